Context: an optimization exercise on an open-source flow, tuned for a short achievable clock period and few clock cycles. The choices shown serve that exercise and are no tape-out recipe. Function was checked by simulation only, so behaviour that the tests miss may differ from the original. Order is by start time. A run may have started before the one above it ended, and the first run may already hold edits. Not every run is shown, and edits may drop behaviour that the tests do not exercise.

**flow/design.v**
```verilog
package ttx_pkg;
   localparam logic CMD_LOAD = 1'b0;
   localparam logic CMD_BYTE = 1'b1;
   localparam logic [2:0] STAT_OK     = 3'd0;
   localparam logic [2:0] STAT_SHORT  = 3'd1;
   localparam logic [2:0] STAT_DUP    = 3'd2;
   localparam logic [2:0] STAT_OVFL   = 3'd3;
   localparam logic [2:0] STAT_TRUNC  = 3'd4;
endpackage
module ttx_tag_cell (
   input  logic        clock,
   input  logic        load_en,
   input  logic [23:0] load_tag,
   input  logic [7:0]  byte_in,
   input  logic        hex_ok,      
   input  logic [3:0]  hex_val,     
   output logic        is_hex,
   output logic        is_two,
   output logic [5:0]  match
);
   logic [23:0] tag_ff;
   logic        hex_ff;
   logic        two_ff;
   always_ff @(posedge clock) begin
      if (load_en) begin
         tag_ff <= load_tag;
         hex_ff <= (load_tag[23:16] == 8'hFF);
         two_ff <= (load_tag[23:16] != 8'hFF) && (load_tag[20:16] == 5'h1F);
      end
   end
   assign is_hex = hex_ff;
   assign is_two = two_ff;
   always_comb begin
      for (int k = 0; k < 6; k++) begin
         match[k] = hex_ok && (hex_val == tag_ff[23-4*k -: 4]);
      end
      if (!hex_ff) begin
         match[0] = (byte_in == tag_ff[23:16]);
         match[1] = !two_ff || (byte_in == tag_ff[15:8]);
         for (int k = 2; k < 6; k++) match[k] = 1'b1;
      end
   end
endmodule
module tlv_tag_table_extractor #(
   parameter int MAX_TAGS    = 32,
   parameter int STORE_BYTES = 1024
) (
   input  logic        clock,
   input  logic        reset,
   input  logic        req_valid,
   output logic        req_ready,
   input  logic        req_command,
   input  logic [4:0]  req_tag_slot,
   input  logic [23:0] req_tag_bytes,
   input  logic [7:0]  req_data_byte,
   input  logic        req_last_byte,
   output logic        rsp_valid,
   input  logic        rsp_ready,
   output logic [4:0]  rsp_tag_index,
   output logic [7:0]  rsp_value_byte,
   output logic        rsp_value_valid,
   output logic        rsp_value_end,
   output logic [9:0]  rsp_store_offset,
   output logic        rsp_message_done,
   output logic [2:0]  rsp_status,
   input  logic        csr_wr_en,
   input  logic [5:0]  csr_wr_data
);
   localparam int NT = 32;    
   localparam int W  = 14;    
   localparam int QD = 4;     
   localparam int RW = 29;    
   localparam logic [2:0] PH_SCAN  = 3'd0;
   localparam logic [2:0] PH_BER1  = 3'd1;
   localparam logic [2:0] PH_BERN  = 3'd2;
   localparam logic [2:0] PH_ALEN  = 3'd3;
   localparam logic [2:0] PH_VALUE = 3'd4;
   localparam logic [2:0] PH_LCHK  = 3'd5;
   localparam logic [2:0] PH_EDUP  = 3'd6;
   localparam logic [2:0] PH_EOVF  = 3'd7;
   logic        rdy;
   logic        i_v;
   logic        i_cmd;
   logic [4:0]  i_slot;
   logic [23:0] i_tag;
   logic [7:0]  i_byte;
   logic        i_last;
   logic        c_v;
   logic [5:0]  c_data;
   assign req_ready = rdy;
   always_ff @(posedge clock) begin
      i_cmd  <= req_command;
      i_slot <= req_tag_slot;
      i_tag  <= req_tag_bytes;
      i_byte <= req_data_byte;
      i_last <= req_last_byte;
      c_data <= csr_wr_data;
      if (reset) begin
         i_v <= 1'b0;
         c_v <= 1'b0;
      end else begin
         i_v <= req_valid & rdy;
         c_v <= csr_wr_en;
      end
   end
   logic [NT-1:0] active;
   always_ff @(posedge clock) begin
      if (reset) active <= '0;
      else if (c_v) begin
         for (int i = 0; i < NT; i++) active[i] <= (7'(i) < 7'(c_data));
      end
   end
   logic        hex_ok;
   logic [3:0]  hex_v;
   logic [NT-1:0] t_hex;
   logic [NT-1:0] t_two;
   logic [6*NT-1:0] t_match;
   always_comb begin
      hex_ok = 1'b1;
      hex_v  = i_byte[3:0];
      if (i_byte >= 8'h30 && i_byte <= 8'h39) hex_v = i_byte[3:0];
      else if ((i_byte >= 8'h41 && i_byte <= 8'h46) || (i_byte >= 8'h61 && i_byte <= 8'h66))
         hex_v = i_byte[3:0] + 4'd9;
      else hex_ok = 1'b0;
   end
   for (genvar i = 0; i < NT; i++) begin : g_cell
      ttx_tag_cell u_cell (
         .clock   (clock),
         .load_en (i_v && i_cmd == ttx_pkg::CMD_LOAD && i_slot == 5'(i)),
         .load_tag(i_tag),
         .byte_in (i_byte),
         .hex_ok  (hex_ok),
         .hex_val (hex_v),
         .is_hex  (t_hex[i]),
         .is_two  (t_two[i]),
         .match   (t_match[6*i +: 6])
      );
   end
   logic          e_v;
   logic [7:0]    e_byte;
   logic          e_last;
   logic [NT-1:0] e_hex;
   logic [NT-1:0] e_two;
   logic [NT-1:0] e_m [6];    
   always_ff @(posedge clock) begin
      if (reset) e_v <= 1'b0;
      else e_v <= i_v && i_cmd == ttx_pkg::CMD_BYTE;
      e_byte <= i_byte;
      e_last <= i_last;
      e_hex  <= t_hex;
      e_two  <= t_two;
      for (int k = 0; k < 6; k++)
         for (int i = 0; i < NT; i++) e_m[k][i] <= t_match[6*i+k];
   end
   logic [W-1:0]  w_v;
   logic [7:0]    w_b   [W];
   logic [W-1:0]  w_l;
   logic [NT-1:0] w_c   [W];    
   logic [NT-1:0] w_h   [W];    
   logic [NT-1:0] w_t   [W];
   logic [4:0]    w_n   [W];    
   logic [W-1:0]  w_cl;         
   logic [4:0]    cnt;
   logic          adv;          
   logic [W-1:0]  nw_v;
   logic [7:0]    nw_b  [W];
   logic [W-1:0]  nw_l;
   logic [NT-1:0] nw_c  [W];
   logic [NT-1:0] nw_h  [W];
   logic [NT-1:0] nw_t  [W];
   logic [4:0]    nw_n  [W];
   logic [W-1:0]  nw_cl;
   logic [NT-1:0] u_c   [W];
   logic [4:0]    u_n   [W];
   logic [W-1:0]  u_cl;
   always_comb begin
      for (int s = 0; s < W; s++) begin
         logic upd;
         logic [NT-1:0] sel;
         upd = e_v && !w_cl[s] && !w_n[s][4];
         sel = e_m[1];
         if (w_n[s][0]) sel = e_m[2];
         if (w_n[s][1]) sel = e_m[3];
         if (w_n[s][2]) sel = e_m[4];
         if (w_n[s][3]) sel = e_m[5];
         u_c[s]  = upd ? (w_c[s] & sel) : w_c[s];
         u_n[s]  = upd ? {w_n[s][3:0], 1'b1} : w_n[s];
         u_cl[s] = w_cl[s] | (e_v & e_last);
      end
   end
   always_comb begin
      for (int j = 0; j < W; j++) begin
         if (adv) begin
            if (j < W - 1) begin
               nw_v[j]  = w_v[j+1];
               nw_b[j]  = w_b[j+1];
               nw_l[j]  = w_l[j+1];
               nw_c[j]  = u_c[j+1];
               nw_h[j]  = w_h[j+1];
               nw_t[j]  = w_t[j+1];
               nw_n[j]  = u_n[j+1];
               nw_cl[j] = u_cl[j+1];
            end else begin
               nw_v[j]  = 1'b0;
               nw_b[j]  = w_b[j];
               nw_l[j]  = w_l[j];
               nw_c[j]  = u_c[j];
               nw_h[j]  = w_h[j];
               nw_t[j]  = w_t[j];
               nw_n[j]  = u_n[j];
               nw_cl[j] = u_cl[j];
            end
         end else begin
            nw_v[j]  = w_v[j];
            nw_b[j]  = w_b[j];
            nw_l[j]  = w_l[j];
            nw_c[j]  = u_c[j];
            nw_h[j]  = w_h[j];
            nw_t[j]  = w_t[j];
            nw_n[j]  = u_n[j];
            nw_cl[j] = u_cl[j];
         end
         if (e_v && 5'(j) == (adv ? cnt - 5'd1 : cnt)) begin
            nw_v[j]  = 1'b1;
            nw_b[j]  = e_byte;
            nw_l[j]  = e_last;
            nw_c[j]  = e_m[0];
            nw_h[j]  = e_hex;
            nw_t[j]  = e_two;
            nw_n[j]  = 5'd0;
            nw_cl[j] = e_last;
         end
      end
   end
   always_ff @(posedge clock) begin
      if (reset) begin
         w_v <= '0;
         cnt <= '0;
      end else begin
         w_v <= nw_v;
         cnt <= cnt - 5'(adv) + 5'(e_v);
      end
      w_l  <= nw_l;
      w_cl <= nw_cl;
      for (int j = 0; j < W; j++) begin
         w_b[j] <= nw_b[j];
         w_c[j] <= nw_c[j];
         w_h[j] <= nw_h[j];
         w_t[j] <= nw_t[j];
         w_n[j] <= nw_n[j];
      end
   end
   logic          p_pend [2];
   logic          p_none [2];
   logic          p_hex  [2];
   logic          p_two  [2];
   logic [4:0]    p_slot [2];
   logic [NT-1:0] p_win  [2];
   always_comb begin
      for (int s = 0; s < 2; s++) begin
         logic [NT-1:0] cmp;
         logic [NT-1:0] nf;
         logic [NT-1:0] pre;
         for (int i = 0; i < NT; i++)
            cmp[i] = w_h[s][i] ? w_n[s][4] : (w_t[s][i] ? w_n[s][0] : 1'b1);
         nf = active & w_c[s] & (w_cl[s] ? cmp : {NT{1'b1}});
         pre = {nf[NT-2:0], 1'b0};
         for (int d = 1; d < NT; d = d * 2) pre = pre | (pre << d);
         p_win[s]  = nf & ~pre;
         p_none[s] = ~|nf;
         p_pend[s] = |(p_win[s] & ~cmp);
         p_hex[s]  = |(p_win[s] & w_h[s]);
         p_two[s]  = |(p_win[s] & w_t[s]);
         for (int b = 0; b < 5; b++) begin
            logic [NT-1:0] m;
            for (int i = 0; i < NT; i++) m[i] = i[b];
            p_slot[s][b] = |(p_win[s] & m);
         end
      end
   end
   logic          d_ok;
   logic          d_pend;
   logic          d_none;
   logic          d_hex;
   logic          d_two;
   logic [4:0]    d_slot;
   logic [NT-1:0] d_win;
   always_ff @(posedge clock) begin
      if (reset) d_ok <= 1'b0;
      else d_ok <= adv ? w_v[1] : w_v[0];
      d_pend <= adv ? p_pend[1] : p_pend[0];
      d_none <= adv ? p_none[1] : p_none[0];
      d_hex  <= adv ? p_hex[1]  : p_hex[0];
      d_two  <= adv ? p_two[1]  : p_two[0];
      d_slot <= adv ? p_slot[1] : p_slot[0];
      d_win  <= adv ? p_win[1]  : p_win[0];
   end
   logic [2:0]    ph;
   logic [2:0]    skip;
   logic [15:0]   acc;
   logic [6:0]    kc;
   logic [15:0]   rem;
   logic [10:0]   off;
   logic [10:0]   rr;        
   logic [4:0]    slot;
   logic [NT-1:0] seen;
   logic          first;
   logic          pend_end;
   logic [2:0]    n_ph;
   logic [2:0]    n_skip;
   logic [15:0]   n_acc;
   logic [6:0]    n_kc;
   logic [15:0]   n_rem;
   logic [10:0]   n_off;
   logic [10:0]   n_rr;
   logic [4:0]    n_slot;
   logic [NT-1:0] n_seen;
   logic          n_first;
   logic          n_pend_end;
   logic          room;
   logic          pa;
   logic          pb;
   logic [RW-1:0] ra;
   logic [RW-1:0] rb;
   function automatic logic [RW-1:0] mk_res(input logic [4:0] ti, input logic [7:0] vb,
                                            input logic vv, input logic ve,
                                            input logic [9:0] so, input logic md,
                                            input logic [2:0] st);
      mk_res = {ti, vb, vv, ve, so, md, st};
   endfunction
   logic [7:0]  b0;
   logic        l0;
   logic        v0;
   logic        ovf;
   logic        zlen;
   logic        rem1;
   logic        seen_hit;
   logic [15:0] alen_v;
   logic [2:0]  ph_a;
   logic        go;
   logic        clr;
   logic [2:0]  st_a;
   assign b0 = w_b[0];
   assign l0 = w_l[0];
   assign v0 = w_v[0];
   always_comb begin
      ovf      = (rem[15:11] != 5'd0) || (rem[10:0] > rr);
      zlen     = (rem == 16'd0);
      rem1     = (rem == 16'd1);
      seen_hit = |(d_win & seen);
      alen_v   = (acc << 3) + (acc << 1) + {8'd0, b0} - 16'h30;
   end
   always_comb begin
      n_ph       = ph;
      n_skip     = skip;
      n_acc      = acc;
      n_kc       = kc;
      n_rem      = rem;
      n_off      = off;
      n_rr       = rr;
      n_slot     = slot;
      n_seen     = seen;
      n_first    = first;
      n_pend_end = pend_end;
      adv        = 1'b0;
      pa         = 1'b0;
      pb         = 1'b0;
      ra         = '0;
      rb         = '0;
      clr        = 1'b0;
      go         = 1'b0;
      ph_a       = ph;
      st_a       = ttx_pkg::STAT_OK;
      if (room) begin
         if (ph == PH_LCHK) begin
            if (pend_end) begin
               pb = 1'b1;
               if (ovf) rb = mk_res('0, '0, 1'b0, 1'b0, '0, 1'b1, ttx_pkg::STAT_OVFL);
               else if (zlen) begin
                  pa = 1'b1;
                  ra = mk_res(slot, '0, 1'b0, 1'b1, off[9:0], 1'b0, '0);
                  rb = mk_res('0, '0, 1'b0, 1'b0, '0, 1'b1, ttx_pkg::STAT_OK);
               end else
                  rb = mk_res('0, '0, 1'b0, 1'b0, '0, 1'b1, ttx_pkg::STAT_TRUNC);
               clr = 1'b1;
            end else if (ovf) begin
               n_ph = PH_EOVF;
            end else if (zlen) begin
               pa = 1'b1;
               ra = mk_res(slot, '0, 1'b0, 1'b1, off[9:0], 1'b0, '0);
               n_ph = PH_SCAN;
            end else begin
               n_seen = seen | (NT'(1) << slot);
               n_ph = PH_VALUE;
               if (v0) begin
                  adv = 1'b1;
                  pa = 1'b1;
                  ra = mk_res(slot, b0, 1'b1, rem1, off[9:0], 1'b0, '0);
                  n_off = off + 11'd1;
                  n_rr = rr - 11'd1;
                  n_rem = rem - 16'd1;
                  if (rem1) n_ph = PH_SCAN;
                  if (l0) begin
                     pb = 1'b1;
                     rb = mk_res('0, '0, 1'b0, 1'b0, '0, 1'b1,
                                 rem1 ? ttx_pkg::STAT_OK : ttx_pkg::STAT_TRUNC);
                     clr = 1'b1;
                  end
               end
            end
         end else if (v0) begin
            if (first && l0) begin
               adv = 1'b1;
               pb = 1'b1;
               rb = mk_res('0, '0, 1'b0, 1'b0, '0, 1'b1, ttx_pkg::STAT_SHORT);
               clr = 1'b1;
            end else begin
               go = 1'b1;
               if (skip != 3'd0) begin
                  n_skip = skip - 3'd1;
               end else begin
                  case (ph)
                     PH_SCAN: begin
                        if (!d_ok || d_pend) go = 1'b0;
                        else if (!d_none) begin
                           if (seen_hit) ph_a = PH_EDUP;
                           else begin
                              n_slot = d_slot;
                              n_acc = '0;
                              if (d_hex) begin
                                 ph_a = PH_ALEN;
                                 n_kc = 7'd3;
                                 n_skip = 3'd5;
                              end else begin
                                 ph_a = PH_BER1;
                                 n_skip = d_two ? 3'd1 : 3'd0;
                              end
                           end
                        end
                     end
                     PH_BER1: begin
                        if (!b0[7]) begin
                           n_rem = {8'd0, b0};
                           ph_a = PH_LCHK;
                        end else if (b0[6:0] == 7'd0) begin
                           n_rem = '0;
                           ph_a = PH_LCHK;
                        end else begin
                           n_kc = b0[6:0];
                           n_acc = '0;
                           ph_a = PH_BERN;
                        end
                     end
                     PH_BERN: begin
                        n_acc = {acc[7:0], b0};
                        n_kc = kc - 7'd1;
                        if (kc == 7'd1) begin
                           n_rem = {acc[7:0], b0};
                           ph_a = PH_LCHK;
                        end
                     end
                     PH_ALEN: begin
                        n_acc = alen_v;
                        n_kc = kc - 7'd1;
                        if (kc == 7'd1) begin
                           n_rem = alen_v;
                           ph_a = PH_LCHK;
                        end
                     end
                     PH_VALUE: begin
                        pa = 1'b1;
                        ra = mk_res(slot, b0, 1'b1, rem1, off[9:0], 1'b0, '0);
                        n_off = off + 11'd1;
                        n_rr = rr - 11'd1;
                        n_rem = rem - 16'd1;
                        if (rem1) ph_a = PH_SCAN;
                     end
                     default: begin
                     end
                  endcase
               end
               if (go) begin
                  adv = 1'b1;
                  n_first = 1'b0;
                  n_ph = ph_a;
                  if (l0) begin
                     case (ph_a)
                        PH_SCAN: st_a = ttx_pkg::STAT_OK;
                        PH_EDUP: st_a = ttx_pkg::STAT_DUP;
                        PH_EOVF: st_a = ttx_pkg::STAT_OVFL;
                        default: st_a = ttx_pkg::STAT_TRUNC;
                     endcase
                     if (ph_a == PH_LCHK) n_pend_end = 1'b1;
                     else begin
                        pb = 1'b1;
                        rb = mk_res('0, '0, 1'b0, 1'b0, '0, 1'b1, st_a);
                        clr = 1'b1;
                     end
                  end
               end
            end
         end
      end
      if (clr) begin
         n_ph       = PH_SCAN;
         n_skip     = '0;
         n_acc      = '0;
         n_kc       = '0;
         n_rem      = '0;
         n_off      = '0;
         n_rr       = 11'(STORE_BYTES);
         n_slot     = '0;
         n_seen     = '0;
         n_first    = 1'b1;
         n_pend_end = 1'b0;
      end
   end
   always_ff @(posedge clock) begin
      if (reset) begin
         ph       <= PH_SCAN;
         skip     <= '0;
         acc      <= '0;
         kc       <= '0;
         rem      <= '0;
         off      <= '0;
         rr       <= 11'(STORE_BYTES);
         slot     <= '0;
         seen     <= '0;
         first    <= 1'b1;
         pend_end <= 1'b0;
      end else begin
         ph       <= n_ph;
         skip     <= n_skip;
         acc      <= n_acc;
         kc       <= n_kc;
         rem      <= n_rem;
         off      <= n_off;
         rr       <= n_rr;
         slot     <= n_slot;
         seen     <= n_seen;
         first    <= n_first;
         pend_end <= n_pend_end;
      end
   end
   always_ff @(posedge clock) begin
      if (reset) rdy <= 1'b0;
      else rdy <= (5'(cnt) + 5'(e_v) + 5'(i_v) + 5'(rdy) + 5'd1) <= 5'(W);
   end
   logic [RW-1:0] q [QD];
   logic [1:0]    q_wp;
   logic [1:0]    q_rp;
   logic [2:0]    q_n;
   logic          o_v;
   logic [RW-1:0] o_r;
   logic          o_ld;
   logic          q_pop;
   assign room  = (q_n <= 3'(QD - 2));
   assign o_ld  = !o_v || rsp_ready;
   assign q_pop = o_ld && (q_n != 3'd0);
   always_ff @(posedge clock) begin
      if (reset) begin
         q_wp <= '0;
         q_rp <= '0;
         q_n  <= '0;
         o_v  <= 1'b0;
      end else begin
         q_wp <= q_wp + 2'(pa) + 2'(pb);
         q_rp <= q_rp + 2'(q_pop);
         q_n  <= q_n + 3'(pa) + 3'(pb) - 3'(q_pop);
         if (o_ld) o_v <= (q_n != 3'd0);
      end
      if (pa) q[q_wp] <= ra;
      if (pb) q[pa ? q_wp + 2'd1 : q_wp] <= rb;
      if (q_pop) o_r <= q[q_rp];
   end
   assign rsp_valid = o_v;
   assign {rsp_tag_index, rsp_value_byte, rsp_value_valid, rsp_value_end, rsp_store_offset,
           rsp_message_done, rsp_status} = o_r;
endmodule
```
**flow/run.sh**
```bash
#!/bin/bash
# synth_recipe.tcl (not shown) runs the flow's synth.tcl, then flattens the netlist and writes it again
# the make line also repeats each setting of config.mk as NAME=value (left out here)
make -C /OpenROAD-flow-scripts/flow DESIGN_CONFIG=/design/flow/config.mk WORK_HOME=/design/flow/orfs CLKGATE_MAP_FILE= SYNTH_SCRIPT=/design/flow/synth_recipe.tcl finish
```
**flow/config.mk**
```make
export PLATFORM = sky130hd
export DESIGN_NAME = tlv_tag_table_extractor
export DESIGN_NICKNAME = tlv_tag_table_extractor
export VERILOG_FILES = /design/flow/design.v
export SDC_FILE = /design/flow/constraint.sdc
export NUM_CORES = 4
export LEC_CHECK = 0
export CAP_MARGIN = 40
export CORE_MARGIN = 2
export CORE_UTILIZATION = 30
export SLEW_MARGIN = 20
```
**flow/constraint.sdc**
```tcl
create_clock -name core_clock -period 10.0 [get_ports {clock}]
set_input_delay 2.0000 -clock core_clock [delete_from_list [all_inputs] [get_ports {clock}]]
set_output_delay 2.0000 -clock core_clock [all_outputs]
set_load 0.01 [all_outputs]
```
==> flow_summary.html, run 1 <==
<table>
<tr><th>Metric</th><th>Value</th></tr>
<tr><th colspan="2">Drt</th></tr>
<tr><td>Final routed wire length divided by cell count</td><td>24.6 µm</td></tr>
<tr><td>Detailed-route vias per instance</td><td>between 5 and 6</td></tr>
<tr><td>Post-route antenna net violation count</td><td>1</td></tr>
<tr><td>DRT Wirelength</td><td>approximately 530000 µm</td></tr>
<tr><td>Pre-antenna DRT Iters</td><td>6</td></tr>
<tr><td>DRC violations left</td><td>0</td></tr>
<tr><td>Via total after detailed routing</td><td>about 120k</td></tr>
<tr><td>DR iter-0 viols</td><td>roughly 14000</td></tr>
<tr><th colspan="2">Yosys</th></tr>
<tr><td>Cell variety after synth</td><td>between 100 and 150</td></tr>
<tr><td>Warnings from Yosys</td><td>21</td></tr>
<tr><td>Net count of the mapped netlist</td><td>between 15000 and 20000</td></tr>
<tr><td>Cell with the most instances after synthesis</td><td>sky130_fd_sc_hd__nor2_1</td></tr>
<tr><td>Biggest area contributors in the synthesized netlist</td><td>sky130_fd_sc_hd__edfxtp_1, sky130_fd_sc_hd__dfxtp_1, sky130_fd_sc_hd__mux2_2</td></tr>
<tr><td>Mux contribution to synthesized area</td><td>around 14%</td></tr>
<tr><td>Synth top area share</td><td>between 30% and 40%</td></tr>
<tr><td>Share of synthesized cell area in full adder, half adder and majority cells</td><td>less than 1%</td></tr>
<tr><td>Share of the synthesized area in compound gates (AO/OA/AOI/OAI)</td><td>a little over a tenth</td></tr>
<tr><td>Top_reg_cell synth</td><td>sky130_fd_sc_hd__edfxtp_1</td></tr>
<tr><td>Mean Syn Cell Area</td><td>around 10 µm²</td></tr>
<tr><td>Share of flip-flops with an asynchronous set or reset after synthesis</td><td>0%</td></tr>
<tr><td>Simple-gate area share of the yosys netlist</td><td>12.7%</td></tr>
<tr><td>Share of synthesized area occupied by flip-flops and latches</td><td>approximately half</td></tr>
<tr><td>Synthesized cell area</td><td>around 0.15 mm²</td></tr>
<tr><td>Xor/xnor share of the synthesized area</td><td>~6.6%</td></tr>
<tr><td>Largest area contributor in the synthesized netlist</td><td>sky130_fd_sc_hd__edfxtp_1</td></tr>
<tr><td>Number of instances in the synthesized netlist</td><td>15097</td></tr>
<tr><td>Number of enable flip-flop cells after synthesis</td><td>1931</td></tr>
<tr><td>Synthesized flop and latch total</td><td>approximately 3000</td></tr>
<tr><td>Dominant combinational cell family by area after synthesis</td><td>multiplexers</td></tr>
<tr><td>Synth cell count leaders</td><td>sky130_fd_sc_hd__nor2_1, sky130_fd_sc_hd__edfxtp_1, sky130_fd_sc_hd__nand2_1</td></tr>
<tr><th colspan="2">Floorplan</th></tr>
<tr><td>Number of top-level pins</td><td>81</td></tr>
<tr><td>Core area</td><td>about 0.5 mm²</td></tr>
<tr><td>Die width</td><td>722 µm</td></tr>
<tr><td>Die Height</td><td>722 µm</td></tr>
<tr><td>Row count</td><td>roughly 260</td></tr>
<tr><td>Starting density of the core</td><td>30.1%</td></tr>
<tr><td>Die area</td><td>0.521 mm²</td></tr>
<tr><th colspan="2">Critical path</th></tr>
<tr><td>Data arrival time at the worst-slack endpoint</td><td>between 7 and 8 ns</td></tr>
<tr><td>Maximum fanout encountered on the critical timing path</td><td>84</td></tr>
<tr><td>Critical path capture point type</td><td>register</td></tr>
<tr><td>Critical Path Start Type</td><td>register</td></tr>
<tr><td>Classification of the worst setup path</td><td>register to register</td></tr>
<tr><td>Stage delay of the slowest cell on the critical path</td><td>approximately 0.63 ns</td></tr>
<tr><td>Worst setup path startpoint</td><td>ph[2]$_SDFFE_PP0P_</td></tr>
<tr><td>Internal reg-to-reg setup slack</td><td>about 3.0 ns</td></tr>
<tr><td>Standard cell with the maximum stage delay on the critical path</td><td>sky130_fd_sc_hd__dfxtp_1</td></tr>
<tr><td>Cell breakdown of the critical path</td><td>nor2b_1 &gt; and2_1 &gt; o41a_4 &gt; or2_4 &gt; inv_8 &gt; ha_1 &gt; inv_1 &gt; nand4_4 &gt; buf_4 &gt; buf_16 &gt; or2_4 &gt; nand2_4 &gt; buf_4</td></tr>
<tr><td>Required time at the endpoint of the critical path</td><td>between 10 and 15 ns</td></tr>
<tr><td>Launch point of the worst reg-to-reg path</td><td>ph[2]$_SDFFE_PP0P_</td></tr>
<tr><th colspan="2">GRT</th></tr>
<tr><td>Maximum number of pins on one net before global-route repair</td><td>208</td></tr>
<tr><td>Wire length of the first global-routing pass</td><td>about 770000 µm</td></tr>
<tr><td>Number of antenna violations at the first check in global routing</td><td>36</td></tr>
<tr><td>Total grt overflow</td><td>0</td></tr>
<tr><td>Aggregate global-route resource usage</td><td>~20%</td></tr>
<tr><td>Via count of the first global-routing pass</td><td>between 100k and 150k</td></tr>
<tr><th colspan="2">STA</th></tr>
<tr><td>Hold Violations, Final</td><td>0</td></tr>
<tr><td>Period minus WS final</td><td>about 7 ns</td></tr>
<tr><td>Sum of negative setup slack</td><td>0 ns</td></tr>
<tr><td>RSZ-0062 raised after global routing</td><td>no</td></tr>
<tr><td>Maximum clock frequency</td><td>144 MHz</td></tr>
<tr><td>Share of the cycle needed by the critical path after routing</td><td>between 60% and 70%</td></tr>
<tr><td>Slew at the pin with the worst max-slew slack</td><td>approximately 1.1 ns</td></tr>
<tr><td>Worst clock skew</td><td>0.0745 ns</td></tr>
<tr><td>Number of max-slew violations in the final report</td><td>0</td></tr>
<tr><td>Worst slew slack as a fraction of its limit</td><td>approximately a quarter</td></tr>
<tr><td>Setup violators final</td><td>0</td></tr>
<tr><th colspan="2">Clocking</th></tr>
<tr><td>Deepest level of the CTS H-tree</td><td>5</td></tr>
<tr><td>Clock Tree Root</td><td>sky130_fd_sc_hd__clkbuf_16</td></tr>
<tr><td>Total clock buffers created by CTS</td><td>326</td></tr>
<tr><td>Number of hold buffers added after CTS</td><td>0</td></tr>
<tr><td>Worst skew pair latency</td><td>around 0.98 ns</td></tr>
<tr><td>Max Root-Sink Buffers</td><td>4</td></tr>
<tr><td>Number of setup buffers added after CTS</td><td>0</td></tr>
<tr><td>Post-CTS clock slew at the launch and capture registers of the worst setup and hold paths</td><td>roughly 0.070 ns</td></tr>
<tr><td>CTS tree</td><td>built</td></tr>
<tr><td>Post_cts resized</td><td>0</td></tr>
<tr><td>Number of clock sinks</td><td>just over 3000</td></tr>
<tr><th colspan="2">Min path</th></tr>
<tr><td>Hold Path Origin</td><td>i_last$_DFF_P_</td></tr>
<tr><td>Worst hold-check path type</td><td>register to register</td></tr>
<tr><th colspan="2">Final layout</th></tr>
<tr><td>Fraction of layout cells with a size suffix above 1</td><td>~16%</td></tr>
<tr><td>Relative area change from synthesis to final layout</td><td>12.7%</td></tr>
<tr><td>NumNets Final</td><td>approximately 15000</td></tr>
<tr><th colspan="2">Job</th></tr>
<tr><td>Total of max-cap violations</td><td>0</td></tr>
<tr><th colspan="2">Placed design</th></tr>
<tr><td>Port Buf Inserts</td><td>80</td></tr>
<tr><td>Detailed placer's ending HPWL</td><td>342000 µm</td></tr>
<tr><td>GPL Wtd Cong</td><td>0.927</td></tr>
<tr><th colspan="2">Outcome</th></tr>
<tr><td>Status</td><td>complete, but fails checks</td></tr>
<tr><td>Layout check failures</td><td>antenna violations</td></tr>
</table>
## stage by stage
stage | utilization [%] | instance area, µm² | instances | setup slack, ns | hold slack, ns
global route | 34.0 | 174000 | 21610 | 2.74 | 0.361
global placement | 31.5 | 161000 | 20906 | 2.79 | 0.316
detailed placement | 31.7 | 163000 | 20975 | 3.01 | 0.322
floorplan | - | 155000 | 15097 | 2.46 | 0.310
finish | 34.0 | 174000 | 21624 | 3.03 | 0.324
CTS | 33.8 | 174000 | 21575 | 2.92 | 0.343
## final cells by class
type / instances / area (µm²)
Antenna cell: 15 / 37.5
Clock buffer: 461 / 9220
Clock inverter: 139 / 1480
Fill cell: 51104 / 339000
Inverter: 117 / 447
Multi-Input combinational cell: 10641 / 69200
Sequential cell: 3050 / 80500
Tap cell: 6757 / 8450
Timing Repair Buffer: 444 / 4930
## registers in the layout, summed over array words and instances, names as in the netlist, 15 cells and up
name                  flops
seen                     32
w_c                     448
w_b                     112
e_m                     192
w_n                      70
rem                      16
active                   32
o_r                      29
e_two                    32
i_tag                    24
g_cell.u_cell.two_ff     32
g_cell.u_cell.tag_ff    768
q                       116
w_t                     448
e_hex                    32
w_h                     448
g_cell.u_cell.hex_ff     32
acc                      15
d_win                    32
## worst max-delay path: cells and delay by family (launching register included)
kind	cells	cell delay [ns]
simple gates	6	3.13
buf+inv	5	1.77
flops	1	0.63
compound gates	1	0.28
fa+ha+maj	1	0.48
## kinds of logic after synthesis
| family | count (synthesis) |
|---|---|
| simple gates | 4574 |
| fa+ha+maj | 86 |
| compound gates | 2895 |
| buf+inv | 1406 |
| xor+xnor | 1162 |
| mux | 1924 |
| flops | 3050 |
## layer usage
metal,share of wire [%],routed length (µm),track usage (%),vias up
met1,42,226000,26.9,57299
li1,-,-,-,52551
met4,4.0,21500,7.33,8
met5,0.0099,53,0,-
met3,9.3,49600,3.61,1219
met2,44,235000,30.6,5848
## placed cells by master, fill, tap and decap left out, types with 62 or more instances in the layout
cell type,n
sky130_fd_sc_hd__o21ai_0,1237
sky130_fd_sc_hd__a21oi_1,1051
sky130_fd_sc_hd__nor3b_1,62
sky130_fd_sc_hd__dfxtp_1,1027
sky130_fd_sc_hd__xor2_1,693
sky130_fd_sc_hd__xnor2_1,465
sky130_fd_sc_hd__a31oi_1,88
sky130_fd_sc_hd__a211oi_1,62
sky130_fd_sc_hd__inv_1,114
sky130_fd_sc_hd__nor2_1,1943
sky130_fd_sc_hd__edfxtp_1,1931
sky130_fd_sc_hd__buf_4,253
sky130_fd_sc_hd__nor3_1,198
sky130_fd_sc_hd__nand4_1,166
sky130_fd_sc_hd__nand2_1,1542
sky130_fd_sc_hd__mux2_1,64
sky130_fd_sc_hd__mux2_2,1195
sky130_fd_sc_hd__nor2b_1,83
sky130_fd_sc_hd__clkbuf_16,334
sky130_fd_sc_hd__clkdlybuf4s50_1,79
sky130_fd_sc_hd__ha_1,74
sky130_fd_sc_hd__clkbuf_1,89
sky130_fd_sc_hd__mux2i_1,598
sky130_fd_sc_hd__dfxtp_2,77
sky130_fd_sc_hd__nand3_1,200
## worst paths after layout
| path | depth (start not counted) | to |
|---|---|---|
| hold / removal | 0 | e_last$_DFF_P_ |
| setup reg to reg | 13 | w_h[1][29]$_DFFE_PP_ |
| hold reg to reg | 0 | e_last$_DFF_P_ |
| setup / recovery | 13 | w_h[1][29]$_DFFE_PP_ |
Testbench counts, summed over its fixed seeds: cycles 104,875.
Power of run 1 is not shown: the default activity estimate is doubtful for this run.
==> run 2, diff against run 1 <==
--- a/flow/design.v
+++ b/flow/design.v
@@ -113,7 +113,4 @@
    logic        hex_ok;
    logic [3:0]  hex_v;
-   logic [NT-1:0] t_hex;
-   logic [NT-1:0] t_two;
-   logic [6*NT-1:0] t_match;
    always_comb begin
       hex_ok = 1'b1;
@@ -124,23 +121,9 @@
       else hex_ok = 1'b0;
    end
-   for (genvar i = 0; i < NT; i++) begin : g_cell
-      ttx_tag_cell u_cell (
-         .clock   (clock),
-         .load_en (i_v && i_cmd == ttx_pkg::CMD_LOAD && i_slot == 5'(i)),
-         .load_tag(i_tag),
-         .byte_in (i_byte),
-         .hex_ok  (hex_ok),
-         .hex_val (hex_v),
-         .is_hex  (t_hex[i]),
-         .is_two  (t_two[i]),
-         .match   (t_match[6*i +: 6])
-      );
-   end
    logic          e_v;
    logic [7:0]    e_byte;
    logic          e_last;
-   logic [NT-1:0] e_hex;
-   logic [NT-1:0] e_two;
-   logic [NT-1:0] e_m [6];    
+   logic          e_hok;
+   logic [3:0]    e_hv;
    always_ff @(posedge clock) begin
       if (reset) e_v <= 1'b0;
@@ -148,8 +131,26 @@
       e_byte <= i_byte;
       e_last <= i_last;
-      e_hex  <= t_hex;
-      e_two  <= t_two;
-      for (int k = 0; k < 6; k++)
-         for (int i = 0; i < NT; i++) e_m[k][i] <= t_match[6*i+k];
+      e_hok  <= hex_ok;
+      e_hv   <= hex_v;
+   end
+   logic [NT-1:0] e_hex;
+   logic [NT-1:0] e_two;
+   logic [6*NT-1:0] t_match;
+   logic [NT-1:0] e_m [6];    
+   for (genvar i = 0; i < NT; i++) begin : g_cell
+      ttx_tag_cell u_cell (
+         .clock   (clock),
+         .load_en (i_v && i_cmd == ttx_pkg::CMD_LOAD && i_slot == 5'(i)),
+         .load_tag(i_tag),
+         .byte_in (e_byte),
+         .hex_ok  (e_hok),
+         .hex_val (e_hv),
+         .is_hex  (e_hex[i]),
+         .is_two  (e_two[i]),
+         .match   (t_match[6*i +: 6])
+      );
+      for (genvar k = 0; k < 6; k++) begin : g_m
+         assign e_m[k][i] = t_match[6*i+k];
+      end
    end
    logic [W-1:0]  w_v;
@@ -338,5 +339,4 @@
    logic [15:0] alen_v;
    logic [2:0]  ph_a;
-   logic        go;
    logic        clr;
    logic [2:0]  st_a;
@@ -351,4 +351,7 @@
       alen_v   = (acc << 3) + (acc << 1) + {8'd0, b0} - 16'h30;
    end
+   logic        d_rdy;
+   logic [2:0]  eph;         
+   assign d_rdy = d_ok && !d_pend;
    always_comb begin
       n_ph       = ph;
@@ -363,5 +366,4 @@
       n_first    = first;
       n_pend_end = pend_end;
-      adv        = 1'b0;
       pa         = 1'b0;
       pb         = 1'b0;
@@ -369,133 +371,115 @@
       rb         = '0;
       clr        = 1'b0;
-      go         = 1'b0;
-      ph_a       = ph;
       st_a       = ttx_pkg::STAT_OK;
-      if (room) begin
-         if (ph == PH_LCHK) begin
-            if (pend_end) begin
-               pb = 1'b1;
-               if (ovf) rb = mk_res('0, '0, 1'b0, 1'b0, '0, 1'b1, ttx_pkg::STAT_OVFL);
-               else if (zlen) begin
-                  pa = 1'b1;
-                  ra = mk_res(slot, '0, 1'b0, 1'b1, off[9:0], 1'b0, '0);
-                  rb = mk_res('0, '0, 1'b0, 1'b0, '0, 1'b1, ttx_pkg::STAT_OK);
-               end else
-                  rb = mk_res('0, '0, 1'b0, 1'b0, '0, 1'b1, ttx_pkg::STAT_TRUNC);
-               clr = 1'b1;
-            end else if (ovf) begin
-               n_ph = PH_EOVF;
-            end else if (zlen) begin
+      if (ph == PH_LCHK)
+         adv = room && v0 && !pend_end && (!zlen || d_rdy);
+      else
+         adv = room && v0 && ((first && l0) || skip != 3'd0 || ph != PH_SCAN || d_rdy);
+      eph = ph;
+      if (ph == PH_LCHK) eph = ovf ? PH_EOVF : (zlen ? PH_SCAN : PH_VALUE);
+      ph_a = eph;
+      if (room && ph == PH_LCHK) begin
+         if (pend_end) begin
+            pb = 1'b1;
+            if (ovf) rb = mk_res('0, '0, 1'b0, 1'b0, '0, 1'b1, ttx_pkg::STAT_OVFL);
+            else if (zlen) begin
                pa = 1'b1;
                ra = mk_res(slot, '0, 1'b0, 1'b1, off[9:0], 1'b0, '0);
-               n_ph = PH_SCAN;
-            end else begin
+               rb = mk_res('0, '0, 1'b0, 1'b0, '0, 1'b1, ttx_pkg::STAT_OK);
+            end else
+               rb = mk_res('0, '0, 1'b0, 1'b0, '0, 1'b1, ttx_pkg::STAT_TRUNC);
+            clr = 1'b1;
+         end else begin
+            if (zlen) begin
+               pa = 1'b1;
+               ra = mk_res(slot, '0, 1'b0, 1'b1, off[9:0], 1'b0, '0);
+            end else if (!ovf) begin
                n_seen = seen | (NT'(1) << slot);
-               n_ph = PH_VALUE;
-               if (v0) begin
-                  adv = 1'b1;
-                  pa = 1'b1;
-                  ra = mk_res(slot, b0, 1'b1, rem1, off[9:0], 1'b0, '0);
-                  n_off = off + 11'd1;
-                  n_rr = rr - 11'd1;
-                  n_rem = rem - 16'd1;
-                  if (rem1) n_ph = PH_SCAN;
-                  if (l0) begin
-                     pb = 1'b1;
-                     rb = mk_res('0, '0, 1'b0, 1'b0, '0, 1'b1,
-                                 rem1 ? ttx_pkg::STAT_OK : ttx_pkg::STAT_TRUNC);
-                     clr = 1'b1;
-                  end
-               end
             end
-         end else if (v0) begin
-            if (first && l0) begin
-               adv = 1'b1;
-               pb = 1'b1;
-               rb = mk_res('0, '0, 1'b0, 1'b0, '0, 1'b1, ttx_pkg::STAT_SHORT);
-               clr = 1'b1;
+            n_ph = eph;
+         end
+      end
+      if (adv) begin
+         if (first && l0) begin
+            pb = 1'b1;
+            rb = mk_res('0, '0, 1'b0, 1'b0, '0, 1'b1, ttx_pkg::STAT_SHORT);
+            clr = 1'b1;
+         end else begin
+            if (skip != 3'd0) begin
+               n_skip = skip - 3'd1;
             end else begin
-               go = 1'b1;
-               if (skip != 3'd0) begin
-                  n_skip = skip - 3'd1;
-               end else begin
-                  case (ph)
-                     PH_SCAN: begin
-                        if (!d_ok || d_pend) go = 1'b0;
-                        else if (!d_none) begin
-                           if (seen_hit) ph_a = PH_EDUP;
-                           else begin
-                              n_slot = d_slot;
-                              n_acc = '0;
-                              if (d_hex) begin
-                                 ph_a = PH_ALEN;
-                                 n_kc = 7'd3;
-                                 n_skip = 3'd5;
-                              end else begin
-                                 ph_a = PH_BER1;
-                                 n_skip = d_two ? 3'd1 : 3'd0;
-                              end
-                           end
-                        end
-                     end
-                     PH_BER1: begin
-                        if (!b0[7]) begin
-                           n_rem = {8'd0, b0};
-                           ph_a = PH_LCHK;
-                        end else if (b0[6:0] == 7'd0) begin
-                           n_rem = '0;
-                           ph_a = PH_LCHK;
-                        end else begin
-                           n_kc = b0[6:0];
+               case (eph)
+                  PH_SCAN: begin
+                     if (!d_none) begin
+                        if (seen_hit) ph_a = PH_EDUP;
+                        else begin
+                           n_slot = d_slot;
                            n_acc = '0;
-                           ph_a = PH_BERN;
-                        end
-                     end
-                     PH_BERN: begin
-                        n_acc = {acc[7:0], b0};
-                        n_kc = kc - 7'd1;
-                        if (kc == 7'd1) begin
-                           n_rem = {acc[7:0], b0};
-                           ph_a = PH_LCHK;
-                        end
-                     end
-                     PH_ALEN: begin
-                        n_acc = alen_v;
-                        n_kc = kc - 7'd1;
-                        if (kc == 7'd1) begin
-                           n_rem = alen_v;
-                           ph_a = PH_LCHK;
+                           if (d_hex) begin
+                              ph_a = PH_ALEN;
+                              n_kc = 7'd3;
+                              n_skip = 3'd5;
+                           end else begin
+                              ph_a = PH_BER1;
+                              n_skip = d_two ? 3'd1 : 3'd0;
+                           end
                         end
                      end
-                     PH_VALUE: begin
-                        pa = 1'b1;
-                        ra = mk_res(slot, b0, 1'b1, rem1, off[9:0], 1'b0, '0);
-                        n_off = off + 11'd1;
-                        n_rr = rr - 11'd1;
-                        n_rem = rem - 16'd1;
-                        if (rem1) ph_a = PH_SCAN;
+                  end
+                  PH_BER1: begin
+                     if (!b0[7]) begin
+                        n_rem = {8'd0, b0};
+                        ph_a = PH_LCHK;
+                     end else if (b0[6:0] == 7'd0) begin
+                        n_rem = '0;
+                        ph_a = PH_LCHK;
+                     end else begin
+                        n_kc = b0[6:0];
+                        n_acc = '0;
+                        ph_a = PH_BERN;
                      end
-                     default: begin
+                  end
+                  PH_BERN: begin
+                     n_acc = {acc[7:0], b0};
+                     n_kc = kc - 7'd1;
+                     if (kc == 7'd1) begin
+                        n_rem = {acc[7:0], b0};
+                        ph_a = PH_LCHK;
                      end
-                  endcase
-               end
-               if (go) begin
-                  adv = 1'b1;
-                  n_first = 1'b0;
-                  n_ph = ph_a;
-                  if (l0) begin
-                     case (ph_a)
-                        PH_SCAN: st_a = ttx_pkg::STAT_OK;
-                        PH_EDUP: st_a = ttx_pkg::STAT_DUP;
-                        PH_EOVF: st_a = ttx_pkg::STAT_OVFL;
-                        default: st_a = ttx_pkg::STAT_TRUNC;
-                     endcase
-                     if (ph_a == PH_LCHK) n_pend_end = 1'b1;
-                     else begin
-                        pb = 1'b1;
-                        rb = mk_res('0, '0, 1'b0, 1'b0, '0, 1'b1, st_a);
-                        clr = 1'b1;
+                  end
+                  PH_ALEN: begin
+                     n_acc = alen_v;
+                     n_kc = kc - 7'd1;
+                     if (kc == 7'd1) begin
+                        n_rem = alen_v;
+                        ph_a = PH_LCHK;
                      end
                   end
+                  PH_VALUE: begin
+                     pa = 1'b1;
+                     ra = mk_res(slot, b0, 1'b1, rem1, off[9:0], 1'b0, '0);
+                     n_off = off + 11'd1;
+                     n_rr = rr - 11'd1;
+                     n_rem = rem - 16'd1;
+                     if (rem1) ph_a = PH_SCAN;
+                  end
+                  default: begin
+                  end
+               endcase
+            end
+            n_first = 1'b0;
+            n_ph = ph_a;
+            if (l0) begin
+               case (ph_a)
+                  PH_SCAN: st_a = ttx_pkg::STAT_OK;
+                  PH_EDUP: st_a = ttx_pkg::STAT_DUP;
+                  PH_EOVF: st_a = ttx_pkg::STAT_OVFL;
+                  default: st_a = ttx_pkg::STAT_TRUNC;
+               endcase
+               if (ph_a == PH_LCHK) n_pend_end = 1'b1;
+               else begin
+                  pb = 1'b1;
+                  rb = mk_res('0, '0, 1'b0, 1'b0, '0, 1'b1, st_a);
+                  clr = 1'b1;
                end
             end
--- a/flow/config.mk
+++ b/flow/config.mk
@@ -9,3 +9,5 @@
 export CORE_MARGIN = 2
 export CORE_UTILIZATION = 30
+export SETUP_SLACK_MARGIN = 5
 export SLEW_MARGIN = 20
+export TNS_END_PERCENT = 100
==> flow_summary.html, run 2 <==
<table>
<tr><th>Metric</th><th>Value</th></tr>
<tr><th colspan="2">Yosys</th></tr>
<tr><td>Top_reg_cell synth</td><td>sky130_fd_sc_hd__edfxtp_1</td></tr>
<tr><td>Largest area contributor in the synthesized netlist</td><td>sky130_fd_sc_hd__edfxtp_1</td></tr>
<tr><td>Share of synthesized area occupied by flip-flops and latches</td><td>a little over half</td></tr>
<tr><td>Number of instances in the synthesized netlist</td><td>14705</td></tr>
<tr><td>Number of enable flip-flop cells after synthesis</td><td>approximately 1900</td></tr>
<tr><td>Synth top area share</td><td>40.5%</td></tr>
<tr><td>Mean Syn Cell Area</td><td>between 9 and 10 µm²</td></tr>
<tr><td>Share of flip-flops with an asynchronous set or reset after synthesis</td><td>0%</td></tr>
<tr><td>Biggest area contributors in the synthesized netlist</td><td>sky130_fd_sc_hd__edfxtp_1, sky130_fd_sc_hd__dfxtp_1, sky130_fd_sc_hd__nand2_1</td></tr>
<tr><td>Warnings from Yosys</td><td>21</td></tr>
<tr><td>Synthesized flop and latch total</td><td>~2800</td></tr>
<tr><td>Synth cell count leaders</td><td>sky130_fd_sc_hd__nand2_1, sky130_fd_sc_hd__edfxtp_1, sky130_fd_sc_hd__o21ai_0</td></tr>
<tr><td>Synthesized cell area</td><td>0.143 mm²</td></tr>
<tr><td>Cell variety after synth</td><td>~110</td></tr>
<tr><td>Net count of the mapped netlist</td><td>14841</td></tr>
<tr><td>Cell with the most instances after synthesis</td><td>sky130_fd_sc_hd__nand2_1</td></tr>
<tr><th colspan="2">Drt</th></tr>
<tr><td>Post-route antenna net violation count</td><td>0</td></tr>
<tr><td>DRT Wirelength</td><td>580000 µm</td></tr>
<tr><td>DRC violations left</td><td>0</td></tr>
<tr><td>DR iter-0 viols</td><td>between 15000 and 20000</td></tr>
<tr><td>Pre-antenna DRT Iters</td><td>7</td></tr>
<tr><td>Detailed-route vias per instance</td><td>roughly 5.7</td></tr>
<tr><td>Final routed wire length divided by cell count</td><td>27.6 µm</td></tr>
<tr><td>Via total after detailed routing</td><td>~120k</td></tr>
<tr><th colspan="2">Final layout</th></tr>
<tr><td>FILL cells</td><td>about 47000</td></tr>
<tr><td>NumNets Final</td><td>about 14000</td></tr>
<tr><td>Most common cell after layout, fill and taps aside</td><td>sky130_fd_sc_hd__nand2_1</td></tr>
<tr><td>Top library cells by usage in the layout, fill and taps aside</td><td>sky130_fd_sc_hd__nand2_1, sky130_fd_sc_hd__edfxtp_1, sky130_fd_sc_hd__o21ai_0, sky130_fd_sc_hd__a21oi_1, sky130_fd_sc_hd__nor2_1</td></tr>
<tr><td>Largest Register</td><td>g_cell.u_cell.tag_ff</td></tr>
<tr><td>Number of flip-flops under the largest register name</td><td>between 700 and 800</td></tr>
<tr><td>Fraction of layout cells with a size suffix above 1</td><td>about an eighth</td></tr>
<tr><td>Relative area change from synthesis to final layout</td><td>14.8%</td></tr>
<tr><td>Design Area, Final</td><td>0.165 mm²</td></tr>
<tr><th colspan="2">GRT</th></tr>
<tr><td>Wire length of the first global-routing pass</td><td>~800000 µm</td></tr>
<tr><td>Maximum number of pins on one net before global-route repair</td><td>about 160</td></tr>
<tr><td>Number of antenna violations at the first check in global routing</td><td>29</td></tr>
<tr><td>Total grt overflow</td><td>0</td></tr>
<tr><td>Aggregate global-route resource usage</td><td>a little under a quarter</td></tr>
<tr><td>Via count of the first global-routing pass</td><td>around 110k</td></tr>
<tr><th colspan="2">Critical path</th></tr>
<tr><td>Termination of the worst setup path</td><td>w_c[11][6]$_DFF_P_</td></tr>
<tr><td>Launch point of the worst reg-to-reg path</td><td>rem[0]$_SDFFE_PP0P_</td></tr>
<tr><td>Critical path capture point type</td><td>register</td></tr>
<tr><td>Required time at the endpoint of the critical path</td><td>10.82 ns</td></tr>
<tr><td>Maximum fanout encountered on the critical timing path</td><td>approximately 160</td></tr>
<tr><td>Critical Path Start Type</td><td>register</td></tr>
<tr><td>Reg2Reg Depth</td><td>14</td></tr>
<tr><td>R2R Path End</td><td>w_c[11][6]$_DFF_P_</td></tr>
<tr><td>Classification of the worst setup path</td><td>register to register</td></tr>
<tr><td>Internal reg-to-reg setup slack</td><td>roughly 5.1 ns</td></tr>
<tr><td>Worst setup path startpoint</td><td>rem[0]$_SDFFE_PP0P_</td></tr>
<tr><td>Data arrival time at the worst-slack endpoint</td><td>~5.7 ns</td></tr>
<tr><th colspan="2">Floorplan</th></tr>
<tr><td>Starting density of the core</td><td>30.2%</td></tr>
<tr><td>Row count</td><td>253</td></tr>
<tr><td>Number of top-level pins</td><td>81</td></tr>
<tr><td>Die Height</td><td>approximately 700 µm</td></tr>
<tr><td>Die area</td><td>roughly 0.48 mm²</td></tr>
<tr><td>Core area</td><td>around 0.48 mm²</td></tr>
<tr><td>Die width</td><td>just under 700 µm</td></tr>
<tr><th colspan="2">Clocking</th></tr>
<tr><td>Post-CTS clock slew at the launch and capture registers of the worst setup and hold paths</td><td>0.06 ns</td></tr>
<tr><td>Max Root-Sink Buffers</td><td>4</td></tr>
<tr><td>CTS tree</td><td>built</td></tr>
<tr><td>Worst skew pair latency</td><td>0.99 ns</td></tr>
<tr><td>Clock Tree Root</td><td>sky130_fd_sc_hd__clkbuf_16</td></tr>
<tr><td>Deepest level of the CTS H-tree</td><td>5</td></tr>
<tr><td>Number of clock sinks</td><td>around 2800</td></tr>
<tr><td>Total clock buffers created by CTS</td><td>313</td></tr>
<tr><td>Number of hold buffers added after CTS</td><td>0</td></tr>
<tr><th colspan="2">STA</th></tr>
<tr><td>Worst hold slack after final layout</td><td>around 0.33 ns</td></tr>
<tr><td>Number of max-slew violations in the final report</td><td>0</td></tr>
<tr><td>Setup violators final</td><td>0</td></tr>
<tr><td>Maximum clock frequency</td><td>roughly 210 MHz</td></tr>
<tr><td>Share of the cycle needed by the critical path after routing</td><td>between 40% and 50%</td></tr>
<tr><td>Period minus WS final</td><td>approximately 4.9 ns</td></tr>
<tr><td>RSZ-0062 raised after global routing</td><td>yes</td></tr>
<tr><td>Slew at the pin with the worst max-slew slack</td><td>1.02 ns</td></tr>
<tr><td>Worst slew slack as a fraction of its limit</td><td>about a third</td></tr>
<tr><td>Hold Violations, Final</td><td>0</td></tr>
<tr><td>Sum of negative setup slack</td><td>0 ns</td></tr>
<tr><td>Worst clock skew</td><td>about 0.085 ns</td></tr>
<tr><th colspan="2">Min path</th></tr>
<tr><td>Worst hold-check path type</td><td>register to register</td></tr>
<tr><th colspan="2">Placed design</th></tr>
<tr><td>Post-DP Area</td><td>0.153 mm²</td></tr>
<tr><td>Port Buf Inserts</td><td>80</td></tr>
<tr><td>GPL Wtd Cong</td><td>a little under 1</td></tr>
<tr><td>Detailed placer's ending HPWL</td><td>371000 µm</td></tr>
<tr><th colspan="2">Job</th></tr>
<tr><td>Total of max-cap violations</td><td>0</td></tr>
<tr><th colspan="2">Outcome</th></tr>
<tr><td>Status</td><td>no timing/DRC/antenna violations</td></tr>
</table>
## run 2: cell count changes in the layout (fill, tap and decap cells not counted), moves of 159 or more
cell	delta
sky130_fd_sc_hd__nor2_1	-1138
sky130_fd_sc_hd__a221oi_1	+169
sky130_fd_sc_hd__nand2_1	+1011
sky130_fd_sc_hd__dfxtp_1	-234
sky130_fd_sc_hd__o2111ai_1	+160
sky130_fd_sc_hd__xnor2_1	+268
sky130_fd_sc_hd__buf_4	+218
sky130_fd_sc_hd__a21oi_1	-192
sky130_fd_sc_hd__mux2_2	-949
sky130_fd_sc_hd__nand3_1	+159
sky130_fd_sc_hd__mux2i_1	-509
sky130_fd_sc_hd__o211ai_1	+167
## run 2: critical path, stage by stage, from the launching register on
cell,delay (ns)
sky130_fd_sc_hd__dfxtp_1,0.45
sky130_fd_sc_hd__inv_1,0.11
sky130_fd_sc_hd__ha_1,0.26
sky130_fd_sc_hd__nor3b_1,0.16
sky130_fd_sc_hd__and2_1,0.23
sky130_fd_sc_hd__a31o_2,0.28
sky130_fd_sc_hd__a21oi_4,0.33
sky130_fd_sc_hd__nand2_8,0.27
sky130_fd_sc_hd__inv_16,0.25
sky130_fd_sc_hd__buf_6,0.49
sky130_fd_sc_hd__buf_6,0.58
sky130_fd_sc_hd__buf_16,0.48
sky130_fd_sc_hd__nor2_1,0.13
sky130_fd_sc_hd__a211oi_1,0.26
sky130_fd_sc_hd__a21oi_1,0.06
## run 2: logic make-up after synthesis
| kind of cell | Yosys count | share of synthesized area [%] |
|---|---|---|
| fa+ha+maj | 86 | 0.814 |
| mux | 364 | 3.01 |
| buf+inv | 1531 | 4.19 |
| simple gates | 4704 | 14.2 |
| compound gates | 3894 | 17.1 |
| xor+xnor | 1327 | 8.11 |
| flops | 2799 | 52.6 |
## run 2: final cells by class
class	instances	area, µm²	share of cell area [%]
Clock buffer	423	8680	5.28
Multi-Input combinational cell	10386	63800	38.8
Sequential cell	2799	75500	45.9
Inverter	187	724	0.440
Tap cell	6375	7980	4.85
Antenna cell	18	45.0	0.0274
Timing Repair Buffer	671	6220	3.78
Clock inverter	147	1530	0.927
## run 2: worst min path at each step
stage,startpoint,end,slack (ns),depth (start not counted)
global route,i_last$_DFF_P_,e_last$_DFF_P_,0.33,0
floorplan,i_last$_DFF_P_,e_last$_DFF_P_,0.31,0
CTS,i_last$_DFF_P_,e_last$_DFF_P_,0.33,0
global placement,i_last$_DFF_P_,e_last$_DFF_P_,0.31,0
detailed placement,i_last$_DFF_P_,e_last$_DFF_P_,0.32,0
finish,i_last$_DFF_P_,e_last$_DFF_P_,0.33,0
## run 2: repair_timing
action | in CTS | in global routing
setup buffers | 0 | 12
setup endpoints to repair | 2129 | 1372
resized for setup | 39 | 47
cloned | 4 | 9
pin swaps | 6 | 12
## run 2: layer usage
layer / up-vias / wire [µm] / track usage, %
met2: 7671 / 241000 / 33.5
met5: - / 52 / 0
met3: 1705 / 65500 / 5.23
met1: 57854 / 230000 / 30.5
li1: 52421 / - / -
met4: 8 / 43100 / 14.4
## run 2: metrics by stage
step           util (%)  setup slack, ns  instances
6_report           34.6             5.12      21006
5_1_grt            34.6             4.95      20989
4_1_cts            34.5             4.87      20943
3_5_place_dp       32.3             3.97      20369
3_3_place_gp       32.1             3.89      20304
2_1_floorplan         -             4.16      14705
Testbench counts for the RTL of run 2, summed over its fixed seeds: cycles 104,713.
Power of run 2 is not shown: the default activity estimate is doubtful for this run.
==> run 3, diff against run 2 <==
--- a/flow/design.v
+++ b/flow/design.v
@@ -121,21 +121,7 @@
       else hex_ok = 1'b0;
    end
-   logic          e_v;
-   logic [7:0]    e_byte;
-   logic          e_last;
-   logic          e_hok;
-   logic [3:0]    e_hv;
-   always_ff @(posedge clock) begin
-      if (reset) e_v <= 1'b0;
-      else e_v <= i_v && i_cmd == ttx_pkg::CMD_BYTE;
-      e_byte <= i_byte;
-      e_last <= i_last;
-      e_hok  <= hex_ok;
-      e_hv   <= hex_v;
-   end
-   logic [NT-1:0] e_hex;
-   logic [NT-1:0] e_two;
+   logic [NT-1:0] t_hex;
+   logic [NT-1:0] t_two;
    logic [6*NT-1:0] t_match;
-   logic [NT-1:0] e_m [6];    
    for (genvar i = 0; i < NT; i++) begin : g_cell
       ttx_tag_cell u_cell (
@@ -143,15 +129,29 @@
          .load_en (i_v && i_cmd == ttx_pkg::CMD_LOAD && i_slot == 5'(i)),
          .load_tag(i_tag),
-         .byte_in (e_byte),
-         .hex_ok  (e_hok),
-         .hex_val (e_hv),
-         .is_hex  (e_hex[i]),
-         .is_two  (e_two[i]),
+         .byte_in (i_byte),
+         .hex_ok  (hex_ok),
+         .hex_val (hex_v),
+         .is_hex  (t_hex[i]),
+         .is_two  (t_two[i]),
          .match   (t_match[6*i +: 6])
       );
-      for (genvar k = 0; k < 6; k++) begin : g_m
-         assign e_m[k][i] = t_match[6*i+k];
-      end
    end
+   logic          e_v;
+   logic [7:0]    e_byte;
+   logic          e_last;
+   logic [NT-1:0] e_hex;
+   logic [NT-1:0] e_two;
+   logic [NT-1:0] e_m [6];    
+   always_ff @(posedge clock) begin
+      if (reset) e_v <= 1'b0;
+      else e_v <= i_v && i_cmd == ttx_pkg::CMD_BYTE;
+      e_byte <= i_byte;
+      e_last <= i_last;
+      e_hex  <= t_hex;
+      e_two  <= t_two;
+      for (int k = 0; k < 6; k++)
+         for (int i = 0; i < NT; i++) e_m[k][i] <= t_match[6*i+k];
+   end
+   localparam int EW = 3*NT + 16;    
    logic [W-1:0]  w_v;
    logic [7:0]    w_b   [W];
@@ -162,92 +162,109 @@
    logic [4:0]    w_n   [W];    
    logic [W-1:0]  w_cl;         
+   logic [W-1:0]  tp;           
+   logic [W-1:0]  hp;           
    logic [4:0]    cnt;
    logic          adv;          
-   logic [W-1:0]  nw_v;
-   logic [7:0]    nw_b  [W];
-   logic [W-1:0]  nw_l;
-   logic [NT-1:0] nw_c  [W];
-   logic [NT-1:0] nw_h  [W];
-   logic [NT-1:0] nw_t  [W];
-   logic [4:0]    nw_n  [W];
-   logic [W-1:0]  nw_cl;
-   logic [NT-1:0] u_c   [W];
-   logic [4:0]    u_n   [W];
-   logic [W-1:0]  u_cl;
+   logic [EW-1:0] u [W];
    always_comb begin
-      for (int s = 0; s < W; s++) begin
+      for (int j = 0; j < W; j++) begin
          logic upd;
          logic [NT-1:0] sel;
-         upd = e_v && !w_cl[s] && !w_n[s][4];
+         logic [NT-1:0] c;
+         logic [4:0]    n;
+         upd = e_v && !w_cl[j] && !w_n[j][4];
          sel = e_m[1];
-         if (w_n[s][0]) sel = e_m[2];
-         if (w_n[s][1]) sel = e_m[3];
-         if (w_n[s][2]) sel = e_m[4];
-         if (w_n[s][3]) sel = e_m[5];
-         u_c[s]  = upd ? (w_c[s] & sel) : w_c[s];
-         u_n[s]  = upd ? {w_n[s][3:0], 1'b1} : w_n[s];
-         u_cl[s] = w_cl[s] | (e_v & e_last);
-      end
-   end
+         if (w_n[j][0]) sel = e_m[2];
+         if (w_n[j][1]) sel = e_m[3];
+         if (w_n[j][2]) sel = e_m[4];
+         if (w_n[j][3]) sel = e_m[5];
+         c = upd ? (w_c[j] & sel) : w_c[j];
+         n = upd ? {w_n[j][3:0], 1'b1} : w_n[j];
+         if (e_v && tp[j])
+            u[j] = {e_m[0], e_hex, e_two, 5'd0, e_last, e_last, e_byte, 1'b1};
+         else
+            u[j] = {c, w_h[j], w_t[j], n, w_cl[j] | (e_v & e_last), w_l[j], w_b[j], w_v[j]};
+      end
+   end
+   logic [W-1:0]  hp1;
+   logic [W-1:0]  hp2;
+   logic [EW-1:0] m_h2;
+   assign hp1 = {hp[W-2:0], hp[W-1]};
+   assign hp2 = {hp1[W-2:0], hp1[W-1]};
    always_comb begin
-      for (int j = 0; j < W; j++) begin
-         if (adv) begin
-            if (j < W - 1) begin
-               nw_v[j]  = w_v[j+1];
-               nw_b[j]  = w_b[j+1];
-               nw_l[j]  = w_l[j+1];
-               nw_c[j]  = u_c[j+1];
-               nw_h[j]  = w_h[j+1];
-               nw_t[j]  = w_t[j+1];
-               nw_n[j]  = u_n[j+1];
-               nw_cl[j] = u_cl[j+1];
-            end else begin
-               nw_v[j]  = 1'b0;
-               nw_b[j]  = w_b[j];
-               nw_l[j]  = w_l[j];
-               nw_c[j]  = u_c[j];
-               nw_h[j]  = w_h[j];
-               nw_t[j]  = w_t[j];
-               nw_n[j]  = u_n[j];
-               nw_cl[j] = u_cl[j];
-            end
-         end else begin
-            nw_v[j]  = w_v[j];
-            nw_b[j]  = w_b[j];
-            nw_l[j]  = w_l[j];
-            nw_c[j]  = u_c[j];
-            nw_h[j]  = w_h[j];
-            nw_t[j]  = w_t[j];
-            nw_n[j]  = u_n[j];
-            nw_cl[j] = u_cl[j];
-         end
-         if (e_v && 5'(j) == (adv ? cnt - 5'd1 : cnt)) begin
-            nw_v[j]  = 1'b1;
-            nw_b[j]  = e_byte;
-            nw_l[j]  = e_last;
-            nw_c[j]  = e_m[0];
-            nw_h[j]  = e_hex;
-            nw_t[j]  = e_two;
-            nw_n[j]  = 5'd0;
-            nw_cl[j] = e_last;
-         end
+      m_h2 = '0;
+      for (int j = 0; j < W; j++)
+         m_h2 = m_h2 | ({EW{hp2[j]}} & {w_c[j], w_h[j], w_t[j], w_n[j], w_cl[j], w_l[j], w_b[j],
+                                        w_v[j]});
+   end
+   logic [EW-1:0] u_h0;
+   logic [EW-1:0] u_h1;
+   logic [EW-1:0] u_h2;
+   logic [EW-1:0] h0;
+   logic [EW-1:0] h1;
+   logic          ins_h [3];
+   logic [EW-1:0] src_h [3];
+   logic [EW-1:0] dst_h [3];
+   assign ins_h[0] = e_v && |(tp & hp);
+   assign ins_h[1] = e_v && |(tp & hp1);
+   assign ins_h[2] = e_v && |(tp & hp2);
+   assign src_h[0] = h0;
+   assign src_h[1] = h1;
+   assign src_h[2] = m_h2;
+   always_comb begin
+      for (int x = 0; x < 3; x++) begin
+         logic [NT-1:0] c;
+         logic [NT-1:0] h;
+         logic [NT-1:0] t;
+         logic [4:0]    n;
+         logic          cl;
+         logic          l;
+         logic [7:0]    bb;
+         logic          v;
+         logic          up;
+         logic [NT-1:0] sel;
+         {c, h, t, n, cl, l, bb, v} = src_h[x];
+         up = e_v && !cl && !n[4];
+         sel = e_m[1];
+         if (n[0]) sel = e_m[2];
+         if (n[1]) sel = e_m[3];
+         if (n[2]) sel = e_m[4];
+         if (n[3]) sel = e_m[5];
+         if (ins_h[x])
+            dst_h[x] = {e_m[0], e_hex, e_two, 5'd0, e_last, e_last, e_byte, 1'b1};
+         else
+            dst_h[x] = {up ? (c & sel) : c, h, t, up ? {n[3:0], 1'b1} : n, cl | (e_v & e_last),
+                        l, bb, v};
       end
    end
+   assign u_h0 = dst_h[0];
+   assign u_h1 = dst_h[1];
+   assign u_h2 = dst_h[2];
    always_ff @(posedge clock) begin
       if (reset) begin
          w_v <= '0;
          cnt <= '0;
+         tp  <= W'(1);
+         hp  <= W'(1);
       end else begin
-         w_v <= nw_v;
+         for (int j = 0; j < W; j++) w_v[j] <= u[j][0] && !(adv && hp[j]);
          cnt <= cnt - 5'(adv) + 5'(e_v);
+         if (e_v) tp <= {tp[W-2:0], tp[W-1]};
+         if (adv) hp <= hp1;
       end
-      w_l  <= nw_l;
-      w_cl <= nw_cl;
       for (int j = 0; j < W; j++) begin
-         w_b[j] <= nw_b[j];
-         w_c[j] <= nw_c[j];
-         w_h[j] <= nw_h[j];
-         w_t[j] <= nw_t[j];
-         w_n[j] <= nw_n[j];
+         {w_c[j], w_h[j], w_t[j], w_n[j], w_cl[j], w_l[j], w_b[j]} <= u[j][EW-1:1];
+      end
+   end
+   always_ff @(posedge clock) begin
+      if (reset) begin
+         h0 <= '0;
+         h1 <= '0;
+      end else if (adv) begin
+         h0 <= u_h1;
+         h1 <= u_h2;
+      end else begin
+         h0 <= u_h0;
+         h1 <= u_h1;
       end
    end
@@ -260,10 +277,18 @@
    always_comb begin
       for (int s = 0; s < 2; s++) begin
+         logic [EW-1:0] e;
+         logic [NT-1:0] ec;
+         logic [NT-1:0] eh;
+         logic [NT-1:0] et;
+         logic [4:0]    en;
+         logic          ecl;
          logic [NT-1:0] cmp;
          logic [NT-1:0] nf;
          logic [NT-1:0] pre;
+         e = (s == 0) ? h0 : h1;
+         {ec, eh, et, en, ecl} = e[EW-1:10];
          for (int i = 0; i < NT; i++)
-            cmp[i] = w_h[s][i] ? w_n[s][4] : (w_t[s][i] ? w_n[s][0] : 1'b1);
-         nf = active & w_c[s] & (w_cl[s] ? cmp : {NT{1'b1}});
+            cmp[i] = eh[i] ? en[4] : (et[i] ? en[0] : 1'b1);
+         nf = active & ec & (ecl ? cmp : {NT{1'b1}});
          pre = {nf[NT-2:0], 1'b0};
          for (int d = 1; d < NT; d = d * 2) pre = pre | (pre << d);
@@ -271,6 +296,6 @@
          p_none[s] = ~|nf;
          p_pend[s] = |(p_win[s] & ~cmp);
-         p_hex[s]  = |(p_win[s] & w_h[s]);
-         p_two[s]  = |(p_win[s] & w_t[s]);
+         p_hex[s]  = |(p_win[s] & eh);
+         p_two[s]  = |(p_win[s] & et);
          for (int b = 0; b < 5; b++) begin
             logic [NT-1:0] m;
@@ -289,5 +314,5 @@
    always_ff @(posedge clock) begin
       if (reset) d_ok <= 1'b0;
-      else d_ok <= adv ? w_v[1] : w_v[0];
+      else d_ok <= adv ? h1[0] : h0[0];
       d_pend <= adv ? p_pend[1] : p_pend[0];
       d_none <= adv ? p_none[1] : p_none[0];
@@ -341,7 +366,7 @@
    logic        clr;
    logic [2:0]  st_a;
-   assign b0 = w_b[0];
-   assign l0 = w_l[0];
-   assign v0 = w_v[0];
+   assign b0 = h0[8:1];
+   assign l0 = h0[9];
+   assign v0 = h0[0];
    always_comb begin
       ovf      = (rem[15:11] != 5'd0) || (rem[10:0] > rr);
@@ -373,5 +398,5 @@
       st_a       = ttx_pkg::STAT_OK;
       if (ph == PH_LCHK)
-         adv = room && v0 && !pend_end && (!zlen || d_rdy);
+         adv = room && v0 && !pend_end && d_rdy;
       else
          adv = room && v0 && ((first && l0) || skip != 3'd0 || ph != PH_SCAN || d_rdy);
@@ -532,29 +557,44 @@
    end
    logic [RW-1:0] q [QD];
-   logic [1:0]    q_wp;
-   logic [1:0]    q_rp;
-   logic [2:0]    q_n;
+   logic [QD-1:0] q_wp;      
+   logic [QD-1:0] q_rp;      
+   logic [QD-1:0] q_t;       
    logic          o_v;
    logic [RW-1:0] o_r;
    logic          o_ld;
    logic          q_pop;
-   assign room  = (q_n <= 3'(QD - 2));
+   logic [QD-1:0] q_wp1;
+   logic [RW-1:0] q_head;
+   assign q_wp1 = {q_wp[QD-2:0], q_wp[QD-1]};
+   assign room  = !q_t[QD-2];
    assign o_ld  = !o_v || rsp_ready;
-   assign q_pop = o_ld && (q_n != 3'd0);
+   assign q_pop = o_ld && q_t[0];
+   always_comb begin
+      q_head = '0;
+      for (int k = 0; k < QD; k++) q_head = q_head | ({RW{q_rp[k]}} & q[k]);
+   end
    always_ff @(posedge clock) begin
       if (reset) begin
-         q_wp <= '0;
-         q_rp <= '0;
-         q_n  <= '0;
+         q_wp <= QD'(1);
+         q_rp <= QD'(1);
+         q_t  <= '0;
          o_v  <= 1'b0;
       end else begin
-         q_wp <= q_wp + 2'(pa) + 2'(pb);
-         q_rp <= q_rp + 2'(q_pop);
-         q_n  <= q_n + 3'(pa) + 3'(pb) - 3'(q_pop);
-         if (o_ld) o_v <= (q_n != 3'd0);
-      end
-      if (pa) q[q_wp] <= ra;
-      if (pb) q[pa ? q_wp + 2'd1 : q_wp] <= rb;
-      if (q_pop) o_r <= q[q_rp];
+         if (pa && pb) q_wp <= {q_wp1[QD-2:0], q_wp1[QD-1]};
+         else if (pa || pb) q_wp <= q_wp1;
+         if (q_pop) q_rp <= {q_rp[QD-2:0], q_rp[QD-1]};
+         case ({pa && pb, pa ^ pb, q_pop})
+            3'b100: q_t <= {q_t[QD-3:0], 2'b11};
+            3'b101, 3'b010: q_t <= {q_t[QD-2:0], 1'b1};
+            3'b001: q_t <= {1'b0, q_t[QD-1:1]};
+            default: q_t <= q_t;
+         endcase
+         if (o_ld) o_v <= q_t[0];
+      end
+      for (int k = 0; k < QD; k++) begin
+         if (pa && q_wp[k]) q[k] <= ra;
+         else if (pb && (pa ? q_wp1[k] : q_wp[k])) q[k] <= rb;
+      end
+      if (q_pop) o_r <= q_head;
    end
    assign rsp_valid = o_v;
==> flow/flow/run.sh (new file) <==
#!/bin/bash
# Layout flow: the standard ORFS flow (standard synthesis, placement, CTS,
# routing) at the design's clock period and constraints. Only the repair
# settings differ: timing repair aims for a larger setup slack, and the
# post-route antenna repair may iterate more often.
# make's full output goes to flow_make.log in this folder; each ORFS step
# keeps its own log under orfs/logs/.
set -euo pipefail
bash standard.sh SETUP_SLACK_MARGIN=6.5 MAX_REPAIR_ANTENNAS_ITER_DRT=10 finish > flow_make.log 2>&1
==> flow/standard.sh (new file) <==
#!/bin/bash
# synth_recipe.tcl (not shown) runs the flow's synth.tcl, then flattens the netlist and writes it again
# the make line also repeats each setting of config.mk as NAME=value (left out here)
make -C /OpenROAD-flow-scripts/flow DESIGN_CONFIG=/design/flow/config.mk WORK_HOME=/design/flow/orfs CLKGATE_MAP_FILE= SYNTH_SCRIPT=/design/flow/synth_recipe.tcl "${@:-finish}"
--- a/flow/config.mk
+++ b/flow/config.mk
@@ -9,5 +9,4 @@
 export CORE_MARGIN = 2
 export CORE_UTILIZATION = 30
-export SETUP_SLACK_MARGIN = 5
 export SLEW_MARGIN = 20
 export TNS_END_PERCENT = 100
removed: flow/run.sh
==> flow_summary.html, run 3 <==
<table>
<tr><th>Metric</th><th>Value</th></tr>
<tr><th colspan="2">Outcome</th></tr>
<tr><td>Status</td><td>no timing/DRC/antenna violations</td></tr>
<tr><th colspan="2">Clocking</th></tr>
<tr><td>Total clock buffers created by CTS</td><td>approximately 350</td></tr>
<tr><td>Deepest level of the CTS H-tree</td><td>5</td></tr>
<tr><td>Number of clock sinks</td><td>roughly 3300</td></tr>
<tr><td>Post-CTS clock slew at the launch and capture registers of the worst setup and hold paths</td><td>around 0.06 ns</td></tr>
<tr><td>CTS tree</td><td>built</td></tr>
<tr><td>Max Root-Sink Buffers</td><td>4</td></tr>
<tr><td>Clock Tree Root</td><td>sky130_fd_sc_hd__clkbuf_16</td></tr>
<tr><td>Worst skew pair latency</td><td>1.03 ns</td></tr>
<tr><th colspan="2">Critical path</th></tr>
<tr><td>Critical Path Start Type</td><td>register</td></tr>
<tr><td>WP depth</td><td>9</td></tr>
<tr><td>Cell family with the largest share of critical-path delay</td><td>buffers and inverters</td></tr>
<tr><td>Cell breakdown of the critical path</td><td>buf_4 &gt; buf_4 &gt; a22oi_1 &gt; nand3_2 &gt; buf_6 &gt; o21ai_0 &gt; a31oi_1 &gt; a21oi_1 &gt; nor3_1</td></tr>
<tr><td>Critical path capture point type</td><td>register</td></tr>
<tr><td>Reg2Reg Depth</td><td>9</td></tr>
<tr><td>Data arrival time at the worst-slack endpoint</td><td>4.61 ns</td></tr>
<tr><td>Required time at the endpoint of the critical path</td><td>roughly 11 ns</td></tr>
<tr><td>Maximum fanout encountered on the critical timing path</td><td>32</td></tr>
<tr><td>Standard cell with the maximum stage delay on the critical path</td><td>sky130_fd_sc_hd__dfxtp_4</td></tr>
<tr><td>Classification of the worst setup path</td><td>register to register</td></tr>
<tr><td>Cell type with the highest occurrence count on the critical path</td><td>sky130_fd_sc_hd__buf_4</td></tr>
<tr><td>Number of buffers and inverters on the critical path</td><td>3</td></tr>
<tr><td>Stage delay of the slowest cell on the critical path</td><td>approximately 0.68 ns</td></tr>
<tr><th colspan="2">Placed design</th></tr>
<tr><td>Detailed placer's ending HPWL</td><td>431000 µm</td></tr>
<tr><td>Port Buf Inserts</td><td>80</td></tr>
<tr><td>GPL Wtd Cong</td><td>just over 1</td></tr>
<tr><th colspan="2">STA</th></tr>
<tr><td>Worst slew slack as a fraction of its limit</td><td>between 20% and 30%</td></tr>
<tr><td>Setup violators final</td><td>0</td></tr>
<tr><td>RSZ-0062 raised after global routing</td><td>yes</td></tr>
<tr><td>Sum of negative setup slack</td><td>0 ns</td></tr>
<tr><td>Hold Violations, Final</td><td>0</td></tr>
<tr><td>Maximum clock frequency</td><td>270 MHz</td></tr>
<tr><td>Period minus WS final</td><td>3.70 ns</td></tr>
<tr><td>Worst clock skew</td><td>around 0.10 ns</td></tr>
<tr><td>Slew at the pin with the worst max-slew slack</td><td>~1.1 ns</td></tr>
<tr><td>Number of max-slew violations in the final report</td><td>0</td></tr>
<tr><td>Share of the cycle needed by the critical path after routing</td><td>approximately 37%</td></tr>
<tr><th colspan="2">Floorplan</th></tr>
<tr><td>Number of top-level pins</td><td>between 80 and 90</td></tr>
<tr><td>Die width</td><td>around 740 µm</td></tr>
<tr><td>Row count</td><td>269</td></tr>
<tr><td>Core area</td><td>about 0.54 mm²</td></tr>
<tr><td>Die area</td><td>between 0.5 and 0.6 mm²</td></tr>
<tr><td>Die Height</td><td>approximately 740 µm</td></tr>
<tr><td>Starting density of the core</td><td>30.1%</td></tr>
<tr><th colspan="2">Min path</th></tr>
<tr><td>Hold Path Stages</td><td>0</td></tr>
<tr><td>Worst hold-check path type</td><td>register to register</td></tr>
<tr><th colspan="2">GRT</th></tr>
<tr><td>Aggregate global-route resource usage</td><td>around a quarter</td></tr>
<tr><td>Maximum number of pins on one net before global-route repair</td><td>163</td></tr>
<tr><td>Via count of the first global-routing pass</td><td>approximately 120k</td></tr>
<tr><td>Number of antenna violations at the first check in global routing</td><td>61</td></tr>
<tr><td>Total grt overflow</td><td>0</td></tr>
<tr><td>Wire length of the first global-routing pass</td><td>approximately 990000 µm</td></tr>
<tr><th colspan="2">Drt</th></tr>
<tr><td>Via total after detailed routing</td><td>roughly 140k</td></tr>
<tr><td>Final routed wire length divided by cell count</td><td>roughly 32 µm</td></tr>
<tr><td>Detailed-route vias per instance</td><td>roughly 6</td></tr>
<tr><td>Post-route antenna net violation count</td><td>0</td></tr>
<tr><td>DRT Wirelength</td><td>about 730000 µm</td></tr>
<tr><td>Pre-antenna DRT Iters</td><td>15</td></tr>
<tr><td>DR iter-0 viols</td><td>around 24000</td></tr>
<tr><td>DRC violations left</td><td>0</td></tr>
<tr><th colspan="2">Yosys</th></tr>
<tr><td>Net count of the mapped netlist</td><td>between 15000 and 20000</td></tr>
<tr><td>Largest area contributor in the synthesized netlist</td><td>sky130_fd_sc_hd__edfxtp_1</td></tr>
<tr><td>Share of flip-flops with an asynchronous set or reset after synthesis</td><td>0%</td></tr>
<tr><td>Mean Syn Cell Area</td><td>just over 10 µm²</td></tr>
<tr><td>Cell variety after synth</td><td>89</td></tr>
<tr><td>Synth cell count leaders</td><td>sky130_fd_sc_hd__edfxtp_1, sky130_fd_sc_hd__nor2_1, sky130_fd_sc_hd__o21ai_0</td></tr>
<tr><td>Share of synthesized area occupied by flip-flops and latches</td><td>between 50% and 60%</td></tr>
<tr><td>Cell with the most instances after synthesis</td><td>sky130_fd_sc_hd__edfxtp_1</td></tr>
<tr><td>Warnings from Yosys</td><td>19</td></tr>
<tr><td>Synthesized cell area</td><td>around 0.16 mm²</td></tr>
<tr><td>Biggest area contributors in the synthesized netlist</td><td>sky130_fd_sc_hd__edfxtp_1, sky130_fd_sc_hd__dfxtp_1, sky130_fd_sc_hd__xor2_1</td></tr>
<tr><td>Synthesized flop and latch total</td><td>3307</td></tr>
<tr><td>Synth top area share</td><td>around 45%</td></tr>
<tr><td>Top_reg_cell synth</td><td>sky130_fd_sc_hd__edfxtp_1</td></tr>
<tr><td>Number of enable flip-flop cells after synthesis</td><td>approximately 2400</td></tr>
<tr><td>Number of instances in the synthesized netlist</td><td>approximately 16000</td></tr>
<tr><th colspan="2">Final layout</th></tr>
<tr><td>Relative area change from synthesis to final layout</td><td>15.9%</td></tr>
<tr><td>Top library cells by usage in the layout, fill and taps aside</td><td>sky130_fd_sc_hd__edfxtp_1, sky130_fd_sc_hd__nor2_1, sky130_fd_sc_hd__o21ai_0, sky130_fd_sc_hd__a21oi_1, sky130_fd_sc_hd__nand2_1</td></tr>
<tr><td>Most common cell after layout, fill and taps aside</td><td>sky130_fd_sc_hd__edfxtp_1</td></tr>
<tr><td>Fraction of layout cells with a size suffix above 1</td><td>10.8%</td></tr>
<tr><td>Number of flip-flops under the largest register name</td><td>768</td></tr>
<tr><td>NumNets Final</td><td>~15000</td></tr>
<tr><td>Largest Register</td><td>g_cell.u_cell.tag_ff</td></tr>
<tr><td>FILL cells</td><td>52827</td></tr>
<tr><th colspan="2">Job</th></tr>
<tr><td>Total of max-cap violations</td><td>0</td></tr>
</table>
[run 3: cell count changes after synthesis, moves of 132 or more]
cell	change
sky130_fd_sc_hd__xnor2_1	-325
sky130_fd_sc_hd__a211oi_1	-132
sky130_fd_sc_hd__nand4_1	+136
sky130_fd_sc_hd__xor2_1	+188
sky130_fd_sc_hd__edfxtp_1	+516
sky130_fd_sc_hd__mux2_2	-207
sky130_fd_sc_hd__o2111ai_1	-167
sky130_fd_sc_hd__a21oi_1	+408
sky130_fd_sc_hd__buf_1	+235
sky130_fd_sc_hd__a22oi_1	+492
sky130_fd_sc_hd__nand2_1	-1554
sky130_fd_sc_hd__mux2i_1	+571
sky130_fd_sc_hd__nor2_1	+835
sky130_fd_sc_hd__nand3_1	+326
[run 3: final timing paths]
kind | endpoint | slack (ns) | start
setup / recovery | h1[84]$_SDFF_PP0_ | 6.30 | hp[4]$_SDFFE_PP0P_
hold / removal | e_last$_DFF_P_ | 0.33 | i_last$_DFF_P_
setup reg to reg | h1[84]$_SDFF_PP0_ | 6.30 | hp[4]$_SDFFE_PP0P_
hold reg to reg | e_last$_DFF_P_ | 0.33 | i_last$_DFF_P_
[run 3: logic make-up (layout without fill, tap and decap cells)]
family / Yosys count / in the layout / share of synthesized area [%]
adder cells (fa/ha/maj): 74 / 74 / 0.615
XOR/XNOR: 1190 / 1190 / 6.45
buffers and inverters: 1674 / 1610 / 3.91
other: 0 / 53 / 0
multiplexers: 699 / 699 / 4.36
AND/OR/NAND/NOR: 4465 / 4467 / 12.5
flip-flops: 3307 / 3307 / 56.2
AO/OA/AOI/OAI: 4252 / 4252 / 16.0
[run 3: layout make-up]
type / count / area (µm²) / area share [%]
Timing Repair Buffer: 763 / 9130 / 4.87
Inverter: 190 / 790 / 0.422
Clock inverter: 152 / 1560 / 0.831
Sequential cell: 3307 / 91000 / 48.6
Timing Repair inverter: 2 / 17.5 / 0.00936
Clock buffer: 503 / 9940 / 5.31
Tap cell: 7181 / 8980 / 4.80
Multi-Input combinational cell: 10682 / 65700 / 35.1
Antenna cell: 53 / 133 / 0.0708
[run 3: layer usage]
metal | wire, µm | up-vias | track usage (%) | part of all wire, %
met5 | 1360 | - | 1.39 | 0.19
met4 | 59700 | 60 | 16.2 | 8.2
met3 | 113000 | 3240 | 10.9 | 16
met2 | 291000 | 11248 | 36.0 | 40
met1 | 261000 | 66439 | 31.2 | 36
li1 | - | 56830 | - | -
[run 3: through the flow]
step | std cells | utilization, % | hold slack (ns) | setup WS (ns) | area (µm²)
global placement | 21796 | 31.5 | 0.315 | 4.86 | 169000
detailed placement | 21941 | 32.1 | 0.314 | 4.81 | 172000
global route | 22784 | 34.9 | 0.344 | 6.26 | 187000
CTS | 22668 | 34.5 | 0.331 | 6.22 | 185000
floorplan | 15661 | - | 0.310 | 6.51 | 162000
finish | 22833 | 34.9 | 0.326 | 6.30 | 187000
[run 3: what timing repair did]
item	CTS	global route
pin swaps	40	49
setup buffers	61	53
gates cloned	11	4
endpoints found under the hold margin	0	0
hold buffers	0	0
setup endpoints to repair	816	524
gates resized for setup	306	110
[run 3: worst reg2reg max path: stages (launching register included)]
cell,delay [ns]
sky130_fd_sc_hd__dfxtp_4,0.68
sky130_fd_sc_hd__buf_4,0.63
sky130_fd_sc_hd__buf_4,0.49
sky130_fd_sc_hd__a22oi_1,0.17
sky130_fd_sc_hd__nand3_2,0.22
sky130_fd_sc_hd__buf_6,0.51
sky130_fd_sc_hd__o21ai_0,0.25
sky130_fd_sc_hd__a31oi_1,0.25
sky130_fd_sc_hd__a21oi_1,0.10
sky130_fd_sc_hd__nor3_1,0.32
Testbench counts for the RTL of run 3, summed over its fixed seeds: cycles 104,713.
Power of run 3 is not shown: the default activity estimate is doubtful for this run.
==> run 4, diff against run 3 <==
--- a/flow/design.v
+++ b/flow/design.v
@@ -23,10 +23,8 @@
    logic        two_ff;
    always_ff @(posedge clock) begin
-      if (load_en) begin
-         tag_ff <= load_tag;
-         hex_ff <= (load_tag[23:16] == 8'hFF);
-         two_ff <= (load_tag[23:16] != 8'hFF) && (load_tag[20:16] == 5'h1F);
-      end
+      if (load_en) tag_ff <= load_tag;
    end
+   assign hex_ff = (tag_ff[23:16] == 8'hFF);
+   assign two_ff = (tag_ff[23:16] != 8'hFF) && (tag_ff[20:16] == 5'h1F);
    assign is_hex = hex_ff;
    assign is_two = two_ff;
@@ -68,5 +66,5 @@
 );
    localparam int NT = 32;    
-   localparam int W  = 14;    
+   localparam int W  = 12;    
    localparam int QD = 4;     
    localparam int RW = 29;    
@@ -140,6 +138,6 @@
    logic [7:0]    e_byte;
    logic          e_last;
-   logic [NT-1:0] e_hex;
-   logic [NT-1:0] e_two;
+   logic [NT-1:0] e_s1;       
+   logic [NT-1:0] e_s0;       
    logic [NT-1:0] e_m [6];    
    always_ff @(posedge clock) begin
@@ -148,16 +146,17 @@
       e_byte <= i_byte;
       e_last <= i_last;
-      e_hex  <= t_hex;
-      e_two  <= t_two;
+      for (int i = 0; i < NT; i++) begin
+         e_s1[i] <= t_match[6*i] && (t_hex[i] || t_two[i]);
+         e_s0[i] <= t_match[6*i] && !t_two[i];
+      end
       for (int k = 0; k < 6; k++)
          for (int i = 0; i < NT; i++) e_m[k][i] <= t_match[6*i+k];
    end
-   localparam int EW = 3*NT + 16;    
+   localparam int EW = 2*NT + 16;    
    logic [W-1:0]  w_v;
    logic [7:0]    w_b   [W];
    logic [W-1:0]  w_l;
-   logic [NT-1:0] w_c   [W];    
-   logic [NT-1:0] w_h   [W];    
-   logic [NT-1:0] w_t   [W];
+   logic [NT-1:0] w_s1  [W];    
+   logic [NT-1:0] w_s0  [W];    
    logic [4:0]    w_n   [W];    
    logic [W-1:0]  w_cl;         
@@ -171,5 +170,4 @@
          logic upd;
          logic [NT-1:0] sel;
-         logic [NT-1:0] c;
          logic [4:0]    n;
          upd = e_v && !w_cl[j] && !w_n[j][4];
@@ -179,10 +177,11 @@
          if (w_n[j][2]) sel = e_m[4];
          if (w_n[j][3]) sel = e_m[5];
-         c = upd ? (w_c[j] & sel) : w_c[j];
+         if (!upd) sel = '1;
          n = upd ? {w_n[j][3:0], 1'b1} : w_n[j];
          if (e_v && tp[j])
-            u[j] = {e_m[0], e_hex, e_two, 5'd0, e_last, e_last, e_byte, 1'b1};
+            u[j] = {e_s1, e_s0, 5'd0, e_last, e_last, e_byte, 1'b1};
          else
-            u[j] = {c, w_h[j], w_t[j], n, w_cl[j] | (e_v & e_last), w_l[j], w_b[j], w_v[j]};
+            u[j] = {w_s1[j] & sel, w_s0[j] & sel, n, w_cl[j] | (e_v & e_last), w_l[j], w_b[j],
+                    w_v[j]};
       end
    end
@@ -195,5 +194,5 @@
       m_h2 = '0;
       for (int j = 0; j < W; j++)
-         m_h2 = m_h2 | ({EW{hp2[j]}} & {w_c[j], w_h[j], w_t[j], w_n[j], w_cl[j], w_l[j], w_b[j],
+         m_h2 = m_h2 | ({EW{hp2[j]}} & {w_s1[j], w_s0[j], w_n[j], w_cl[j], w_l[j], w_b[j],
                                         w_v[j]});
    end
@@ -214,7 +213,6 @@
    always_comb begin
       for (int x = 0; x < 3; x++) begin
-         logic [NT-1:0] c;
-         logic [NT-1:0] h;
-         logic [NT-1:0] t;
+         logic [NT-1:0] s1;
+         logic [NT-1:0] s0;
          logic [4:0]    n;
          logic          cl;
@@ -224,5 +222,5 @@
          logic          up;
          logic [NT-1:0] sel;
-         {c, h, t, n, cl, l, bb, v} = src_h[x];
+         {s1, s0, n, cl, l, bb, v} = src_h[x];
          up = e_v && !cl && !n[4];
          sel = e_m[1];
@@ -231,8 +229,9 @@
          if (n[2]) sel = e_m[4];
          if (n[3]) sel = e_m[5];
+         if (!up) sel = '1;
          if (ins_h[x])
-            dst_h[x] = {e_m[0], e_hex, e_two, 5'd0, e_last, e_last, e_byte, 1'b1};
+            dst_h[x] = {e_s1, e_s0, 5'd0, e_last, e_last, e_byte, 1'b1};
          else
-            dst_h[x] = {up ? (c & sel) : c, h, t, up ? {n[3:0], 1'b1} : n, cl | (e_v & e_last),
+            dst_h[x] = {s1 & sel, s0 & sel, up ? {n[3:0], 1'b1} : n, cl | (e_v & e_last),
                         l, bb, v};
       end
@@ -254,5 +253,5 @@
       end
       for (int j = 0; j < W; j++) begin
-         {w_c[j], w_h[j], w_t[j], w_n[j], w_cl[j], w_l[j], w_b[j]} <= u[j][EW-1:1];
+         {w_s1[j], w_s0[j], w_n[j], w_cl[j], w_l[j], w_b[j]} <= u[j][EW-1:1];
       end
    end
@@ -278,5 +277,6 @@
       for (int s = 0; s < 2; s++) begin
          logic [EW-1:0] e;
-         logic [NT-1:0] ec;
+         logic [NT-1:0] es1;
+         logic [NT-1:0] es0;
          logic [NT-1:0] eh;
          logic [NT-1:0] et;
@@ -287,8 +287,10 @@
          logic [NT-1:0] pre;
          e = (s == 0) ? h0 : h1;
-         {ec, eh, et, en, ecl} = e[EW-1:10];
+         {es1, es0, en, ecl} = e[EW-1:10];
+         eh = es1 & es0;
+         et = es1 & ~es0;
          for (int i = 0; i < NT; i++)
             cmp[i] = eh[i] ? en[4] : (et[i] ? en[0] : 1'b1);
-         nf = active & ec & (ecl ? cmp : {NT{1'b1}});
+         nf = active & (es1 | es0) & (ecl ? cmp : {NT{1'b1}});
          pre = {nf[NT-2:0], 1'b0};
          for (int d = 1; d < NT; d = d * 2) pre = pre | (pre << d);
@@ -333,4 +335,6 @@
    logic          first;
    logic          pend_end;
+   logic          ovf_r;     
+   logic          zl_r;      
    logic [2:0]    n_ph;
    logic [2:0]    n_skip;
@@ -362,5 +366,17 @@
    logic        rem1;
    logic        seen_hit;
-   logic [15:0] alen_v;
+   logic [15:0] alen_1;
+   logic [15:0] alen_2;
+   logic [15:0] alen_3;
+   logic [8:0]  alen_lo;
+   logic [7:0]  alen_h0;
+   logic [7:0]  alen_h1;
+   logic        alen_gt0;
+   logic        alen_gt1;
+   logic        alen_ovf;
+   logic        alen_zl;
+   logic [15:0] ber_n;
+   logic        n_ovf;
+   logic        n_zl;
    logic [2:0]  ph_a;
    logic        clr;
@@ -370,12 +386,23 @@
    assign v0 = h0[0];
    always_comb begin
-      ovf      = (rem[15:11] != 5'd0) || (rem[10:0] > rr);
-      zlen     = (rem == 16'd0);
+      ovf      = ovf_r;
+      zlen     = zl_r;
       rem1     = (rem == 16'd1);
       seen_hit = |(d_win & seen);
-      alen_v   = (acc << 3) + (acc << 1) + {8'd0, b0} - 16'h30;
+      alen_1   = ({8'd0, b0} << 6) + ({8'd0, b0} << 5) + ({8'd0, b0} << 2) - 16'd5328;
+      alen_2   = acc + ({8'd0, b0} << 3) + ({8'd0, b0} << 1);
+      alen_lo  = {1'b0, acc[7:0]} + {1'b0, b0};
+      alen_h0  = acc[15:8];
+      alen_h1  = acc[15:8] + 8'd1;
+      alen_3   = {alen_lo[8] ? alen_h1 : alen_h0, alen_lo[7:0]};
+      alen_gt0 = (alen_h0[7:3] != 5'd0) || ({alen_h0[2:0], alen_lo[7:0]} > rr);
+      alen_gt1 = (alen_h1[7:3] != 5'd0) || ({alen_h1[2:0], alen_lo[7:0]} > rr);
+      alen_ovf = alen_lo[8] ? alen_gt1 : alen_gt0;
+      alen_zl  = (alen_lo[7:0] == 8'd0) && (alen_lo[8] ? (alen_h1 == 8'd0) : (alen_h0 == 8'd0));
+      ber_n    = {acc[7:0], b0};
    end
    logic        d_rdy;
    logic [2:0]  eph;         
+   logic        goes_lchk;   
    assign d_rdy = d_ok && !d_pend;
    always_comb begin
@@ -391,4 +418,6 @@
       n_first    = first;
       n_pend_end = pend_end;
+      n_ovf      = ovf_r;
+      n_zl       = zl_r;
       pa         = 1'b0;
       pb         = 1'b0;
@@ -455,7 +484,11 @@
                      if (!b0[7]) begin
                         n_rem = {8'd0, b0};
+                        n_ovf = ({3'd0, b0} > rr);
+                        n_zl  = (b0 == 8'd0);
                         ph_a = PH_LCHK;
                      end else if (b0[6:0] == 7'd0) begin
                         n_rem = '0;
+                        n_ovf = 1'b0;
+                        n_zl  = 1'b1;
                         ph_a = PH_LCHK;
                      end else begin
@@ -466,16 +499,21 @@
                   end
                   PH_BERN: begin
-                     n_acc = {acc[7:0], b0};
+                     n_acc = ber_n;
                      n_kc = kc - 7'd1;
                      if (kc == 7'd1) begin
-                        n_rem = {acc[7:0], b0};
+                        n_rem = ber_n;
+                        n_ovf = (ber_n[15:11] != 5'd0) || (ber_n[10:0] > rr);
+                        n_zl  = (ber_n == 16'd0);
                         ph_a = PH_LCHK;
                      end
                   end
                   PH_ALEN: begin
-                     n_acc = alen_v;
                      n_kc = kc - 7'd1;
+                     if (kc == 7'd3) n_acc = alen_1;
+                     else n_acc = alen_2;
                      if (kc == 7'd1) begin
-                        n_rem = alen_v;
+                        n_rem = alen_3;
+                        n_ovf = alen_ovf;
+                        n_zl  = alen_zl;
                         ph_a = PH_LCHK;
                      end
@@ -511,4 +549,10 @@
          end
       end
+      goes_lchk = (skip == 3'd0) && !(first && l0) &&
+                  ((eph == PH_BER1 && (!b0[7] || b0[6:0] == 7'd0)) ||
+                   ((eph == PH_BERN || eph == PH_ALEN) && kc == 7'd1));
+      pa = (room && ph == PH_LCHK && zlen) ||
+           (adv && eph == PH_VALUE && skip == 3'd0 && !(first && l0));
+      pb = (room && ph == PH_LCHK && pend_end) || (adv && l0 && !goes_lchk);
       if (clr) begin
          n_ph       = PH_SCAN;
@@ -538,4 +582,6 @@
          first    <= 1'b1;
          pend_end <= 1'b0;
+         ovf_r    <= 1'b0;
+         zl_r     <= 1'b1;
       end else begin
          ph       <= n_ph;
@@ -550,4 +596,6 @@
          first    <= n_first;
          pend_end <= n_pend_end;
+         ovf_r    <= n_ovf;
+         zl_r     <= n_zl;
       end
    end
@@ -566,4 +614,5 @@
    logic [QD-1:0] q_wp1;
    logic [RW-1:0] q_head;
+   logic [RW-1:0] o_diff;
    assign q_wp1 = {q_wp[QD-2:0], q_wp[QD-1]};
    assign room  = !q_t[QD-2];
@@ -573,4 +622,5 @@
       q_head = '0;
       for (int k = 0; k < QD; k++) q_head = q_head | ({RW{q_rp[k]}} & q[k]);
+      o_diff = q_pop ? (q_head ^ o_r) : '0;
    end
    always_ff @(posedge clock) begin
@@ -596,5 +646,6 @@
          else if (pb && (pa ? q_wp1[k] : q_wp[k])) q[k] <= rb;
       end
-      if (q_pop) o_r <= q_head;
+      if (reset) o_r <= '0;
+      else o_r <= o_r ^ o_diff;
    end
    assign rsp_valid = o_v;
==> flow_summary.html, run 4 <==
<table>
<tr><th>Metric</th><th>Value</th></tr>
<tr><th colspan="2">Floorplan</th></tr>
<tr><td>Die area</td><td>about 0.45 mm²</td></tr>
<tr><td>Row count</td><td>about 250</td></tr>
<tr><td>Die width</td><td>about 670 µm</td></tr>
<tr><td>Core area</td><td>~0.44 mm²</td></tr>
<tr><td>Starting density of the core</td><td>a little under a third</td></tr>
<tr><td>Number of top-level pins</td><td>81</td></tr>
<tr><td>Die Height</td><td>around 670 µm</td></tr>
<tr><th colspan="2">Job</th></tr>
<tr><td>Total of max-cap violations</td><td>0</td></tr>
<tr><th colspan="2">Critical path</th></tr>
<tr><td>Number of buffers and inverters on the critical path</td><td>3</td></tr>
<tr><td>Maximum fanout encountered on the critical timing path</td><td>42</td></tr>
<tr><td>Internal reg-to-reg setup slack</td><td>roughly 6.4 ns</td></tr>
<tr><td>Cell family with the largest share of critical-path delay</td><td>buffers and inverters</td></tr>
<tr><td>Cell breakdown of the critical path</td><td>buf_4 &gt; nand2_4 &gt; inv_6 &gt; buf_4 &gt; nor2_1 &gt; a211oi_1</td></tr>
<tr><td>Required time at the endpoint of the critical path</td><td>approximately 11 ns</td></tr>
<tr><td>Critical path capture point type</td><td>register</td></tr>
<tr><td>Cell type with the highest occurrence count on the critical path</td><td>sky130_fd_sc_hd__buf_4</td></tr>
<tr><td>Reg2Reg Depth</td><td>6</td></tr>
<tr><td>R2R Path End</td><td>w_v[7]$_SDFF_PP0_</td></tr>
<tr><td>Stage delay of the slowest cell on the critical path</td><td>roughly 0.89 ns</td></tr>
<tr><td>Termination of the worst setup path</td><td>w_v[7]$_SDFF_PP0_</td></tr>
<tr><td>WP depth</td><td>6</td></tr>
<tr><td>Standard cell with the maximum stage delay on the critical path</td><td>sky130_fd_sc_hd__buf_4</td></tr>
<tr><td>Worst setup path startpoint</td><td>e_v$_SDFF_PP0_</td></tr>
<tr><td>Classification of the worst setup path</td><td>register to register</td></tr>
<tr><td>Data arrival time at the worst-slack endpoint</td><td>4.32 ns</td></tr>
<tr><td>Critical Path Start Type</td><td>register</td></tr>
<tr><td>Launch point of the worst reg-to-reg path</td><td>e_v$_SDFF_PP0_</td></tr>
<tr><th colspan="2">Clocking</th></tr>
<tr><td>CTS tree</td><td>built</td></tr>
<tr><td>Number of clock sinks</td><td>2538</td></tr>
<tr><td>Total clock buffers created by CTS</td><td>roughly 280</td></tr>
<tr><td>Post-CTS clock slew at the launch and capture registers of the worst setup and hold paths</td><td>~0.060 ns</td></tr>
<tr><td>Number of hold buffers added after CTS</td><td>0</td></tr>
<tr><td>Clock Tree Root</td><td>sky130_fd_sc_hd__clkbuf_16</td></tr>
<tr><td>Max Root-Sink Buffers</td><td>4</td></tr>
<tr><td>Worst skew pair latency</td><td>around 0.90 ns</td></tr>
<tr><td>Deepest level of the CTS H-tree</td><td>5</td></tr>
<tr><th colspan="2">GRT</th></tr>
<tr><td>Via count of the first global-routing pass</td><td>roughly 110k</td></tr>
<tr><td>Number of antenna violations at the first check in global routing</td><td>34</td></tr>
<tr><td>Wire length of the first global-routing pass</td><td>864000 µm</td></tr>
<tr><td>Maximum number of pins on one net before global-route repair</td><td>116</td></tr>
<tr><td>Total grt overflow</td><td>0</td></tr>
<tr><td>Aggregate global-route resource usage</td><td>26.4%</td></tr>
<tr><th colspan="2">Drt</th></tr>
<tr><td>Via total after detailed routing</td><td>around 130k</td></tr>
<tr><td>DRT Wirelength</td><td>~630000 µm</td></tr>
<tr><td>Detailed-route vias per instance</td><td>just under 6</td></tr>
<tr><td>DRC violations left</td><td>0</td></tr>
<tr><td>Final routed wire length divided by cell count</td><td>just under 30 µm</td></tr>
<tr><td>Post-route antenna net violation count</td><td>0</td></tr>
<tr><td>DR iter-0 viols</td><td>between 20000 and 25000</td></tr>
<tr><td>Pre-antenna DRT Iters</td><td>10</td></tr>
<tr><th colspan="2">Yosys</th></tr>
<tr><td>Cell with the most instances after synthesis</td><td>sky130_fd_sc_hd__nand2_1</td></tr>
<tr><td>Synth top area share</td><td>between 20% and 30%</td></tr>
<tr><td>Share of flip-flops with an asynchronous set or reset after synthesis</td><td>0%</td></tr>
<tr><td>Warnings from Yosys</td><td>18</td></tr>
<tr><td>Cell variety after synth</td><td>100</td></tr>
<tr><td>Synthesized cell area</td><td>roughly 0.13 mm²</td></tr>
<tr><td>Biggest area contributors in the synthesized netlist</td><td>sky130_fd_sc_hd__dfxtp_1, sky130_fd_sc_hd__edfxtp_1, sky130_fd_sc_hd__nand2_1</td></tr>
<tr><td>Net count of the mapped netlist</td><td>between 15000 and 20000</td></tr>
<tr><td>Largest area contributor in the synthesized netlist</td><td>sky130_fd_sc_hd__dfxtp_1</td></tr>
<tr><td>Synthesized flop and latch total</td><td>between 2000 and 3000</td></tr>
<tr><td>Number of enable flip-flop cells after synthesis</td><td>roughly 990</td></tr>
<tr><td>Mean Syn Cell Area</td><td>around 8.7 µm²</td></tr>
<tr><td>Share of synthesized area occupied by flip-flops and latches</td><td>approximately 45%</td></tr>
<tr><td>Top_reg_cell synth</td><td>sky130_fd_sc_hd__dfxtp_1</td></tr>
<tr><td>Number of instances in the synthesized netlist</td><td>15340</td></tr>
<tr><td>Synth cell count leaders</td><td>sky130_fd_sc_hd__nand2_1, sky130_fd_sc_hd__dfxtp_1, sky130_fd_sc_hd__nor2_1</td></tr>
<tr><th colspan="2">STA</th></tr>
<tr><td>Setup violators final</td><td>0</td></tr>
<tr><td>Worst slew slack as a fraction of its limit</td><td>between 20 and 30%</td></tr>
<tr><td>Maximum clock frequency</td><td>about 280 MHz</td></tr>
<tr><td>Sum of negative setup slack</td><td>0 ns</td></tr>
<tr><td>Number of max-slew violations in the final report</td><td>0</td></tr>
<tr><td>Period minus WS final</td><td>~3.6 ns</td></tr>
<tr><td>Worst clock skew</td><td>0.0862 ns</td></tr>
<tr><td>RSZ-0062 raised after global routing</td><td>yes</td></tr>
<tr><td>Hold Violations, Final</td><td>0</td></tr>
<tr><td>Slew at the pin with the worst max-slew slack</td><td>1.08 ns</td></tr>
<tr><td>Share of the cycle needed by the critical path after routing</td><td>a little over a third</td></tr>
<tr><th colspan="2">Final layout</th></tr>
<tr><td>Number of flip-flops under the largest register name</td><td>768</td></tr>
<tr><td>FILL cells</td><td>around 45000</td></tr>
<tr><td>Largest Register</td><td>g_cell.u_cell.tag_ff</td></tr>
<tr><td>Top library cells by usage in the layout, fill and taps aside</td><td>sky130_fd_sc_hd__nand2_1, sky130_fd_sc_hd__dfxtp_1, sky130_fd_sc_hd__nor2_1, sky130_fd_sc_hd__edfxtp_1, sky130_fd_sc_hd__mux2i_1</td></tr>
<tr><td>Most common cell after layout, fill and taps aside</td><td>sky130_fd_sc_hd__nand2_1</td></tr>
<tr><td>NumNets Final</td><td>roughly 15000</td></tr>
<tr><td>Fraction of layout cells with a size suffix above 1</td><td>about a tenth</td></tr>
<tr><td>Relative area change from synthesis to final layout</td><td>15.7%</td></tr>
<tr><th colspan="2">Min path</th></tr>
<tr><td>Hold Path Origin</td><td>i_last$_DFF_P_</td></tr>
<tr><td>Worst hold-check path type</td><td>register to register</td></tr>
<tr><th colspan="2">Outcome</th></tr>
<tr><td>Status</td><td>no timing/DRC/antenna violations</td></tr>
<tr><th colspan="2">Placed design</th></tr>
<tr><td>Port Buf Inserts</td><td>80</td></tr>
<tr><td>Detailed placer's ending HPWL</td><td>394000 µm</td></tr>
<tr><td>GPL Wtd Cong</td><td>~1.0</td></tr>
</table>
## run 4: changes by cell type after synthesis, sizes merged, moves of 131 or more
cell    before   now
nand2     1032  2984
edfxtp    2447   992
dfxtp      860  1546
o21ai     1335   776
nor2      1687  1236
a21oi     1269   859
mux2i      660   963
nand3      688   964
xor2       782   561
xnor2      408   622
clkbuf    1103   933
a22oi      587   456
## run 4: worst min-delay path by stage
stage / end / cells after the start
global placement: e_last$_DFF_P_ / 0
floorplan: e_last$_DFF_P_ / 0
global route: e_last$_DFF_P_ / 0
CTS: e_last$_DFF_P_ / 0
detailed placement: e_last$_DFF_P_ / 0
finish: e_last$_DFF_P_ / 0
## run 4: metrics by stage
step,hold WS [ns],cells,instance area (µm²),utilization (%),setup WS [ns]
final,0.332,21208,155000,34.8,6.40
after global routing,0.349,21193,155000,34.8,6.40
after CTS,0.340,21126,153000,34.5,6.50
after detailed placement,0.320,20579,143000,32.3,4.76
after global placement,0.318,20433,140000,31.6,4.56
after floorplan,0.310,15340,134000,-,6.52
## run 4: worst reg2reg max path: cells and delay by family, from the launching register on
family | cells | cell delay (ns)
AND/OR/NAND/NOR | 2 | 0.79
AO/OA/AOI/OAI | 1 | 0.22
buffers and inverters | 3 | 2.12
flip-flops | 1 | 0.31
## run 4: kinds of logic after synthesis
group | synth area share (%)
AOI/OAI and AO/OA | 14.0
xor gates and xnor gates | 7.76
adders and majority gates | 1.14
buffers and inverters | 4.13
DFF | 45.5
muxes | 7.77
and+or+nand+nor | 19.8
## run 4: timing repair
item,in CTS,in global routing
setup endpoints to repair,739,332
pin swaps,16,20
resized for setup,274,70
gates cloned,5,3
setup buffers,37,31
## run 4: metal layers
layer  track usage [%]  share of wire, %  vias up
met4              16.5               7.8       20
met5            0.0744             0.043        -
met2              38.4                41     9727
li1                  -                 -    53470
met1              33.8                38    59736
met3              8.30                14     2575
## run 4: cell type report
class | count | area (µm²) | share of cell area, %
diodes | 16 | 40.0 | 0.0259
clock buffers | 409 | 8160 | 5.28
clock inverters | 96 | 986 | 0.638
inverters | 163 | 682 | 0.441
multi-input cells | 11373 | 68300 | 44.2
flip-flops and latches | 2538 | 61000 | 39.5
well taps | 5928 | 7420 | 4.80
repair buffers | 685 | 7990 | 5.17
Testbench counts for the RTL of run 4, summed over its fixed seeds: cycles 104,722.
Power of run 4 is not shown: the default activity estimate is doubtful for this run.
==> run 5, diff against run 4 <==
--- a/flow/design.v
+++ b/flow/design.v
@@ -86,4 +86,6 @@
    logic        c_v;
    logic [5:0]  c_data;
+   logic        hex_ok;      
+   logic [3:0]  hex_v;       
    assign req_ready = rdy;
    always_ff @(posedge clock) begin
@@ -94,4 +96,11 @@
       i_last <= req_last_byte;
       c_data <= csr_wr_data;
+      hex_ok <= 1'b1;
+      hex_v  <= req_data_byte[3:0];
+      if (req_data_byte >= 8'h30 && req_data_byte <= 8'h39) hex_v <= req_data_byte[3:0];
+      else if ((req_data_byte >= 8'h41 && req_data_byte <= 8'h46) ||
+               (req_data_byte >= 8'h61 && req_data_byte <= 8'h66))
+         hex_v <= req_data_byte[3:0] + 4'd9;
+      else hex_ok <= 1'b0;
       if (reset) begin
          i_v <= 1'b0;
@@ -109,14 +118,4 @@
       end
    end
-   logic        hex_ok;
-   logic [3:0]  hex_v;
-   always_comb begin
-      hex_ok = 1'b1;
-      hex_v  = i_byte[3:0];
-      if (i_byte >= 8'h30 && i_byte <= 8'h39) hex_v = i_byte[3:0];
-      else if ((i_byte >= 8'h41 && i_byte <= 8'h46) || (i_byte >= 8'h61 && i_byte <= 8'h66))
-         hex_v = i_byte[3:0] + 4'd9;
-      else hex_ok = 1'b0;
-   end
    logic [NT-1:0] t_hex;
    logic [NT-1:0] t_two;
@@ -205,7 +204,7 @@
    logic [EW-1:0] src_h [3];
    logic [EW-1:0] dst_h [3];
-   assign ins_h[0] = e_v && |(tp & hp);
-   assign ins_h[1] = e_v && |(tp & hp1);
-   assign ins_h[2] = e_v && |(tp & hp2);
+   assign ins_h[0] = e_v && cnt == 5'd0;
+   assign ins_h[1] = e_v && cnt == 5'd1;
+   assign ins_h[2] = e_v && cnt == 5'd2;
    assign src_h[0] = h0;
    assign src_h[1] = h1;
==> flow_summary.html, run 5 <==
<table>
<tr><th>Metric</th><th>Value</th></tr>
<tr><th colspan="2">Drt</th></tr>
<tr><td>Post-route antenna net violation count</td><td>0</td></tr>
<tr><td>Detailed-route vias per instance</td><td>5.89</td></tr>
<tr><td>Via total after detailed routing</td><td>124265</td></tr>
<tr><td>Pre-antenna DRT Iters</td><td>9</td></tr>
<tr><td>DRC violations left</td><td>0</td></tr>
<tr><td>DR iter-0 viols</td><td>~20000</td></tr>
<tr><td>Final routed wire length divided by cell count</td><td>29.0 µm</td></tr>
<tr><td>DRT Wirelength</td><td>between 600000 and 700000 µm</td></tr>
<tr><th colspan="2">Floorplan</th></tr>
<tr><td>Die area</td><td>0.455 mm²</td></tr>
<tr><td>Starting density of the core</td><td>30.1%</td></tr>
<tr><td>Number of top-level pins</td><td>81</td></tr>
<tr><td>Die Height</td><td>a little under 700 µm</td></tr>
<tr><td>Row count</td><td>approximately 250</td></tr>
<tr><td>Core area</td><td>between 0.4 and 0.5 mm²</td></tr>
<tr><td>Die width</td><td>between 600 and 700 µm</td></tr>
<tr><th colspan="2">Clocking</th></tr>
<tr><td>Worst skew pair latency</td><td>between 0.9 and 1 ns</td></tr>
<tr><td>Deepest level of the CTS H-tree</td><td>5</td></tr>
<tr><td>Clock Tree Root</td><td>sky130_fd_sc_hd__clkbuf_16</td></tr>
<tr><td>Post-CTS clock slew at the launch and capture registers of the worst setup and hold paths</td><td>around 0.06 ns</td></tr>
<tr><td>Max Root-Sink Buffers</td><td>4</td></tr>
<tr><td>CTS tree</td><td>built</td></tr>
<tr><td>Total clock buffers created by CTS</td><td>roughly 280</td></tr>
<tr><td>Number of clock sinks</td><td>approximately 2500</td></tr>
<tr><th colspan="2">Critical path</th></tr>
<tr><td>Classification of the worst setup path</td><td>register to register</td></tr>
<tr><td>Data arrival time at the worst-slack endpoint</td><td>roughly 4.4 ns</td></tr>
<tr><td>Cell breakdown of the critical path</td><td>buf_6 &gt; a22oi_1 &gt; nand4_1 &gt; nor2_4 &gt; buf_8 &gt; nor2_1 &gt; a211oi_1 &gt; a21oi_1 &gt; nand2_1 &gt; o2111ai_1 &gt; a221oi_1</td></tr>
<tr><td>Maximum fanout encountered on the critical timing path</td><td>44</td></tr>
<tr><td>Critical Path Start Type</td><td>register</td></tr>
<tr><td>Required time at the endpoint of the critical path</td><td>10.83 ns</td></tr>
<tr><td>Stage delay of the slowest cell on the critical path</td><td>roughly 0.53 ns</td></tr>
<tr><td>Standard cell with the maximum stage delay on the critical path</td><td>sky130_fd_sc_hd__dfxtp_4</td></tr>
<tr><td>Critical path capture point type</td><td>register</td></tr>
<tr><th colspan="2">Job</th></tr>
<tr><td>Total of max-cap violations</td><td>0</td></tr>
<tr><th colspan="2">Yosys</th></tr>
<tr><td>Top_reg_cell synth</td><td>sky130_fd_sc_hd__dfxtp_1</td></tr>
<tr><td>Number of enable flip-flop cells after synthesis</td><td>between 900 and 1000</td></tr>
<tr><td>Warnings from Yosys</td><td>18</td></tr>
<tr><td>Cell with the most instances after synthesis</td><td>sky130_fd_sc_hd__nand2_1</td></tr>
<tr><td>Number of instances in the synthesized netlist</td><td>between 15000 and 20000</td></tr>
<tr><td>Biggest area contributors in the synthesized netlist</td><td>sky130_fd_sc_hd__dfxtp_1, sky130_fd_sc_hd__edfxtp_1, sky130_fd_sc_hd__nand2_1</td></tr>
<tr><td>Net count of the mapped netlist</td><td>approximately 15000</td></tr>
<tr><td>Share of flip-flops with an asynchronous set or reset after synthesis</td><td>0%</td></tr>
<tr><td>Share of synthesized area occupied by flip-flops and latches</td><td>between 40% and 50%</td></tr>
<tr><td>Synth cell count leaders</td><td>sky130_fd_sc_hd__nand2_1, sky130_fd_sc_hd__dfxtp_1, sky130_fd_sc_hd__nor2_1</td></tr>
<tr><td>Mean Syn Cell Area</td><td>between 8 and 9 µm²</td></tr>
<tr><td>Synth top area share</td><td>a little under a quarter</td></tr>
<tr><td>Synthesized flop and latch total</td><td>2543</td></tr>
<tr><td>Synthesized cell area</td><td>about 0.13 mm²</td></tr>
<tr><td>Largest area contributor in the synthesized netlist</td><td>sky130_fd_sc_hd__dfxtp_1</td></tr>
<tr><td>Cell variety after synth</td><td>roughly 100</td></tr>
<tr><th colspan="2">Placed design</th></tr>
<tr><td>Pre-CTS setup slack</td><td>roughly 5.2 ns</td></tr>
<tr><td>GPL Wtd Cong</td><td>roughly 1.1</td></tr>
<tr><td>Detailed placer's ending HPWL</td><td>approximately 390000 µm</td></tr>
<tr><td>Port Buf Inserts</td><td>80</td></tr>
<tr><th colspan="2">STA</th></tr>
<tr><td>Setup violators final</td><td>0</td></tr>
<tr><td>Hold Violations, Final</td><td>0</td></tr>
<tr><td>Period minus WS final</td><td>between 3 and 4 ns</td></tr>
<tr><td>Setup slack after layout</td><td>6.44 ns</td></tr>
<tr><td>Number of max-slew violations in the final report</td><td>0</td></tr>
<tr><td>RSZ-0062 raised after global routing</td><td>yes</td></tr>
<tr><td>Worst hold slack after final layout</td><td>around 0.31 ns</td></tr>
<tr><td>Sum of negative setup slack</td><td>0 ns</td></tr>
<tr><td>Worst slew slack as a fraction of its limit</td><td>roughly 29%</td></tr>
<tr><td>Worst clock skew</td><td>0.0906 ns</td></tr>
<tr><td>Slew at the pin with the worst max-slew slack</td><td>between 1 and 1.5 ns</td></tr>
<tr><td>Maximum clock frequency</td><td>281 MHz</td></tr>
<tr><td>Share of the cycle needed by the critical path after routing</td><td>35.6%</td></tr>
<tr><th colspan="2">GRT</th></tr>
<tr><td>Maximum number of pins on one net before global-route repair</td><td>98</td></tr>
<tr><td>Total grt overflow</td><td>0</td></tr>
<tr><td>Via count of the first global-routing pass</td><td>about 110k</td></tr>
<tr><td>Number of antenna violations at the first check in global routing</td><td>37</td></tr>
<tr><td>Aggregate global-route resource usage</td><td>around a quarter</td></tr>
<tr><td>Wire length of the first global-routing pass</td><td>between 800000 and 900000 µm</td></tr>
<tr><th colspan="2">Min path</th></tr>
<tr><td>Worst hold-check path type</td><td>register to register</td></tr>
<tr><th colspan="2">Final layout</th></tr>
<tr><td>Area of the multi-input gates</td><td>just under 0.07 mm²</td></tr>
<tr><td>Post-layout util</td><td>between 30% and 40%</td></tr>
<tr><td>Most common cell after layout, fill and taps aside</td><td>sky130_fd_sc_hd__nand2_1</td></tr>
<tr><td>Fraction of layout cells with a size suffix above 1</td><td>9.58%</td></tr>
<tr><td>Sequential cell area</td><td>0.0611 mm²</td></tr>
<tr><td>Top library cells by usage in the layout, fill and taps aside</td><td>sky130_fd_sc_hd__nand2_1, sky130_fd_sc_hd__dfxtp_1, sky130_fd_sc_hd__nor2_1, sky130_fd_sc_hd__nand3_1, sky130_fd_sc_hd__edfxtp_1</td></tr>
<tr><td>FILL cells</td><td>around 46000</td></tr>
<tr><td>Largest Register</td><td>g_cell.u_cell.tag_ff</td></tr>
<tr><td>Number of flip-flops under the largest register name</td><td>768</td></tr>
<tr><td>NumNets Final</td><td>around 15000</td></tr>
<tr><td>Relative area change from synthesis to final layout</td><td>14.6%</td></tr>
<tr><th colspan="2">Outcome</th></tr>
<tr><td>Status</td><td>no timing/DRC/antenna violations</td></tr>
</table>
## run 5: cell count changes after synthesis, sizes merged, moves of 106 or more
cell    before   now
xor2       561   776
o41ai       14   132
a22o        45   204
a221oi      82   290
nor2      1236  1090
nand4      271   115
a22oi      456   122
o21ai      776   670
## run 5: timing repair
action                     CTS  global route
setup buffers               27            21
gates resized for setup    249            84
gates cloned                 5             4
pin swaps                   13            24
hold buffers                 0             0
setup endpoints to repair  582           323
## run 5: per-stage QoR
step,instance area (µm²),std cells
finish,154000,21107
CTS,153000,21023
global placement,141000,20348
global route,154000,21092
detailed placement,143000,20476
floorplan,135000,15290
## run 5: worst max-delay path: cells and delay by family (launching register included)
family	cells	cell delay, ns
AO/OA/AOI/OAI	5	0.92
AND/OR/NAND/NOR	4	1.13
flip-flops	1	0.53
buffers and inverters	2	0.77
## run 5: logic make-up (layout without fill, tap and decap cells)
group | count (synthesis) | count (layout) | share of synthesized area, %
AO/OA/AOI/OAI | 2919 | 2920 | 14.3
buffers and inverters | 1430 | 1270 | 4.06
adder cells (fa/ha/maj) | 113 | 113 | 1.14
AND/OR/NAND/NOR | 5943 | 5950 | 19.2
multiplexers | 995 | 995 | 7.43
flip-flops | 2543 | 2543 | 45.1
XOR/XNOR | 1347 | 1347 | 8.75
other | 0 | 17 | 0
## run 5: layout make-up
cell class / count / area share [%]
Multi-Input combinational cell: 11325 / 45.0
Tap cell: 5952 / 4.82
Clock inverter: 111 / 0.768
Antenna cell: 17 / 0.0275
Sequential cell: 2543 / 39.6
Inverter: 124 / 0.348
Clock buffer: 404 / 5.30
Timing Repair inverter: 1 / 0.00729
Timing Repair Buffer: 630 / 4.10
## run 5: per-layer routing
metal,share of wire [%],vias to the layer above,track usage (%)
li1,-,53451,-
met1,38,59441,32.8
met2,41,9142,37.2
met3,13,2209,8.40
met4,7.3,22,15.3
met5,0.046,-,0.457
## run 5: final timing paths
check                     startpoint           endpoint  slack (ns)  cells after the start
setup / recovery  hp[9]$_SDFFE_PP0N_  h1[45]$_SDFF_PP0_        6.44                     11
hold / removal        i_last$_DFF_P_     e_last$_DFF_P_        0.31                      0
setup reg to reg  hp[9]$_SDFFE_PP0N_  h1[45]$_SDFF_PP0_        6.44                     11
hold reg to reg       i_last$_DFF_P_     e_last$_DFF_P_        0.31                      0
Testbench counts for the RTL of run 5, summed over its fixed seeds: cycles 104,722.
Power of run 5 is not shown: the default activity estimate is doubtful for this run.
==> run 6, diff against run 5 <==
==> flow/flow/run.sh (replaced) <==
#!/bin/bash
# Layout flow: the standard ORFS flow (standard synthesis, placement, CTS,
# routing) at the design's clock period and constraints. Only these settings
# differ: timing repair aims for a larger setup slack, the clock tree uses
# smaller sink clusters with buffers at most 200 um apart (a shorter clock
# insertion delay for every register alike), and the post-route antenna
# repair may iterate more often.
# make's full output goes to flow_make.log in this folder; each ORFS step
# keeps its own log under orfs/logs/.
set -euo pipefail
bash standard.sh SETUP_SLACK_MARGIN=6.7 CTS_CLUSTER_SIZE=20 CTS_CLUSTER_DIAMETER=150 \
   CTS_BUF_DISTANCE=200 MAX_REPAIR_ANTENNAS_ITER_DRT=10 finish > flow_make.log 2>&1
==> flow_summary.html, run 6 <==
<table>
<tr><th>Metric</th><th>Value</th></tr>
<tr><th colspan="2">Drt</th></tr>
<tr><td>DRT Wirelength</td><td>approximately 620000 µm</td></tr>
<tr><td>Via total after detailed routing</td><td>about 120k</td></tr>
<tr><td>Detailed-route vias per instance</td><td>between 5 and 6</td></tr>
<tr><td>Final routed wire length divided by cell count</td><td>roughly 30 µm</td></tr>
<tr><td>Post-route antenna net violation count</td><td>0</td></tr>
<tr><td>Pre-antenna DRT Iters</td><td>9</td></tr>
<tr><td>DR iter-0 viols</td><td>19601</td></tr>
<tr><td>DRC violations left</td><td>0</td></tr>
<tr><th colspan="2">Placed design</th></tr>
<tr><td>Port Buf Inserts</td><td>80</td></tr>
<tr><td>GPL Wtd Cong</td><td>~1.0</td></tr>
<tr><td>Detailed placer's ending HPWL</td><td>387000 µm</td></tr>
<tr><th colspan="2">Clocking</th></tr>
<tr><td>Worst skew pair latency</td><td>approximately 0.9 ns</td></tr>
<tr><td>Clock Tree Root</td><td>sky130_fd_sc_hd__clkbuf_16</td></tr>
<tr><td>Total clock buffers created by CTS</td><td>about 150</td></tr>
<tr><td>CTS tree</td><td>built</td></tr>
<tr><td>Number of clock sinks</td><td>2543</td></tr>
<tr><td>Deepest level of the CTS H-tree</td><td>4</td></tr>
<tr><td>Post-CTS clock slew at the launch and capture registers of the worst setup and hold paths</td><td>0.09 ns</td></tr>
<tr><td>Max Root-Sink Buffers</td><td>4</td></tr>
<tr><td>Number of hold buffers added after CTS</td><td>0</td></tr>
<tr><th colspan="2">STA</th></tr>
<tr><td>Sum of negative setup slack</td><td>0 ns</td></tr>
<tr><td>Maximum clock frequency</td><td>between 200 and 300 MHz</td></tr>
<tr><td>Worst hold slack after final layout</td><td>approximately 0.35 ns</td></tr>
<tr><td>Slew at the pin with the worst max-slew slack</td><td>roughly 1.0 ns</td></tr>
<tr><td>RSZ-0062 raised after global routing</td><td>yes</td></tr>
<tr><td>Worst clock skew</td><td>roughly 0.096 ns</td></tr>
<tr><td>Worst slew slack as a fraction of its limit</td><td>30.8%</td></tr>
<tr><td>Hold Violations, Final</td><td>0</td></tr>
<tr><td>Period minus WS final</td><td>roughly 3.5 ns</td></tr>
<tr><td>Share of the cycle needed by the critical path after routing</td><td>a little over a third</td></tr>
<tr><td>Setup violators final</td><td>0</td></tr>
<tr><td>Number of max-slew violations in the final report</td><td>0</td></tr>
<tr><th colspan="2">Floorplan</th></tr>
<tr><td>Die Height</td><td>slightly below 700 µm</td></tr>
<tr><td>Core area</td><td>0.448 mm²</td></tr>
<tr><td>Die width</td><td>674 µm</td></tr>
<tr><td>Starting density of the core</td><td>between 30% and 40%</td></tr>
<tr><td>Number of top-level pins</td><td>just over 80</td></tr>
<tr><td>Die area</td><td>about 0.45 mm²</td></tr>
<tr><td>Row count</td><td>around 250</td></tr>
<tr><th colspan="2">Yosys</th></tr>
<tr><td>Net count of the mapped netlist</td><td>15453</td></tr>
<tr><td>Biggest area contributors in the synthesized netlist</td><td>sky130_fd_sc_hd__dfxtp_1, sky130_fd_sc_hd__edfxtp_1, sky130_fd_sc_hd__nand2_1</td></tr>
<tr><td>Synthesized cell area</td><td>about 0.13 mm²</td></tr>
<tr><td>Number of enable flip-flop cells after synthesis</td><td>just under 1000</td></tr>
<tr><td>Synth top area share</td><td>between 20% and 30%</td></tr>
<tr><td>Largest area contributor in the synthesized netlist</td><td>sky130_fd_sc_hd__dfxtp_1</td></tr>
<tr><td>Mean Syn Cell Area</td><td>just under 9 µm²</td></tr>
<tr><td>Warnings from Yosys</td><td>18</td></tr>
<tr><td>Top_reg_cell synth</td><td>sky130_fd_sc_hd__dfxtp_1</td></tr>
<tr><td>Number of instances in the synthesized netlist</td><td>about 15000</td></tr>
<tr><td>Synthesized flop and latch total</td><td>2543</td></tr>
<tr><td>Share of synthesized area occupied by flip-flops and latches</td><td>between 40% and 50%</td></tr>
<tr><td>Synth cell count leaders</td><td>sky130_fd_sc_hd__nand2_1, sky130_fd_sc_hd__dfxtp_1, sky130_fd_sc_hd__nor2_1</td></tr>
<tr><td>Cell with the most instances after synthesis</td><td>sky130_fd_sc_hd__nand2_1</td></tr>
<tr><td>Share of flip-flops with an asynchronous set or reset after synthesis</td><td>0%</td></tr>
<tr><td>Cell variety after synth</td><td>99</td></tr>
<tr><th colspan="2">Final layout</th></tr>
<tr><td>NumNets Final</td><td>around 15000</td></tr>
<tr><td>Fraction of layout cells with a size suffix above 1</td><td>roughly 8.6%</td></tr>
<tr><td>Top library cells by usage in the layout, fill and taps aside</td><td>sky130_fd_sc_hd__nand2_1, sky130_fd_sc_hd__dfxtp_1, sky130_fd_sc_hd__nor2_1, sky130_fd_sc_hd__nand3_1, sky130_fd_sc_hd__edfxtp_1</td></tr>
<tr><td>Largest Register</td><td>g_cell.u_cell.tag_ff</td></tr>
<tr><td>Relative area change from synthesis to final layout</td><td>11.6%</td></tr>
<tr><td>Number of flip-flops under the largest register name</td><td>~770</td></tr>
<tr><td>FILL cells</td><td>about 46000</td></tr>
<tr><td>Sequential cell area</td><td>0.0612 mm²</td></tr>
<tr><td>Area of the multi-input gates</td><td>between 0.06 and 0.07 mm²</td></tr>
<tr><td>Most common cell after layout, fill and taps aside</td><td>sky130_fd_sc_hd__nand2_1</td></tr>
<tr><th colspan="2">GRT</th></tr>
<tr><td>Via count of the first global-routing pass</td><td>111603</td></tr>
<tr><td>Maximum number of pins on one net before global-route repair</td><td>93</td></tr>
<tr><td>Aggregate global-route resource usage</td><td>between 20% and 30%</td></tr>
<tr><td>Total grt overflow</td><td>0</td></tr>
<tr><td>Number of antenna violations at the first check in global routing</td><td>slightly above 40</td></tr>
<tr><td>Wire length of the first global-routing pass</td><td>856000 µm</td></tr>
<tr><th colspan="2">Critical path</th></tr>
<tr><td>Required time at the endpoint of the critical path</td><td>10.79 ns</td></tr>
<tr><td>Data arrival time at the worst-slack endpoint</td><td>approximately 4.3 ns</td></tr>
<tr><td>Standard cell with the maximum stage delay on the critical path</td><td>sky130_fd_sc_hd__dfxtp_4</td></tr>
<tr><td>Critical path capture point type</td><td>register</td></tr>
<tr><td>Cell breakdown of the critical path</td><td>buf_6 &gt; a22o_1 &gt; a221oi_1 &gt; nand3_1 &gt; nand4_1 &gt; buf_6 &gt; buf_12 &gt; o2111ai_1 &gt; a221oi_1</td></tr>
<tr><td>Classification of the worst setup path</td><td>register to register</td></tr>
<tr><td>Stage delay of the slowest cell on the critical path</td><td>about 0.57 ns</td></tr>
<tr><td>Number of buffers and inverters on the critical path</td><td>3</td></tr>
<tr><td>Maximum fanout encountered on the critical timing path</td><td>33</td></tr>
<tr><td>Critical Path Start Type</td><td>register</td></tr>
<tr><td>Cell family with the largest share of critical-path delay</td><td>compound AO/OA/AOI/OAI gates</td></tr>
<tr><th colspan="2">Outcome</th></tr>
<tr><td>Status</td><td>no timing/DRC/antenna violations</td></tr>
<tr><th colspan="2">Min path</th></tr>
<tr><td>Worst hold-check path type</td><td>register to register</td></tr>
<tr><th colspan="2">Job</th></tr>
<tr><td>Total of max-cap violations</td><td>0</td></tr>
</table>
## run 6: cell counts after synthesis
Identical to the previous run, type by type.
## run 6: layout make-up
| type | count | share of cell area, % |
|---|---|---|
| timing repair buffer | 663 | 4.69 |
| antenna | 22 | 0.0366 |
| clock buffer | 213 | 2.67 |
| timing repair inverter | 2 | 0.0116 |
| sequential | 2543 | 40.7 |
| multi-input combinational | 11326 | 46.5 |
| inverter | 124 | 0.352 |
| clock inverter | 11 | 0.0865 |
| tap | 5952 | 4.95 |
## run 6: routing by layer
metal	global-route usage (%)	wire [µm]	vias up
met5	0.244	120	-
met4	15.2	45200	18
met3	8.61	86200	2274
met2	38.0	254000	9071
met1	33.0	234000	58901
li1	-	-	53104
## run 6: kinds of logic after synthesis
group           Yosys count  synth area share, %
compound gates         2919                 14.3
fa+ha+maj               113                 1.14
xor+xnor               1347                 8.75
mux                     995                 7.43
flops                  2543                 45.1
buf+inv                1430                 4.06
simple gates           5943                 19.2
## run 6: what timing repair did
action / in CTS / in global routing
resized for setup: 377 / 127
setup buffers: 55 / 51
pin swaps: 30 / 27
gates cloned: 18 / 0
endpoints found under the setup margin: 802 / 319
## run 6: worst paths after layout
kind / end / slack (ns) / start / cells after the start
worst max register to register: h1[61]$_SDFF_PP0_ / 6.48 / hp[6]$_SDFFE_PP0N_ / 9
worst min-delay path: e_last$_DFF_P_ / 0.35 / i_last$_DFF_P_ / 0
worst min register to register: e_last$_DFF_P_ / 0.35 / i_last$_DFF_P_ / 0
worst max-delay path: h1[61]$_SDFF_PP0_ / 6.48 / hp[6]$_SDFFE_PP0N_ / 9
## run 6: stage by stage
stage               instances  utilization, %  setup WS, ns  cell area [µm²]
finish                  20856            33.6          6.48           150000
global route            20839            33.6          6.43           150000
CTS                     20753            33.3          6.54           149000
detailed placement      20456            32.0          4.87           143000
global placement        20336            31.5          5.05           141000
floorplan               15290               -          6.73           135000
## run 6: worst reg2reg max path, stage by stage (launching register included)
cell	delay, ns
sky130_fd_sc_hd__dfxtp_4	0.57
sky130_fd_sc_hd__buf_6	0.37
sky130_fd_sc_hd__a22o_1	0.25
sky130_fd_sc_hd__a221oi_1	0.49
sky130_fd_sc_hd__nand3_1	0.39
sky130_fd_sc_hd__nand4_1	0.22
sky130_fd_sc_hd__buf_6	0.41
sky130_fd_sc_hd__buf_12	0.29
sky130_fd_sc_hd__o2111ai_1	0.23
sky130_fd_sc_hd__a221oi_1	0.30
Power of run 6 is not shown: the default activity estimate is doubtful for this run.
==> run 7, diff against run 6 <==
--- a/flow/design.v
+++ b/flow/design.v
@@ -164,4 +164,7 @@
    logic [4:0]    cnt;
    logic          adv;          
+   logic [W-1:0]  insr;         
+   logic [W-1:0]  updr;         
+   logic [W-1:0]  hp2r;         
    logic [EW-1:0] u [W];
    always_comb begin
@@ -170,5 +173,5 @@
          logic [NT-1:0] sel;
          logic [4:0]    n;
-         upd = e_v && !w_cl[j] && !w_n[j][4];
+         upd = updr[j];
          sel = e_m[1];
          if (w_n[j][0]) sel = e_m[2];
@@ -178,5 +181,5 @@
          if (!upd) sel = '1;
          n = upd ? {w_n[j][3:0], 1'b1} : w_n[j];
-         if (e_v && tp[j])
+         if (insr[j])
             u[j] = {e_s1, e_s0, 5'd0, e_last, e_last, e_byte, 1'b1};
          else
@@ -193,5 +196,5 @@
       m_h2 = '0;
       for (int j = 0; j < W; j++)
-         m_h2 = m_h2 | ({EW{hp2[j]}} & {w_s1[j], w_s0[j], w_n[j], w_cl[j], w_l[j], w_b[j],
+         m_h2 = m_h2 | ({EW{hp2r[j]}} & {w_s1[j], w_s0[j], w_n[j], w_cl[j], w_l[j], w_b[j],
                                         w_v[j]});
    end
@@ -244,4 +247,7 @@
          cnt <= '0;
          tp  <= W'(1);
+         insr <= '0;
+         updr <= '0;
+         hp2r <= W'(4);
          hp  <= W'(1);
       end else begin
@@ -250,4 +256,9 @@
          if (e_v) tp <= {tp[W-2:0], tp[W-1]};
          if (adv) hp <= hp1;
+         if (adv) hp2r <= {hp2r[W-2:0], hp2r[W-1]};
+         for (int j = 0; j < W; j++) begin
+            updr[j] <= i_v && i_cmd == ttx_pkg::CMD_BYTE && !u[j][10] && !u[j][15];
+            insr[j] <= i_v && i_cmd == ttx_pkg::CMD_BYTE && (e_v ? tp[(j+W-1)%W] : tp[j]);
+         end
       end
       for (int j = 0; j < W; j++) begin
==> flow_summary.html, run 7 <==
<table>
<tr><th>Metric</th><th>Value</th></tr>
<tr><th colspan="2">Outcome</th></tr>
<tr><td>Status</td><td>no timing/DRC/antenna violations</td></tr>
<tr><th colspan="2">STA</th></tr>
<tr><td>Share of the cycle needed by the critical path after routing</td><td>around 34%</td></tr>
<tr><td>Slew at the pin with the worst max-slew slack</td><td>approximately 1.0 ns</td></tr>
<tr><td>Number of max-slew violations in the final report</td><td>0</td></tr>
<tr><td>Maximum clock frequency</td><td>approximately 290 MHz</td></tr>
<tr><td>Setup violators final</td><td>0</td></tr>
<tr><td>Worst clock skew</td><td>roughly 0.08 ns</td></tr>
<tr><td>Worst slew slack as a fraction of its limit</td><td>roughly a third</td></tr>
<tr><td>Hold Violations, Final</td><td>0</td></tr>
<tr><td>Period minus WS final</td><td>3.44 ns</td></tr>
<tr><td>RSZ-0062 raised after global routing</td><td>yes</td></tr>
<tr><td>Sum of negative setup slack</td><td>0 ns</td></tr>
<tr><th colspan="2">Job</th></tr>
<tr><td>Total of max-cap violations</td><td>0</td></tr>
<tr><th colspan="2">Final layout</th></tr>
<tr><td>Largest Register</td><td>g_cell.u_cell.tag_ff</td></tr>
<tr><td>Fraction of layout cells with a size suffix above 1</td><td>slightly above 8%</td></tr>
<tr><td>Top library cells by usage in the layout, fill and taps aside</td><td>sky130_fd_sc_hd__nand2_1, sky130_fd_sc_hd__dfxtp_1, sky130_fd_sc_hd__o21ai_0, sky130_fd_sc_hd__nor2_1, sky130_fd_sc_hd__mux2i_1</td></tr>
<tr><td>Relative area change from synthesis to final layout</td><td>11.6%</td></tr>
<tr><td>Most common cell after layout, fill and taps aside</td><td>sky130_fd_sc_hd__nand2_1</td></tr>
<tr><td>NumNets Final</td><td>15084</td></tr>
<tr><td>Number of flip-flops under the largest register name</td><td>around 770</td></tr>
<tr><th colspan="2">Yosys</th></tr>
<tr><td>Biggest area contributors in the synthesized netlist</td><td>sky130_fd_sc_hd__dfxtp_1, sky130_fd_sc_hd__edfxtp_1, sky130_fd_sc_hd__nand2_1</td></tr>
<tr><td>Synth cell count leaders</td><td>sky130_fd_sc_hd__nand2_1, sky130_fd_sc_hd__dfxtp_1, sky130_fd_sc_hd__o21ai_0</td></tr>
<tr><td>Number of enable flip-flop cells after synthesis</td><td>992</td></tr>
<tr><td>Synthesized flop and latch total</td><td>approximately 2600</td></tr>
<tr><td>Cell with the most instances after synthesis</td><td>sky130_fd_sc_hd__nand2_1</td></tr>
<tr><td>Synth top area share</td><td>around a quarter</td></tr>
<tr><td>Mean Syn Cell Area</td><td>around 8.8 µm²</td></tr>
<tr><td>Share of synthesized area occupied by flip-flops and latches</td><td>a little under half</td></tr>
<tr><td>Largest area contributor in the synthesized netlist</td><td>sky130_fd_sc_hd__dfxtp_1</td></tr>
<tr><td>Net count of the mapped netlist</td><td>approximately 16000</td></tr>
<tr><td>Share of flip-flops with an asynchronous set or reset after synthesis</td><td>0%</td></tr>
<tr><td>Synthesized cell area</td><td>around 0.14 mm²</td></tr>
<tr><td>Cell variety after synth</td><td>92</td></tr>
<tr><td>Warnings from Yosys</td><td>18</td></tr>
<tr><td>Number of instances in the synthesized netlist</td><td>15432</td></tr>
<tr><td>Top_reg_cell synth</td><td>sky130_fd_sc_hd__dfxtp_1</td></tr>
<tr><th colspan="2">Clocking</th></tr>
<tr><td>Deepest level of the CTS H-tree</td><td>4</td></tr>
<tr><td>CTS tree</td><td>built</td></tr>
<tr><td>Max Root-Sink Buffers</td><td>4</td></tr>
<tr><td>Post-CTS clock slew at the launch and capture registers of the worst setup and hold paths</td><td>about 0.08 ns</td></tr>
<tr><td>Number of clock sinks</td><td>approximately 2600</td></tr>
<tr><td>Total clock buffers created by CTS</td><td>approximately 150</td></tr>
<tr><td>Number of hold buffers added after CTS</td><td>0</td></tr>
<tr><td>Worst skew pair latency</td><td>between 0.8 and 0.9 ns</td></tr>
<tr><td>Clock Tree Root</td><td>sky130_fd_sc_hd__clkbuf_16</td></tr>
<tr><th colspan="2">Drt</th></tr>
<tr><td>Final routed wire length divided by cell count</td><td>about 28 µm</td></tr>
<tr><td>DRC violations left</td><td>0</td></tr>
<tr><td>Via total after detailed routing</td><td>between 100k and 150k</td></tr>
<tr><td>Post-route antenna net violation count</td><td>0</td></tr>
<tr><td>DR iter-0 viols</td><td>~18000</td></tr>
<tr><td>DRT Wirelength</td><td>591000 µm</td></tr>
<tr><td>Detailed-route vias per instance</td><td>~5.7</td></tr>
<tr><td>Highest signal layer in the routed design</td><td>met5</td></tr>
<tr><td>Routed length on met3</td><td>between 70000 and 80000 µm</td></tr>
<tr><td>Detailed route wirelength on metal2</td><td>roughly 240000 µm</td></tr>
<tr><td>Routed length on met1</td><td>roughly 240000 µm</td></tr>
<tr><td>Pre-antenna DRT Iters</td><td>14</td></tr>
<tr><th colspan="2">Critical path</th></tr>
<tr><td>Maximum fanout encountered on the critical timing path</td><td>17</td></tr>
<tr><td>Critical path capture point type</td><td>register</td></tr>
<tr><td>Critical Path Start Type</td><td>register</td></tr>
<tr><td>Classification of the worst setup path</td><td>register to register</td></tr>
<tr><td>Required time at the endpoint of the critical path</td><td>10.56 ns</td></tr>
<tr><td>Data arrival time at the worst-slack endpoint</td><td>3.99 ns</td></tr>
<tr><th colspan="2">GRT</th></tr>
<tr><td>Total grt overflow</td><td>0</td></tr>
<tr><td>Number of antenna violations at the first check in global routing</td><td>34</td></tr>
<tr><td>Via count of the first global-routing pass</td><td>roughly 110k</td></tr>
<tr><td>Wire length of the first global-routing pass</td><td>818000 µm</td></tr>
<tr><td>Maximum number of pins on one net before global-route repair</td><td>94</td></tr>
<tr><td>Aggregate global-route resource usage</td><td>~24%</td></tr>
<tr><th colspan="2">Floorplan</th></tr>
<tr><td>Row count</td><td>~250</td></tr>
<tr><td>Number of top-level pins</td><td>~80</td></tr>
<tr><td>Starting density of the core</td><td>between 30% and 40%</td></tr>
<tr><td>Die Height</td><td>around 680 µm</td></tr>
<tr><td>Die width</td><td>approximately 680 µm</td></tr>
<tr><td>Core area</td><td>between 0.4 and 0.5 mm²</td></tr>
<tr><td>Die area</td><td>0.458 mm²</td></tr>
<tr><th colspan="2">Min path</th></tr>
<tr><td>Worst hold-check path type</td><td>register to register</td></tr>
<tr><th colspan="2">Placed design</th></tr>
<tr><td>Port Buf Inserts</td><td>80</td></tr>
<tr><td>GPL Wtd Cong</td><td>~1.0</td></tr>
<tr><td>Detailed placer's ending HPWL</td><td>around 370000 µm</td></tr>
</table>
==> run 7: changes by cell type in the layout (fill, tap and decap cells not counted), moves of 32 or more <==
cell,previous run,this run
sky130_fd_sc_hd__and3_1,155,278
sky130_fd_sc_hd__nand3_1,1023,198
sky130_fd_sc_hd__nand4_1,114,171
sky130_fd_sc_hd__a22oi_1,121,500
sky130_fd_sc_hd__a211oi_1,184,310
sky130_fd_sc_hd__buf_4,389,348
sky130_fd_sc_hd__a22o_1,202,10
sky130_fd_sc_hd__a21oi_1,814,782
sky130_fd_sc_hd__a221oi_1,287,42
sky130_fd_sc_hd__mux2i_1,948,1021
sky130_fd_sc_hd__o2111ai_1,69,7
sky130_fd_sc_hd__o221ai_1,9,43
sky130_fd_sc_hd__o21ai_0,640,1395
==> run 7: stage by stage <==
step | instances | utilization (%) | hold WS [ns] | setup WS [ns] | area (µm²)
after floorplan | 15432 | - | 0.310 | 6.52 | 136000
after global placement | 20456 | 31.4 | 0.324 | 5.30 | 142000
after detailed placement | 20576 | 31.9 | 0.334 | 5.73 | 144000
after CTS | 20874 | 33.2 | 0.365 | 6.61 | 150000
after global routing | 20981 | 33.6 | 0.369 | 6.56 | 152000
final | 20991 | 33.6 | 0.362 | 6.56 | 152000
==> run 7: what timing repair did <==
action | CTS | global route
cloned | 5 | 7
resized for setup | 359 | 147
setup endpoints to repair | 791 | 406
pin swaps | 29 | 53
setup buffers | 59 | 45
==> run 7: critical path: stages (launching register included) <==
cell	delay, ns
sky130_fd_sc_hd__dfxtp_1	0.61
sky130_fd_sc_hd__inv_1	0.39
sky130_fd_sc_hd__nor3_4	0.62
sky130_fd_sc_hd__nand3_1	0.63
sky130_fd_sc_hd__nor2_2	0.62
sky130_fd_sc_hd__buf_6	0.27
==> run 7: kinds of logic after synthesis <==
group	count (synthesis)	share of synthesized area, %
buffers and inverters	1439	4.05
AND/OR/NAND/NOR	5255	16.6
flip-flops	2579	45.3
XOR/XNOR	1340	8.65
adder cells (fa/ha/maj)	113	1.13
AO/OA/AOI/OAI	3650	16.4
multiplexers	1056	7.82
==> run 7: routing by layer <==
metal / global-route usage [%] / vias up
met5: 0.125 / -
met4: 12.5 / 16
met3: 7.69 / 1680
met2: 35.5 / 7671
met1: 31.9 / 57920
li1: - / 53298
==> run 7: area by class of cell <==
cell class,instances,area (µm²)
multi-input combinational,11415,70000
fill,45801,300000
inverter,120,469
clock inverter,8,119
sequential,2579,62000
antenna,14,35.0
clock buffer,226,4230
tap,5976,7480
timing repair inverter,3,26.3
timing repair buffer,650,7190
==> run 7: final timing paths <==
path,startpoint,end,slack (ns),cells after the start
worst max-delay path,i_v$_SDFF_PP0_,g_cell[24].u_cell.tag_ff[17]$_DFFE_PP_,6.56,5
worst min-delay path,i_last$_DFF_P_,e_last$_DFF_P_,0.36,0
worst max register to register,i_v$_SDFF_PP0_,g_cell[24].u_cell.tag_ff[17]$_DFFE_PP_,6.56,5
worst min register to register,i_last$_DFF_P_,e_last$_DFF_P_,0.36,0
Testbench counts for the RTL of run 7, summed over its fixed seeds: cycles 104,722.
Power of run 7 is not shown: the default activity estimate is doubtful for this run.

==> re-timing with driven ports <==
No port has a modelled driver above. Below, the same layouts with a new extraction and two added sets of constraints. Step 1: set_driving_cell puts a clkbuf_16 on clock and a buf_2 on each other input, an assumption about the parent block. Step 2 times the ports against the registers' clock, not the clock port: input delays grow and output delays shrink by t, the midpoint of the rising clock arrivals with the driver on. Slacks: ideal / step 1 / step 2; pairs: ideal / step 1.
run | t, ns | setup WS [ns] | hold WS [ns] | worst slew at a driven data input, ns
run 1 | 1.067 | 3.034 / 3.034 / 3.034 | 0.324 / 0.324 / 0.324 | 0.07
run 2 | 1.061 | 5.122 / 5.122 / 5.122 | 0.327 / 0.327 / 0.327 | 0.10
run 3 | 1.114 | 6.297 / 6.193 / 5.657 | 0.326 / 0.326 / 0.326 | 0.34
run 4 | 0.995 | 6.402 / 6.402 / 5.643 | 0.332 / 0.332 / 0.332 | 0.16
run 5 | 1.009 | 6.444 / 6.444 / 5.967 | 0.307 / 0.307 / 0.307 | 0.09
run 6 | 0.941 | 6.476 / 6.476 / 5.934 | 0.352 / 0.352 / 0.352 | 0.09
run 7 | 0.948 | 6.563 / 6.554 / 5.790 | 0.362 / 0.362 / 0.362 | 0.09
The setup slack of run 7, which loses most, moves by -0.009 ns with the drivers and by -0.773 ns with both steps.
